This design comes from an exercise in tuning for small area on the open sky130 flow, not from production work. In this exercise RTL edits were held to simulation tests only and were not proved equivalent to the original. Runs are listed by start time; runs that overlapped did not see each other's results, and the first one shown may already differ from the original design. Some runs may be left out. An edit can pass the tests and still lose a function that they never use. In runs 5 to 18 the design's own scripts or RTL, not TritonCTS, make the clock network. No driver is modelled on the clock port, so clock power and skew are understated where the tree is cut down; a real chip needs a root buffer or a tree.

--- flow/run.sh ---
#!/bin/bash
# synth_recipe.tcl (not shown) runs the flow's synth.tcl, then flattens the netlist and writes it again
# the make line also repeats each setting of config.mk as NAME=value (left out here)
make -C /OpenROAD-flow-scripts/flow DESIGN_CONFIG=/design/flow/config.mk WORK_HOME=/design/flow/orfs CLKGATE_MAP_FILE= SYNTH_SCRIPT=/design/flow/synth_recipe.tcl finish
--- flow/config.mk ---
export PLATFORM = sky130hd
export DESIGN_NAME = zone_color_detector
export DESIGN_NICKNAME = zone_color_detector
export VERILOG_FILES = /design/flow/design.v
export SDC_FILE = /design/flow/constraint.sdc
export NUM_CORES = 4
export LEC_CHECK = 0
export CAP_MARGIN = 20
export CORE_MARGIN = 2
export CORE_UTILIZATION = 40
export SLEW_MARGIN = 20
--- flow/constraint.sdc ---
create_clock -name core_clock -period 10.0 [get_ports {clk}]
set_input_delay 2.0000 -clock core_clock [delete_from_list [all_inputs] [get_ports {clk}]]
set_output_delay 2.0000 -clock core_clock [all_outputs]
set_load 0.01 [all_outputs]
--- flow/design.v ---
package zone_det_pkg;
  localparam int R_W = 5;
  localparam int G_W = 6;
  localparam int B_W = 5;
  typedef struct packed {
    logic [R_W-1:0] r_min;
    logic [G_W-1:0] g_max;
    logic [B_W-1:0] b_max;
    logic [R_W-1:0] r_minus_g;
    logic [R_W-1:0] r_minus_b;
  } thr_t;
  localparam thr_t THR_RST = {5'd12, 6'd36, 5'd14, 5'd6, 5'd6};
  function automatic int zone_centre(input int idx, input int nzones, input int size);
    zone_centre = ((2 * idx + 1) * size) / (2 * nzones);
  endfunction
  function automatic bit windows_ok(input int nzones, input int size, input int win);
    int half;
    int c;
    half = win / 2;
    windows_ok = 1'b1;
    if (win < 1 || (win % 2) == 0) windows_ok = 1'b0;
    for (int i = 0; i < nzones; i++) begin
      c = zone_centre(i, nzones, size);
      if (c - half < 0 || c + half > size - 1) windows_ok = 1'b0;
      if (i > 0 && c - zone_centre(i - 1, nzones, size) < win) windows_ok = 1'b0;
    end
  endfunction
endpackage
module zone_accum #(
  parameter int N = 25
) (
  input  logic           clk,
  input  logic           reset,
  input  logic           clr_i,
  input  logic           acc_i,
  input  logic [zone_det_pkg::R_W-1:0] r_i,
  input  logic [zone_det_pkg::G_W-1:0] g_i,
  input  logic [zone_det_pkg::B_W-1:0] b_i,
  input  zone_det_pkg::thr_t           thr_i,
  output logic           pending_o
);
  localparam int SRW = $clog2(31 * N + 1);
  localparam int SGW = $clog2(63 * N + 1);
  localparam int CW  = $clog2(N + 1);
  localparam int EW  = SGW + 2;
  localparam logic signed [EW-1:0] NS = EW'(N);
  logic [SRW-1:0] sum_r_q, sum_r_d, sum_b_q, sum_b_d;
  logic [SGW-1:0] sum_g_q, sum_g_d;
  logic [CW-1:0]  cnt_q, cnt_d;
  logic           pending_q, full, pass;
  logic signed [EW-1:0] sr, sg, sb, lim_r, lim_g, lim_b, lim_rg, lim_rb;
  assign full = (cnt_q == CW'(N));
  always_comb begin
    sum_r_d = sum_r_q;
    sum_g_d = sum_g_q;
    sum_b_d = sum_b_q;
    cnt_d   = cnt_q;
    if (clr_i) begin
      sum_r_d = '0;
      sum_g_d = '0;
      sum_b_d = '0;
      cnt_d   = '0;
    end else if (acc_i && !full) begin
      sum_r_d = sum_r_q + SRW'(r_i);
      sum_g_d = sum_g_q + SGW'(g_i);
      sum_b_d = sum_b_q + SRW'(b_i);
      cnt_d   = cnt_q + CW'(1);
    end
  end
  assign sr     = $signed(EW'(sum_r_q));
  assign sg     = $signed(EW'(sum_g_q));
  assign sb     = $signed(EW'(sum_b_q));
  assign lim_r  = NS * $signed(EW'(thr_i.r_min));
  assign lim_g  = NS * $signed(EW'(thr_i.g_max));
  assign lim_b  = NS * $signed(EW'(thr_i.b_max));
  assign lim_rg = NS * $signed(EW'(thr_i.r_minus_g));
  assign lim_rb = NS * $signed(EW'(thr_i.r_minus_b));
  assign pass   = (sr >= lim_r) && (sg <= lim_g) && (sb <= lim_b) &&
                  ((sr - (sg >>> 1)) >= lim_rg) && ((sr - sb) >= lim_rb);
  always_ff @(posedge clk) begin
    if (reset) begin
      sum_r_q   <= '0;
      sum_g_q   <= '0;
      sum_b_q   <= '0;
      cnt_q     <= '0;
      pending_q <= 1'b0;
    end else begin
      sum_r_q   <= sum_r_d;
      sum_g_q   <= sum_g_d;
      sum_b_q   <= sum_b_d;
      cnt_q     <= cnt_d;
      pending_q <= !clr_i && full && pass;
    end
  end
  assign pending_o = pending_q;
endmodule
module zone_color_detector #(
  parameter  int W   = 320,
  parameter  int H   = 240,
  parameter  int NX  = 3,
  parameter  int NY  = 3,
  parameter  int WIN = 5,
  localparam int NZ  = NX * NY,
  localparam int HCW = $clog2(NZ + 1)
) (
  input  logic           clk,
  input  logic           reset,
  input  logic           frame_start,
  input  logic           pix_valid,
  input  logic [15:0]    pix_data,
  input  logic [zone_det_pkg::R_W-1:0] r_min,
  input  logic [zone_det_pkg::G_W-1:0] g_max,
  input  logic [zone_det_pkg::B_W-1:0] b_max,
  input  logic [zone_det_pkg::R_W-1:0] r_minus_g,
  input  logic [zone_det_pkg::R_W-1:0] r_minus_b,
  output logic [NZ-1:0]  zone_hit,
  output logic [HCW-1:0] hit_count,
  output logic           result_valid,
  output logic           frame_abort
);
  localparam int N    = WIN * WIN;
  localparam int HALF = WIN / 2;
  localparam int XW   = (W > 1) ? $clog2(W) : 1;
  localparam int YW   = (H > 1) ? $clog2(H) : 1;
  if (NZ > 16 || !zone_det_pkg::windows_ok(NX, W, WIN) || !zone_det_pkg::windows_ok(NY, H, WIN)) begin : g_param_err
    $error("zone_color_detector: illegal zone geometry");
  end
  logic [XW-1:0]  x_q, x_d, x_cur;
  logic [YW-1:0]  y_q, y_d, y_cur;
  logic           active_q, active_d, busy_q, accept, is_last, comp;
  logic [2:0]     lst_pipe_q;
  zone_det_pkg::thr_t           thr_q;
  logic           s1_vld_q;
  logic [zone_det_pkg::R_W-1:0] s1_r_q;
  logic [zone_det_pkg::G_W-1:0] s1_g_q;
  logic [zone_det_pkg::B_W-1:0] s1_b_q;
  logic [NZ-1:0]  s1_zone_q, zone_d, pend, zone_hit_q;
  logic [HCW-1:0] pop, hit_count_q;
  logic           result_valid_q, frame_abort_q;
  assign x_cur   = frame_start ? '0 : x_q;
  assign y_cur   = frame_start ? '0 : y_q;
  assign accept  = pix_valid && (frame_start || active_q);
  assign is_last = (x_cur == XW'(W - 1)) && (y_cur == YW'(H - 1));
  assign comp    = lst_pipe_q[2];
  always_comb begin
    x_d      = x_q;
    y_d      = y_q;
    active_d = active_q;
    if (frame_start) begin
      x_d      = '0;
      y_d      = '0;
      active_d = 1'b1;
    end
    if (accept) begin
      if (x_cur == XW'(W - 1)) begin
        x_d = '0;
        y_d = y_cur + YW'(1);
      end else begin
        x_d = x_cur + XW'(1);
      end
      if (is_last) active_d = 1'b0;
    end
  end
  for (genvar z = 0; z < NZ; z++) begin : g_zone
    localparam int CX = zone_det_pkg::zone_centre(z % NX, NX, W);
    localparam int CY = zone_det_pkg::zone_centre(z / NX, NY, H);
    assign zone_d[z] = (x_cur >= XW'(CX - HALF)) && (x_cur <= XW'(CX + HALF)) &&
                       (y_cur >= YW'(CY - HALF)) && (y_cur <= YW'(CY + HALF));
    zone_accum #(.N(N)) u_acc (
      .clk      (clk),
      .reset    (reset),
      .clr_i    (frame_start),
      .acc_i    (s1_vld_q && s1_zone_q[z]),
      .r_i      (s1_r_q),
      .g_i      (s1_g_q),
      .b_i      (s1_b_q),
      .thr_i    (thr_q),
      .pending_o(pend[z])
    );
  end
  always_comb begin
    pop = '0;
    for (int k = 0; k < NZ; k++) pop = pop + HCW'(pend[k]);
  end
  always_ff @(posedge clk) begin
    if (reset) begin
      x_q            <= '0;
      y_q            <= '0;
      active_q       <= 1'b0;
      busy_q         <= 1'b0;
      lst_pipe_q     <= '0;
      thr_q          <= zone_det_pkg::THR_RST;
      s1_vld_q       <= 1'b0;
      s1_r_q         <= '0;
      s1_g_q         <= '0;
      s1_b_q         <= '0;
      s1_zone_q      <= '0;
      zone_hit_q     <= '0;
      hit_count_q    <= '0;
      result_valid_q <= 1'b0;
      frame_abort_q  <= 1'b0;
    end else begin
      x_q            <= x_d;
      y_q            <= y_d;
      active_q       <= active_d;
      busy_q         <= frame_start ? 1'b1 : (comp ? 1'b0 : busy_q);
      s1_vld_q       <= accept;
      s1_r_q         <= pix_data[15:11];
      s1_g_q         <= pix_data[10:5];
      s1_b_q         <= pix_data[4:0];
      s1_zone_q      <= zone_d;
      frame_abort_q  <= frame_start && busy_q;
      result_valid_q <= comp && !frame_start;
      if (frame_start) begin
        lst_pipe_q <= {2'b00, accept && is_last};
        thr_q      <= {r_min, g_max, b_max, r_minus_g, r_minus_b};
      end else begin
        lst_pipe_q <= {lst_pipe_q[1:0], accept && is_last};
      end
      if (comp && !frame_start) begin
        zone_hit_q  <= pend;
        hit_count_q <= pop;
      end
    end
  end
  assign zone_hit     = zone_hit_q;
  assign hit_count    = hit_count_q;
  assign result_valid = result_valid_q;
  assign frame_abort  = frame_abort_q;
endmodule
==> flow_summary.json, run 1 <==
{
  "status": "finished clean",
  "post-cts-setup-buffers": 0,
  "drv_slew": 0,
  "post_dp_cell_area_mm2": 0.0417,
  "dp_hpwl_um": 92800,
  "drt_iter0_markers": 2537,
  "num-nets-final": 5785,
  "period_needed_ps": 5380,
  "r2r_setup_slack_ps": 4620,
  "slowest_delay_ps": 950,
  "maxCapViolations": 0,
  "cts_made_buffers": 54,
  "core_area_mm2": 0.0969,
  "whs_endpoint": "lst_pipe_q[2]",
  "critPathTopFamily": "adder cells",
  "ctsResizeCount": 0,
  "final_layout_size_suffix_gt1_share_pct": 4.61,
  "ys_async_sr_fraction_pct": 0,
  "hold_start": "lst_pipe_q[1]",
  "ys.flop_type": "dfxtp_1",
  "yosys_warnings": 2,
  "clock_latency_ps": 640,
  "final_area_mm2": 0.0436,
  "crit_buf_inv": 1,
  "setup_viol": 0,
  "crit_required_ps": 10590,
  "first_pass_iters": 6,
  "cts_tree": "done",
  "reg2regPathDepth": 16,
  "rows": 114,
  "htreeDepth": 2,
  "wl_um": 129000,
  "finalSetupTns_ps": 0,
  "slowest_stage": "dfxtp_1",
  "rsz0062_at_grt": "no",
  "grt_max_degree": 136,
  "layout_setup_ws_ps": 4620,
  "grt_usage_pct": 25.7,
  "cp.arrival_ps": 5970,
  "viasPerCell": 5.54,
  "antenna_found_initial": 1,
  "worst_pin_slew_ps": 1230,
  "synth-seq-cells": 422,
  "synth_cell_types": 73,
  "yosysSeqAreaShare_pct": 21.6,
  "min_path_type": "flop to flop",
  "skew_ps": 24.4,
  "grt_pass1_wl_um": 195000,
  "grt_pass1_vias": 32500,
  "post-place-ws_ps": 4610,
  "path_class": "flop to flop",
  "holdPathStages": 1,
  "r2r_end": "g_zone[2].u_acc.pending_q",
  "syn_area_mm2": 0.0392,
  "cp-end-kind": "flop",
  "yosysTopAreaCellShare_pct": 27.8,
  "relSlewSlack_pct": 17.7,
  "syn2layout_area_growth_pct": 11.3,
  "post-route-period-util_pct": 53.8,
  "hold_viol_final": 0,
  "dieArea_mm2": 0.100,
  "rr_startpoint": "thr_q[15]",
  "crit_path_frequent_cell": "ha_1",
  "drc_errors": 0,
  "synth_common_cells": "ha_1 (871), a21oi_1 (433), dfxtp_1 (422)",
  "overflow": 0,
  "vias": 34000,
  "cts_hold_buf": 0,
  "synth-edff-count": 0,
  "yosys.area.top_type": "ha_1",
  "syn_inst": 4730,
  "wl_per_cell_um": 21.0,
  "start_kind": "flop",
  "die_width_um": 317,
  "post-synth-top-count-cell": "ha_1",
  "crit_fanout": 12,
  "fmax_mhz": 186,
  "place.gp.congestion": 0.914,
  "drtAntennaViolNets": 0,
  "clockRootBuffer": "clkbuf_16",
  "clk_pin_slew_worst_paths_ps": 70,
  "fin_util_pct": 45.0,
  "avgSynthCellArea_um2": 8.29,
  "synth_area_leaders": "ha_1 (28%), dfxtp_1 (22%), xnor2_1 (5.5%)",
  "path_cells": "ha_1, ha_1, ha_1, inv_1, fa_1, nand2b_1, o2bb2ai_1, o21ai_0, a21oi_1, xnor2_2, ha_1, nand3_1, o221a_2, o221ai_1, a2111oi_0, o221a_2",
  "max-clock-path-buffers": 3,
  "clock-sinks": 422,
  "die_h_um": 317,
  "ios": 61,
  "buffer_ports.inserted": 60,
  "start_util_pct": 40.5
}
-- routing by layer --
metal	GRT usage [%]	part of all wire, %
met3	3.42	5.9
met2	42.7	45
met5	0	0
met1	33.1	44
met4	11.3	4.9
-- registers in the layout, summed over array words and instances (netlist names), 26 cells and up --
register / cells
g_zone.u_acc.cnt_q: 45
g_zone.u_acc.sum_b_q: 90
g_zone.u_acc.sum_g_q: 99
g_zone.u_acc.sum_r_q: 90
thr_q: 26
-- cells in the final DEF, fill, tap and decap left out, types with 11 or more instances in the layout --
master,n
nand3_1,90
nor3_1,90
dfxtp_1,416
inv_1,402
o21ai_0,250
buf_4,71
bufinv_16,11
clkbuf_16,54
o2111ai_1,21
mux2i_1,18
o22ai_1,11
o211ai_1,30
o21bai_1,34
nor2b_1,127
a21o_1,118
xnor2_1,243
clkinv_2,12
a21boi_0,31
nand2b_1,61
o21a_1,37
a211oi_1,67
nand4_1,70
xor2_1,129
or3_1,42
nand4b_1,11
clkdlybuf4s50_1,58
and3_1,19
nor4_1,26
fa_1,55
nand2_1,396
a21oi_1,433
or2_2,23
nor2_1,361
ha_1,871
a2111oi_0,17
-- cells by family (layout without fill, tap and decap cells) --
kind of cell | count (synthesis) | count (layout) | share of synthesized area (%)
fa+ha+maj | 929 | 929 | 30.7
flops | 422 | 422 | 21.6
xor+xnor | 388 | 388 | 8.67
buf+inv | 510 | 638 | 4.95
compound gates | 1114 | 1114 | 17.3
simple gates | 1349 | 1349 | 16.4
other cells | 0 | 2 | 0
mux | 18 | 18 | 0.460
-- worst max path at each step --
| stage | start | end | slack, ps | cells past startpoint |
|---|---|---|---|---|
| detailed placement | frame_start | g_zone[6].u_acc.sum_b_q[9] | 4610 | 6 |
| finish | thr_q[15] | g_zone[2].u_acc.pending_q | 4620 | 16 |
| global placement | frame_start | g_zone[4].u_acc.cnt_q[2] | 4650 | 6 |
| floorplan | frame_start | y_q[7] | 5860 | 12 |
| global route | thr_q[15] | g_zone[2].u_acc.pending_q | 4460 | 16 |
| CTS | thr_q[15] | g_zone[2].u_acc.pending_q | 4680 | 16 |
-- metrics by stage --
stage	instances	hold slack, ps
floorplan	4730	406
global placement	6031	437
detailed placement	6033	418
CTS	6134	444
global route	6134	463
finish	6136	443
-- cell type report --
type	count	area, µm²
Inverter	404	1520
Clock buffer	70	1470
Timing Repair Buffer	133	1160
Antenna cell	2	5.00
Sequential cell	422	8460
Tap cell	1276	1600
Multi-Input combinational cell	3798	28900
Fill cell	9546	53200
Clock inverter	31	463
Power of run 1 is not shown: the default activity estimate is doubtful for this run.
==> run 2, diff against run 1 <==
==> flow/design.v (replaced) <==
package zone_det_pkg;
  localparam int R_W = 5;
  localparam int G_W = 6;
  localparam int B_W = 5;
  localparam int SRW = 10;
  localparam int SGW = 11;
endpackage
module zone_accum (
  input  logic [zone_det_pkg::SRW-1:0] r_q,
  input  logic [zone_det_pkg::SGW-1:0] g_q,
  input  logic [zone_det_pkg::SRW-1:0] b_q,
  input  logic [zone_det_pkg::SRW-1:0] op_r,
  input  logic [zone_det_pkg::SGW-1:0] op_g,
  input  logic [zone_det_pkg::SRW-1:0] op_b,
  input  logic                         ci_r,
  input  logic                         ci_g,
  input  logic                         ci_b,
  output logic [zone_det_pkg::SRW-1:0] r_d,
  output logic [zone_det_pkg::SGW-1:0] g_d,
  output logic [zone_det_pkg::SRW-1:0] b_d,
  output logic                         co_r,
  output logic                         co_g,
  output logic                         co_b
);
  assign {co_r, r_d} = r_q + op_r + ci_r;
  assign {co_g, g_d} = g_q + op_g + ci_g;
  assign {co_b, b_d} = b_q + op_b + ci_b;
endmodule
module zone_color_detector (
  input  logic        clk,
  input  logic        reset,
  input  logic        frame_start,
  input  logic        pix_valid,
  input  logic [15:0] pix_data,
  input  logic [4:0]  r_min,
  input  logic [5:0]  g_max,
  input  logic [4:0]  b_max,
  input  logic [4:0]  r_minus_g,
  input  logic [4:0]  r_minus_b,
  output logic [8:0]  zone_hit,
  output logic [3:0]  hit_count,
  output logic        result_valid,
  output logic        frame_abort
);
  localparam int SRW = zone_det_pkg::SRW;
  localparam int SGW = zone_det_pkg::SGW;
  logic [8:0] x_q, x_b, x_d;
  logic [7:0] y_q, y_b, y_d;
  logic       post, idle_st, comp, step, inc;
  logic [4:0] t_a, t_c, t_d, t_e;
  logic [5:0] t_g;
  logic [SRW-1:0] ra_q, rb_q, rc_q, ba_q, bb_q, bc_q;
  logic [SGW-1:0] ga_q, gb_q, gc_q;
  logic [SRW-1:0] r_sum, b_sum, op_r, op_b;
  logic [SGW-1:0] g_sum, op_g;
  logic           ci_r, ci_g, ci_b, co_r, co_g, co_b;
  logic       fail_q, seen_q;
  logic [8:0] pend_q, zone_hit_q;
  logic       result_valid_q, frame_abort_q;
  logic win_x, win_row, eval_row, idle_row, rot, clr, x_end;
  logic [3:0] blk;
  logic [4:0] off;
  logic       phase, r_sub;
  logic [4:0] r_thr;
  assign post    = (y_q[7:4] == 4'hF);           
  assign idle_st = post && x_q[1] && x_q[0];     
  assign comp    = post && x_q[1] && !x_q[0];    
  assign step    = pix_valid && !post;           
  assign inc     = pix_valid && (frame_start || !post) ||
                   (!frame_start && post && !(x_q[1] && x_q[0]));
  assign x_b     = frame_start ? 9'd0 : x_q;
  assign y_b     = frame_start ? 8'd0 : y_q;
  always_comb begin
    x_d = x_b;
    y_d = y_b;
    if (inc) begin
      if (x_b == 9'd319) begin
        x_d = 9'd0;
        y_d = y_b + 8'd1;
      end else begin
        x_d = x_b + 9'd1;
      end
    end
  end
  assign x_end   = (x_q == 9'd319);
  assign win_x   = (x_q >= 9'd51  && x_q <= 9'd55)  ||
                   (x_q >= 9'd158 && x_q <= 9'd162) ||
                   (x_q >= 9'd264 && x_q <= 9'd268);
  assign win_row = (y_q >= 8'd38  && y_q <= 8'd42)  ||
                   (y_q >= 8'd118 && y_q <= 8'd122) ||
                   (y_q >= 8'd198 && y_q <= 8'd202);
  assign eval_row = (y_q >= 8'd43  && y_q <= 8'd45)  ||
                    (y_q >= 8'd123 && y_q <= 8'd125) ||
                    (y_q >= 8'd203 && y_q <= 8'd205);
  assign idle_row = !win_row && !eval_row;
  assign blk      = x_q[8:5];
  assign off      = x_q[4:0];
  assign phase    = eval_row && (off < 5'd25) && (blk < 4'd5);
  assign rot = step && (idle_row || x_end ||
                        (win_row && (x_q == 9'd128 || x_q == 9'd256)));
  assign clr = step && idle_row;
  assign r_sub = !blk[0];
  assign r_thr = blk[2] ? t_a : (blk[1] ? t_d : t_e);
  always_comb begin
    op_r = '0; op_g = '0; op_b = '0;
    ci_r = 1'b0; ci_g = 1'b0; ci_b = 1'b0;
    if (step && win_row && win_x) begin
      op_r = SRW'(pix_data[15:11]);
      op_g = SGW'(pix_data[10:5]);
      op_b = SRW'(pix_data[4:0]);
    end else if (step && phase) begin
      op_r = r_sub ? {5'h1F, ~r_thr} : SRW'(r_thr);
      ci_r = r_sub;
      if (blk == 4'd1) begin
        op_b = {5'h1F, ~t_c};
        ci_b = (off != 5'd0);
      end
      if (blk == 4'd3) begin
        op_g = {5'h1F, ~t_g};
        ci_g = (off != 5'd0);
      end
    end
  end
  zone_accum u_acc (
    .r_q (ra_q), .g_q (ga_q), .b_q (ba_q),
    .op_r(op_r), .op_g(op_g), .op_b(op_b),
    .ci_r(ci_r), .ci_g(ci_g), .ci_b(ci_b),
    .r_d (r_sum), .g_d (g_sum), .b_d (b_sum),
    .co_r(co_r), .co_g(co_g), .co_b(co_b)
  );
  always_ff @(posedge clk) begin
    if (clr) begin
      ra_q <= '0; ga_q <= '0; ba_q <= '0;
    end else if (rot) begin
      ra_q <= rb_q; ga_q <= gb_q; ba_q <= bb_q;
    end else begin
      ra_q <= r_sum; ga_q <= g_sum; ba_q <= b_sum;
    end
    if (rot) begin
      rb_q <= rc_q; gb_q <= gc_q; bb_q <= bc_q;
      rc_q <= ra_q; gc_q <= ga_q; bc_q <= ba_q;
    end
  end
  logic fail_d, seen_d;
  always_comb begin
    fail_d = fail_q;
    seen_d = seen_q;
    if (step) begin
      if (x_end) fail_d = 1'b0;
      if (off == 5'd31) seen_d = 1'b0;
      if (phase && !blk[0] && !co_r) fail_d = 1'b1;
      if (phase && blk == 4'd1 && !co_b) seen_d = 1'b1;
      if (phase && blk == 4'd3 && !co_g) seen_d = 1'b1;
      if (eval_row && off == 5'd25) begin
        if (blk == 4'd0 && ra_q < ba_q) fail_d = 1'b1;
        if (blk == 4'd2 && ra_q < ga_q[SGW-1:1]) fail_d = 1'b1;
        if ((blk == 4'd1 || blk == 4'd3) && !seen_q) fail_d = 1'b1;
      end
    end
  end
  always_ff @(posedge clk) begin
    fail_q <= fail_d;
    seen_q <= seen_d;
    if (step && eval_row && x_end) pend_q <= {!fail_q, pend_q[8:1]};
    if (frame_start) begin
      t_a <= r_min;
      t_g <= g_max;
      t_c <= b_max;
      t_d <= r_minus_g;
      t_e <= r_minus_b;
    end
  end
  always_ff @(posedge clk) begin
    if (reset) begin
      x_q            <= 9'd3;
      y_q            <= 8'd240;
      zone_hit_q     <= '0;
      result_valid_q <= 1'b0;
      frame_abort_q  <= 1'b0;
    end else begin
      x_q            <= x_d;
      y_q            <= y_d;
      frame_abort_q  <= frame_start && !idle_st;
      result_valid_q <= comp && !frame_start;
      if (comp && !frame_start) zone_hit_q <= pend_q;
    end
  end
  assign zone_hit     = zone_hit_q;
  assign hit_count    = 4'(zone_hit_q[0]) + 4'(zone_hit_q[1]) + 4'(zone_hit_q[2]) +
                        4'(zone_hit_q[3]) + 4'(zone_hit_q[4]) + 4'(zone_hit_q[5]) +
                        4'(zone_hit_q[6]) + 4'(zone_hit_q[7]) + 4'(zone_hit_q[8]);
  assign result_valid = result_valid_q;
  assign frame_abort  = frame_abort_q;
endmodule
==> run 2 against run 1 <==
  * Final area decreased by 79%
  * Utilization rose by 2.8 points
  * Critical path depth fell by 2
  * Die area shrank 79%
  * Hold slack worse by 30 ps
  * Count of clock-buffer cells in the layout shrank 53
  * Sequential cell count fell by 264
  * Critical path type is now input port to flop
  * Critical endpoint is now seen_q
  * Largest cell class is now registers
  * Highest routed layer unchanged
==> flow_summary.json, run 2 <==
{
  "status": "finished clean",
  "cts_made_buffers": 17,
  "place.gp.congestion": 0.907,
  "first_pass_iters": 4,
  "r2r_setup_slack_ps": 5120,
  "post-cts-setup-buffers": 0,
  "grt_max_degree": 66,
  "layout_common_cells": "edfxtp_1 (99), o21ai_0 (59), dfxtp_1 (59), clkdlybuf4s50_1 (59), nor2_1 (54)",
  "crit_buf_inv": 1,
  "diodes": 0,
  "syn2layout_area_growth_pct": 18.0,
  "ys_async_sr_fraction_pct": 0,
  "skew_ps": 11.7,
  "post-synth-top-count-cell": "edfxtp_1",
  "setup_viol": 0,
  "yosys.area.top_type": "edfxtp_1",
  "fmax_mhz": 162,
  "slowest_delay_ps": 550,
  "vias": 5407,
  "synth-seq-cells": 158,
  "syn_area_mm2": 0.00780,
  "max-clock-path-buffers": 2,
  "cp-startpoint": "pix_valid",
  "yosys_warnings": 1,
  "whs_endpoint": "bb_q[8]",
  "buffer_ports.inserted": 60,
  "drc_errors": 0,
  "top_regs": "ga_q x11, gb_q x11, gc_q x11",
  "synth_cell_types": 59,
  "yosysTopAreaCellShare_pct": 38.1,
  "critPathTopFamily": "simple AND/OR/NAND/NOR gates",
  "clockRootBuffer": "clkbuf_16",
  "ios": 61,
  "viasPerCell": 5.18,
  "grt_pass1_vias": 5443,
  "start_util_pct": 40.5,
  "yosysSeqAreaShare_pct": 53.2,
  "post-route-period-util_pct": 61.6,
  "drtAntennaViolNets": 0,
  "cts_hold_buf": 0,
  "num-nets-final": 868,
  "syn_inst": 710,
  "rsz0062_at_grt": "no",
  "htreeDepth": 4,
  "ctsResizeCount": 0,
  "start_kind": "input port",
  "rr_startpoint": "y_q[6]",
  "layout_setup_ws_ps": 3840,
  "drt_iter0_markers": 337,
  "cp.arrival_ps": 6310,
  "crit_path_frequent_cell": "o21ai_0",
  "r2r_end": "seen_q",
  "ys.flop_type": "edfxtp_1",
  "avgSynthCellArea_um2": 11.0,
  "post_dp_cell_area_mm2": 0.00864,
  "antenna_found_initial": 0,
  "cp-end-kind": "flop",
  "holdPathStages": 0,
  "wl_um": 16300,
  "clock-sinks": 158,
  "final-seq-area_mm2": 0.00415,
  "multi_input_area_mm2": 0.00336,
  "overflow": 0,
  "die_h_um": 144,
  "path_cells": "clkdlybuf4s50_1, and2_1, nand4b_1, or2_2, o21ai_0, ha_1, nor2b_1, o21ai_0, a21oi_1, o41ai_1, o21ai_0, or4_1, a31oi_1, o21a_1",
  "reg2regPathDepth": 15,
  "rows": 51,
  "synth-edff-count": 99,
  "final_area_mm2": 0.00921,
  "period_needed_ps": 6160,
  "path_class": "input port to flop",
  "n_fill_cell": 1792,
  "worst_pin_slew_ps": 884,
  "die_width_um": 144,
  "hold_viol_final": 0,
  "cts_tree": "done",
  "core_area_mm2": 0.0193,
  "grt_util_met3_pct": 4.53,
  "slowest_stage": "clkdlybuf4s50_1",
  "crit_required_ps": 10140,
  "finalSetupTns_ps": 0,
  "maxCapViolations": 0,
  "grt_pass1_wl_um": 27100,
  "grtUsageMet2_pct": 27.1,
  "drv_slew": 0,
  "synth_area_leaders": "edfxtp_1 (38%), dfxtp_1 (15%), ha_1 (7.5%)",
  "relSlewSlack_pct": 41.1,
  "clock_latency_ps": 430,
  "dieArea_mm2": 0.0206,
  "synth_common_cells": "edfxtp_1 (99), dfxtp_1 (59), o21ai_0 (59)",
  "final_common_cell": "edfxtp_1",
  "hold_start": "bc_q[8]",
  "grt_use_met1_pct": 22.4,
  "top_usage_layer": "met2",
  "min_path_type": "flop to flop",
  "post-place-ws_ps": 3390,
  "wl_per_cell_um": 15.6,
  "clk_pin_slew_worst_paths_ps": 60,
  "dp_hpwl_um": 12000,
  "final_layout_size_suffix_gt1_share_pct": 6.43,
  "crit_fanout": 8,
  "grt_usage_pct": 16.9
}
## run 2: cells by family (layout without fill, tap and decap cells)
group,count (synthesis),count (layout),synth area share [%]
buffers and inverters,72,140,3.69
AND/OR/NAND/NOR,211,211,13.7
AO/OA/AOI/OAI,149,149,11.9
XOR/XNOR,47,47,5.28
flip-flops,158,158,53.2
adder cells (fa/ha/maj),57,57,10.1
multiplexers,16,16,2.05
## run 2: worst max path at each step
| stage | cells past startpoint | slack (ps) | end |
|---|---|---|---|
| 2_1_floorplan | 15 | 4590 | seen_q |
| 3_3_place_gp | 14 | 3560 | seen_q |
| 3_5_place_dp | 14 | 3390 | seen_q |
| 4_1_cts | 14 | 3820 | seen_q |
| 5_1_grt | 19 | 3350 | fail_q |
| 6_report | 14 | 3840 | seen_q |
## run 2: layout make-up
| type | instances | share of cell area (%) |
|---|---|---|
| clock buffer | 17 | 4.62 |
| inverter | 43 | 1.75 |
| sequential | 158 | 45.1 |
| clock inverter | 15 | 1.48 |
| multi-input combinational | 480 | 36.5 |
| timing repair buffer | 65 | 6.88 |
| tap | 265 | 3.60 |
## run 2: metrics by stage
step / util (%) / hold WS (ps) / instances
after floorplan: - / 400 / 710
after global placement: 44.9 / 400 / 1011
after detailed placement: 44.9 / 405 / 1011
after CTS: 47.8 / 415 / 1043
after global routing: 47.8 / 425 / 1043
final: 47.8 / 413 / 1043
## run 2: layer usage
| layer | part of all wire (%) | vias to the layer above |
|---|---|---|
| met5 | 0 | - |
| met4 | 1.6 | 0 |
| met3 | 4.6 | 19 |
| met2 | 47 | 121 |
| met1 | 47 | 2604 |
| li1 | - | 2663 |
Power of run 2 is not shown: the default activity estimate is doubtful for this run.
==> run 3, diff against run 2 <==
--- a/flow/config.mk
+++ b/flow/config.mk
@@ -9,3 +9,5 @@
 export CORE_MARGIN = 2
-export CORE_UTILIZATION = 40
+export CORE_UTILIZATION = 60
+export CTS_BUF_LIST = sky130_fd_sc_hd__clkbuf_8
+export CTS_CLUSTER_SIZE = 30
 export SLEW_MARGIN = 20
==> run 3 against run 2 <==
  * Highest routed layer unchanged
  * Wire length decreased by 3.1%
  * Count of clock-buffer cells in the layout stayed put
  * Synthesized area unchanged
  * Largest cell class unchanged
==> flow_summary.json, run 3 <==
{
  "skew_ps": 9.77,
  "diodes": 0,
  "yosys.area.top_type": "edfxtp_1",
  "drc_errors": 0,
  "clock_latency_ps": 460,
  "num-nets-final": 868,
  "layout_common_cells": "edfxtp_1 (99), o21ai_0 (59), dfxtp_1 (59), clkdlybuf4s50_1 (59), nor2_1 (54)",
  "ys_async_sr_fraction_pct": 0,
  "reg2regPathDepth": 20,
  "path_class": "input port to flop",
  "grt_max_degree": 102,
  "crit_required_ps": 10320,
  "yosys_warnings": 1,
  "die_width_um": 118,
  "crit_fanout": 16,
  "min_path_type": "flop to flop",
  "wl_per_cell_um": 16.6,
  "yosysSeqAreaShare_pct": 53.2,
  "relSlewSlack_pct": 28.4,
  "fmax_mhz": 160,
  "start_kind": "input port",
  "post-cts-setup-buffers": 0,
  "holdPathStages": 0,
  "ys.flop_type": "edfxtp_1",
  "cts_tree": "done",
  "place.gp.congestion": 0.939,
  "synth-edff-count": 99,
  "finalSetupTns_ps": 0,
  "synth_cell_types": 59,
  "multi_input_area_mm2": 0.00336,
  "cp.arrival_ps": 6580,
  "vias": 5371,
  "cts_made_buffers": 17,
  "rsz0062_at_grt": "no",
  "max-clock-path-buffers": 2,
  "drtAntennaViolNets": 0,
  "post-synth-top-count-cell": "edfxtp_1",
  "drt_iter0_markers": 424,
  "top_regs": "ga_q x11, gb_q x11, gc_q x11",
  "clk_pin_slew_worst_paths_ps": 80,
  "slowest_stage": "clkdlybuf4s50_1",
  "path_cells": "clkdlybuf4s50_1, nand4b_1, o2bb2ai_1, o21ai_0, nor2_1, buf_4, nand2_1, o21ai_0, ha_1, a21o_1, fa_1, a21o_1, a21o_1, a21oi_1, o21ai_0, a21o_1, a2111oi_0, a21oi_1, nand3_1",
  "final_common_cell": "edfxtp_1",
  "first_pass_iters": 5,
  "ios": 61,
  "syn_inst": 710,
  "final_area_mm2": 0.00896,
  "syn2layout_area_growth_pct": 14.8,
  "cts_hold_buf": 0,
  "syn_area_mm2": 0.00780,
  "period_needed_ps": 6260,
  "overflow": 0,
  "grt_pass1_wl_um": 26100,
  "timing.hold.ws_ps": 424,
  "clockRootBuffer": "clkbuf_8",
  "r2r_end": "fail_q",
  "post_dp_cell_area_mm2": 0.00853,
  "final_layout_size_suffix_gt1_share_pct": 6.43,
  "core_area_mm2": 0.0127,
  "synth-seq-cells": 158,
  "viasPerCell": 5.65,
  "synth_common_cells": "edfxtp_1 (99), dfxtp_1 (59), o21ai_0 (59)",
  "cp-end-kind": "flop",
  "dp_hpwl_um": 11300,
  "final-seq-area_mm2": 0.00415,
  "worst_pin_slew_ps": 1070,
  "buffer_ports.inserted": 60,
  "antenna_found_initial": 0,
  "grt_pass1_vias": 5270,
  "status": "finished clean",
  "start_util_pct": 61.6,
  "grt_usage_pct": 23.6,
  "n_fill_cell": 952,
  "htreeDepth": 4,
  "avgSynthCellArea_um2": 11.0,
  "hold_start": "rc_q[0]",
  "post-route-period-util_pct": 62.6,
  "rows": 41,
  "drv_slew": 0,
  "maxCapViolations": 0,
  "hold_viol_final": 0,
  "die_h_um": 118,
  "yosysTopAreaCellShare_pct": 38.1,
  "rr_startpoint": "x_q[5]",
  "slowest_delay_ps": 510,
  "wl_um": 15700,
  "r2r_setup_slack_ps": 4920,
  "crit_path_frequent_cell": "a21o_1",
  "dieArea_mm2": 0.0139,
  "setup_viol": 0,
  "clock-sinks": 158,
  "ctsResizeCount": 0,
  "whs_endpoint": "rb_q[0]",
  "synth_area_leaders": "edfxtp_1 (38%), dfxtp_1 (15%), ha_1 (7.5%)"
}
## run 3: cell count changes in the layout (fill, tap and decap cells not counted)
| cell | change |
|---|---|
| clkbuf_16 | -17 |
| clkbuf_8 | +17 |
| inv_6 | -4 |
| bufinv_16 | +3 |
| clkinv_4 | -2 |
| clkinvlp_4 | +2 |
| buf_2 | -1 |
| clkbuf_2 | +1 |
| clkinv_2 | +1 |
## run 3: cell type report
| class | count | share of cell area (%) |
|---|---|---|
| Tap cell | 172 | 2.40 |
| Inverter | 43 | 1.80 |
| Clock buffer | 17 | 2.61 |
| Multi-Input combinational cell | 480 | 37.6 |
| Sequential cell | 158 | 46.4 |
| Clock inverter | 15 | 2.17 |
| Timing Repair Buffer | 65 | 7.07 |
## run 3: how the worst max path moves through the flow
stage	end	slack (ps)	cells past startpoint	from
after global routing	fail_q	3390	19	pix_valid
after global placement	fail_q	3520	19	pix_valid
after floorplan	seen_q	4590	15	pix_valid
after CTS	fail_q	3790	19	pix_valid
final	fail_q	3740	19	pix_valid
after detailed placement	fail_q	3350	19	pix_valid
## run 3: logic make-up (layout without fill, tap and decap cells)
logic type      after synthesis  after routing  share of synthesized area (%)
fa+ha+maj                    57             57                           10.1
flops                       158            158                           53.2
xor+xnor                     47             47                           5.28
compound gates              149            149                           11.9
buf+inv                      72            140                           3.69
simple gates                211            211                           13.7
mux                          16             16                           2.05
## run 3: through the flow
| stage | utilization [%] | worst slack, ps | std cells |
|---|---|---|---|
| floorplan | - | 4590 | 710 |
| global placement | 67.3 | 3520 | 918 |
| detailed placement | 67.3 | 3350 | 918 |
| CTS | 70.7 | 3790 | 950 |
| global route | 70.7 | 3390 | 950 |
| finish | 70.7 | 3740 | 950 |
## run 3: worst max-delay path: cells and delay by family
family / cells / cell delay (ps)
compound gates: 11 / 2680
buf+inv: 2 / 730
fa+ha+maj: 2 / 720
simple gates: 4 / 450
## run 3: routing by layer
metal / global-route usage (%) / share of wire, % / up-vias
met4: 5.87 / 0.99 / 0
met3: 6.69 / 5.7 / 16
li1: - / - / 2656
met5: 0 / 0 / -
met1: 33.3 / 48 / 2557
met2: 36.4 / 45 / 142
Power of run 3 is not shown: the default activity estimate is doubtful for this run.
==> run 4, diff against run 3 <==
==> flow/flow/run.sh (new file) <==
#!/bin/bash
# The standard layout (standard.sh), with two changes to how it is made:
#  - ports are buffered with sky130_fd_sc_hd__buf_1 instead of the resizer's
#    default choice;
#  - clock tree synthesis inserts no dummy loads.
export BUFFER_PORTS_ARGS="-buffer_cell sky130_fd_sc_hd__buf_1"
export CTS_ARGS="-sink_clustering_enable -repair_clock_nets -dont_use_dummy_load -buf_list sky130_fd_sc_hd__clkbuf_8"
bash standard.sh > standard.log 2>&1
==> flow/standard.sh (new file) <==
#!/bin/bash
# synth_recipe.tcl (not shown) runs the flow's synth.tcl, then flattens the netlist and writes it again
# the make line also repeats each setting of config.mk as NAME=value (left out here)
make -C /OpenROAD-flow-scripts/flow DESIGN_CONFIG=/design/flow/config.mk WORK_HOME=/design/flow/orfs CLKGATE_MAP_FILE= SYNTH_SCRIPT=/design/flow/synth_recipe.tcl "${@:-finish}"
--- a/flow/config.mk
+++ b/flow/config.mk
@@ -10,4 +10,2 @@
 export CORE_UTILIZATION = 60
-export CTS_BUF_LIST = sky130_fd_sc_hd__clkbuf_8
-export CTS_CLUSTER_SIZE = 30
 export SLEW_MARGIN = 20
removed: flow/run.sh
==> run 4 against run 3 <==
  * Register-to-register slack worse by 230 ps
  * Sequential share of layout area is 3.1 points higher
  * Final cell count is 1.6% lower
  * Synthesized area stayed put
  * Worst setup slack better by 120 ps
  * Global-route usage is 0.89 points lower
  * Critical endpoint unchanged
  * Highest routed layer unchanged
==> flow_summary.json, run 4 <==
{
  "status": "finished clean",
  "grt_max_degree": 102,
  "dr_wl_met2_um": 6940,
  "dr.max_layer_used": "met4",
  "drv_slew": 0,
  "crit_required_ps": 10280,
  "synth_compound_area_share_pct": 11.9,
  "htreeDepth": 4,
  "yosysTopAreaCellShare_pct": 38.1,
  "syn_inst": 710,
  "cp-end-kind": "flop",
  "yosys.area.top_type": "edfxtp_1",
  "wl_um": 15300,
  "yosys.area_share.simple_pct": 13.7,
  "slowest_stage": "nor2_2",
  "ctsResizeCount": 0,
  "vias": 5323,
  "num-nets-final": 868,
  "clock_latency_ps": 440,
  "multi_input_area_mm2": 0.00337,
  "crit_fanout": 16,
  "diodes": 0,
  "die_width_um": 118,
  "synth-edff-count": 99,
  "ys.flop_type": "edfxtp_1",
  "path_cells": "buf_1, nand4b_1, o2bb2ai_1, o21ai_0, nor2_2, nand2_1, o21ai_0, ha_1, a21o_1, fa_1, a21o_1, a21o_1, a21oi_1, o21ai_0, a21o_1, a2111oi_0, a21oi_1, nand3_1",
  "timing.hold.ws_ps": 421,
  "start_kind": "input port",
  "drc_errors": 0,
  "start_util_pct": 61.6,
  "crit_buf_inv": 1,
  "hold_viol_final": 0,
  "wl_per_cell_um": 16.3,
  "finalSetupTns_ps": 0,
  "synthMuxAreaShare_pct": 2.05,
  "met3_length_um": 908,
  "max-clock-path-buffers": 2,
  "clk_pin_slew_worst_paths_ps": 70,
  "drt_iter0_markers": 303,
  "skew_ps": 33.2,
  "grt_pass1_vias": 5142,
  "cts_hold_buf": 0,
  "synth-seq-cells": 158,
  "wl_met1_um": 7140,
  "fin_util_pct": 66.3,
  "syn2layout_area_growth_pct": 7.65,
  "rsz0062_at_grt": "no",
  "post-route-period-util_pct": 61.4,
  "rows": 41,
  "buffer_ports.inserted": 60,
  "synth_area_leaders": "edfxtp_1 (38%), dfxtp_1 (15%), ha_1 (7.5%)",
  "maxCapViolations": 0,
  "clockRootBuffer": "clkbuf_8",
  "die_h_um": 118,
  "overflow": 0,
  "slowest_delay_ps": 650,
  "dp_hpwl_um": 11100,
  "synth_cell_types": 59,
  "cts_tree": "done",
  "ios": 61,
  "worst_pin_slew_ps": 1070,
  "grt_pass1_wl_um": 25000,
  "path_class": "input port to flop",
  "yosysSeqAreaShare_pct": 53.2,
  "dieArea_mm2": 0.0139,
  "cts_made_buffers": 17,
  "place.gp.congestion": 0.869,
  "top_regs": "ga_q x11, gb_q x11, gc_q x11",
  "relSlewSlack_pct": 28.8,
  "final-seq-area_mm2": 0.00415,
  "grt_usage_pct": 22.8,
  "n_fill_cell": 1015,
  "synthXorXnorAreaFrac_pct": 5.28,
  "min_path_type": "flop to flop",
  "yosys_warnings": 1,
  "fmax_mhz": 163,
  "synth_common_cells": "edfxtp_1 (99), dfxtp_1 (59), o21ai_0 (59)",
  "clock-sinks": 158,
  "critPathTopFamily": "compound AO/OA/AOI/OAI gates",
  "setup_viol": 0,
  "final_common_cell": "edfxtp_1",
  "post-cts-setup-buffers": 0,
  "layout_common_cells": "edfxtp_1 (99), o21ai_0 (59), dfxtp_1 (59), buf_1 (59), nor2_1 (53)",
  "antenna_found_initial": 0,
  "post-synth-top-count-cell": "edfxtp_1",
  "avgSynthCellArea_um2": 11.0,
  "crit_path_frequent_cell": "a21o_1",
  "drtAntennaViolNets": 0,
  "core_area_mm2": 0.0127,
  "syn_area_mm2": 0.00780,
  "yosys.area_share.adder_pct": 10.1,
  "viasPerCell": 5.69,
  "first_pass_iters": 4,
  "period_needed_ps": 6140,
  "ys_async_sr_fraction_pct": 0,
  "final_layout_size_suffix_gt1_share_pct": 4.85,
  "synth_comb_area_leader": "simple AND/OR/NAND/NOR gates",
  "cp.arrival_ps": 6420
}
run 4: per-stage QoR:
step	instance area, µm²	instances	setup WS (ps)
2_1_floorplan	7800	710	4590
3_5_place_dp	8150	917	3230
4_1_cts	8390	934	3640
5_1_grt	8400	935	3530
6_report	8400	935	3860
3_3_place_gp	8150	917	3440
run 4: cell type report:
class	count	area share (%)
Sequential cell	158	49.5
Timing Repair Buffer	65	3.19
Tap cell	172	2.56
Multi-Input combinational cell	480	40.1
Inverter	43	1.92
Clock buffer	17	2.79
run 4: cells by family (layout without fill, tap and decap cells):
group                    Yosys count  after routing
flip-flops                       158            158
AO/OA/AOI/OAI                    149            149
adder cells (fa/ha/maj)           57             57
multiplexers                      16             16
XOR/XNOR                          47             47
buffers and inverters             72            125
AND/OR/NAND/NOR                  211            211
run 4: layer usage:
layer  vias up  global-route usage (%)
li1       2645                       -
met1      2518                    31.2
met2       139                    35.1
met3        21                    6.88
met4         0                    6.93
met5         -                       0
run 4: worst paths after layout:
| path | cells after the start | startpoint | to | slack, ps |
|---|---|---|---|---|
| hold reg to reg | 0 | bc_q[0] | bb_q[0] | 420 |
| setup reg to reg | 19 | x_q[5] | fail_q | 4690 |
| setup / recovery | 18 | pix_valid | fail_q | 3860 |
| hold / removal | 0 | bc_q[0] | bb_q[0] | 420 |
run 4: worst reg2reg max path, stage by stage, from the launching register on:
cell       delay, ps
dfxtp_1          930
nand2_1          210
nor2_1           140
a21oi_1           50
a2111oi_0        320
a31oi_1          100
nor2_2           580
nand2_1          110
o21ai_0          120
ha_1             310
a21o_1           190
fa_1             400
a21o_1           180
a21o_1           200
a21oi_1          380
o21ai_0          160
a21o_1           190
a2111oi_0        420
a21oi_1           80
nand3_1           90
Power of run 4 is not shown: the default activity estimate is doubtful for this run.
==> run 5, diff against run 4 <==
==> flow/flow/run.sh (replaced) <==
#!/bin/bash
# The standard layout (standard.sh), with these changes to how it is made:
#  - ports are buffered with sky130_fd_sc_hd__buf_1 instead of the resizer's
#    default choice;
#  - the clock tree is built by flow/clock_tree.tcl (a root buffer and one
#    buffer per cluster of flip-flops, each sized for its load) in place of
#    TritonCTS, which adds dummy loads and more buffers than needed.
# All tool output goes to standard.log (and ORFS's own logs under orfs/logs).
export BUFFER_PORTS_ARGS="-buffer_cell sky130_fd_sc_hd__buf_1"
export PRE_CTS_TCL="$(pwd)/flow/clock_tree.tcl"
export CT_NBUF=16 CT_SLEW=0.110 CT_ROOT=sky130_fd_sc_hd__clkbuf_8
bash standard.sh > standard.log 2>&1
==> flow/flow/clock_tree.tcl (new file) <==
# Small clock tree, built before CTS in place of TritonCTS: the clock port
# drives one root buffer, which drives CT_NBUF clock buffers, each driving
# the flip-flops of one cluster of
# the placement (k-means on the flip-flop positions, seeded by recursive
# median splits). Each buffer is then sized up from CT_CELLS until its
# estimated output slew is below CT_SLEW (ns).
set ct_nbuf 16
if { [info exists ::env(CT_NBUF)] } { set ct_nbuf $::env(CT_NBUF) }
set ct_cells {sky130_fd_sc_hd__clkbuf_2 sky130_fd_sc_hd__clkbuf_4 sky130_fd_sc_hd__clkbuf_8 sky130_fd_sc_hd__clkbuf_16}
if { [info exists ::env(CT_CELLS)] } { set ct_cells $::env(CT_CELLS) }
set ct_slew 0.100
if { [info exists ::env(CT_SLEW)] } { set ct_slew $::env(CT_SLEW) }

proc ct_split { pts n axis } {
  if { $n <= 1 || [llength $pts] < 2 } { return [list $pts] }
  set s [lsort -real -index $axis $pts]
  set na [expr { $n / 2 }]
  set h [expr { ([llength $s] * $na) / $n }]
  set ax [expr { 3 - $axis }]
  return [concat [ct_split [lrange $s 0 [expr { $h - 1 }]] $na $ax] \
                 [ct_split [lrange $s $h end] [expr { $n - $na }] $ax]]
}

proc ct_centre { grp } {
  set sx 0.0; set sy 0.0
  foreach p $grp { set sx [expr { $sx + [lindex $p 1] }]; set sy [expr { $sy + [lindex $p 2] }] }
  return [list [expr { $sx / [llength $grp] }] [expr { $sy / [llength $grp] }]]
}

set ct_block [ord::get_db_block]
set ct_clk [$ct_block findNet clk]
set ct_pts {}
foreach it [$ct_clk getITerms] {
  set bb [[$it getInst] getBBox]
  lappend ct_pts [list $it [expr { ([$bb xMin] + [$bb xMax]) / 2.0 }] [expr { ([$bb yMin] + [$bb yMax]) / 2.0 }]]
}
set ct_groups [ct_split $ct_pts $ct_nbuf 1]
# k-means refinement (Manhattan distance), at most 20 passes
for { set pass 0 } { $pass < 20 } { incr pass } {
  set cs {}
  foreach g $ct_groups { if { [llength $g] > 0 } { lappend cs [ct_centre $g] } }
  set ng {}
  foreach c $cs { lappend ng {} }
  foreach p $ct_pts {
    set best 0; set bd 1e30; set k 0
    foreach c $cs {
      set d [expr { abs([lindex $p 1] - [lindex $c 0]) + abs([lindex $p 2] - [lindex $c 1]) }]
      if { $d < $bd } { set bd $d; set best $k }
      incr k
    }
    lset ng $best [concat [lindex $ng $best] [list $p]]
  }
  set ct_groups $ng
}
puts "clock_tree: [llength $ct_pts] sinks, [llength $ct_groups] buffers"
set ct_master [[ord::get_db] findMaster [lindex $ct_cells 0]]
set ct_bufs {}
set ct_i 0
foreach grp $ct_groups {
  if { [llength $grp] == 0 } { continue }
  set c [ct_centre $grp]
  set buf [odb::dbInst_create $ct_block $ct_master clkbuf_ct_$ct_i]
  set net [odb::dbNet_create $ct_block clknet_ct_$ct_i]
  $net setSigType CLOCK
  [$buf findITerm A] connect $ct_clk
  [$buf findITerm X] connect $net
  foreach p $grp {
    set it [lindex $p 0]
    $it disconnect
    $it connect $net
  }
  $buf setLocation [expr { int([lindex $c 0]) }] [expr { int([lindex $c 1]) }]
  $buf setPlacementStatus PLACED
  lappend ct_bufs clkbuf_ct_$ct_i
  incr ct_i
}
# root buffer at the centre of the leaf buffers
set sx 0.0; set sy 0.0
foreach b $ct_bufs {
  set loc [[$ct_block findInst $b] getLocation]
  set sx [expr { $sx + [lindex $loc 0] }]; set sy [expr { $sy + [lindex $loc 1] }]
}
set ct_root sky130_fd_sc_hd__clkbuf_4
if { [info exists ::env(CT_ROOT)] } { set ct_root $::env(CT_ROOT) }
set root [odb::dbInst_create $ct_block [[ord::get_db] findMaster $ct_root] clkbuf_ct_root]
set rnet [odb::dbNet_create $ct_block clknet_ct_root]
$rnet setSigType CLOCK
foreach b $ct_bufs {
  set it [[$ct_block findInst $b] findITerm A]
  $it disconnect
  $it connect $rnet
}
[$root findITerm A] connect $ct_clk
[$root findITerm X] connect $rnet
$root setLocation [expr { int($sx / [llength $ct_bufs]) }] [expr { int($sy / [llength $ct_bufs]) }]
$root setPlacementStatus PLACED
$ct_clk setSigType CLOCK
set_propagated_clock [all_clocks]
# size each buffer
foreach cell [lrange $ct_cells 1 end] {
  estimate_parasitics -placement
  foreach b $ct_bufs {
    if { [get_property [get_pins $b/X] slew_max] > $ct_slew } {
      replace_cell [get_cells $b] [get_lib_cells $cell]
    }
  }
}
estimate_parasitics -placement
foreach b [concat $ct_bufs clkbuf_ct_root] {
  set inst [$ct_block findInst $b]
  puts "clock_tree: $b [[$inst getMaster] getName] sinks [expr { [llength [[[$inst findITerm X] getNet] getITerms]] - 1 }] slew [get_property [get_pins $b/X] slew_max]"
}

proc clock_tree_synthesis { args } {
  set_propagated_clock [all_clocks]
}
==> run 5 against run 4 <==
  * Still clean
  * Final cell count did not move
  * Via count fell by 0.26%
  * Global-route usage fell by 1.3 points
  * Clock skew rose by 4.7 ps
  * Hold slack got worse by 18 ps
  * Synthesized area did not move
  * Maximum frequency rose by 0.30%
  * Register-to-register slack barely moved
  * Final area fell by 0.92%
  * Critical path depth did not move
  * Die area did not move
  * Critical path type unchanged
  * Critical endpoint unchanged
==> flow_summary.json, run 5 <==
{
  "status": "finished clean",
  "die_width_um": 118,
  "drc_errors": 0,
  "rsz0062_at_grt": "no",
  "core_area_mm2": 0.0127,
  "synth_common_cells": "edfxtp_1 (99), dfxtp_1 (59), o21ai_0 (59)",
  "grt_max_degree": 102,
  "skew_ps": 37.9,
  "timing.hold.ws_ps": 404,
  "worst_pin_slew_ps": 1060,
  "die_h_um": 118,
  "synth-seq-cells": 158,
  "top_regs": "ga_q x11, gb_q x11, gc_q x11",
  "yosys.area.top_type": "edfxtp_1",
  "syn_inst": 710,
  "slowest_stage": "nor2_2",
  "vias": 5309,
  "final_common_cell": "edfxtp_1",
  "overflow": 0,
  "cts_hold_buf": 0,
  "drtAntennaViolNets": 0,
  "crit_path_frequent_cell": "a21o_1",
  "clock_latency_ps": 480,
  "rows": 41,
  "fin_util_pct": 65.7,
  "grt_usage_pct": 21.5,
  "grt_pass1_wl_um": 24900,
  "cp-startpoint": "pix_valid",
  "drv_slew": 0,
  "dieArea_mm2": 0.0139,
  "first_pass_iters": 5,
  "path_cells": "buf_1, nand4b_1, o2bb2ai_1, o21ai_0, nor2_2, nand2_1, o21ai_0, ha_1, a21o_1, fa_1, a21o_1, a21o_1, a21oi_1, o21ai_0, a21o_1, a2111oi_0, a21oi_1, nand3_1",
  "synth_cell_types": 59,
  "n_fill_cell": 1035,
  "period_needed_ps": 6120,
  "ys_async_sr_fraction_pct": 0,
  "layout_common_cells": "edfxtp_1 (99), o21ai_0 (59), dfxtp_1 (59), buf_1 (59), nor2_1 (53)",
  "drt_iter0_markers": 324,
  "cp-end-kind": "flop",
  "post-cts-setup-buffers": 0,
  "ys.flop_type": "edfxtp_1",
  "ctsResizeCount": 0,
  "yosys_warnings": 1,
  "syn2layout_area_growth_pct": 6.65,
  "slowest_delay_ps": 650,
  "dp_hpwl_um": 11100,
  "relSlewSlack_pct": 29.4,
  "rr_startpoint": "x_q[5]",
  "place.gp.congestion": 0.869,
  "fmax_mhz": 163,
  "viasPerCell": 5.68,
  "yosysTopAreaCellShare_pct": 38.1,
  "clk_pin_slew_worst_paths_ps": 110,
  "wl_um": 15100,
  "crit_fanout": 16,
  "min_path_type": "flop to flop",
  "yosysSeqAreaShare_pct": 53.2,
  "setup_viol": 0,
  "synth-edff-count": 99,
  "avgSynthCellArea_um2": 11.0,
  "maxCapViolations": 0,
  "grt_pass1_vias": 5095,
  "synth_area_leaders": "edfxtp_1 (38%), dfxtp_1 (15%), ha_1 (7.5%)",
  "final_layout_size_suffix_gt1_share_pct": 4.85,
  "post-route-period-util_pct": 61.2,
  "antenna_found_initial": 0,
  "wl_per_cell_um": 16.2,
  "finalSetupTns_ps": 0,
  "ios": 61,
  "cp.arrival_ps": 6430,
  "diodes": 0,
  "buffer_ports.inserted": 60,
  "start_kind": "input port",
  "start_util_pct": 61.6,
  "hold_start": "bc_q[2]",
  "crit_required_ps": 10310,
  "syn_area_mm2": 0.00780,
  "num-nets-final": 868,
  "hold_viol_final": 0,
  "path_class": "input port to flop",
  "post-synth-top-count-cell": "edfxtp_1"
}
## run 5: worst paths after layout
path                            endpoint  cells past startpoint  slack (ps)
worst min register to register   bb_q[2]                      0         400
worst max-delay path              fail_q                     18        3880
worst min-delay path             bb_q[2]                      0         400
worst max register to register    fail_q                     19        4680
## run 5: metal layers
metal | vias up | GRT usage, % | wire, µm
met1 | 2491 | 31.5 | 7130
met2 | 138 | 34.5 | 6880
met3 | 30 | 2.57 | 773
met5 | - | 0 | 0
met4 | 0 | 4.82 | 347
li1 | 2650 | - | -
## run 5: through the flow
| step | std cells | area (µm²) | worst slack (ps) |
|---|---|---|---|
| final | 935 | 8320 | 3880 |
| after global routing | 935 | 8320 | 3540 |
| after detailed placement | 917 | 8150 | 3230 |
| after global placement | 917 | 8150 | 3440 |
| after CTS | 934 | 8310 | 3670 |
| after floorplan | 710 | 7800 | 4590 |
## run 5: worst max-delay path: cells and delay by family
kind                       cells  cell delay [ps]
and+or+nand+nor                4              960
adders and majority gates      2              720
buffers and inverters          1              130
AOI/OAI and AO/OA             11             2610
## run 5: cells by family (layout without fill, tap and decap cells)
kind of cell,count (synthesis),in the layout,share of synthesized area [%]
simple gates,211,211,13.7
compound gates,149,149,11.9
mux,16,16,2.05
buf+inv,72,125,3.69
fa+ha+maj,57,57,10.1
flops,158,158,53.2
xor+xnor,47,47,5.28
## run 5: area by class of cell
cell class              instances  area (µm²)  area share [%]
flip-flops and latches        158        4150            49.9
multi-input cells             480        3370            40.5
repair buffers                 65         268            3.22
well taps                     172         215            2.59
inverters                      43         161            1.94
plain buffers                  17         156            1.88
Power of run 5 is not shown: the default activity estimate is doubtful for this run.
==> run 6, diff against run 5 <==
--- a/flow/design.v
+++ b/flow/design.v
@@ -7,2 +7,19 @@
 endpackage
+module zone_add #(
+  parameter int W = 10
+) (
+  input  logic [W-1:0] a,
+  input  logic [W-1:0] b,
+  input  logic         ci,
+  output logic [W-1:0] s,
+  output logic         co
+);
+  logic [W:0] c;
+  assign c[0] = ci;
+  for (genvar i = 0; i < W; i++) begin : g_bit
+    assign s[i]   = a[i] ^ b[i] ^ c[i];
+    assign c[i+1] = (a[i] & b[i]) | (c[i] & (a[i] ^ b[i]));
+  end
+  assign co = c[W];
+endmodule
 module zone_accum (
@@ -24,5 +41,5 @@
 );
-  assign {co_r, r_d} = r_q + op_r + ci_r;
-  assign {co_g, g_d} = g_q + op_g + ci_g;
-  assign {co_b, b_d} = b_q + op_b + ci_b;
+  zone_add #(.W(zone_det_pkg::SRW)) u_r (.a(r_q), .b(op_r), .ci(ci_r), .s(r_d), .co(co_r));
+  zone_add #(.W(zone_det_pkg::SGW)) u_g (.a(g_q), .b(op_g), .ci(ci_g), .s(g_d), .co(co_g));
+  zone_add #(.W(zone_det_pkg::SRW)) u_b (.a(b_q), .b(op_b), .ci(ci_b), .s(b_d), .co(co_b));
 endmodule
@@ -144,2 +161,9 @@
   logic fail_d, seen_d;
+  logic [SRW:0] ge_rb, ge_rg;
+  assign ge_rb[0] = 1'b1;
+  assign ge_rg[0] = 1'b1;
+  for (genvar i = 0; i < SRW; i++) begin : g_cmp
+    assign ge_rb[i+1] = (ra_q[i] & ~ba_q[i]) | (ge_rb[i] & (ra_q[i] | ~ba_q[i]));
+    assign ge_rg[i+1] = (ra_q[i] & ~ga_q[i+1]) | (ge_rg[i] & (ra_q[i] | ~ga_q[i+1]));
+  end
   always_comb begin
@@ -154,4 +178,4 @@
       if (eval_row && off == 5'd25) begin
-        if (blk == 4'd0 && ra_q < ba_q) fail_d = 1'b1;
-        if (blk == 4'd2 && ra_q < ga_q[SGW-1:1]) fail_d = 1'b1;
+        if (blk == 4'd0 && !ge_rb[SRW]) fail_d = 1'b1;
+        if (blk == 4'd2 && !ge_rg[SRW]) fail_d = 1'b1;
         if ((blk == 4'd1 || blk == 4'd3) && !seen_q) fail_d = 1'b1;
==> run 6 against run 5 <==
  * Wire length decreased by 6.0%
  * Die area fell by 5.8%
  * Clock skew increased by 19 ps
  * Utilization fell by 0.25 points
  * Worst setup slack lost 1600 ps
  * Critical path depth increased by 9
  * Via count shrank 14%
  * First-iteration DRC count did not move
  * Highest routed layer unchanged
  * Final area down 6.0%
  * Critical endpoint is now seen_q
  * Final cell count fell by 15%
==> flow_summary.json, run 6 <==
{
  "rsz0062_at_grt": "no",
  "top_regs": "ga_q x11, gb_q x11, gc_q x11",
  "drc_errors": 0,
  "holdPathStages": 0,
  "status": "finished clean",
  "crit_required_ps": 10240,
  "clk_pin_slew_worst_paths_ps": 110,
  "period_needed_ps": 7720,
  "drt_iter0_markers": 324,
  "r2r_end": "seen_q",
  "synth-edff-count": 99,
  "core_area_mm2": 0.0120,
  "wl_um": 14200,
  "grt_pass1_vias": 4644,
  "post-place-ws_ps": 1790,
  "finalSetupTns_ps": 0,
  "synth-seq-cells": 158,
  "syn_area_mm2": 0.00733,
  "buffer_ports.inserted": 60,
  "layout_common_cells": "edfxtp_1 (99), dfxtp_1 (59), buf_1 (59)",
  "synth_common_cells": "edfxtp_1 (99), dfxtp_1 (59), inv_1 (54)",
  "post-synth-top-count-cell": "edfxtp_1",
  "ctsResizeCount": 0,
  "whs_endpoint": "bb_q[0]",
  "grt_pass1_wl_um": 23600,
  "wl_per_cell_um": 17.9,
  "cts_hold_buf": 0,
  "rr_startpoint": "x_q[5]",
  "yosys_warnings": 1,
  "synth_area_leaders": "edfxtp_1 (41%), dfxtp_1 (16%), fa_1 (9.8%)",
  "first_pass_iters": 4,
  "hold_viol_final": 0,
  "layout_setup_ws_ps": 2280,
  "cp-startpoint": "pix_valid",
  "antenna_found_initial": 0,
  "syn2layout_area_growth_pct": 6.74,
  "final_layout_size_suffix_gt1_share_pct": 6.47,
  "yosysSeqAreaShare_pct": 56.7,
  "worst_pin_slew_ps": 1010,
  "relSlewSlack_pct": 32.4,
  "hold_start": "bc_q[0]",
  "drv_slew": 0,
  "clock_latency_ps": 470,
  "place_inst": 779,
  "grt_max_degree": 40,
  "final_cells": 796,
  "ys_async_sr_fraction_pct": 0,
  "drtAntennaViolNets": 0,
  "post-route-period-util_pct": 77.2,
  "grt_usage_pct": 22.4,
  "cp-end-kind": "flop",
  "start_util_pct": 61.3,
  "fmax_mhz": 129,
  "dp_hpwl_um": 10200,
  "final_common_cell": "edfxtp_1",
  "yosysTopAreaCellShare_pct": 40.5,
  "ios": 61,
  "setup_viol": 0,
  "viasPerCell": 5.74,
  "syn_inst": 589,
  "die_width_um": 115,
  "overflow": 0,
  "start_kind": "input port",
  "maxCapViolations": 0,
  "crit_fanout": 11,
  "cp.arrival_ps": 7970,
  "diodes": 0,
  "vias": 4571,
  "yosys.area.top_type": "edfxtp_1",
  "avgSynthCellArea_um2": 12.4,
  "synth_cell_types": 63,
  "path_class": "input port to flop",
  "dieArea_mm2": 0.0131,
  "reg2regPathDepth": 27,
  "post-cts-setup-buffers": 0,
  "ys.flop_type": "edfxtp_1",
  "skew_ps": 56.5,
  "die_h_um": 115,
  "num-nets-final": 737,
  "place.gp.congestion": 0.884,
  "r2r_setup_slack_ps": 2670,
  "min_path_type": "flop to flop",
  "rows": 40
}
## run 6: changes by cell type after synthesis, sizes merged, moves of 12 or more
cell | previous run | this run
fa | 10 | 36
ha | 47 | 4
o21ai | 61 | 7
nand3 | 36 | 20
nor2 | 54 | 38
o31ai | 4 | 16
xor2 | 22 | 3
a21oi | 32 | 19
## run 6: cell type report
| cell class | count | area [µm²] |
|---|---|---|
| sequential | 158 | 4150 |
| fill | 943 | 4140 |
| multi-input combinational | 353 | 2840 |
| timing repair buffer | 66 | 272 |
| inverter | 55 | 206 |
| tap | 147 | 184 |
| buffer | 17 | 174 |
## run 6: kinds of logic after synthesis
group | after synthesis | synth area share [%]
AND/OR/NAND/NOR | 177 | 12.7
flip-flops | 158 | 56.7
AO/OA/AOI/OAI | 93 | 9.81
buffers and inverters | 78 | 4.74
adder cells (fa/ha/maj) | 46 | 11.3
XOR/XNOR | 20 | 2.39
multiplexers | 17 | 2.34
## run 6: worst max path at each step
stage                         to  slack [ps]  cells past startpoint
after floorplan           seen_q        2510                     27
after global placement    seen_q        1940                     27
after detailed placement  seen_q        1790                     27
after CTS                 seen_q        2310                     27
after global routing      seen_q        1960                     27
final                     seen_q        2280                     27
## run 6: worst max-delay path, stage by stage
cell and delay, ps:
buf_1 100, nand2_1 230, inv_1 210, and3_1 400, nand4_4 270, a2bb2oi_1 250
fa_1 450, fa_1 410, fa_1 430, fa_1 400, fa_1 370, inv_1 70
fa_1 160, inv_1 50, fa_1 350, inv_1 80, fa_1 150, inv_1 50
fa_1 350, inv_1 70, fa_1 150, inv_1 40, fa_1 350, a21oi_1 160
nor2_1 50, and3_1 190, o21a_1 180
## run 6: layer usage
layer  track usage (%)  wire length (µm)  share of wire (%)  vias up
met3              2.54               613                4.3       33
met5                 0                 0                  0        -
met1              32.5              6520                 46     2235
met4              4.96               343                2.4        0
met2              36.8              6760                 47       91
li1                  -                 -                  -     2212
## run 6: metrics by stage
step	area, µm²	hold WS, ps	util (%)
finish	7830	401	65.4
floorplan	7330	400	-
global route	7830	420	65.4
global placement	7650	401	64.0
CTS	7830	399	65.4
detailed placement	7650	406	64.0
Power of run 6 is not shown: the default activity estimate is doubtful for this run.
==> run 7, diff against run 6 <==
--- a/flow/design.v
+++ b/flow/design.v
@@ -20,3 +20,3 @@
     assign s[i]   = a[i] ^ b[i] ^ c[i];
-    assign c[i+1] = (a[i] & b[i]) | (c[i] & (a[i] ^ b[i]));
+    assign c[i+1] = (a[i] & b[i]) | (a[i] & c[i]) | (b[i] & c[i]);
   end
@@ -63,4 +63,4 @@
   localparam int SGW = zone_det_pkg::SGW;
-  logic [8:0] x_q, x_b, x_d;
-  logic [7:0] y_q, y_b, y_d;
+  logic [8:0] x_q, x_d;
+  logic [7:0] y_q, y_d;
   logic       post, idle_st, comp, step, inc;
@@ -85,18 +85,21 @@
   assign step    = pix_valid && !post;           
-  assign inc     = pix_valid && (frame_start || !post) ||
-                   (!frame_start && post && !(x_q[1] && x_q[0]));
-  assign x_b     = frame_start ? 9'd0 : x_q;
-  assign y_b     = frame_start ? 8'd0 : y_q;
-  always_comb begin
-    x_d = x_b;
-    y_d = y_b;
-    if (inc) begin
-      if (x_b == 9'd319) begin
-        x_d = 9'd0;
-        y_d = y_b + 8'd1;
-      end else begin
-        x_d = x_b + 9'd1;
-      end
-    end
-  end
+  assign inc     = (pix_valid && !post) || (post && !(x_q[1] && x_q[0]));
+  logic [9:0] x_c;
+  logic [8:0] y_c;
+  logic [8:0] x_s;
+  logic [7:0] y_s;
+  logic       x_wrap;
+  assign x_wrap = inc && (x_q == 9'd319);
+  assign x_c[0] = inc;
+  assign y_c[0] = x_wrap;
+  for (genvar i = 0; i < 9; i++) begin : g_xinc
+    assign x_s[i]   = x_q[i] ^ x_c[i];
+    assign x_c[i+1] = x_q[i] & x_c[i];
+  end
+  for (genvar i = 0; i < 8; i++) begin : g_yinc
+    assign y_s[i]   = y_q[i] ^ y_c[i];
+    assign y_c[i+1] = y_q[i] & y_c[i];
+  end
+  assign x_d = frame_start ? {8'd0, pix_valid} : (x_wrap ? 9'd0 : x_s);
+  assign y_d = frame_start ? 8'd0 : y_s;
   assign x_end   = (x_q == 9'd319);
@@ -114,3 +117,4 @@
   assign off      = x_q[4:0];
-  assign phase    = eval_row && (off < 5'd25) && (blk < 4'd5);
+  assign phase    = eval_row && !(off[4] && off[3] && off[2:0] != 3'd0) &&
+                    !blk[3] && !(blk[2] && (blk[1] || blk[0]));
   assign rot = step && (idle_row || x_end ||
==> run 7 against run 6 <==
  * Maximum frequency down 0.43%
  * Critical path depth down 5
  * Wire length down 10%
  * Synthesized area down 3.5%
  * Sequential cell count unchanged
  * Worst setup slack worse by 33 ps
  * Final cell count down 5.7%
==> flow_summary.json, run 7 <==
{
  "rows": 39,
  "skew_ps": 28.4,
  "yosysSeqAreaShare_pct": 58.7,
  "cp-end-kind": "flop",
  "start_kind": "input port",
  "top_usage_layer": "met2",
  "post-route-period-util_pct": 77.6,
  "hold_viol_final": 0,
  "crit_fanout": 9,
  "buffer_ports.inserted": 60,
  "slowest_delay_ps": 450,
  "drv_slew": 0,
  "crit_required_ps": 10180,
  "synth_area_leaders": "edfxtp_1 (42%), dfxtp_1 (17%), fa_1 (10%)",
  "r2r_end": "seen_q",
  "final_layout_size_suffix_gt1_share_pct": 5.43,
  "hold_start": "rc_q[8]",
  "antenna_found_initial": 0,
  "yosys_warnings": 1,
  "avgSynthCellArea_um2": 13.0,
  "top_regs": "ga_q x11, gb_q x11, gc_q x11",
  "fmax_mhz": 129,
  "drtAntennaViolNets": 0,
  "slowest_stage": "fa_1",
  "period_needed_ps": 7760,
  "crit_path_frequent_cell": "fa_1",
  "grt_use_met1_pct": 31.6,
  "yosys.area_share.adder_pct": 14.0,
  "path_class": "input port to flop",
  "holdPathStages": 0,
  "r2r_setup_slack_ps": 2890,
  "yosysTopAreaCellShare_pct": 42.0,
  "first_pass_iters": 4,
  "yosys.area_share.simple_pct": 9.78,
  "relSlewSlack_pct": 39.0,
  "post-cts-setup-buffers": 0,
  "whs_endpoint": "rb_q[8]",
  "synth_compound_area_share_pct": 6.12,
  "wl_per_cell_um": 17.0,
  "synth_comb_area_leader": "adder cells",
  "dp_hpwl_um": 9120,
  "grt_max_degree": 47,
  "drt_iter0_markers": 336,
  "synth-edff-count": 99,
  "cp.arrival_ps": 7940,
  "maxCapViolations": 0,
  "die_h_um": 113,
  "num-nets-final": 709,
  "wl_um": 12800,
  "post-synth-top-count-cell": "edfxtp_1",
  "die_width_um": 113,
  "ctsResizeCount": 0,
  "rsz0062_at_grt": "no",
  "overflow": 0,
  "diodes": 0,
  "grt_pass1_wl_um": 21200,
  "syn_inst": 544,
  "dieArea_mm2": 0.0127,
  "final_common_cell": "edfxtp_1",
  "core_area_mm2": 0.0115,
  "drc_errors": 0,
  "vias": 4116,
  "synthXorXnorAreaFrac_pct": 1.36,
  "ys.flop_type": "edfxtp_1",
  "critPathTopFamily": "adder cells",
  "worst_pin_slew_ps": 915,
  "synth_cell_types": 58,
  "synth_common_cells": "edfxtp_1 (99), nor2_1 (61), dfxtp_1 (59)",
  "syn2layout_area_growth_pct": 7.85,
  "reg2regPathDepth": 22,
  "cts_hold_buf": 0,
  "min_path_type": "flop to flop",
  "synth-seq-cells": 158,
  "yosys.area.top_type": "edfxtp_1",
  "rr_startpoint": "x_q[6]",
  "ys_async_sr_fraction_pct": 0,
  "start_util_pct": 61.7,
  "grt_pass1_vias": 4135,
  "setup_viol": 0,
  "synthMuxAreaShare_pct": 6.51,
  "status": "finished clean",
  "place.gp.congestion": 0.893,
  "layout_common_cells": "edfxtp_1 (99), nor2_1 (60), dfxtp_1 (59), buf_1 (59), mux2i_1 (46)",
  "grt_usage_pct": 20.7,
  "path_cells": "buf_1, nand2_1, inv_1, nand3_2, or3_1, a2bb2oi_1, fa_1, inv_1, fa_1, fa_1, fa_1, fa_1, fa_1, fa_1, fa_1, fa_1, fa_1, inv_1, fa_1, mux2i_1, nor3_1, o21a_1",
  "clock_latency_ps": 470,
  "viasPerCell": 5.48,
  "grtUsageMet2_pct": 33.4,
  "crit_buf_inv": 4,
  "clk_pin_slew_worst_paths_ps": 90,
  "syn_area_mm2": 0.00708,
  "grt_util_met3_pct": 1.84,
  "ios": 61,
  "finalSetupTns_ps": 0
}
-- run 7: changes by cell type after synthesis, sizes merged, moves of 11 or more --
| cell | change |
|---|---|
| o31ai | -16 |
| xnor2 | -15 |
| a211oi | -11 |
| o21ai | +20 |
| nor2 | +23 |
| ha | +13 |
| nand2 | -16 |
| mux2i | +30 |
| nand3 | -15 |
-- run 7: cell type report --
class                           count  area, µm²
Sequential cell                   158       4150
Fill cell                         889       3840
Multi-Input combinational cell    325       2720
Timing Repair Buffer               63        249
Tap cell                          143        179
Inverter                           45        169
Buffer                             17        165
-- run 7: worst reg2reg max path, stage by stage (launching register included) --
cell and delay, ps:
dfxtp_1 760, nor2_1 300, and2b_1 310, a311oi_4 70, nand3_2 170, or3_1 320, a2bb2oi_1 260, fa_1 210
inv_1 50, fa_1 420, fa_1 450, fa_1 440, fa_1 420, fa_1 390, fa_1 390, fa_1 400
fa_1 390, fa_1 380, inv_1 70, fa_1 160, mux2i_1 70, nor3_1 250, o21a_1 170
-- run 7: cells by family after synthesis --
group | count (synthesis)
AOI/OAI and AO/OA | 64
xor gates and xnor gates | 11
adders and majority gates | 59
buffers and inverters | 61
DFF | 158
muxes | 46
and+or+nand+nor | 145
-- run 7: worst max-delay path by stage --
| stage | cells past startpoint | to | slack [ps] | from |
|---|---|---|---|---|
| floorplan | 21 | seen_q | 2560 | pix_valid |
| global placement | 22 | seen_q | 2000 | pix_valid |
| detailed placement | 22 | seen_q | 1780 | pix_valid |
| CTS | 22 | seen_q | 2300 | pix_valid |
| global route | 22 | seen_q | 1870 | pix_valid |
| finish | 22 | seen_q | 2240 | pix_valid |
-- run 7: routing by layer --
metal  wire [µm]  up-vias  part of all wire [%]
li1            -     2024                     -
met1        6010     1998                    47
met2        6050       73                    47
met3         494       21                   3.9
met4         236        0                   1.8
met5           0        -                     0
-- run 7: through the flow --
step / util [%] / instance area (µm²) / setup slack, ps / hold WS (ps) / std cells
after global placement: 65.0 / 7460 / 2000 / 401 / 734
after CTS: 66.5 / 7620 / 2300 / 413 / 751
final: 66.5 / 7630 / 2240 / 411 / 751
after detailed placement: 65.0 / 7460 / 1780 / 405 / 734
after floorplan: - / 7080 / 2560 / 400 / 544
after global routing: 66.5 / 7630 / 1870 / 418 / 751
Power of run 7 is not shown: the default activity estimate is doubtful for this run.
==> run 8, diff against run 7 <==
--- a/flow/design.v
+++ b/flow/design.v
@@ -76,7 +76,8 @@
   logic       result_valid_q, frame_abort_q;
-  logic win_x, win_row, eval_row, idle_row, rot, clr, x_end;
+  logic       win_x, win_row, grp, clr_row, rot, clr, x_end;
+  logic [4:0] v;
+  logic [2:0] l;
   logic [3:0] blk;
   logic [4:0] off;
-  logic       phase, r_sub;
-  logic [4:0] r_thr;
+  logic       ph, race;
   assign post    = (y_q[7:4] == 4'hF);           
@@ -111,15 +112,15 @@
                    (y_q >= 8'd198 && y_q <= 8'd202);
-  assign eval_row = (y_q >= 8'd43  && y_q <= 8'd45)  ||
-                    (y_q >= 8'd123 && y_q <= 8'd125) ||
-                    (y_q >= 8'd203 && y_q <= 8'd205);
-  assign idle_row = !win_row && !eval_row;
-  assign blk      = x_q[8:5];
-  assign off      = x_q[4:0];
-  assign phase    = eval_row && !(off[4] && off[3] && off[2:0] != 3'd0) &&
-                    !blk[3] && !(blk[2] && (blk[1] || blk[0]));
-  assign rot = step && (idle_row || x_end ||
-                        (win_row && (x_q == 9'd128 || x_q == 9'd256)));
-  assign clr = step && idle_row;
-  assign r_sub = !blk[0];
-  assign r_thr = blk[2] ? t_a : (blk[1] ? t_d : t_e);
+  assign v       = y_q[7:3];
+  assign l       = y_q[2:0];
+  assign grp     = (v >= 5'd6  && v <= 5'd8)  ||
+                   (v >= 5'd16 && v <= 5'd18) ||
+                   (v >= 5'd26 && v <= 5'd28);
+  assign clr_row = (v == 5'd3) || (v == 5'd11) || (v == 5'd19);
+  assign blk     = x_q[8:5];
+  assign off     = x_q[4:0];
+  assign ph      = grp && (off < 5'd25);         
+  assign race    = grp && !x_q[8] && (l >= 3'd1) && (l <= 3'd4);
+  assign rot = step && (clr_row || (win_row && (x_q == 9'd128 || x_q == 9'd256 || x_end)) ||
+                        (grp && l == 3'd7 && x_end));
+  assign clr = step && clr_row;
   always_comb begin
@@ -127,3 +128,3 @@
     ci_r = 1'b0; ci_g = 1'b0; ci_b = 1'b0;
-    if (step && win_row && win_x) begin
+    if (win_row && win_x) begin
       op_r = SRW'(pix_data[15:11]);
@@ -131,13 +132,35 @@
       op_b = SRW'(pix_data[4:0]);
-    end else if (step && phase) begin
-      op_r = r_sub ? {5'h1F, ~r_thr} : SRW'(r_thr);
-      ci_r = r_sub;
-      if (blk == 4'd1) begin
-        op_b = {5'h1F, ~t_c};
-        ci_b = (off != 5'd0);
-      end
-      if (blk == 4'd3) begin
-        op_g = {5'h1F, ~t_g};
-        ci_g = (off != 5'd0);
-      end
+    end
+    if (race) begin
+      ci_r = 1'b1;
+      ci_b = 1'b1;
+      op_g = SGW'(2);
+    end
+    if (ph && blk == 4'd0 && l == 3'd0) begin
+      op_b = SRW'(t_e);
+      op_g = SGW'({t_d, 1'b0});
+    end
+    if (ph && blk == 4'd0 && l == 3'd5) begin
+      op_g = {5'h1F, ~t_d, 1'b1};
+      ci_g = 1'b1;
+    end
+    if (ph && blk == 4'd1 && l == 3'd5) begin
+      op_g = {5'h1F, ~t_g};
+      ci_g = (off != 5'd0);
+    end
+    if (ph && blk == 4'd0 && l == 3'd6) begin
+      op_b = {5'h1F, ~t_e};
+      ci_b = 1'b1;
+    end
+    if (ph && blk == 4'd1 && l == 3'd6) begin
+      op_b = {5'h1F, ~t_c};
+      ci_b = (off != 5'd0);
+    end
+    if (ph && blk == 4'd0 && l == 3'd7) begin
+      op_r = {5'h1F, ~t_a};
+      ci_r = 1'b1;
+    end
+    if (!step) begin
+      op_r = '0; op_g = '0; op_b = '0;
+      ci_r = 1'b0; ci_g = 1'b0; ci_b = 1'b0;
     end
@@ -165,9 +188,2 @@
   logic fail_d, seen_d;
-  logic [SRW:0] ge_rb, ge_rg;
-  assign ge_rb[0] = 1'b1;
-  assign ge_rg[0] = 1'b1;
-  for (genvar i = 0; i < SRW; i++) begin : g_cmp
-    assign ge_rb[i+1] = (ra_q[i] & ~ba_q[i]) | (ge_rb[i] & (ra_q[i] | ~ba_q[i]));
-    assign ge_rg[i+1] = (ra_q[i] & ~ga_q[i+1]) | (ge_rg[i] & (ra_q[i] | ~ga_q[i+1]));
-  end
   always_comb begin
@@ -175,14 +191,13 @@
     seen_d = seen_q;
-    if (step) begin
-      if (x_end) fail_d = 1'b0;
-      if (off == 5'd31) seen_d = 1'b0;
-      if (phase && !blk[0] && !co_r) fail_d = 1'b1;
-      if (phase && blk == 4'd1 && !co_b) seen_d = 1'b1;
-      if (phase && blk == 4'd3 && !co_g) seen_d = 1'b1;
-      if (eval_row && off == 5'd25) begin
-        if (blk == 4'd0 && !ge_rb[SRW]) fail_d = 1'b1;
-        if (blk == 4'd2 && !ge_rg[SRW]) fail_d = 1'b1;
-        if ((blk == 4'd1 || blk == 4'd3) && !seen_q) fail_d = 1'b1;
-      end
-    end
+    if (step && grp) begin
+      if (ph && blk == 4'd0 && l == 3'd0 && (co_b || co_g)) fail_d = 1'b1;
+      if (race && (co_b || co_g) && !(seen_q || co_r)) fail_d = 1'b1;
+      if (race && co_r) seen_d = 1'b1;
+      if (ph && blk <= 4'd1 && l == 3'd5 && !co_g) seen_d = 1'b1;
+      if (ph && blk <= 4'd1 && l == 3'd6 && !co_b) seen_d = 1'b1;
+      if (x_end && (l == 3'd5 || l == 3'd6) && !seen_q) fail_d = 1'b1;
+      if (ph && blk == 4'd0 && l == 3'd7 && !co_r) fail_d = 1'b1;
+    end
+    if (step && x_end && !(l >= 3'd1 && l <= 3'd3)) seen_d = 1'b0;
+    if (step && x_end && l == 3'd7) fail_d = 1'b0;
   end
@@ -191,3 +206,3 @@
     seen_q <= seen_d;
-    if (step && eval_row && x_end) pend_q <= {!fail_q, pend_q[8:1]};
+    if (step && grp && l == 3'd7 && x_end) pend_q <= {!fail_q, pend_q[8:1]};
     if (frame_start) begin
==> run 8 against run 7 <==
  * Worst setup slack better by 220 ps
  * Wire length down 1.7%
  * Final cell count down 3.9%
  * Critical path depth down 4
  * Maximum frequency up 3.0%
  * Utilization down 0.65 points
  * Critical endpoint is now seen_q
==> flow_summary.json, run 8 <==
{
  "dieArea_mm2": 0.0125,
  "place.gp.congestion": 0.817,
  "first_pass_iters": 5,
  "hold_viol_final": 0,
  "synthXorXnorAreaFrac_pct": 0.755,
  "grt_max_degree": 63,
  "holdPathStages": 0,
  "yosys.area_share.adder_pct": 13.4,
  "yosysTopAreaCellShare_pct": 41.8,
  "num-nets-final": 680,
  "drtAntennaViolNets": 0,
  "drc_errors": 0,
  "avgSynthCellArea_um2": 13.4,
  "diodes": 0,
  "relSlewSlack_pct": 46.7,
  "die_h_um": 112,
  "synth_cell_types": 52,
  "wl_per_cell_um": 17.4,
  "rr_startpoint": "y_q[5]",
  "reg2regPathDepth": 20,
  "final-seq-area_mm2": 0.00413,
  "ys_async_sr_fraction_pct": 0,
  "overflow": 0,
  "rsz0062_at_grt": "no",
  "ios": 61,
  "min_path_type": "flop to flop",
  "yosys.area.top_type": "edfxtp_1",
  "maxCapViolations": 0,
  "die_width_um": 112,
  "clk_pin_slew_worst_paths_ps": 100,
  "r2r_setup_slack_ps": 2700,
  "drv_slew": 0,
  "n_fill_cell": 850,
  "post-route-period-util_pct": 75.3,
  "syn2layout_area_growth_pct": 7.62,
  "period_needed_ps": 7530,
  "cp-end-kind": "flop",
  "multi_input_area_mm2": 0.00264,
  "core_area_mm2": 0.0114,
  "vias": 4168,
  "crit_fanout": 20,
  "start_util_pct": 61.2,
  "slowest_stage": "nand2_1",
  "layout_common_cells": "edfxtp_1 (97), dfxtp_1 (61), buf_1 (59)",
  "path_cells": "buf_1, nand2_1, a311oi_1, fa_1, fa_1, fa_1, fa_1, fa_1, fa_1, fa_1, fa_1, fa_1, fa_1, fa_1, nor3b_1, o21ai_0, o22ai_1, a22o_1",
  "synth-edff-count": 97,
  "grt_pass1_vias": 4203,
  "post-cts-setup-buffers": 0,
  "crit_required_ps": 10390,
  "status": "finished clean",
  "grt_usage_pct": 20.7,
  "synth_compound_area_share_pct": 7.21,
  "r2r_end": "seen_q",
  "finalSetupTns_ps": 0,
  "path_class": "input port to flop",
  "synth_area_leaders": "edfxtp_1 (42%), dfxtp_1 (18%), fa_1 (10%)",
  "rows": 39,
  "slowest_delay_ps": 570,
  "syn_area_mm2": 0.00696,
  "start_kind": "input port",
  "final_layout_size_suffix_gt1_share_pct": 6.74,
  "antenna_found_initial": 0,
  "syn_inst": 518,
  "yosysSeqAreaShare_pct": 59.4,
  "setup_viol": 0,
  "wl_um": 12600,
  "fmax_mhz": 133,
  "yosys.area_share.simple_pct": 10.7,
  "worst_pin_slew_ps": 800,
  "cp.arrival_ps": 7920,
  "whs_endpoint": "gb_q[2]",
  "synth_common_cells": "edfxtp_1 (97), dfxtp_1 (61), nor2_1 (55)",
  "yosys_warnings": 1,
  "ys.flop_type": "edfxtp_1",
  "synth_comb_area_leader": "adder cells",
  "viasPerCell": 5.77,
  "synthMuxAreaShare_pct": 5.75,
  "drt_iter0_markers": 314,
  "buffer_ports.inserted": 60,
  "hold_start": "gc_q[2]",
  "synth-seq-cells": 158,
  "post-synth-top-count-cell": "edfxtp_1",
  "ctsResizeCount": 0,
  "top_regs": "ga_q x11, gb_q x11, gc_q x11",
  "skew_ps": 58.7,
  "dp_hpwl_um": 8610,
  "grt_pass1_wl_um": 21100,
  "final_common_cell": "edfxtp_1",
  "clock_latency_ps": 460,
  "crit_path_frequent_cell": "fa_1",
  "cts_hold_buf": 0
}
-- run 8: cell types whose count changed after synthesis, sizes merged, moves of 5 or more --
cell	change
nand2b	+7
clkbuf	+7
a22oi	+7
nand2	-11
a221oi	+6
mux2i	-6
inv	-19
o21ai	-15
xor2	-6
nor2	-6
nor2b	-5
maj3	-6
nor4b	+5
-- run 8: kinds of logic (layout without fill, tap and decap cells) --
group                      Yosys count  count (layout)
xor gates and xnor gates             6               6
AOI/OAI and AO/OA                   70              70
DFF                                158             158
muxes                               40              40
adders and majority gates           53              53
and+or+nand+nor                    142             142
buffers and inverters               49             110
-- run 8: metal layers --
metal | vias to the layer above | wire [µm] | track usage, %
li1 | 1991 | - | -
met4 | 0 | 291 | 5.19
met5 | - | 0 | 0
met3 | 26 | 730 | 2.78
met2 | 122 | 5820 | 32.7
met1 | 2029 | 5730 | 30.8
-- run 8: critical path, delay by kind of cell --
family                   cells  cell delay (ps)
buffers and inverters        1              110
adder cells (fa/ha/maj)     11             4470
AO/OA/AOI/OAI                4              550
AND/OR/NAND/NOR              2              770
-- run 8: through the flow --
stage / cell area, µm² / hold slack (ps) / setup WS (ps) / cells / util (%)
after floorplan: 6960 / 400 / 2790 / 518 / -
after global placement: 7330 / 401 / 2220 / 705 / 64.5
after detailed placement: 7330 / 405 / 2030 / 705 / 64.5
after CTS: 7490 / 395 / 2500 / 722 / 65.9
after global routing: 7490 / 410 / 2220 / 722 / 65.9
final: 7490 / 395 / 2470 / 722 / 65.9
-- run 8: area by class of cell --
type | count | share of cell area [%]
multi-input cells | 311 | 35.2
inverters | 26 | 1.30
plain buffers | 17 | 2.17
well taps | 143 | 2.39
flip-flops and latches | 158 | 55.2
repair buffers | 67 | 3.72
-- run 8: how the worst max path moves through the flow --
stage / startpoint / to / slack [ps]
after floorplan: pix_valid / seen_q / 2790
after global placement: pix_valid / seen_q / 2220
after detailed placement: pix_valid / seen_q / 2030
after CTS: pix_valid / seen_q / 2500
after global routing: pix_valid / seen_q / 2220
final: pix_valid / seen_q / 2470
Power of run 8 is not shown: the default activity estimate is doubtful for this run.
==> run 9, diff against run 8 <==
--- a/flow/flow/run.sh
+++ b/flow/flow/run.sh
@@ -6,3 +6,4 @@
 #    buffer per cluster of flip-flops, each sized for its load) in place of
-#    TritonCTS, which adds dummy loads and more buffers than needed.
+#    TritonCTS, which adds dummy loads and more buffers than needed;
+#  - after CTS, flow/recover.tcl sizes down gates with slack to spare.
 # All tool output goes to standard.log (and ORFS's own logs under orfs/logs).
@@ -10,3 +11,4 @@
 export PRE_CTS_TCL="$(pwd)/flow/clock_tree.tcl"
-export CT_NBUF=16 CT_SLEW=0.110 CT_ROOT=sky130_fd_sc_hd__clkbuf_8
+export POST_CTS_TCL="$(pwd)/flow/recover.tcl"
+export CT_NBUF=16 CT_SLEW=0.115 CT_ROOT=sky130_fd_sc_hd__clkbuf_8
 bash standard.sh > standard.log 2>&1
==> flow/flow/recover.tcl (new file) <==
# Sourced after CTS (POST_CTS_TCL): size down gates that have timing slack to
# spare (the resizer's power recovery, which also saves area), then legalize.
set_propagated_clock [all_clocks]
estimate_parasitics -placement
repair_timing -recover_power 100
detailed_placement
check_placement -verbose
--- a/flow/config.mk
+++ b/flow/config.mk
@@ -10,2 +10,3 @@
 export CORE_UTILIZATION = 60
+export GPL_TIMING_DRIVEN = 0
 export SLEW_MARGIN = 20
==> run 9 against run 8 <==
  * Still clean on timing, DRC and antenna
  * Final cell count rose by 2.6%
  * Die area did not move
  * Maximum frequency rose by 1.0%
  * Largest cell class unchanged
==> flow_summary.json, run 9 <==
{
  "status": "finished clean",
  "yosys.area.top_type": "edfxtp_1",
  "drv_slew": 0,
  "ys_async_sr_fraction_pct": 0,
  "synth-edff-count": 97,
  "rr_startpoint": "y_q[6]",
  "diodes": 0,
  "whs_endpoint": "gb_q[3]",
  "clk_pin_slew_worst_paths_ps": 100,
  "first_pass_iters": 7,
  "clock_latency_ps": 470,
  "die_width_um": 112,
  "crit_fanout": 10,
  "layout_setup_ws_ps": 2540,
  "grt_usage_pct": 21.1,
  "skew_ps": 44.9,
  "hold_start": "gc_q[3]",
  "final_layout_size_suffix_gt1_share_pct": 6.52,
  "r2r_end": "seen_q",
  "r2r_setup_slack_ps": 2650,
  "synth_area_leaders": "edfxtp_1 (42%), dfxtp_1 (18%), fa_1 (10%)",
  "period_needed_ps": 7460,
  "start_kind": "input port",
  "worst_pin_slew_ps": 1030,
  "layout_common_cells": "edfxtp_1 (97), dfxtp_1 (61), buf_1 (58)",
  "num-nets-final": 699,
  "syn2layout_area_growth_pct": 8.81,
  "drtAntennaViolNets": 0,
  "avgSynthCellArea_um2": 13.4,
  "rows": 39,
  "viasPerCell": 5.69,
  "dp_hpwl_um": 9290,
  "syn_area_mm2": 0.00696,
  "cp-end-kind": "flop",
  "holdPathStages": 0,
  "vias": 4216,
  "dieArea_mm2": 0.0125,
  "top_regs": "ga_q x11, gb_q x11, gc_q x11",
  "buffer_ports.inserted": 59,
  "finalSetupTns_ps": 0,
  "synth_cell_types": 52,
  "ys.flop_type": "edfxtp_1",
  "grt_pass1_wl_um": 21500,
  "drt_iter0_markers": 280,
  "hold_viol_final": 0,
  "grt_pass1_vias": 4322,
  "grt_max_degree": 43,
  "fmax_mhz": 134,
  "maxCapViolations": 0,
  "post-route-period-util_pct": 74.6,
  "yosysTopAreaCellShare_pct": 41.8,
  "synth_common_cells": "edfxtp_1 (97), dfxtp_1 (61), nor2_1 (55)",
  "syn_inst": 518,
  "yosysSeqAreaShare_pct": 59.4,
  "post-synth-top-count-cell": "edfxtp_1",
  "final_common_cell": "edfxtp_1",
  "die_h_um": 112,
  "crit_required_ps": 10400,
  "setup_viol": 0,
  "antenna_found_initial": 0,
  "drc_errors": 0,
  "ios": 61,
  "rsz0062_at_grt": "no",
  "path_class": "input port to flop",
  "start_util_pct": 61.2,
  "relSlewSlack_pct": 31.2,
  "reg2regPathDepth": 20,
  "wl_per_cell_um": 17.6,
  "yosys_warnings": 1,
  "min_path_type": "flop to flop",
  "overflow": 0,
  "synth-seq-cells": 158,
  "wl_um": 13000,
  "place.gp.congestion": 0.894,
  "core_area_mm2": 0.0114,
  "cp.arrival_ps": 7860,
  "post-place-ws_ps": 2070
}
[run 9: layout make-up]
cell class              instances  area (µm²)
plain buffers                  40         241
fillers                       829        3790
inverters                      26        97.6
multi-input cells             311        2640
flip-flops and latches        158        4130
well taps                     143         179
repair buffers                 63         280
[run 9: how the worst max path moves through the flow]
stage | startpoint | end | slack (ps) | depth (start not counted)
floorplan | pix_valid | seen_q | 2790 | 18
global placement | pix_valid | seen_q | 2120 | 19
detailed placement | pix_valid | seen_q | 2070 | 19
global route | pix_valid | seen_q | 2270 | 19
finish | pix_valid | seen_q | 2540 | 19
[run 9: cells by family after synthesis]
kind of cell,count (synthesis),synth area share (%)
flops,158,59.4
xor+xnor,6,0.755
mux,40,5.75
simple gates,142,10.7
fa+ha+maj,53,13.4
buf+inv,49,2.82
compound gates,70,7.21
[run 9: per-stage QoR]
stage                     instances  utilization [%]  cell area [µm²]  hold slack (ps)
final                           741             66.6             7570              415
after floorplan                 518                -             6960              400
after global placement          720             64.8             7360              402
after global routing            741             66.6             7570              412
after detailed placement        722             65.1             7410              407
[run 9: per-layer routing]
| metal | up-vias | global-route usage (%) | wire [µm] |
|---|---|---|---|
| met2 | 110 | 34.1 | 5930 |
| met3 | 19 | 2.94 | 748 |
| met4 | 0 | 3.37 | 203 |
| met1 | 2067 | 31.5 | 6130 |
| li1 | 2020 | - | - |
| met5 | - | 0 | 0 |
[run 9: critical path: stages]
cell      delay, ps
buf_1           100
nand2_1         100
clkbuf_1        430
a311oi_1        150
fa_1            440
fa_1            440
fa_1            400
fa_1            410
fa_1            400
fa_1            400
fa_1            390
fa_1            390
fa_1            390
fa_1            400
fa_1            420
nor3b_1         180
o21ai_0         110
o22ai_1         160
a22o_1          150
Power of run 9 is not shown: the default activity estimate is doubtful for this run.
==> run 10, diff against run 9 <==
--- a/flow/config.mk
+++ b/flow/config.mk
@@ -9,3 +9,3 @@
 export CORE_MARGIN = 2
-export CORE_UTILIZATION = 60
+export CORE_UTILIZATION = 75
 export GPL_TIMING_DRIVEN = 0
==> run 10 against run 9 <==
  * Clock skew fell by 15 ps
  * Register-to-register slack barely moved
  * Via count rose by 2.2%
  * Global-route usage rose by 6.0 points
  * Die area fell by 19%
  * Synthesized area did not move
  * Highest routed layer unchanged
==> flow_summary.json, run 10 <==
{
  "period_needed_ps": 7580,
  "num-nets-final": 698,
  "yosys_warnings": 1,
  "top_regs": "ga_q x11, gb_q x11, gc_q x11",
  "dr.max_layer_used": "met4",
  "finalSetupTns_ps": 0,
  "place.gp.congestion": 0.932,
  "critPathTopFamily": "adder cells",
  "met3_length_um": 803,
  "yosysTopAreaCellShare_pct": 41.8,
  "grt_usage_pct": 27.0,
  "synth_area_leaders": "edfxtp_1 (42%), dfxtp_1 (18%), fa_1 (10%)",
  "r2r_end": "seen_q",
  "crit_fanout": 10,
  "overflow": 0,
  "skew_ps": 29.6,
  "crit_required_ps": 10380,
  "worst_pin_slew_ps": 771,
  "ys_async_sr_fraction_pct": 0,
  "die_h_um": 100,
  "core_area_mm2": 0.00911,
  "drc_errors": 0,
  "r2r_setup_slack_ps": 2640,
  "multi_input_area_mm2": 0.00264,
  "hold_viol_final": 0,
  "synth-edff-count": 97,
  "post-route-period-util_pct": 75.8,
  "relSlewSlack_pct": 48.3,
  "min_path_type": "flop to flop",
  "status": "finished clean",
  "clock_latency_ps": 450,
  "start_util_pct": 76.4,
  "slowest_stage": "clkbuf_1",
  "whs_endpoint": "bb_q[8]",
  "drtAntennaViolNets": 0,
  "wl_met1_um": 5490,
  "vias": 4308,
  "start_kind": "input port",
  "syn_area_mm2": 0.00696,
  "post-synth-top-count-cell": "edfxtp_1",
  "cp.arrival_ps": 7950,
  "synth_common_cells": "edfxtp_1 (97), dfxtp_1 (61), nor2_1 (55)",
  "yosysSeqAreaShare_pct": 59.4,
  "grt_pass1_vias": 4398,
  "syn2layout_area_growth_pct": 7.93,
  "wl_per_cell_um": 18.2,
  "syn_inst": 518,
  "dp_hpwl_um": 9320,
  "die_width_um": 100,
  "final-seq-area_mm2": 0.00413,
  "antenna_found_initial": 0,
  "rr_startpoint": "y_q[5]",
  "viasPerCell": 6.08,
  "setup_viol": 0,
  "wl_um": 12900,
  "first_pass_iters": 5,
  "n_fill_cell": 507,
  "synth-seq-cells": 158,
  "reg2regPathDepth": 21,
  "final_common_cell": "edfxtp_1",
  "ios": 61,
  "dr_wl_met2_um": 6310,
  "drv_slew": 0,
  "grt_pass1_wl_um": 21600,
  "layout_common_cells": "edfxtp_1 (97), dfxtp_1 (61), buf_1 (58)",
  "buffer_ports.inserted": 59,
  "rsz0062_at_grt": "no",
  "drt_iter0_markers": 239,
  "diodes": 0,
  "hold_start": "bc_q[8]",
  "maxCapViolations": 0,
  "path_class": "input port to flop",
  "cp-end-kind": "flop",
  "clk_pin_slew_worst_paths_ps": 100,
  "holdPathStages": 0,
  "ys.flop_type": "edfxtp_1",
  "path_cells": "buf_1, nand2_1, clkbuf_1, a311oi_1, fa_1, fa_1, fa_1, fa_1, fa_1, fa_1, fa_1, fa_1, fa_1, fa_1, fa_1, nor3b_1, o21ai_0, o22ai_1, a22o_1",
  "synth_cell_types": 52,
  "final_layout_size_suffix_gt1_share_pct": 6.37,
  "avgSynthCellArea_um2": 13.4,
  "crit_buf_inv": 2,
  "yosys.area.top_type": "edfxtp_1",
  "fmax_mhz": 132,
  "grt_max_degree": 49,
  "crit_path_frequent_cell": "fa_1",
  "dieArea_mm2": 0.0101,
  "rows": 35,
  "slowest_delay_ps": 460
}
[run 10: cell counts after synthesis]
No cell type changed its count.
[run 10: layer usage]
| metal | GRT usage [%] | up-vias |
|---|---|---|
| li1 | - | 2028 |
| met2 | 45.2 | 151 |
| met5 | 0 | - |
| met1 | 39.3 | 2102 |
| met3 | 2.99 | 27 |
| met4 | 5.80 | 0 |
[run 10: worst register-to-register path, cell delays in order, from the launching register on]
cell      delay (ps)
dfxtp_1          330
buf_6            130
or4b_4           550
a311oi_2         270
o21ai_2          220
nor3_2           480
a311oi_1         210
fa_1             450
fa_1             430
fa_1             390
fa_1             410
fa_1             410
fa_1             400
fa_1             390
fa_1             380
fa_1             390
fa_1             410
fa_1             420
nor3b_1          220
o21ai_0          110
o22ai_1          170
a22o_1           140
[run 10: logic make-up (layout without fill, tap and decap cells)]
| family | count (synthesis) | after routing | synth area share (%) |
|---|---|---|---|
| multiplexers | 40 | 40 | 5.75 |
| AND/OR/NAND/NOR | 142 | 142 | 10.7 |
| AO/OA/AOI/OAI | 70 | 70 | 7.21 |
| adder cells (fa/ha/maj) | 53 | 53 | 13.4 |
| buffers and inverters | 49 | 128 | 2.82 |
| XOR/XNOR | 6 | 6 | 0.755 |
| flip-flops | 158 | 158 | 59.4 |
[run 10: area by class of cell]
cell class | instances | area share (%)
flip-flops and latches | 158 | 55.0
well taps | 111 | 1.85
repair buffers | 62 | 3.33
multi-input cells | 311 | 35.2
plain buffers | 40 | 3.33
inverters | 26 | 1.30
[run 10: worst max-delay path by stage]
stage	slack (ps)	depth (start not counted)	start	endpoint
2_1_floorplan	2790	18	pix_valid	seen_q
3_3_place_gp	2160	19	pix_valid	seen_q
3_5_place_dp	2070	19	pix_valid	seen_q
5_1_grt	2180	19	pix_valid	fail_q
6_report	2420	19	pix_valid	seen_q
[run 10: per-stage QoR]
stage	worst slack, ps	instance area [µm²]	util [%]	hold slack, ps	cells
3_5_place_dp	2070	7370	81.0	405	690
6_report	2420	7510	82.5	405	708
3_3_place_gp	2160	7320	80.4	401	688
5_1_grt	2180	7510	82.5	419	708
2_1_floorplan	2790	6960	-	400	518
Power of run 10 is not shown: the default activity estimate is doubtful for this run.
==> run 11, diff against run 10 <==
--- a/flow/config.mk
+++ b/flow/config.mk
@@ -9,4 +9,3 @@
 export CORE_MARGIN = 2
-export CORE_UTILIZATION = 75
-export GPL_TIMING_DRIVEN = 0
+export CORE_UTILIZATION = 60
 export SLEW_MARGIN = 20
==> run 11 against run 10 <==
  * Synthesized cell count unchanged
  * Sequential cell count is the same
  * Global-route usage down 6.3 points
  * Largest cell class unchanged
  * Utilization down 16 points
  * Die area grew 24%
  * Hold slack got worse by 9.0 ps
  * Via count is 3.7% lower
  * Final cell count is 2.3% higher
  * Clock skew up 26 ps
  * Still clean on timing, DRC and antenna
  * Maximum frequency increased by 0.28%
  * Final area hardly changed
==> flow_summary.json, run 11 <==
{
  "status": "finished clean",
  "syn2layout_area_growth_pct": 8.03,
  "syn_inst": 518,
  "slowest_stage": "nand2_1",
  "drc_errors": 0,
  "top_regs": "ga_q x11, gb_q x11, gc_q x11",
  "yosys.area.top_type": "edfxtp_1",
  "setup_viol": 0,
  "diodes": 0,
  "hold_viol_final": 0,
  "post-synth-top-count-cell": "edfxtp_1",
  "core_area_mm2": 0.0114,
  "synth_common_cells": "edfxtp_1 (97), dfxtp_1 (61), nor2_1 (55)",
  "cp.arrival_ps": 7940,
  "final_cells": 724,
  "finalSetupTns_ps": 0,
  "min_path_type": "flop to flop",
  "synth-seq-cells": 158,
  "start_util_pct": 61.2,
  "syn_area_mm2": 0.00696,
  "critPathTopFamily": "adder cells",
  "vias": 4149,
  "post-route-period-util_pct": 75.6,
  "slowest_delay_ps": 570,
  "ys_async_sr_fraction_pct": 0,
  "synth-edff-count": 97,
  "rows": 39,
  "first_pass_iters": 4,
  "ys.flop_type": "edfxtp_1",
  "worst_pin_slew_ps": 772,
  "yosysSeqAreaShare_pct": 59.4,
  "grt_pass1_vias": 4208,
  "place.gp.congestion": 0.817,
  "clock_latency_ps": 460,
  "crit_required_ps": 10380,
  "fin_util_pct": 66.1,
  "start_kind": "input port",
  "avgSynthCellArea_um2": 13.4,
  "n_fill_cell": 850,
  "path_class": "input port to flop",
  "crit_path_frequent_cell": "fa_1",
  "crit_fanout": 20,
  "drv_slew": 0,
  "crit_buf_inv": 1,
  "viasPerCell": 5.73,
  "die_width_um": 112,
  "final_layout_size_suffix_gt1_share_pct": 6.88,
  "maxCapViolations": 0,
  "final_common_cell": "edfxtp_1",
  "cp-end-kind": "flop",
  "hold_start": "gc_q[2]",
  "clk_pin_slew_worst_paths_ps": 100,
  "dp_hpwl_um": 8610,
  "synth_cell_types": 52,
  "skew_ps": 55.6,
  "die_h_um": 112,
  "cp-startpoint": "pix_valid",
  "rr_startpoint": "y_q[6]",
  "relSlewSlack_pct": 48.6,
  "yosys_warnings": 1,
  "dieArea_mm2": 0.0125,
  "yosysTopAreaCellShare_pct": 41.8,
  "rsz0062_at_grt": "no",
  "drtAntennaViolNets": 0,
  "antenna_found_initial": 0,
  "fmax_mhz": 132,
  "path_cells": "buf_1, nand2_1, a311oi_1, fa_1, fa_1, fa_1, fa_1, fa_1, fa_1, fa_1, fa_1, fa_1, fa_1, fa_1, nor3b_1, o21ai_0, o22ai_1, a22o_1",
  "place_inst": 705,
  "period_needed_ps": 7560,
  "num-nets-final": 682,
  "layout_common_cells": "edfxtp_1 (97), dfxtp_1 (61), buf_1 (59)",
  "overflow": 0,
  "grt_usage_pct": 20.7,
  "grt_pass1_wl_um": 21100,
  "drt_iter0_markers": 312,
  "grt_max_degree": 63,
  "ios": 61,
  "wl_um": 12700,
  "synth_area_leaders": "edfxtp_1 (42%), dfxtp_1 (18%), fa_1 (10%)",
  "wl_per_cell_um": 17.5,
  "buffer_ports.inserted": 60
}
run 11: cell counts after synthesis:
No cell type changed its count.
run 11: area by class of cell:
type                       instances  area (µm²)  share of cell area (%)
buffer                            17         150                    2.00
inverter                          26        97.6                    1.30
multi-input combinational        311        2640                    35.1
sequential                       158        4130                    55.0
tap                              143         179                    2.38
timing repair buffer              69         320                    4.26
run 11: through the flow:
stage	instance area, µm²	hold WS, ps	setup WS, ps
after floorplan	6960	400	2790
after global placement	7330	401	2220
after detailed placement	7330	405	2030
after global routing	7520	411	2210
final	7520	396	2440
run 11: cell families (layout without fill, tap and decap cells):
logic type      count (synthesis)  count (layout)  share of synthesized area (%)
xor+xnor                        6               6                          0.755
flops                         158             158                           59.4
buf+inv                        49             112                           2.82
simple gates                  142             142                           10.7
fa+ha+maj                      53              53                           13.4
compound gates                 70              70                           7.21
mux                            40              40                           5.75
run 11: path summary, 6_finish.rpt:
| path | depth (start not counted) | slack, ps | end |
|---|---|---|---|
| setup / recovery | 18 | 2440 | seen_q |
| hold / removal | 0 | 400 | gb_q[2] |
| setup reg to reg | 20 | 2620 | seen_q |
| hold reg to reg | 0 | 400 | gb_q[2] |
run 11: metal layers:
layer	share of wire, %	vias to the layer above	GRT usage (%)
li1	-	1991	-
met1	46	2008	30.9
met2	46	123	32.8
met3	5.7	27	2.78
met4	2.1	0	5.19
met5	0	-	0
Power of run 11 is not shown: the default activity estimate is doubtful for this run.
==> run 12, diff against run 11 <==
--- a/flow/config.mk
+++ b/flow/config.mk
@@ -9,3 +9,3 @@
 export CORE_MARGIN = 2
-export CORE_UTILIZATION = 60
+export CORE_UTILIZATION = 75
 export SLEW_MARGIN = 20
==> run 12 against run 11 <==
  * Utilization grew 16 points
  * Final area shrank 0.77%
  * Critical path type unchanged
  * Via count grew 1.7%
  * Critical endpoint unchanged
  * Wire length shrank 0.77%
==> flow_summary.json, run 12 <==
{
  "min_path_type": "flop to flop",
  "grt_pass1_wl_um": 20400,
  "setup_viol": 0,
  "dieArea_mm2": 0.0101,
  "die_h_um": 100,
  "holdPathStages": 0,
  "synth-seq-cells": 158,
  "start_kind": "input port",
  "whs_endpoint": "gb_q[8]",
  "dr_wl_met2_um": 6040,
  "rows": 35,
  "viasPerCell": 6.10,
  "rsz0062_at_grt": "no",
  "critPathTopFamily": "adder cells",
  "ios": 61,
  "yosysSeqAreaShare_pct": 59.4,
  "vias": 4219,
  "first_pass_iters": 5,
  "yosys.area.top_type": "edfxtp_1",
  "post-synth-top-count-cell": "edfxtp_1",
  "syn_area_mm2": 0.00696,
  "drt_iter0_markers": 238,
  "finalSetupTns_ps": 0,
  "crit_required_ps": 10370,
  "clk_pin_slew_worst_paths_ps": 110,
  "ys_async_sr_fraction_pct": 0,
  "skew_ps": 38.3,
  "met3_length_um": 729,
  "n_fill_cell": 541,
  "fmax_mhz": 132,
  "dp_hpwl_um": 8700,
  "synth_area_leaders": "edfxtp_1 (42%), dfxtp_1 (18%), fa_1 (10%)",
  "layout_common_cells": "edfxtp_1 (97), dfxtp_1 (61), buf_1 (59)",
  "grt_max_degree": 45,
  "syn2layout_area_growth_pct": 7.21,
  "drv_slew": 0,
  "cp-end-kind": "flop",
  "grt_pass1_vias": 4186,
  "status": "finished clean",
  "crit_buf_inv": 1,
  "dr.max_layer_used": "met4",
  "final_layout_size_suffix_gt1_share_pct": 6.71,
  "avgSynthCellArea_um2": 13.4,
  "start_util_pct": 76.4,
  "post-route-period-util_pct": 75.6,
  "clock_latency_ps": 450,
  "path_class": "input port to flop",
  "drc_errors": 0,
  "yosys_warnings": 1,
  "yosysTopAreaCellShare_pct": 41.8,
  "top_regs": "ga_q x11, gb_q x11, gc_q x11",
  "grt_usage_pct": 25.6,
  "overflow": 0,
  "crit_fanout": 20,
  "hold_viol_final": 0,
  "slowest_stage": "nand2_1",
  "wl_um": 12600,
  "final_common_cell": "edfxtp_1",
  "synth_cell_types": 52,
  "hold_start": "gc_q[8]",
  "antenna_found_initial": 0,
  "die_width_um": 100,
  "wl_per_cell_um": 18.2,
  "place.gp.congestion": 0.889,
  "buffer_ports.inserted": 60,
  "drtAntennaViolNets": 0,
  "diodes": 0,
  "r2r_end": "seen_q",
  "crit_path_frequent_cell": "fa_1",
  "core_area_mm2": 0.00911,
  "reg2regPathDepth": 20,
  "wl_met1_um": 5490,
  "period_needed_ps": 7560,
  "path_cells": "buf_1, nand2_1, a311oi_1, fa_1, fa_1, fa_1, fa_1, fa_1, fa_1, fa_1, fa_1, fa_1, fa_1, fa_1, nor3b_1, o21ai_0, o22ai_1, a22o_1",
  "slowest_delay_ps": 530,
  "rr_startpoint": "y_q[5]",
  "worst_pin_slew_ps": 1010,
  "cp.arrival_ps": 7930,
  "maxCapViolations": 0,
  "r2r_setup_slack_ps": 2570,
  "syn_inst": 518,
  "ys.flop_type": "edfxtp_1",
  "synth_common_cells": "edfxtp_1 (97), dfxtp_1 (61), nor2_1 (55)",
  "num-nets-final": 682,
  "synth-edff-count": 97,
  "relSlewSlack_pct": 32.6
}
[run 12: cell count changes in the layout (fill, tap and decap cells not counted)]
| cell | previous run | this run |
|---|---|---|
| clkbuf_8 | 4 | 2 |
| nand2b_2 | 1 | 0 |
| buf_2 | 1 | 2 |
| clkbuf_4 | 13 | 14 |
| nand2b_1 | 10 | 11 |
[run 12: worst max-delay path by stage]
stage	start	end	slack [ps]	cells after the start
2_1_floorplan	pix_valid	seen_q	2790	18
3_3_place_gp	pix_valid	seen_q	2250	18
3_5_place_dp	pix_valid	seen_q	2050	18
5_1_grt	pix_valid	seen_q	2190	18
6_report	pix_valid	seen_q	2440	18
[run 12: cells by family after synthesis]
kind of cell    count (synthesis)  synth area share, %
compound gates                 70                 7.21
buf+inv                        49                 2.82
xor+xnor                        6                0.755
mux                            40                 5.75
simple gates                  142                 10.7
flops                         158                 59.4
fa+ha+maj                      53                 13.4
[run 12: stage by stage]
step | hold slack, ps | utilization [%] | instance area, µm² | instances | worst slack (ps)
after floorplan | 400 | - | 6960 | 518 | 2790
after global placement | 402 | 80.0 | 7290 | 673 | 2250
after detailed placement | 406 | 80.0 | 7290 | 673 | 2050
after global routing | 409 | 81.9 | 7460 | 692 | 2190
final | 399 | 81.9 | 7460 | 692 | 2440
[run 12: final cells by class]
type                    instances  area (µm²)  area share [%]
plain buffers                  17         138            1.84
well taps                     111         139            1.86
multi-input cells             311        2640            35.3
inverters                      26        97.6            1.31
repair buffers                 69         318            4.26
flip-flops and latches        158        4130            55.4
[run 12: metal layers]
metal	up-vias	GRT usage (%)
met5	-	0
met4	0	6.01
met3	25	2.86
met2	147	41.8
met1	2059	37.9
li1	1988	-
Power of run 12 is not shown: the default activity estimate is doubtful for this run.
==> run 13, diff against run 12 <==
--- a/flow/flow/run.sh
+++ b/flow/flow/run.sh
@@ -6,4 +6,3 @@
 #    buffer per cluster of flip-flops, each sized for its load) in place of
-#    TritonCTS, which adds dummy loads and more buffers than needed;
-#  - after CTS, flow/recover.tcl sizes down gates with slack to spare.
+#    TritonCTS, which adds dummy loads and more buffers than needed.
 # All tool output goes to standard.log (and ORFS's own logs under orfs/logs).
@@ -11,3 +10,2 @@
 export PRE_CTS_TCL="$(pwd)/flow/clock_tree.tcl"
-export POST_CTS_TCL="$(pwd)/flow/recover.tcl"
 export CT_NBUF=16 CT_SLEW=0.115 CT_ROOT=sky130_fd_sc_hd__clkbuf_8
removed: flow/flow/recover.tcl
==> run 13 against run 12 <==
  * Still clean
  * Via count down 1.1%
  * Critical path depth unchanged
  * Utilization down 0.40 points
  * Sequential cell count unchanged
  * Global-route usage about the same
  * Critical path type unchanged
==> flow_summary.json, run 13 <==
{
  "ys_async_sr_fraction_pct": 0,
  "synthMuxAreaShare_pct": 5.75,
  "synthXorXnorAreaFrac_pct": 0.755,
  "rsz0062_at_grt": "no",
  "fmax_mhz": 132,
  "grt_max_degree": 45,
  "die_h_um": 100,
  "dr_wl_met2_um": 5950,
  "post-synth-top-count-cell": "edfxtp_1",
  "synth_comb_area_leader": "adder cells",
  "hold_start": "gc_q[8]",
  "drt_iter0_markers": 217,
  "dp_hpwl_um": 8700,
  "die_width_um": 100,
  "syn2layout_area_growth_pct": 6.69,
  "num-nets-final": 680,
  "avgSynthCellArea_um2": 13.4,
  "place.gp.congestion": 0.889,
  "ys.flop_type": "edfxtp_1",
  "timing.hold.ws_ps": 402,
  "multi_input_area_mm2": 0.00264,
  "skew_ps": 35.9,
  "start_kind": "input port",
  "yosys.area_share.adder_pct": 13.4,
  "drc_errors": 0,
  "antenna_found_initial": 0,
  "post-place-ws_ps": 2050,
  "hold_viol_final": 0,
  "worst_pin_slew_ps": 1000,
  "crit_fanout": 20,
  "final_layout_size_suffix_gt1_share_pct": 6.74,
  "viasPerCell": 6.05,
  "finalSetupTns_ps": 0,
  "ios": 61,
  "yosys_warnings": 1,
  "drtAntennaViolNets": 0,
  "dr.max_layer_used": "met4",
  "layout_setup_ws_ps": 2420,
  "grt_pass1_vias": 4186,
  "top_regs": "ga_q x11, gb_q x11, gc_q x11",
  "period_needed_ps": 7580,
  "first_pass_iters": 5,
  "rows": 35,
  "cp.arrival_ps": 7950,
  "drv_slew": 0,
  "yosysTopAreaCellShare_pct": 41.8,
  "yosysSeqAreaShare_pct": 59.4,
  "clock_latency_ps": 450,
  "cp-startpoint": "pix_valid",
  "crit_required_ps": 10370,
  "final-seq-area_mm2": 0.00413,
  "clk_pin_slew_worst_paths_ps": 110,
  "grt_usage_pct": 25.6,
  "diodes": 0,
  "post-route-period-util_pct": 75.8,
  "min_path_type": "flop to flop",
  "setup_viol": 0,
  "buffer_ports.inserted": 60,
  "syn_area_mm2": 0.00696,
  "wl_per_cell_um": 18.0,
  "path_class": "input port to flop",
  "relSlewSlack_pct": 33.1,
  "wl_met1_um": 5380,
  "cts_hold_buf": 0,
  "vias": 4173,
  "synth_common_cells": "edfxtp_1 (97), dfxtp_1 (61), nor2_1 (55)",
  "layout_common_cells": "edfxtp_1 (97), dfxtp_1 (61), buf_1 (59)",
  "final_common_cell": "edfxtp_1",
  "maxCapViolations": 0,
  "synth_area_leaders": "edfxtp_1 (42%), dfxtp_1 (18%), fa_1 (10%)",
  "ctsResizeCount": 0,
  "wl_um": 12400,
  "synth_compound_area_share_pct": 7.21,
  "overflow": 0,
  "post-cts-setup-buffers": 0,
  "core_area_mm2": 0.00911,
  "met3_length_um": 788,
  "syn_inst": 518,
  "yosys.area_share.simple_pct": 10.7,
  "grt_pass1_wl_um": 20300,
  "synth-seq-cells": 158,
  "n_fill_cell": 542,
  "rr_startpoint": "y_q[5]",
  "cp-end-kind": "flop",
  "synth-edff-count": 97,
  "synth_cell_types": 52,
  "start_util_pct": 76.4,
  "yosys.area.top_type": "edfxtp_1",
  "dieArea_mm2": 0.0101,
  "status": "finished clean"
}
-- run 13: cell counts after synthesis --
Identical to the previous run, type by type.
-- run 13: cell families (layout without fill, tap and decap cells) --
group,after synthesis,after routing
adder cells (fa/ha/maj),53,53
AO/OA/AOI/OAI,70,70
multiplexers,40,40
buffers and inverters,49,110
flip-flops,158,158
XOR/XNOR,6,6
AND/OR/NAND/NOR,142,142
-- run 13: path summary, 6_finish.rpt --
path | to | slack, ps | cells after the start
worst max register to register | seen_q | 2570 | 20
worst min register to register | gb_q[8] | 400 | 0
worst min-delay path | gb_q[8] | 400 | 0
worst max-delay path | seen_q | 2420 | 18
-- run 13: final cells by class --
| cell class | count | area share, % |
|---|---|---|
| plain buffers | 17 | 1.85 |
| inverters | 26 | 1.31 |
| multi-input cells | 311 | 35.5 |
| flip-flops and latches | 158 | 55.7 |
| well taps | 111 | 1.87 |
| repair buffers | 67 | 3.76 |
-- run 13: per-layer routing --
metal  track usage (%)  vias up
met3              2.86       23
met2              41.9      157
met5                 0        -
li1                  -     1983
met1              37.7     2010
met4              6.01        0
-- run 13: worst max-delay path: stages --
cell and delay [ps]:
buf_1 110, nand2_1 540, a311oi_1 150, fa_1 460, fa_1 410, fa_1 420
fa_1 400, fa_1 400, fa_1 400, fa_1 400, fa_1 400, fa_1 400
fa_1 390, fa_1 420, nor3b_1 180, o21ai_0 120, o22ai_1 180, a22o_1 150
-- run 13: metrics by stage --
step	area (µm²)	std cells	util, %
finish	7430	690	81.5
global route	7430	690	81.5
CTS	7430	690	81.5
detailed placement	7290	673	80.0
global placement	7290	673	80.0
floorplan	6960	518	-
Power of run 13 is not shown: the default activity estimate is doubtful for this run.
==> run 14, diff against run 13 <==
--- a/flow/config.mk
+++ b/flow/config.mk
@@ -7,5 +7,5 @@
 export LEC_CHECK = 0
-export CAP_MARGIN = 20
+export CAP_MARGIN = 0
 export CORE_MARGIN = 2
 export CORE_UTILIZATION = 75
-export SLEW_MARGIN = 20
+export SLEW_MARGIN = 0
==> run 14 against run 13 <==
  * Still clean on timing, DRC and antenna
  * Wire length stayed put
  * Highest routed layer unchanged
  * Hold slack stayed put
  * First-iteration DRC count stayed put
  * Synthesized area stayed put
  * Via count stayed put
  * Final area stayed put
==> flow_summary.json, run 14 <==
{
  "clk_pin_slew_worst_paths_ps": 110,
  "num-nets-final": 680,
  "vias": 4173,
  "die_h_um": 100,
  "drt_iter0_markers": 217,
  "ctsResizeCount": 0,
  "finalSetupTns_ps": 0,
  "grt_pass1_vias": 4186,
  "synth_common_cells": "edfxtp_1 (97), dfxtp_1 (61), nor2_1 (55)",
  "fmax_mhz": 132,
  "synth_cell_types": 52,
  "post-route-period-util_pct": 75.8,
  "post-synth-top-count-cell": "edfxtp_1",
  "syn_inst": 518,
  "period_needed_ps": 7580,
  "cp.arrival_ps": 7950,
  "cts_hold_buf": 0,
  "ys.flop_type": "edfxtp_1",
  "dr.max_layer_used": "met4",
  "yosys.area.top_type": "edfxtp_1",
  "grt_pass1_wl_um": 20300,
  "final_common_cell": "edfxtp_1",
  "syn_area_mm2": 0.00696,
  "min_path_type": "flop to flop",
  "avgSynthCellArea_um2": 13.4,
  "synth_compound_area_share_pct": 7.21,
  "overflow": 0,
  "skew_ps": 35.9,
  "dr_wl_met2_um": 5950,
  "diodes": 0,
  "crit_fanout": 20,
  "worst_pin_slew_ps": 1000,
  "syn2layout_area_growth_pct": 6.69,
  "hold_viol_final": 0,
  "path_class": "input port to flop",
  "start_kind": "input port",
  "yosysSeqAreaShare_pct": 59.4,
  "ios": 61,
  "relSlewSlack_pct": 33.1,
  "die_width_um": 100,
  "wl_met1_um": 5380,
  "dieArea_mm2": 0.0101,
  "ys_async_sr_fraction_pct": 0,
  "clock_latency_ps": 450,
  "drc_errors": 0,
  "yosys.area_share.simple_pct": 10.7,
  "yosysTopAreaCellShare_pct": 41.8,
  "grt_max_degree": 45,
  "rows": 35,
  "antenna_found_initial": 0,
  "post-cts-setup-buffers": 0,
  "viasPerCell": 6.05,
  "yosys_warnings": 1,
  "start_util_pct": 76.4,
  "drtAntennaViolNets": 0,
  "buffer_ports.inserted": 60,
  "synthMuxAreaShare_pct": 5.75,
  "final_layout_size_suffix_gt1_share_pct": 6.74,
  "first_pass_iters": 5,
  "rsz0062_at_grt": "no",
  "synthXorXnorAreaFrac_pct": 0.755,
  "drv_slew": 0,
  "wl_um": 12400,
  "maxCapViolations": 0,
  "top_regs": "ga_q x11, gb_q x11, gc_q x11",
  "synth-edff-count": 97,
  "crit_required_ps": 10370,
  "place.gp.congestion": 0.889,
  "layout_common_cells": "edfxtp_1 (97), dfxtp_1 (61), buf_1 (59)",
  "synth-seq-cells": 158,
  "status": "finished clean",
  "synth_comb_area_leader": "adder cells",
  "met3_length_um": 788,
  "yosys.area_share.adder_pct": 13.4,
  "dp_hpwl_um": 8700,
  "cp-end-kind": "flop",
  "setup_viol": 0,
  "n_fill_cell": 542,
  "grt_usage_pct": 25.6,
  "core_area_mm2": 0.00911,
  "wl_per_cell_um": 18.0,
  "synth_area_leaders": "edfxtp_1 (42%), dfxtp_1 (18%), fa_1 (10%)"
}
-- run 14: cell counts after synthesis --
Identical to the previous run, type by type.
-- run 14: final cells by class --
type	instances	area (µm²)	area share, %
Buffer	17	138	1.85
Inverter	26	97.6	1.31
Multi-Input combinational cell	311	2640	35.5
Sequential cell	158	4130	55.7
Tap cell	111	139	1.87
Timing Repair Buffer	67	279	3.76
-- run 14: through the flow --
stage	utilization, %	instances	hold WS [ps]	instance area (µm²)	setup WS, ps
floorplan	-	518	400	6960	2790
global placement	80.0	673	402	7290	2250
detailed placement	80.0	673	406	7290	2050
CTS	81.5	690	408	7430	2500
global route	81.5	690	409	7430	2200
finish	81.5	690	402	7430	2420
-- run 14: path summary, 6_finish.rpt --
kind / from / endpoint / slack [ps] / depth (start not counted)
max: pix_valid / seen_q / 2420 / 18
max reg2reg: y_q[5] / seen_q / 2570 / 20
min reg2reg: gc_q[8] / gb_q[8] / 400 / 0
min: gc_q[8] / gb_q[8] / 400 / 0
-- run 14: kinds of logic (layout without fill, tap and decap cells) --
kind of cell,Yosys count,count (layout)
XOR/XNOR,6,6
AO/OA/AOI/OAI,70,70
adder cells (fa/ha/maj),53,53
AND/OR/NAND/NOR,142,142
multiplexers,40,40
buffers and inverters,49,110
flip-flops,158,158
-- run 14: critical path, stage by stage --
cell and delay (ps):
buf_1 110, nand2_1 540, a311oi_1 150, fa_1 460, fa_1 410, fa_1 420
fa_1 400, fa_1 400, fa_1 400, fa_1 400, fa_1 400, fa_1 400
fa_1 390, fa_1 420, nor3b_1 180, o21ai_0 120, o22ai_1 180, a22o_1 150
-- run 14: per-layer routing --
layer / vias up / GRT usage [%]
li1: 1983 / -
met1: 2010 / 37.7
met2: 157 / 41.9
met3: 23 / 2.86
met4: 0 / 6.01
met5: - / 0
Power of run 14 is not shown: the default activity estimate is doubtful for this run.
==> run 15, diff against run 14 <==
--- a/flow/flow/run.sh
+++ b/flow/flow/run.sh
@@ -6,5 +6,9 @@
 #    buffer per cluster of flip-flops, each sized for its load) in place of
-#    TritonCTS, which adds dummy loads and more buffers than needed.
+#    TritonCTS, which adds dummy loads and more buffers than needed;
+#  - the buffers that synthesis (abc) inserted are removed at floorplan
+#    (REMOVE_ABC_BUFFERS), and global placement is not timing-driven, so
+#    the resizer's repair after placement alone buffers what needs it.
 # All tool output goes to standard.log (and ORFS's own logs under orfs/logs).
 export BUFFER_PORTS_ARGS="-buffer_cell sky130_fd_sc_hd__buf_1"
+export REMOVE_ABC_BUFFERS=1
 export PRE_CTS_TCL="$(pwd)/flow/clock_tree.tcl"
--- a/flow/config.mk
+++ b/flow/config.mk
@@ -7,5 +7,6 @@
 export LEC_CHECK = 0
-export CAP_MARGIN = 0
+export CAP_MARGIN = 20
 export CORE_MARGIN = 2
 export CORE_UTILIZATION = 75
-export SLEW_MARGIN = 0
+export GPL_TIMING_DRIVEN = 0
+export SLEW_MARGIN = 20
==> run 15 against run 14 <==
  * Die area unchanged
  * Utilization rose by 1.0 points
  * Sequential cell count is the same
  * Via count rose by 3.1%
  * Final area up 1.3%
  * Synthesized cell count is the same
  * Final cell count unchanged
  * Synthesized area stayed put
  * Global-route usage rose by 1.3 points
  * Critical path depth unchanged
  * Hold slack better by 3.0 ps
  * Maximum frequency fell by 3.5%
==> flow_summary.json, run 15 <==
{
  "synth-seq-cells": 158,
  "rsz0062_at_grt": "no",
  "grt_pass1_wl_um": 21300,
  "path_class": "input port to flop",
  "drt_iter0_markers": 314,
  "hold_viol_final": 0,
  "path_cells": "buf_1, nand2_1, a311oi_1, fa_1, fa_1, fa_1, fa_1, fa_1, fa_1, fa_1, fa_1, fa_1, fa_1, fa_1, nor3b_1, o21ai_0, o22ai_1, a22o_1",
  "synth_comb_area_leader": "adder cells",
  "fmax_mhz": 127,
  "worst_pin_slew_ps": 888,
  "synth-edff-count": 97,
  "post-synth-top-count-cell": "edfxtp_1",
  "core_area_mm2": 0.00911,
  "antenna_found_initial": 0,
  "slowest_delay_ps": 670,
  "rows": 35,
  "num-nets-final": 680,
  "slowest_stage": "nand2_1",
  "critPathTopFamily": "adder cells",
  "setup_viol": 0,
  "dieArea_mm2": 0.0101,
  "drtAntennaViolNets": 0,
  "crit_required_ps": 10400,
  "yosysTopAreaCellShare_pct": 41.8,
  "buffer_ports.inserted": 60,
  "dp_hpwl_um": 9240,
  "clk_pin_slew_worst_paths_ps": 100,
  "first_pass_iters": 6,
  "ctsResizeCount": 0,
  "yosys.area.top_type": "edfxtp_1",
  "grt_usage_pct": 26.9,
  "drc_errors": 0,
  "clock_latency_ps": 470,
  "top_regs": "ga_q x11, gb_q x11, gc_q x11",
  "die_h_um": 100,
  "yosys.area_share.simple_pct": 10.7,
  "yosys_warnings": 1,
  "final_common_cell": "edfxtp_1",
  "diodes": 0,
  "post-route-period-util_pct": 78.6,
  "ys_async_sr_fraction_pct": 0,
  "grt_max_degree": 53,
  "syn_area_mm2": 0.00696,
  "die_width_um": 100,
  "vias": 4303,
  "status": "finished clean",
  "start_kind": "input port",
  "layout_common_cells": "edfxtp_1 (97), dfxtp_1 (60), buf_1 (59)",
  "cp.arrival_ps": 8260,
  "viasPerCell": 6.24,
  "synth_common_cells": "edfxtp_1 (97), dfxtp_1 (61), nor2_1 (55)",
  "final_layout_size_suffix_gt1_share_pct": 7.43,
  "start_util_pct": 76.4,
  "timing.hold.ws_ps": 405,
  "syn2layout_area_growth_pct": 8.05,
  "relSlewSlack_pct": 40.7,
  "period_needed_ps": 7860,
  "ys.flop_type": "edfxtp_1",
  "yosys.area_share.adder_pct": 13.4,
  "synth_compound_area_share_pct": 7.21,
  "overflow": 0,
  "post-place-ws_ps": 1770,
  "cp-end-kind": "flop",
  "synthMuxAreaShare_pct": 5.75,
  "yosysSeqAreaShare_pct": 59.4,
  "rr_startpoint": "y_q[5]",
  "layout_setup_ws_ps": 2140,
  "synth_cell_types": 52,
  "cp-startpoint": "pix_valid",
  "hold_start": "bc_q[6]",
  "grt_pass1_vias": 4321,
  "synthXorXnorAreaFrac_pct": 0.755,
  "maxCapViolations": 0,
  "wl_um": 13300,
  "wl_per_cell_um": 19.2,
  "min_path_type": "flop to flop",
  "crit_fanout": 20,
  "crit_path_frequent_cell": "fa_1",
  "cts_hold_buf": 0,
  "synth_area_leaders": "edfxtp_1 (42%), dfxtp_1 (18%), fa_1 (10%)",
  "avgSynthCellArea_um2": 13.4,
  "ios": 61,
  "crit_buf_inv": 1,
  "place.gp.congestion": 0.832,
  "finalSetupTns_ps": 0,
  "fin_util_pct": 82.6,
  "skew_ps": 51.3,
  "syn_inst": 518,
  "post-cts-setup-buffers": 0,
  "drv_slew": 0
}
==> run 15: kinds of logic after synthesis <==
logic type / Yosys count
fa+ha+maj: 53
simple gates: 142
mux: 40
flops: 158
compound gates: 70
buf+inv: 49
xor+xnor: 6
==> run 15: worst register-to-register path, cell delays in order, from the launching register on <==
cell and delay, ps:
dfxtp_1 420, or4b_4 580, a311oi_2 270, o21ai_2 210, nor3_2 510, a311oi_1 210
fa_1 460, fa_1 410, fa_1 400, fa_1 410, fa_1 400, fa_1 410
fa_1 410, fa_1 410, fa_1 400, fa_1 400, fa_1 450, nor3b_1 260
o21ai_0 160, o22ai_1 190, a22o_1 150
==> run 15: cell type report <==
cell class | count | area [µm²]
fillers | 500 | 1590
flip-flops and latches | 158 | 4140
well taps | 111 | 139
repair buffers | 67 | 317
inverters | 26 | 97.6
plain buffers | 17 | 174
multi-input cells | 311 | 2660
==> run 15: path summary, 6_finish.rpt <==
kind	to	slack [ps]	depth (start not counted)
setup / recovery	seen_q	2140	18
hold / removal	bb_q[6]	410	0
setup reg to reg	seen_q	2430	20
hold reg to reg	bb_q[6]	410	0
==> run 15: per-layer routing <==
| metal | up-vias | GRT usage, % | share of wire [%] |
|---|---|---|---|
| met1 | 2079 | 36.8 | 40 |
| li1 | 1987 | - | - |
| met4 | 0 | 5.06 | 1.7 |
| met2 | 213 | 46.1 | 50 |
| met3 | 24 | 5.01 | 8.8 |
| met5 | - | 0 | 0 |
==> run 15: stage by stage <==
step / instance area (µm²) / cells
after CTS: 7520 / 690
after floorplan: 6860 / 495
after detailed placement: 7350 / 673
final: 7520 / 690
after global placement: 7230 / 666
after global routing: 7520 / 690
Power of run 15 is not shown: the default activity estimate is doubtful for this run.
==> run 16, diff against run 15 <==
--- a/flow/config.mk
+++ b/flow/config.mk
@@ -10,3 +10,2 @@
 export CORE_UTILIZATION = 75
-export GPL_TIMING_DRIVEN = 0
 export SLEW_MARGIN = 20
==> run 16 against run 15 <==
  * Still clean on timing, DRC and antenna
  * Utilization is 0.76 points lower
  * Critical path depth is 2 higher
  * First-iteration DRC count is 24% lower
  * Hold slack better by 16 ps
  * Via count is 0.46% lower
  * Global-route usage hardly changed
==> flow_summary.json, run 16 <==
{
  "status": "finished clean",
  "buffer_ports.inserted": 60,
  "worst_pin_slew_ps": 849,
  "hold_start": "rc_q[3]",
  "maxCapViolations": 0,
  "layout_common_cells": "edfxtp_1 (97), dfxtp_1 (61), buf_1 (59)",
  "relSlewSlack_pct": 43.4,
  "cts_hold_buf": 0,
  "core_area_mm2": 0.00911,
  "synth_common_cells": "edfxtp_1 (97), dfxtp_1 (61), nor2_1 (55)",
  "first_pass_iters": 4,
  "grt_pass1_wl_um": 21200,
  "path_cells": "or4b_4, a311oi_2, o21ai_2, nor3_2, a311oi_1, fa_1, fa_1, fa_1, fa_1, fa_1, fa_1, fa_1, fa_1, fa_1, fa_1, fa_1, nor3b_1, o21ai_0, o22ai_1, a22o_1",
  "slowest_stage": "or4b_4",
  "drtAntennaViolNets": 0,
  "cp.depth": 20,
  "ys_async_sr_fraction_pct": 0,
  "rows": 35,
  "cp-startpoint": "y_q[5]",
  "crit_path_frequent_cell": "fa_1",
  "dieArea_mm2": 0.0101,
  "drt_iter0_markers": 240,
  "rsz0062_at_grt": "no",
  "critPathTopFamily": "adder cells",
  "grt_usage_pct": 26.8,
  "yosysTopAreaCellShare_pct": 41.8,
  "hold_viol_final": 0,
  "yosys.area_share.simple_pct": 10.7,
  "synth-edff-count": 97,
  "syn_area_mm2": 0.00696,
  "synth_area_leaders": "edfxtp_1 (42%), dfxtp_1 (18%), fa_1 (10%)",
  "yosys.area.top_type": "edfxtp_1",
  "wl_per_cell_um": 19.0,
  "top_regs": "ga_q x11, gb_q x11, gc_q x11",
  "yosys.area_share.adder_pct": 13.4,
  "period_needed_ps": 7300,
  "yosysSeqAreaShare_pct": 59.4,
  "clk_pin_slew_worst_paths_ps": 110,
  "avgSynthCellArea_um2": 13.4,
  "synth_cell_types": 52,
  "ctsResizeCount": 0,
  "grtUsageMet2_pct": 46.2,
  "dp_hpwl_um": 9080,
  "path_class": "flop to flop",
  "crit_fanout": 10,
  "reg2regPathDepth": 20,
  "synth_comb_area_leader": "adder cells",
  "ios": 61,
  "finalSetupTns_ps": 0,
  "overflow": 0,
  "skew_ps": 34.7,
  "synth_compound_area_share_pct": 7.21,
  "min_path_type": "flop to flop",
  "diodes": 0,
  "die_h_um": 100,
  "vias": 4283,
  "n_fill_cell": 526,
  "setup_viol": 0,
  "die_width_um": 100,
  "clock_latency_ps": 450,
  "place.gp.congestion": 0.936,
  "grt_max_degree": 55,
  "cp-end-kind": "flop",
  "top_usage_layer": "met2",
  "start_kind": "flop",
  "grt_pass1_vias": 4339,
  "fmax_mhz": 137,
  "syn_inst": 518,
  "viasPerCell": 6.19,
  "grt_util_met3_pct": 3.69,
  "grt_use_met1_pct": 36.4,
  "cp.arrival_ps": 7670,
  "crit_required_ps": 10360,
  "antenna_found_initial": 0,
  "post-synth-top-count-cell": "edfxtp_1",
  "ys.flop_type": "edfxtp_1",
  "yosys_warnings": 1,
  "num-nets-final": 682,
  "synthXorXnorAreaFrac_pct": 0.755,
  "drv_slew": 0,
  "slowest_delay_ps": 580,
  "synth-seq-cells": 158,
  "synthMuxAreaShare_pct": 5.75,
  "syn2layout_area_growth_pct": 7.06,
  "rr_startpoint": "y_q[5]",
  "final_layout_size_suffix_gt1_share_pct": 6.88,
  "post-route-period-util_pct": 73.0,
  "start_util_pct": 76.4,
  "holdPathStages": 0,
  "wl_um": 13100,
  "final_common_cell": "edfxtp_1",
  "crit_buf_inv": 0,
  "drc_errors": 0,
  "post-cts-setup-buffers": 0
}
## run 16: layout make-up
| cell class | count | area, µm² | share of cell area [%] |
|---|---|---|---|
| flip-flops and latches | 158 | 4130 | 55.5 |
| well taps | 111 | 139 | 1.86 |
| multi-input cells | 311 | 2640 | 35.4 |
| inverters | 26 | 97.6 | 1.31 |
| plain buffers | 17 | 150 | 2.01 |
| repair buffers | 69 | 294 | 3.94 |
## run 16: logic make-up after synthesis
kind of cell	Yosys count
AOI/OAI and AO/OA	70
xor gates and xnor gates	6
buffers and inverters	49
adders and majority gates	53
muxes	40
and+or+nand+nor	142
DFF	158
## run 16: metal layers
metal	routed length, µm	share of wire, %
met2	6550	50
met4	318	2.4
met5	0	0
met1	5480	42
met3	765	5.8
## run 16: path summary, 6_finish.rpt
path / endpoint / slack [ps]
setup reg to reg: seen_q / 2700
hold / removal: rb_q[3] / 420
setup / recovery: seen_q / 2700
hold reg to reg: rb_q[3] / 420
## run 16: stage by stage
stage          setup WS [ps]  utilization [%]  instance area, µm²  hold slack, ps  cells
2_1_floorplan           2740                -                6860             400    495
3_5_place_dp            2350             80.2                7300             408    675
6_report                2700             81.8                7450             421    692
4_1_cts                 2740             81.8                7450             424    692
5_1_grt                 2380             81.8                7450             426    692
3_3_place_gp            2490             80.2                7300             401    675
## run 16: worst register-to-register path: stages (launching register included)
cell	delay, ps
dfxtp_1	410
or4b_4	580
a311oi_2	270
o21ai_2	210
nor3_2	530
a311oi_1	220
fa_1	430
fa_1	390
fa_1	390
fa_1	410
fa_1	430
fa_1	400
fa_1	390
fa_1	390
fa_1	400
fa_1	390
fa_1	400
nor3b_1	180
o21ai_0	110
o22ai_1	150
a22o_1	150
Power of run 16 is not shown: the default activity estimate is doubtful for this run.
==> run 17, diff against run 16 <==
==> flow/flow/run.sh (replaced) <==
#!/bin/bash
# The standard layout (standard.sh), with these changes to how it is made:
#  - ports are buffered with sky130_fd_sc_hd__buf_1 instead of the resizer's
#    default choice;
#  - the clock tree is built by flow/clock_tree.tcl (a root buffer and one
#    buffer per cluster of flip-flops, each sized for its load) in place of
#    TritonCTS, which adds dummy loads and more buffers than needed.
# All tool output goes to standard.log (and ORFS's own logs under orfs/logs).
export BUFFER_PORTS_ARGS="-buffer_cell sky130_fd_sc_hd__buf_1"
export PRE_CTS_TCL="$(pwd)/flow/clock_tree.tcl"
export CT_NBUF=20 CT_SLEW=0.115 CT_ROOT=sky130_fd_sc_hd__clkbuf_8
bash standard.sh > standard.log 2>&1
==> run 17 against run 16 <==
  * Sequential share of layout area is 0.11 points higher
  * Clock skew grew 16 ps
  * Utilization shrank 0.16 points
  * Worst setup slack lost 260 ps
  * Die area stayed put
  * Hold slack got worse by 28 ps
  * Final area is 0.20% lower
  * Synthesized cell count stayed put
  * Global-route usage fell by 1.2 points
  * Sequential cell count is the same
  * Final cell count grew 0.29%
==> flow_summary.json, run 17 <==
{
  "status": "finished clean",
  "ctsResizeCount": 0,
  "setup_viol": 0,
  "syn2layout_area_growth_pct": 6.85,
  "synth_cell_types": 52,
  "crit_required_ps": 10380,
  "final_layout_size_suffix_gt1_share_pct": 7.38,
  "clk_pin_slew_worst_paths_ps": 100,
  "synth-seq-cells": 158,
  "start_kind": "input port",
  "diodes": 0,
  "yosys_warnings": 1,
  "yosysTopAreaCellShare_pct": 41.8,
  "skew_ps": 50.8,
  "cts_hold_buf": 0,
  "syn_inst": 518,
  "finalSetupTns_ps": 0,
  "n_fill_cell": 536,
  "avgSynthCellArea_um2": 13.4,
  "dp_hpwl_um": 8700,
  "top_usage_layer": "met2",
  "slowest_delay_ps": 540,
  "core_area_mm2": 0.00911,
  "post-cts-setup-buffers": 0,
  "final_area_mm2": 0.00744,
  "period_needed_ps": 7570,
  "crit_fanout": 20,
  "grt_use_met1_pct": 37.3,
  "post_dp_cell_area_mm2": 0.00729,
  "drt_iter0_markers": 239,
  "grt_pass1_vias": 4261,
  "grtUsageMet2_pct": 42.2,
  "layout_common_cells": "edfxtp_1 (97), dfxtp_1 (61), buf_1 (59)",
  "maxCapViolations": 0,
  "buffer_ports.inserted": 60,
  "vias": 4215,
  "drc_errors": 0,
  "grt_max_degree": 45,
  "place.gp.congestion": 0.889,
  "hold_viol_final": 0,
  "cp.arrival_ps": 7950,
  "synth_area_leaders": "edfxtp_1 (42%), dfxtp_1 (18%), fa_1 (10%)",
  "ios": 61,
  "antenna_found_initial": 0,
  "drv_slew": 0,
  "crit_path_frequent_cell": "fa_1",
  "fmax_mhz": 132,
  "clock_latency_ps": 460,
  "cp-end-kind": "flop",
  "path_cells": "buf_1, nand2_1, a311oi_1, fa_1, fa_1, fa_1, fa_1, fa_1, fa_1, fa_1, fa_1, fa_1, fa_1, fa_1, nor3b_1, o21ai_0, o22ai_1, a22o_1",
  "synth-edff-count": 97,
  "dieArea_mm2": 0.0101,
  "ys_async_sr_fraction_pct": 0,
  "start_util_pct": 76.4,
  "final_common_cell": "edfxtp_1",
  "min_path_type": "flop to flop",
  "drtAntennaViolNets": 0,
  "die_h_um": 100,
  "post-route-period-util_pct": 75.7,
  "synth_common_cells": "edfxtp_1 (97), dfxtp_1 (61), nor2_1 (55)",
  "yosys.area.top_type": "edfxtp_1",
  "num-nets-final": 684,
  "rows": 35,
  "top_regs": "ga_q x11, gb_q x11, gc_q x11",
  "grt_pass1_wl_um": 20500,
  "post-synth-top-count-cell": "edfxtp_1",
  "crit_buf_inv": 1,
  "wl_um": 12300,
  "yosysSeqAreaShare_pct": 59.4,
  "critPathTopFamily": "adder cells",
  "slowest_stage": "nand2_1",
  "relSlewSlack_pct": 32.7,
  "first_pass_iters": 5,
  "fin_util_pct": 81.7,
  "path_class": "input port to flop",
  "overflow": 0,
  "syn_area_mm2": 0.00696,
  "grt_usage_pct": 25.6,
  "rsz0062_at_grt": "no",
  "viasPerCell": 6.07,
  "worst_pin_slew_ps": 1010,
  "ys.flop_type": "edfxtp_1",
  "die_width_um": 100,
  "grt_util_met3_pct": 2.99,
  "wl_per_cell_um": 17.8
}
==> run 17: cell counts after synthesis <==
Identical to the previous run, type by type.
==> run 17: routing by layer <==
layer	wire length [µm]	share of wire, %
met3	738	6.0
met2	5930	48
met5	0	0
met4	321	2.6
met1	5340	43
==> run 17: per-stage QoR <==
stage	std cells	setup slack, ps	hold slack (ps)
detailed placement	673	2050	406
CTS	694	2510	378
global placement	673	2250	402
global route	694	2240	397
floorplan	518	2790	400
finish	694	2430	393
==> run 17: cell type report <==
cell class	count	area (µm²)	area share, %
inverters	26	97.6	1.31
plain buffers	21	149	2.00
multi-input cells	311	2640	35.5
repair buffers	67	279	3.75
flip-flops and latches	158	4130	55.6
well taps	111	139	1.87
==> run 17: logic make-up after synthesis <==
kind of cell               count (synthesis)  synth area share (%)
xor gates and xnor gates                   6                 0.755
DFF                                      158                  59.4
muxes                                     40                  5.75
and+or+nand+nor                          142                  10.7
buffers and inverters                     49                  2.82
AOI/OAI and AO/OA                         70                  7.21
adders and majority gates                 53                  13.4
==> run 17: worst paths after layout <==
path	from	endpoint	slack (ps)	depth (start not counted)
max	pix_valid	seen_q	2430	18
min	gc_q[4]	gb_q[4]	390	0
max reg2reg	y_q[5]	seen_q	2610	20
min reg2reg	gc_q[4]	gb_q[4]	390	0
Power of run 17 is not shown: the default activity estimate is doubtful for this run.
==> run 18, diff against run 17 <==
--- a/flow/flow/run.sh
+++ b/flow/flow/run.sh
@@ -10,3 +10,3 @@
 export PRE_CTS_TCL="$(pwd)/flow/clock_tree.tcl"
-export CT_NBUF=20 CT_SLEW=0.115 CT_ROOT=sky130_fd_sc_hd__clkbuf_8
+export CT_NBUF=12 CT_SLEW=0.115 CT_ROOT=sky130_fd_sc_hd__clkbuf_8
 bash standard.sh > standard.log 2>&1
==> run 18 against run 17 <==
  * Final area barely moved
  * Sequential cell count unchanged
  * Synthesized area stayed put
  * Sequential share of layout area hardly changed
  * Utilization rose by 0.055 points
  * Maximum frequency is 0.15% lower
  * Critical endpoint unchanged
  * First-iteration DRC count fell by 5.0%
  * Hold slack better by 16 ps
  * Clock skew down 18 ps
  * Largest cell class unchanged
  * Synthesized cell count did not move
  * Wire length increased by 1.0%
  * Final cell count shrank 1.2%
==> flow_summary.json, run 18 <==
{
  "status": "finished clean",
  "final_layout_size_suffix_gt1_share_pct": 6.09,
  "cp-end-kind": "flop",
  "period_needed_ps": 7580,
  "antenna_found_initial": 0,
  "yosysSeqAreaShare_pct": 59.4,
  "layout_setup_ws_ps": 2420,
  "ios": 61,
  "buffer_ports.inserted": 60,
  "synth_common_cells": "edfxtp_1 (97), dfxtp_1 (61), nor2_1 (55)",
  "num-nets-final": 676,
  "fmax_mhz": 132,
  "crit_required_ps": 10390,
  "layout_common_cells": "edfxtp_1 (97), dfxtp_1 (61), buf_1 (59)",
  "clk_pin_slew_worst_paths_ps": 110,
  "die_width_um": 100,
  "n_fill_cell": 533,
  "post-synth-top-count-cell": "edfxtp_1",
  "synth-edff-count": 97,
  "post-cts-setup-buffers": 0,
  "min_path_type": "flop to flop",
  "first_pass_iters": 5,
  "synth_area_leaders": "edfxtp_1 (42%), dfxtp_1 (18%), fa_1 (10%)",
  "worst_pin_slew_ps": 995,
  "yosys_warnings": 1,
  "ys_async_sr_fraction_pct": 0,
  "diodes": 0,
  "rsz0062_at_grt": "no",
  "die_h_um": 100,
  "drtAntennaViolNets": 0,
  "yosys.area.top_type": "edfxtp_1",
  "grt_max_degree": 45,
  "wl_per_cell_um": 18.2,
  "dp_hpwl_um": 8700,
  "ys.flop_type": "edfxtp_1",
  "grt_usage_pct": 25.8,
  "cts_hold_buf": 0,
  "ctsResizeCount": 0,
  "start_kind": "input port",
  "drv_slew": 0,
  "drt_iter0_markers": 227,
  "viasPerCell": 6.08,
  "drc_errors": 0,
  "start_util_pct": 76.4,
  "rows": 35,
  "post-route-period-util_pct": 75.8,
  "grt_pass1_wl_um": 20600,
  "dieArea_mm2": 0.0101,
  "clock_latency_ps": 440,
  "finalSetupTns_ps": 0,
  "synth_cell_types": 52,
  "cp.arrival_ps": 7970,
  "crit_fanout": 20,
  "skew_ps": 32.6,
  "place.gp.congestion": 0.889,
  "syn_area_mm2": 0.00696,
  "core_area_mm2": 0.00911,
  "final_common_cell": "edfxtp_1",
  "setup_viol": 0,
  "top_regs": "ga_q x11, gb_q x11, gc_q x11",
  "relSlewSlack_pct": 33.6,
  "synth-seq-cells": 158,
  "yosysTopAreaCellShare_pct": 41.8,
  "avgSynthCellArea_um2": 13.4,
  "path_class": "input port to flop",
  "post-place-ws_ps": 2050,
  "overflow": 0,
  "vias": 4173,
  "syn2layout_area_growth_pct": 6.92,
  "wl_um": 12500,
  "final-seq-area_mm2": 0.00413,
  "grt_pass1_vias": 4185,
  "syn_inst": 518,
  "multi_input_area_mm2": 0.00264,
  "maxCapViolations": 0,
  "hold_viol_final": 0
}
## run 18: cell counts after synthesis
No cell type changed its count.
## run 18: worst max-delay path: stages
cell	delay, ps
buf_1	110
nand2_1	530
a311oi_1	150
fa_1	460
fa_1	420
fa_1	430
fa_1	410
fa_1	400
fa_1	400
fa_1	400
fa_1	400
fa_1	400
fa_1	390
fa_1	410
nor3b_1	210
o21ai_0	130
o22ai_1	180
a22o_1	150
## run 18: per-layer routing
| layer | GRT usage [%] | vias up | share of wire, % |
|---|---|---|---|
| li1 | - | 1977 | - |
| met1 | 38.8 | 2020 | 44 |
| met2 | 41.6 | 150 | 47 |
| met3 | 3.34 | 26 | 6.5 |
| met4 | 5.27 | 0 | 2.4 |
| met5 | 0 | - | 0 |
## run 18: final cells by class
| class | count | share of cell area, % |
|---|---|---|
| Buffer | 13 | 2.07 |
| Inverter | 26 | 1.31 |
| Multi-Input combinational cell | 311 | 35.5 |
| Sequential cell | 158 | 55.5 |
| Tap cell | 111 | 1.87 |
| Timing Repair Buffer | 67 | 3.75 |
## run 18: kinds of logic after synthesis
family / synth area share, %
flip-flops: 59.4
XOR/XNOR: 0.755
buffers and inverters: 2.82
multiplexers: 5.75
AND/OR/NAND/NOR: 10.7
adder cells (fa/ha/maj): 13.4
AO/OA/AOI/OAI: 7.21
## run 18: per-stage QoR
step           area, µm²  hold WS, ps  utilization, %  cells
3_3_place_gp        7290          402            80.0    673
4_1_cts             7440          401            81.7    686
5_1_grt             7440          412            81.7    686
2_1_floorplan       6960          400               -    518
3_5_place_dp        7290          406            80.0    673
6_report            7440          408            81.7    686
## run 18: path summary, 6_finish.rpt
kind / slack, ps / cells past startpoint / from / end
setup / recovery: 2420 / 18 / pix_valid / seen_q
hold / removal: 410 / 0 / gc_q[4] / gb_q[4]
setup reg to reg: 2550 / 20 / y_q[5] / seen_q
hold reg to reg: 410 / 0 / gc_q[4] / gb_q[4]
Power of run 18 is not shown: the default activity estimate is doubtful for this run.
==> run 19, diff against run 18 <==
--- a/flow/flow/run.sh
+++ b/flow/flow/run.sh
@@ -10,3 +10,3 @@
 export PRE_CTS_TCL="$(pwd)/flow/clock_tree.tcl"
-export CT_NBUF=12 CT_SLEW=0.115 CT_ROOT=sky130_fd_sc_hd__clkbuf_8
+export CT_NBUF=16 CT_SLEW=0.115 CT_ROOT=sky130_fd_sc_hd__clkbuf_8
 bash standard.sh > standard.log 2>&1
--- a/flow/config.mk
+++ b/flow/config.mk
@@ -9,3 +9,3 @@
 export CORE_MARGIN = 2
-export CORE_UTILIZATION = 75
+export CORE_UTILIZATION = 90
 export SLEW_MARGIN = 20
==> run 19 against run 18 <==
  * The run now fails in 5_1_grt
  * Synthesized area is the same
  * Synthesized cell count unchanged
==> flow_summary.json, run 19 <==
{
  "die_width_um": 92.0,
  "place_inst": 663,
  "syn_inst": 518,
  "ys_async_sr_fraction_pct": 0,
  "place.gp.congestion": 0.872,
  "synth_area_leaders": "edfxtp_1 (42%), dfxtp_1 (18%), fa_1 (10%)",
  "synth-edff-count": 97,
  "yosys.area.top_type": "edfxtp_1",
  "syn_area_mm2": 0.00696,
  "avgSynthCellArea_um2": 13.4,
  "synth-seq-cells": 158,
  "overflow": 65,
  "yosysSeqAreaShare_pct": 59.4,
  "error": "[ERROR GRT-0232] Routing congestion too high. Check the congestion heatmap in the GUI.",
  "rows": 32,
  "start_util_pct": 91.5,
  "post-synth-top-count-cell": "edfxtp_1",
  "yosysTopAreaCellShare_pct": 41.8,
  "status": "did not finish",
  "stop_stage": "5_1_grt",
  "yosys_warnings": 1,
  "grt_usage_pct": 75.2,
  "synth_common_cells": "edfxtp_1 (97), dfxtp_1 (61), nor2_1 (55)",
  "cts_hold_buf": 0,
  "buffer_ports.inserted": 60,
  "ios": 61,
  "post-cts-setup-buffers": 0,
  "dp_hpwl_um": 12600,
  "synth_cell_types": 52,
  "ys.flop_type": "edfxtp_1",
  "ctsResizeCount": 0,
  "grt_max_degree": 34,
  "die_h_um": 92.0
}
[run 19: cell counts after synthesis]
Identical to the previous run, type by type.
[run 19: per-stage QoR]
step	setup WS [ps]	utilization (%)	cell area, µm²
after floorplan	2790	-	6960
after global placement	2290	95.5	7270
after detailed placement	1910	95.5	7270
after CTS	2210	97.5	7410
[run 19: cells by family after synthesis]
kind of cell,synth area share [%]
AO/OA/AOI/OAI,7.21
XOR/XNOR,0.755
adder cells (fa/ha/maj),13.4
buffers and inverters,2.82
flip-flops,59.4
multiplexers,5.75
AND/OR/NAND/NOR,10.7
[run 19: how the worst max path moves through the flow]
stage              start     end  slack (ps)  depth (start not counted)
3_5_place_dp   pix_valid  seen_q        1910                         18
4_1_cts        pix_valid  seen_q        2210                         18
2_1_floorplan  pix_valid  seen_q        2790                         18
3_3_place_gp   pix_valid  seen_q        2290                         18
[run 19: layer usage]
layer  global-route usage [%]  GRT overflow
met5                     1.28             0
met4                     80.3            27
met3                     50.7             0
met2                     93.3            38
met1                     80.0             0

[separate check: timing with driven ports]
The flow's constraints put no driver on any port. The routed layouts listed below were extracted and timed again, unchanged, in two steps.
Step 1 (the two cells are an assumption about what drives the block):
set clk [get_ports {clk}]
set_driving_cell -lib_cell sky130_fd_sc_hd__clkbuf_16 $clk
set_driving_cell -lib_cell sky130_fd_sc_hd__buf_2 [delete_from_list [all_inputs] $clk]
Step 2 also shifts input and output timing later by t, the mid clock arrival at the registers, as if the neighbouring blocks saw the same clock.
a / b / c = ideal / step 1 / step 2; a / b = the first two.
run	t, ns	setup slack, ns	worst setup path after step 2
run 1	0.700	4.615 / 4.615 / 4.548	input to register
run 2	0.462	3.835 / 3.853 / 3.391	input to register
run 3	0.492	3.739 / 3.751 / 3.259	input to register
run 4	0.466	3.862 / 3.878 / 3.413	input to register
run 5	0.491	3.881 / 3.894 / 3.403	input to register
run 6	0.477	2.277 / 2.290 / 1.813	input to register
run 7	0.485	2.244 / 2.259 / 1.773	input to register
run 8	0.469	2.469 / 2.481 / 2.012	input to register
run 9	0.479	2.543 / 2.556 / 2.077	input to register
run 10	0.476	2.423 / 2.441 / 1.965	input to register
run 11	0.463	2.445 / 2.455 / 1.992	input to register
run 12	0.469	2.441 / 2.453 / 1.984	input to register
run 13	0.470	2.417 / 2.429 / 1.959	input to register
run 14	0.470	2.417 / 2.429 / 1.959	input to register
run 15	0.478	2.143 / 2.158 / 1.680	input to register
run 16	0.462	2.695 / 2.695 / 2.289	input to register
run 17	0.471	2.430 / 2.442 / 1.971	input to register
run 18	0.458	2.419 / 2.428 / 1.970	input to register
After both steps setup and hold are still met in every run listed. For run 3, which loses most, drivers alone change the setup slack by +0.012 ns; drivers and shift together by -0.480 ns.
